What follows belongs to an exercise in optimizing a design on an open flow for small area, a short achievable clock period and few clock cycles per item; a production flow would make more cautious choices. Where RTL was checked, it was by simulation tests only, not by an equivalence proof against the original. The runs stand in the order in which they began. Some may have run side by side, so a run need not build on the results above it, and the first need not be the original design. Some runs may be left out. An edit can pass the tests and still lose a function that they never use. The RTL of runs 2, 8, 9 and 13 was laid out without a check of its function. Power and IR drop assume default switching activity.

File: flow/run.sh
#!/bin/bash
# synth_recipe.tcl (not shown) runs the flow's synth.tcl, then flattens the netlist and writes it again
# the make line also repeats each setting of config.mk as NAME=value (left out here)
make -C /OpenROAD-flow-scripts/flow DESIGN_CONFIG=/design/flow/config.mk WORK_HOME=/design/flow/orfs CLKGATE_MAP_FILE= SYNTH_SCRIPT=/design/flow/synth_recipe.tcl finish
File: flow/config.mk
export PLATFORM = sky130hd
export DESIGN_NAME = int_float_compare_bitmask_packer
export DESIGN_NICKNAME = int_float_compare_bitmask_packer
export VERILOG_FILES = /design/flow/design.v
export SDC_FILE = /design/flow/constraint.sdc
export NUM_CORES = 4
export LEC_CHECK = 0
export CAP_MARGIN = 20
export CORE_MARGIN = 2
export CORE_UTILIZATION = 40
export SLEW_MARGIN = 20
File: flow/constraint.sdc
create_clock -name core_clock -period 13.0 [get_ports {clock}]
set_input_delay 2.6000 -clock core_clock [delete_from_list [all_inputs] [get_ports {clock}]]
set_output_delay 2.6000 -clock core_clock [all_outputs]
set_load 0.01 [all_outputs]
File: flow/design.v
package ifcb_pkg;
   localparam logic [1:0] OP_EQ = 2'd0;
   localparam logic [1:0] OP_LT = 2'd1;
   localparam logic [1:0] OP_GT = 2'd2;
   localparam logic [1:0] REG_WIDTH = 2'd0;
   localparam logic [1:0] REG_ORDER = 2'd1;
   localparam logic [1:0] REG_OP    = 2'd2;
   localparam logic [1:0] W8  = 2'd0;
   localparam logic [1:0] W16 = 2'd1;
   localparam logic [1:0] W32 = 2'd2;
   localparam logic [1:0] W64 = 2'd3;
   typedef struct packed {
      logic [1:0] width_code;
      logic       int_on_left;
      logic [1:0] op;
   } cfg_type;
   typedef struct packed {
      logic hit;
      logic last;
   } bit_type;
endpackage
module ifcb_cmp (
   input  logic [63:0]      int_elem,
   input  logic [63:0]      float_bits,
   input  ifcb_pkg::cfg_type cfg,
   output logic             hit
);
   logic [63:0] sx;
   logic        sgn;
   logic [63:0] mag;
   logic [5:0]  p;
   logic [63:0] norm;
   logic [53:0] keep;
   logic        rnd;
   logic        sticky;
   logic [10:0] iexp;
   logic [51:0] ifrac;
   logic        izero;
   logic        fnan;
   logic        a_lt_b;
   logic        a_eq_b;
   logic        lt;
   logic        eq;
   logic [63:0] ib;
   logic        fsgn;
   logic [62:0] fmag;
   logic        fzero;
   always_comb begin
      unique case (cfg.width_code)
         ifcb_pkg::W8:      sx = {{56{int_elem[7]}}, int_elem[7:0]};
         ifcb_pkg::W16:     sx = {{48{int_elem[15]}}, int_elem[15:0]};
         ifcb_pkg::W32:     sx = {{32{int_elem[31]}}, int_elem[31:0]};
         default: sx = int_elem;
      endcase
   end
   always_comb begin
      sgn  = sx[63];
      mag  = sgn ? (64'd0 - sx) : sx;
      p    = 6'd0;
      for (int i = 0; i < 64; i++) begin
         if (mag[i]) p = 6'(i);
      end
      norm   = mag << (6'd63 - p);
      sticky = |norm[9:0];
      rnd    = norm[10] && (sticky || norm[11]);
      keep   = {1'b0, norm[63:11]} + 54'(rnd);
      izero  = (mag == 64'd0);
      if (keep[53]) begin
         iexp  = 11'(p) + 11'd1024;
         ifrac = keep[52:1];
      end else begin
         iexp  = 11'(p) + 11'd1023;
         ifrac = keep[51:0];
      end
      ib = izero ? 64'd0 : {sgn, iexp, ifrac};
   end
   always_comb begin
      fsgn  = float_bits[63];
      fmag  = float_bits[62:0];
      fnan  = (float_bits[62:52] == 11'h7ff) && (float_bits[51:0] != 52'd0);
      fzero = (fmag == 63'd0);
      eq = (izero && fzero) || (ib == float_bits);
      if (izero && fzero)
         lt = 1'b0;
      else if (ib[63] != fsgn)
         lt = ib[63];
      else if (ib[63])
         lt = ib[62:0] > fmag;
      else
         lt = ib[62:0] < fmag;
      a_eq_b = eq;
      a_lt_b = cfg.int_on_left ? lt : (!lt && !eq);
      if (fnan)
         hit = 1'b0;
      else begin
         unique case (cfg.op)
            ifcb_pkg::OP_EQ:   hit = a_eq_b;
            ifcb_pkg::OP_LT:   hit = a_lt_b;
            default: hit = !a_lt_b && !a_eq_b;
         endcase
      end
   end
endmodule
module ifcb_pack #(
   parameter int WORD_BITS = 64
) (
   input  logic              clock,
   input  logic              reset,
   input  logic              in_valid,
   input  ifcb_pkg::bit_type in_bit,
   output logic              in_ready,
   output logic              out_valid,
   input  logic              out_ready,
   output logic [63:0]       out_word,
   output logic [6:0]        out_count,
   output logic              out_final
);
   localparam int PW = $clog2(WORD_BITS);
   logic [WORD_BITS-1:0] part_ff, part_in;
   logic [PW-1:0]        pos_ff, pos_in;
   logic                 ov_ff, ov_in;
   logic [63:0]          word_ff, word_in;
   logic [6:0]           cnt_ff, cnt_in;
   logic                 fin_ff, fin_in;
   logic [WORD_BITS-1:0] merged;
   logic                 full;
   logic                 take;
   assign in_ready = !ov_ff || out_ready;
   assign take     = in_valid && in_ready;
   always_comb begin
      merged = part_ff;
      merged[pos_ff] = in_bit.hit;
      full    = (pos_ff == PW'(WORD_BITS - 1));
      part_in = part_ff;
      pos_in  = pos_ff;
      ov_in   = ov_ff && !out_ready;
      word_in = word_ff;
      cnt_in  = cnt_ff;
      fin_in  = fin_ff;
      if (take) begin
         if (full || in_bit.last) begin
            part_in = '0;
            pos_in  = '0;
            ov_in   = 1'b1;
            word_in = 64'(merged);
            cnt_in  = 7'(pos_ff) + 7'd1;
            fin_in  = in_bit.last;
         end else begin
            part_in = merged;
            pos_in  = pos_ff + PW'(1);
         end
      end
   end
   always_ff @(posedge clock) begin
      if (reset) begin
         part_ff <= '0;
         pos_ff  <= '0;
         ov_ff   <= 1'b0;
      end else begin
         part_ff <= part_in;
         pos_ff  <= pos_in;
         ov_ff   <= ov_in;
      end
      word_ff <= word_in;
      cnt_ff  <= cnt_in;
      fin_ff  <= fin_in;
   end
   assign out_valid = ov_ff;
   assign out_word  = word_ff;
   assign out_count = cnt_ff;
   assign out_final = fin_ff;
endmodule
module int_float_compare_bitmask_packer (
   input  logic        clock,
   input  logic        reset,
   input  logic        req_valid,
   output logic        req_ready,
   input  logic [63:0] req_int_elem,
   input  logic [63:0] req_float_bits,
   input  logic        req_last_item,
   output logic        rsp_valid,
   input  logic        rsp_ready,
   output logic [63:0] rsp_mask_word,
   output logic [6:0]  rsp_valid_bits,
   output logic        rsp_final_word,
   input  logic        csr_valid,
   output logic        csr_ready,
   input  logic [1:0]  csr_index,
   input  logic [63:0] csr_data
);
   localparam int WORD_BITS = 64;
   ifcb_pkg::cfg_type     cfg_ff, cfg_in;
   logic        iv_ff, iv_in;
   logic [63:0] int_ff, int_in;
   logic [63:0] flt_ff, flt_in;
   logic        last_ff, last_in;
   logic        hit;
   logic        pk_ready;
   ifcb_pkg::bit_type     pk_bit;
   assign csr_ready = 1'b1;
   always_comb begin
      cfg_in = cfg_ff;
      if (csr_valid) begin
         unique case (csr_index)
            ifcb_pkg::REG_WIDTH: cfg_in.width_code  = csr_data[1:0];
            ifcb_pkg::REG_ORDER: cfg_in.int_on_left = csr_data[0];
            ifcb_pkg::REG_OP:    cfg_in.op          = csr_data[1:0];
            default:   cfg_in = cfg_ff;
         endcase
      end
   end
   assign req_ready = !iv_ff || pk_ready;
   always_comb begin
      iv_in   = iv_ff && !pk_ready;
      int_in  = int_ff;
      flt_in  = flt_ff;
      last_in = last_ff;
      if (req_valid && req_ready) begin
         iv_in   = 1'b1;
         int_in  = req_int_elem;
         flt_in  = req_float_bits;
         last_in = req_last_item;
      end
   end
   always_ff @(posedge clock) begin
      if (reset) begin
         cfg_ff.width_code  <= ifcb_pkg::W64;
         cfg_ff.int_on_left <= 1'b1;
         cfg_ff.op          <= ifcb_pkg::OP_EQ;
         iv_ff  <= 1'b0;
      end else begin
         cfg_ff <= cfg_in;
         iv_ff  <= iv_in;
      end
      int_ff  <= int_in;
      flt_ff  <= flt_in;
      last_ff <= last_in;
   end
   ifcb_cmp u_cmp (
      .int_elem   (int_ff),
      .float_bits (flt_ff),
      .cfg        (cfg_ff),
      .hit        (hit)
   );
   assign pk_bit.hit  = hit;
   assign pk_bit.last = last_ff;
   ifcb_pack #(.WORD_BITS(WORD_BITS)) u_pack (
      .clock     (clock),
      .reset     (reset),
      .in_valid  (iv_ff),
      .in_bit    (pk_bit),
      .in_ready  (pk_ready),
      .out_valid (rsp_valid),
      .out_ready (rsp_ready),
      .out_word  (rsp_mask_word),
      .out_count (rsp_valid_bits),
      .out_final (rsp_final_word)
   );
endmodule
==> flow_summary.ini, run 1 <==
[cts]
clockBufferDepth = 3
cts-buffers-inserted = 30
clkTransAtPathRegs_ns = 0.06
worstSkewPairLatency_ns = 0.62
ctsHtreeMaxLevel = 1
cts_tree = done
cts_root_buffer = clkbuf_16
cts.sinks = 278

[timing]
slew_headroom_pct = 25.4
setup_tns_ns = 0
final-setup-viol-count = 0
worst_clock_skew_ns = 0.00797
max_freq_mhz = 81.8
worst_slew_pin_slew_ns = 1.11
min_period_ns = 12.22
min_period_over_period_pct = 94.0
finalWorstSetupSlack_ns = 0.778
drv_slew = 0
rsz0062_at_grt = no
hold_viol_final = 0

[critical_path]
slowest_stage = a211oi_1
worst_setup_path_start_kind = flop
endpoint_kind = flop
cp_max_fo = 20
slowest_delay_ns = 0.95
path_delay_family = compound AO/OA/AOI/OAI gates
cp_common_cell = buf_4
required_ns = 13.49
worstSetupPathType = reg2reg
crit_buf_inv = 10
cp.arrival_ns = 12.71

[die]
die_w_um = 251
die-area_sq_um = 63000
ioPinCount = 275
die-height_um = 251
placementRows = 90
initial_core_util_pct = 40.4
core_area_sq_um = 60400

[placed_design]
dp_cells = 4158
globalplace.congestion = 0.997
pre_cts_slack_ns = 0.572
numPortBuffers = 211
hpwl_um = 85900

[global_routing]
grt_pass1_wl_um = 163000
grt_overflow_total = 0
grt_max_degree = 66
met3_usage_pct = 7.53
grt_antenna_before_repair = 2
grt_use_met2_pct = 53.8
grt_pass1_vias = 25995
track_usage_pct = 33.5
grt_busiest_layer = met2
grtUsageMet1_pct = 44.1

[routing]
drc = 0
vias_per_cell = 6.41
drtIter0Drc = 3015
vias = 27044
totalWireLength_um = 109000
drt_pass1_iterations = 7
drt-wirelength-per-cell_um = 25.9
postRouteAntennaNets = 0

[run]
drv_cap = 0

[synth]
synth_area_sq_um = 24400
yosysWarnings = 3
synth.ff_latch_count = 278
yosysMostFrequentCell = o21ai_0
synth_area_leaders = edfxtp_1 25%, o21ai_0 7.2%, dfxtp_1 6.3%
synth_ff_type = edfxtp_1
yosysTopAreaCell = edfxtp_1
syn-num-nets = 3263
synthArstFlopShare_pct = 0
yosys-top-cells-count = 349 x o21ai_0, 263 x nor2_1, 237 x a21oi_1
ys_types = 126
seq_area_frac_synth_pct = 31.0
synth_area_per_cell_sq_um = 8.16
synth_top_area_share_pct = 24.7
synth_edf_count = 201
syn_inst = 2992

[finish]
area_delta_synth_final_pct = 25.4
nFillCells = 5902
layout-drive-gt1-share_pct = 16.2
fin_nets = 3682
post-route-util_pct = 50.7
layoutNonFillerInstCount = 4218

[pwr]
p_leak_nw = 11.5
total_power_mw = 4.38
peakVddDrop_uv = 125
p_per_area_nw_per_um2 = 143

[worst_hold_path]
hold_path.class = reg2reg

[status]
outcome = no timing/DRC/antenna violations
[what timing repair did]
item | 4_1_cts | 5_1_grt
endpoints found under the setup margin | 0 | 128
hold buffers | 0 | 0
setup buffers | 0 | 2
resized for setup | 0 | 11
[where the power goes]
group	total (mW)	switching [mW]	internal [mW]
logic	2.49	1.49	1.00
registers	1.01	0.0320	0.982
clock network	0.870	0.379	0.491
[metrics by stage]
step / instance area [sq um] / hold WS, ns
final: 30600 / 0.457
after global routing: 30600 / 0.482
after CTS: 30500 / 0.457
after detailed placement: 29500 / 0.449
after global placement: 29500 / 0.434
after floorplan: 24400 / 0.425
[registers in the layout, summed over array words and instances (netlist names)]
name            count
u_pack.part_ff     64
u_pack.ov_ff        1
iv_ff               1
last_ff             1
u_pack.pos_ff       6
int_ff             64
u_pack.fin_ff       1
cfg_ff              5
u_pack.word_ff     64
flt_ff             64
u_pack.cnt_ff       7
[cell families (layout without fill, tap and decap cells)]
group           count (synthesis)  after routing  synth area share [%]
xor+xnor                      107            107                  3.84
flops                         278            278                  31.0
other cells                     1              2                0.0154
fa+ha+maj                      71             71                  3.64
mux                            89             90                  4.23
compound gates               1087           1087                  29.0
simple gates                 1076           1076                  23.0
buf+inv                       283            725                  5.27
[cell usage in the layout, fill, tap and decap left out, drive strengths merged, types with 21 or more instances in the layout]
| cell | n |
|---|---|
| buf | 365 |
| o21ai | 365 |
| nor2 | 267 |
| a21oi | 238 |
| nand2 | 217 |
| clkdlybuf4s50 | 211 |
| edfxtp | 201 |
| nor3 | 119 |
| nand3 | 115 |
| inv | 93 |
| dfxtp | 77 |
| ha | 71 |
| nand4 | 67 |
| nor4 | 67 |
| xnor2 | 64 |
| a211oi | 53 |
| mux2i | 47 |
| xor2 | 43 |
| o211ai | 42 |
| a21o | 38 |
| a31oi | 38 |
| mux2 | 37 |
| clkbuf | 37 |
| and3 | 31 |
| o22ai | 28 |
| or3 | 28 |
| and2 | 26 |
| nor2b | 25 |
| nand2b | 22 |
| a211o | 21 |
[worst reg2reg max path, delay by kind of cell (launching register included)]
kind,cells,cell delay (ns)
adder cells (fa/ha/maj),1,0.34
AND/OR/NAND/NOR,10,2.18
flip-flops,1,0.60
AO/OA/AOI/OAI,24,6.37
multiplexers,1,0.47
buffers and inverters,10,2.14
[routing by layer]
layer / vias up / share of wire [%]
met1: 13087 / 42
met2: 1345 / 45
met4: 2 / 4.0
li1: 12357 / -
met3: 253 / 8.9
met5: - / 0.010
[worst paths after layout]
check | slack, ns | start | cells past startpoint | endpoint
setup / recovery | 0.78 | cfg_ff[3]$_SDFFE_PP1P_ | 46 | u_pack.word_ff[2]$_DFFE_PP_
hold / removal | 0.46 | u_pack.part_ff[12]$_SDFFE_PP0P_ | 2 | u_pack.part_ff[12]$_SDFFE_PP0P_
setup reg to reg | 0.78 | cfg_ff[3]$_SDFFE_PP1P_ | 46 | u_pack.word_ff[2]$_DFFE_PP_
hold reg to reg | 0.46 | u_pack.part_ff[12]$_SDFFE_PP0P_ | 2 | u_pack.part_ff[12]$_SDFFE_PP0P_
[cell type report]
type	count	area, sq um	area share (%)
timing repair buffer	576	5010	16.4
clock buffer	37	787	2.57
sequential	278	7580	24.8
multi-input combinational	2432	15700	51.3
tap	782	978	3.20
clock inverter	19	204	0.666
antenna	1	2.50	0.00818
inverter	93	349	1.14
Testbench counts, summed over its fixed seeds: cycles 16,332, items 16,012.
==> run 2: changes to the inputs <==
==> flow/design.v (replaced) <==
package ifcb_pkg;
   localparam logic [1:0] OP_EQ = 2'd0;
   localparam logic [1:0] OP_LT = 2'd1;
   localparam logic [1:0] OP_GT = 2'd2;
   localparam logic [1:0] REG_WIDTH = 2'd0;
   localparam logic [1:0] REG_ORDER = 2'd1;
   localparam logic [1:0] REG_OP    = 2'd2;
   localparam logic [1:0] W8  = 2'd0;
   localparam logic [1:0] W16 = 2'd1;
   localparam logic [1:0] W32 = 2'd2;
   localparam logic [1:0] W64 = 2'd3;
   localparam int ALEV = 1;
   typedef struct packed {
      logic [1:0] width_code;
      logic       int_on_left;
      logic [1:0] op;
   } cfg_type;
   typedef struct packed {
      logic        sf;      
      logic        fnan;    
      logic        fzero;   
      logic        fsml;    
      logic        fone;    
      logic        fbig;    
      logic        e53;     
      logic [3:0]  k;       
      logic        mzero;   
      logic        m0;      
   } fcls_type;
   typedef struct packed {
      logic [63:0] x;       
      logic [64:0] v;       
      logic [5:0]  sa;      
      logic        st;      
      fcls_type    c;
   } sa_type;
   typedef struct packed {
      logic        s;       
      logic        xzero;   
      logic        xone;    
      logic        fz;      
      logic        c11;     
      logic        gh;      
      logic        ph;      
      logic        p11;     
      logic        zall;    
      logic        oall;    
      logic        lz;      
      logic        winp;    
      logic        winn;    
      fcls_type    c;
   } sb_type;
endpackage
module ifcb_step_a (
   input  logic [63:0]     int_elem,
   input  logic [63:0]     float_bits,
   input  logic [1:0]      width_code,
   output ifcb_pkg::sa_type o
);
   logic [10:0] ef;
   logic [51:0] m;
   always_comb begin
      unique case (width_code)
         ifcb_pkg::W8:  o.x = {{56{int_elem[7]}}, int_elem[7:0]};
         ifcb_pkg::W16: o.x = {{48{int_elem[15]}}, int_elem[15:0]};
         ifcb_pkg::W32: o.x = {{32{int_elem[31]}}, int_elem[31:0]};
         default:       o.x = int_elem;
      endcase
      ef         = float_bits[62:52];
      m          = float_bits[51:0];
      o.c.sf     = float_bits[63];
      o.c.mzero  = (m == 52'd0);
      o.c.m0     = m[0];
      o.c.fnan   = (ef == 11'h7ff) && !o.c.mzero;
      o.c.fzero  = (ef == 11'd0) && o.c.mzero;
      o.c.fsml   = !ef[10];
      o.c.fone   = (ef == 11'd1023);
      o.c.fbig   = (ef >= 11'd1087);
      o.c.e53    = (ef >= 11'd1076);
      o.c.k      = 4'(ef - 11'd1076);
      o.sa = ~ef[5:0];
      o.v  = {1'b1, m, 12'd0};
      o.st = 1'b0;
      for (int l = 5; l > 5 - ifcb_pkg::ALEV; l--) begin
         if (o.sa[l]) begin
            o.st = o.st | (|(o.v & ((65'd1 << (1 << l)) - 65'd1)));
            o.v  = o.v >> (1 << l);
         end
      end
   end
endmodule
module ifcb_step_b (
   input  ifcb_pkg::sa_type i,
   output ifcb_pkg::sb_type o
);
   logic [64:0] v;
   logic        st;
   logic        s;
   logic [63:0] g;
   logic [63:0] y;
   logic [63:0] pp;
   logic [63:0] gg;
   logic [11:0] c;
   logic [10:0] lg;
   logic [10:0] lp;
   logic [63:0] tg;
   logic [63:0] tp;
   logic [63:12] tz;
   logic [63:12] to;
   logic [10:0] rl;
   logic [10:0] nl;
   logic [3:0]  jp;
   logic [3:0]  jn;
   function automatic logic below(logic [10:0] val, logic [3:0] j);
      below = ((val >> j) == 11'd0);
   endfunction
   always_comb begin
      v  = i.v;
      st = i.st;
      for (int l = 5 - ifcb_pkg::ALEV; l >= 0; l--) begin
         if (i.sa[l]) begin
            st = st | (|(v & ((65'd1 << (1 << l)) - 65'd1)));
            v  = v >> (1 << l);
         end
      end
      g       = v[63:0];
      o.fz    = st;
      o.c     = i.c;
      s       = i.x[63];
      o.s     = s;
      o.xzero = (i.x == 64'd0);
      o.xone  = (i.x == 64'd1) || (i.x == '1);
      y       = g ^ {64{!s}};
      pp      = i.x ^ y;
      gg      = i.x & y;
      lg    = gg[10:0];
      lp    = pp[10:0];
      lg[0] = gg[0] | (pp[0] & !s);
      for (int lv = 0; lv < 4; lv++) begin
         for (int b = 0; b < 11; b++) begin
            if (((b >> lv) & 1) == 1) begin
               int src;
               src = ((b >> lv) << lv) - 1;
               lg[b] = lg[b] | (lp[b] & lg[src]);
               lp[b] = lp[b] & lp[src];
            end
         end
      end
      c[0] = !s;
      for (int b = 0; b < 11; b++)
         c[b+1] = lg[b];
      rl    = pp[10:0] ^ c[10:0];
      o.c11 = c[11];
      for (int b = 0; b < 64; b++) begin
         tg[b] = (b >= 11 && b < 64) ? gg[b] : 1'b0;
         tp[b] = (b >= 11 && b < 64) ? pp[b] : 1'b1;
      end
      for (int w = 1; w < 64; w = w * 2) begin
         for (int b = 0; b < 64; b += 2 * w) begin
            tg[b] = tg[b + w] | (tp[b + w] & tg[b]);
            tp[b] = tp[b + w] & tp[b];
         end
      end
      o.gh = tg[0];
      o.ph = tp[0];
      o.p11 = pp[11];
      for (int b = 12; b < 64; b++) begin
         tz[b] = (pp[b] == (gg[b-1] | pp[b-1]));
         to[b] = (pp[b] != gg[b-1]);
      end
      o.zall = (&tz[63:12]) && (gg[63] | pp[63]);
      o.oall = (&to[63:12]) && !gg[63];
      o.lz = (rl == 11'd0);
      nl     = ~rl;
      jp     = (s && i.c.mzero) ? i.c.k - 4'd1 : i.c.k;
      o.winp = o.lz || (!(s && i.c.mzero && i.c.k == 4'd0)
                        && (below(rl, jp) || (rl == (11'd1 << jp) && !i.c.m0)));
      jn     = (!s && i.c.mzero) ? i.c.k - 4'd1 : i.c.k;
      o.winn = !(!s && i.c.mzero && i.c.k == 4'd0)
               && below(nl, jn) && !(nl == ((11'd1 << jn) - 11'd1) && i.c.m0);
   end
endmodule
module ifcb_step_c (
   input  ifcb_pkg::sb_type i,
   input  logic            int_on_left,
   input  logic [1:0]      op,
   output logic            hit
);
   logic rneg;
   logic hz;
   logic ho;
   logic rz;
   logic qneg;
   logic eqwin;
   logic cl, ce, cg;
   logic lt, eq, gt;
   always_comb begin
      rneg  = !(i.gh | (i.ph & i.c11));
      hz    = i.zall && (i.p11 == i.c11);
      ho    = i.oall && (i.p11 != i.c11);
      rz    = hz && i.lz;
      qneg  = (rneg ^ i.s) && !rz;
      eqwin = (hz && i.winp) || (ho && i.winn);
      cl = 1'b0;
      ce = 1'b0;
      cg = 1'b0;
      if (i.c.fbig)
         cl = 1'b1;
      else if (i.c.fsml) begin
         if (i.c.fone) begin
            if (i.xzero) cl = 1'b1;
            else if (i.xone) begin
               if (i.c.mzero) ce = 1'b1;
               else cl = 1'b1;
            end else cg = 1'b1;
         end else begin
            if (!i.xzero) cg = 1'b1;
            else if (i.c.fzero) ce = 1'b1;
            else cl = 1'b1;
         end
      end else if (!i.c.e53) begin
         if (rz) begin
            if (i.fz) cl = 1'b1;
            else ce = 1'b1;
         end else if (qneg) cl = 1'b1;
         else cg = 1'b1;
      end else begin
         if (eqwin) ce = 1'b1;
         else if (qneg) cl = 1'b1;
         else cg = 1'b1;
      end
      if (i.xzero && i.c.fzero) begin
         lt = 1'b0; eq = 1'b1; gt = 1'b0;
      end else if (i.s != i.c.sf) begin
         lt = i.s; eq = 1'b0; gt = !i.s;
      end else if (!i.s) begin
         lt = cl; eq = ce; gt = cg;
      end else begin
         lt = cg; eq = ce; gt = cl;
      end
      if (i.c.fnan)
         hit = 1'b0;
      else begin
         unique case (op)
            ifcb_pkg::OP_EQ: hit = eq;
            ifcb_pkg::OP_LT: hit = int_on_left ? lt : gt;
            default:         hit = int_on_left ? gt : lt;
         endcase
      end
   end
endmodule
module ifcb_pack #(
   parameter int QD = 3           
) (
   input  logic        clock,
   input  logic        reset,
   input  logic        in_valid,    
   input  logic        in_hit,
   input  logic        in_last,
   output logic [1:0]  queued,      
   output logic        absorb,      
   output logic        out_valid,
   input  logic        out_ready,
   output logic [63:0] out_word,
   output logic [6:0]  out_count,
   output logic        out_final
);
   logic [QD-1:0] qh_ff, qh_in;
   logic [QD-1:0] ql_ff, ql_in;
   logic [1:0]    qc_ff, qc_in;
   logic [63:0]   word_ff, word_in;
   logic [6:0]    cnt_ff, cnt_in;
   logic          ov_ff, ov_in;
   logic          fin_ff, fin_in;
   logic          qe;
   logic          src_valid;
   logic          src_hit;
   logic          src_last;
   logic          can;
   logic          start;
   logic          close;
   int            n;
   always_comb begin
      qe        = (qc_ff == 2'd0);
      src_valid = !qe || in_valid;
      src_hit   = qe ? in_hit : qh_ff[0];
      src_last  = qe ? in_last : ql_ff[0];
      can       = !ov_ff || out_ready;
      absorb    = src_valid && can;
      start     = ov_ff || (cnt_ff == 7'd0);
      close     = src_last || (!start && cnt_ff == 7'd63);
      n = int'(qc_ff) + int'(in_valid) - int'(absorb);
      qc_in = 2'(n);
      qh_in = qh_ff;
      ql_in = ql_ff;
      for (int j = 0; j < QD; j++) begin
         if (absorb) begin
            if (j + 1 < int'(qc_ff)) begin
               qh_in[j] = qh_ff[j+1];
               ql_in[j] = ql_ff[j+1];
            end else if (j + 1 == int'(qc_ff)) begin
               qh_in[j] = in_hit;
               ql_in[j] = in_last;
            end
         end else if (j == int'(qc_ff)) begin
            qh_in[j] = in_hit;
            ql_in[j] = in_last;
         end
      end
      word_in = word_ff;
      cnt_in  = cnt_ff;
      ov_in   = ov_ff && !out_ready;
      fin_in  = fin_ff;
      if (absorb) begin
         if (start) begin
            word_in    = '0;
            word_in[0] = src_hit;
            cnt_in     = 7'd1;
         end else begin
            word_in[cnt_ff[5:0]] = src_hit;
            cnt_in = cnt_ff + 7'd1;
         end
         ov_in  = close;
         fin_in = src_last;
      end else if (ov_ff && out_ready) begin
         cnt_in = 7'd0;
      end
   end
   always_ff @(posedge clock) begin
      if (reset) begin
         qc_ff  <= 2'd0;
         cnt_ff <= 7'd0;
         ov_ff  <= 1'b0;
      end else begin
         qc_ff  <= qc_in;
         cnt_ff <= cnt_in;
         ov_ff  <= ov_in;
      end
      qh_ff   <= qh_in;
      ql_ff   <= ql_in;
      word_ff <= word_in;
      fin_ff  <= fin_in;
   end
   assign queued    = qc_ff;
   assign out_valid = ov_ff;
   assign out_word  = word_ff;
   assign out_count = cnt_ff;
   assign out_final = fin_ff;
endmodule
module int_float_compare_bitmask_packer (
   input  logic        clock,
   input  logic        reset,
   input  logic        req_valid,
   output logic        req_ready,
   input  logic [63:0] req_int_elem,
   input  logic [63:0] req_float_bits,
   input  logic        req_last_item,
   output logic        rsp_valid,
   input  logic        rsp_ready,
   output logic [63:0] rsp_mask_word,
   output logic [6:0]  rsp_valid_bits,
   output logic        rsp_final_word,
   input  logic        csr_valid,
   output logic        csr_ready,
   input  logic [1:0]  csr_index,
   input  logic [63:0] csr_data
);
   ifcb_pkg::cfg_type cfg_ff, cfg_in;
   ifcb_pkg::sa_type  sa_d, sa_ff;
   ifcb_pkg::sb_type  sb_d, sb_ff;
   logic              va_ff, va_in;
   logic              vb_ff;
   logic              la_ff;
   logic              lb_ff;
   logic              rdy_ff, rdy_in;
   logic              hit;
   logic [1:0]        queued_ff;
   logic [1:0]        owed;
   logic              absorb;
   assign csr_ready = 1'b1;
   always_comb begin
      cfg_in = cfg_ff;
      if (csr_valid) begin
         unique case (csr_index)
            ifcb_pkg::REG_WIDTH: cfg_in.width_code  = csr_data[1:0];
            ifcb_pkg::REG_ORDER: cfg_in.int_on_left = csr_data[0];
            ifcb_pkg::REG_OP:    cfg_in.op          = csr_data[1:0];
            default:   cfg_in = cfg_ff;
         endcase
      end
   end
   ifcb_step_a u_a (
      .int_elem   (req_int_elem),
      .float_bits (req_float_bits),
      .width_code (cfg_ff.width_code),
      .o          (sa_d)
   );
   ifcb_step_b u_b (
      .i (sa_ff),
      .o (sb_d)
   );
   assign req_ready = rdy_ff;
   assign va_in     = req_valid && rdy_ff;
   assign owed      = 2'(3'(queued_ff) + 3'(va_ff) + 3'(vb_ff));
   assign rdy_in    = !(((owed == 2'd3) || ((owed == 2'd2) && va_in)) && !absorb);
   always_ff @(posedge clock) begin
      if (reset) begin
         cfg_ff.width_code  <= ifcb_pkg::W64;
         cfg_ff.int_on_left <= 1'b1;
         cfg_ff.op          <= ifcb_pkg::OP_EQ;
         va_ff  <= 1'b0;
         vb_ff  <= 1'b0;
         rdy_ff <= 1'b1;
      end else begin
         cfg_ff <= cfg_in;
         va_ff  <= va_in;
         vb_ff  <= va_ff;
         rdy_ff <= rdy_in;
      end
      sa_ff <= sa_d;
      la_ff <= req_last_item;
      sb_ff <= sb_d;
      lb_ff <= la_ff;
   end
   ifcb_step_c u_c (
      .i           (sb_ff),
      .int_on_left (cfg_ff.int_on_left),
      .op          (cfg_ff.op),
      .hit         (hit)
   );
   ifcb_pack #(.QD(3)) u_pack (
      .clock     (clock),
      .reset     (reset),
      .in_valid  (vb_ff),
      .in_hit    (hit),
      .in_last   (lb_ff),
      .queued    (queued_ff),
      .absorb    (absorb),
      .out_valid (rsp_valid),
      .out_ready (rsp_ready),
      .out_word  (rsp_mask_word),
      .out_count (rsp_valid_bits),
      .out_final (rsp_final_word)
   );
endmodule
==> flow_summary.ini, run 2 <==
[status]
outcome = no timing/DRC/antenna violations

[global_routing]
track_usage_pct = 24.2
grt_pass1_vias = 16074
grt_pass1_wl_um = 94700
grt_max_degree = 73
grt_antenna_before_repair = 7
grt_overflow_total = 0

[synth]
yosys-top-cells-count = 188 x dfxtp_1, 184 x nand2_1, 172 x xnor2_1
synth_edf_count = 71
syn_inst = 2205
ys_types = 83
syn-num-nets = 2563
synth_area_per_cell_sq_um = 8.83
seq_area_frac_synth_pct = 30.3
synth_top_area_share_pct = 19.3
yosysWarnings = 7
synth.ff_latch_count = 259
synth_area_leaders = dfxtp_1 19%, edfxtp_1 11%, ha_1 8.2%
synth_ff_type = dfxtp_1
yosysMostFrequentCell = dfxtp_1
synthArstFlopShare_pct = 0
synth_area_sq_um = 19500
yosysTopAreaCell = dfxtp_1

[worst_hold_path]
min_to = sb_ff[11]$_DFF_P_
min_delay_path_depth = 0
worstHoldStart = sa_ff[11]$_DFF_P_
hold_path.class = reg2reg

[die]
die-area_sq_um = 50500
die-height_um = 225
die_w_um = 225
core_area_sq_um = 47900
initial_core_util_pct = 40.6
placementRows = 80
ioPinCount = 275

[finish]
fin_nets = 2693
nFillCells = 4678
largest_reg_flops = 147
layout_common_cells = 210 x clkdlybuf4s50_1, 184 x nand2_1, 183 x dfxtp_1
regMostFlops = sa_ff
area_delta_synth_final_pct = 17.5
layout-drive-gt1-share_pct = 7.04
largest_registers = sa_ff x147, u_pack.word_ff x64, sb_ff x21
final_common_cell = clkdlybuf4s50_1
layoutNonFillerInstCount = 2975

[placed_design]
numPortBuffers = 211
dp_cells = 2919
hpwl_um = 49400
globalplace.congestion = 0.974

[timing]
worst_clock_skew_ns = 0.0174
hold_viol_final = 0
max_freq_mhz = 146
setup_tns_ns = 0
final-setup-viol-count = 0
min_period_over_period_pct = 52.6
drv_slew = 0
rsz0062_at_grt = no
slew_headroom_pct = 32.0
min_period_ns = 6.84
worst_slew_pin_slew_ns = 1.01

[critical_path]
r2r_start = sa_ff[17]$_DFF_P_
slowest_delay_ns = 0.95
worstSetupPathType = reg2reg
slowest_stage = clkinv_1
worst_r2r_path_depth = 16
cp.arrival_ns = 7.32
endpoint_kind = flop
rr_endpoint = sb_ff[13]$_DFF_P_
r2r_setup_slack_ns = 6.16
cp_max_fo = 62
crit_chain = buf_4 -> clkinv_1 -> mux4_2 -> mux4_2 -> mux2_2 -> fa_1 -> a211o_1 -> a21oi_1 -> nor2_1 -> fa_1 -> xor2_1 -> o21a_1 -> nor2_1 -> or4_1 -> a311o_1 -> a21oi_1
required_ns = 13.48
worst_setup_path_start_kind = flop

[cts]
ctsHoldBuffers = 0
cts_resized = 0
clkTransAtPathRegs_ns = 0.06
cts_tree = done
cts.sinks = 259
cts-buffers-inserted = 29
cts_root_buffer = clkbuf_16
clockBufferDepth = 3
worstSkewPairLatency_ns = 0.58
ctsHtreeMaxLevel = 1
post_cts_buffers = 0

[routing]
vias = 16747
drt_pass1_iterations = 5
vias_per_cell = 5.63
drc = 0
totalWireLength_um = 62700
drtIter0Drc = 1237
postRouteAntennaNets = 0
drt-wirelength-per-cell_um = 21.1

[pwr]
p_per_area_nw_per_um2 = 161
internal_power_mw = 2.21
power.share.combinational_pct = 46.0
total_power_mw = 3.68
peakVddDrop_uv = 98.0
p_leak_nw = 9.11
p_sw_share_pct = 40.0
p_sw_mw = 1.47
pwr-share-clk_pct = 21.8
pwr-share-seq_pct = 32.3

[run]
drv_cap = 0
## run 2: cell count changes in the layout (fill, tap and decap cells not counted), moves of 90 or more
| cell | before | now |
|---|---|---|
| mux2i_1 | 43 | 136 |
| a21oi_1 | 237 | 92 |
| nor2_1 | 261 | 149 |
| xnor2_1 | 64 | 172 |
| o21ai_0 | 349 | 138 |
| nor3_1 | 115 | 25 |
| edfxtp_1 | 201 | 71 |
| buf_4 | 352 | 18 |
| dfxtp_1 | 75 | 183 |
## run 2: layout make-up
type	instances	area (sq um)	area share [%]
inverters	135	507	2.21
clock inverters	13	88.8	0.388
multi-input cells	1682	12500	54.8
repair buffers	228	2240	9.78
well taps	615	769	3.36
clock buffers	41	843	3.69
flip-flops and latches	259	5900	25.8
diodes	2	5.00	0.0219
## run 2: logic make-up (layout without fill, tap and decap cells)
group	count (synthesis)	after routing	synth area share (%)
AO/OA/AOI/OAI	477	477	15.6
XOR/XNOR	196	196	8.89
adder cells (fa/ha/maj)	158	158	11.3
buffers and inverters	264	417	5.51
flip-flops	259	259	30.3
multiplexers	210	210	12.0
other	1	3	0.0193
AND/OR/NAND/NOR	640	640	16.4
## run 2: through the flow
step	setup slack [ns]	util (%)	area, sq um	hold slack, ns
6_report	6.16	47.7	22900	0.327
5_1_grt	5.66	47.7	22900	0.348
4_1_cts	6.23	47.7	22900	0.327
3_5_place_dp	6.28	45.8	21900	0.312
3_3_place_gp	6.32	45.8	21900	0.317
2_1_floorplan	7.00	-	19500	0.310
## run 2: worst max path at each step
stage,cells after the start,start,endpoint
after global routing,18,sa_ff[17]$_DFF_P_,sb_ff[13]$_DFF_P_
after global placement,16,sa_ff[17]$_DFF_P_,sb_ff[13]$_DFF_P_
after detailed placement,16,sa_ff[17]$_DFF_P_,sb_ff[13]$_DFF_P_
final,16,sa_ff[17]$_DFF_P_,sb_ff[13]$_DFF_P_
after floorplan,9,rsp_ready,u_pack.qc_ff[1]$_SDFF_PP0_
after CTS,16,sa_ff[17]$_DFF_P_,sb_ff[13]$_DFF_P_
## run 2: power groups by stage
stage	clock network (mW)	logic, mW	registers (mW)
6_report	0.802	1.69	1.19
5_1_grt	0.847	1.84	1.21
4_1_cts	0.816	1.69	1.19
3_5_place_dp	0	1.68	1.20
3_3_place_gp	0	1.67	1.20
2_1_floorplan	0	1.04	1.19
## run 2: worst max-delay path: cells and delay by family, from the launching register on
kind | cells | cell delay (ns)
muxes | 3 | 1.47
buffers and inverters | 2 | 1.45
AOI/OAI and AO/OA | 5 | 1.34
adders and majority gates | 2 | 0.85
and+or+nand+nor | 3 | 0.71
xor gates and xnor gates | 1 | 0.60
DFF | 1 | 0.31
## run 2: routing by layer
layer  wire, um  GRT usage (%)  vias to the layer above
li1           -              -                     8138
met1      27500           32.4                     7975
met2      29300           39.8                      513
met3       3800           3.85                      111
met4       2110           7.82                       10
met5         62              0                        -
==> run 3: changes to the inputs <==
--- a/flow/design.v
+++ b/flow/design.v
@@ -28,7 +28,8 @@
       logic        m0;      
    } fcls_type;
    typedef struct packed {
-      logic [63:0] x;       
+      logic        s;       
+      logic [63:0] xs;      
       logic [64:0] v;       
       logic [5:0]  sa;      
       logic        st;      
@@ -59,13 +60,16 @@
 );
    logic [10:0] ef;
    logic [51:0] m;
+   logic [63:0] x;
    always_comb begin
       unique case (width_code)
-         ifcb_pkg::W8:  o.x = {{56{int_elem[7]}}, int_elem[7:0]};
-         ifcb_pkg::W16: o.x = {{48{int_elem[15]}}, int_elem[15:0]};
-         ifcb_pkg::W32: o.x = {{32{int_elem[31]}}, int_elem[31:0]};
-         default:       o.x = int_elem;
+         ifcb_pkg::W8:  x = {{56{int_elem[7]}}, int_elem[7:0]};
+         ifcb_pkg::W16: x = {{48{int_elem[15]}}, int_elem[15:0]};
+         ifcb_pkg::W32: x = {{32{int_elem[31]}}, int_elem[31:0]};
+         default:       x = int_elem;
       endcase
+      o.s        = x[63];
+      o.xs       = x ^ {64{!x[63]}};
       ef         = float_bits[62:52];
       m          = float_bits[51:0];
       o.c.sf     = float_bits[63];
@@ -97,7 +101,6 @@
    logic        st;
    logic        s;
    logic [63:0] g;
-   logic [63:0] y;
    logic [63:0] pp;
    logic [63:0] gg;
    logic [11:0] c;
@@ -110,7 +113,6 @@
    logic [10:0] rl;
    logic [10:0] nl;
    logic [3:0]  jp;
-   logic [3:0]  jn;
    function automatic logic below(logic [10:0] val, logic [3:0] j);
       below = ((val >> j) == 11'd0);
    endfunction
@@ -126,13 +128,12 @@
       g       = v[63:0];
       o.fz    = st;
       o.c     = i.c;
-      s       = i.x[63];
+      s       = i.s;
       o.s     = s;
-      o.xzero = (i.x == 64'd0);
-      o.xone  = (i.x == 64'd1) || (i.x == '1);
-      y       = g ^ {64{!s}};
-      pp      = i.x ^ y;
-      gg      = i.x & y;
+      o.xzero = !s && (&i.xs);
+      o.xone  = (&i.xs[63:1]) && (s == i.xs[0]);
+      pp      = g ^ i.xs;
+      gg      = g & i.xs;
       lg    = gg[10:0];
       lp    = pp[10:0];
       lg[0] = gg[0] | (pp[0] & !s);
@@ -172,12 +173,10 @@
       o.oall = (&to[63:12]) && !gg[63];
       o.lz = (rl == 11'd0);
       nl     = ~rl;
-      jp     = (s && i.c.mzero) ? i.c.k - 4'd1 : i.c.k;
-      o.winp = o.lz || (!(s && i.c.mzero && i.c.k == 4'd0)
+      jp     = i.c.mzero ? i.c.k - 4'd1 : i.c.k;
+      o.winp = o.lz || (!(i.c.mzero && i.c.k == 4'd0)
                         && (below(rl, jp) || (rl == (11'd1 << jp) && !i.c.m0)));
-      jn     = (!s && i.c.mzero) ? i.c.k - 4'd1 : i.c.k;
-      o.winn = !(!s && i.c.mzero && i.c.k == 4'd0)
-               && below(nl, jn) && !(nl == ((11'd1 << jn) - 11'd1) && i.c.m0);
+      o.winn = below(nl, i.c.k) && !(nl == ((11'd1 << i.c.k) - 11'd1) && i.c.m0);
    end
 endmodule
 module ifcb_step_c (
@@ -199,7 +198,7 @@
       hz    = i.zall && (i.p11 == i.c11);
       ho    = i.oall && (i.p11 != i.c11);
       rz    = hz && i.lz;
-      qneg  = (rneg ^ i.s) && !rz;
+      qneg  = !rneg && !rz;
       eqwin = (hz && i.winp) || (ho && i.winn);
       cl = 1'b0;
       ce = 1'b0;
==> flow/flow/run.sh (new file) <==
#!/bin/bash
set -euo pipefail
bash standard.sh SETUP_SLACK_MARGIN=8.5 finish > standard.log 2>&1
==> flow/standard.sh (new file) <==
#!/bin/bash
# synth_recipe.tcl (not shown) runs the flow's synth.tcl, then flattens the netlist and writes it again
# the make line also repeats each setting of config.mk as NAME=value (left out here)
make -C /OpenROAD-flow-scripts/flow DESIGN_CONFIG=/design/flow/config.mk WORK_HOME=/design/flow/orfs CLKGATE_MAP_FILE= SYNTH_SCRIPT=/design/flow/synth_recipe.tcl "${@:-finish}"
removed: flow/run.sh
==> flow_summary.ini, run 3 <==
[critical_path]
crit_buf_inv = 3
r2r_setup_slack_ns = 8.16
cp_common_cell = fa_2
worst_setup_path_start_kind = flop
required_ns = 13.47
path_delay_family = compound AO/OA/AOI/OAI gates
cp_max_fo = 10
endpoint_kind = flop
cp_num_cells = 22
worst_r2r_path_depth = 22
crit_chain = buf_12 -> mux4_2 -> mux2i_2 -> and2_1 -> o21ai_1 -> nand2_2 -> fa_2 -> fa_2 -> nor2b_4 -> o21a_1 -> nor2_1 -> fa_2 -> xor2_4 -> nor3_2 -> o21ai_2 -> a2111oi_4 -> buf_4 -> a211oi_1 -> o22ai_2 -> buf_4 -> a311oi_2 -> a2111oi_4
slowest_stage = fa_2
cp.arrival_ns = 5.31
slowest_delay_ns = 0.40
worstSetupPathType = reg2reg

[global_routing]
grt_max_degree = 83
grt_use_met2_pct = 41.7
grt_pass1_wl_um = 96200
grt_antenna_before_repair = 6
grtUsageMet1_pct = 31.5
met3_usage_pct = 3.19
grt_overflow_total = 0
track_usage_pct = 24.6
grt_pass1_vias = 16792
grt_busiest_layer = met2

[die]
placementRows = 80
die_w_um = 224
die-height_um = 224
ioPinCount = 275
core_area_sq_um = 47600
die-area_sq_um = 50000
initial_core_util_pct = 40.5

[synth]
synth.ff_latch_count = 259
synth_edf_count = 71
yosys-top-cells-count = 293 x nand2_1, 219 x nor2_1, 188 x dfxtp_1
synth_area_leaders = dfxtp_1 19%, edfxtp_1 11%, ha_1 8.4%
synth_area_per_cell_sq_um = 8.65
ys_types = 86
seq_area_frac_synth_pct = 30.5
syn-num-nets = 2592
yosysMostFrequentCell = nand2_1
syn_inst = 2231
yosysTopAreaCell = dfxtp_1
synthArstFlopShare_pct = 0
synth_top_area_share_pct = 19.5
synth_ff_type = dfxtp_1
yosysWarnings = 7
synth_area_sq_um = 19300

[pwr]
p_per_area_nw_per_um2 = 160
p_leak_nw = 9.65
peakVddDrop_uv = 116
total_power_mw = 3.83

[routing]
drt-wirelength-per-cell_um = 20.6
postRouteAntennaNets = 0
vias_per_cell = 5.67
drtIter0Drc = 1450
drc = 0
vias = 17236
drt_pass1_iterations = 5
totalWireLength_um = 62600

[cts]
cts.sinks = 259
worstSkewPairLatency_ns = 0.59
clockBufferDepth = 3
cts_tree = done
ctsHtreeMaxLevel = 1
clkTransAtPathRegs_ns = 0.06
cts_root_buffer = clkbuf_16
cts-buffers-inserted = 30

[placed_design]
hpwl_um = 47200
placed_cell_area_sq_um = 21900
dp_cells = 2941
globalplace.congestion = 0.953
numPortBuffers = 211

[timing]
min_period_ns = 4.84
worst_slew_pin_slew_ns = 1.02
min_period_over_period_pct = 37.2
rsz0062_at_grt = yes
max_freq_mhz = 207
setup_tns_ns = 0
drv_slew = 0
final-setup-viol-count = 0
worst_clock_skew_ns = 0.0115
slew_headroom_pct = 31.9
hold_viol_final = 0

[finish]
largest_registers = sa_ff x147, u_pack.word_ff x64, sb_ff x21
multiInputGateArea_sq_um = 12900
largest_reg_flops = 147
nFillCells = 4542
register_area_sq_um = 5910
layout-drive-gt1-share_pct = 11.5
regMostFlops = sa_ff
final_cell_area_sq_um = 24000
area_delta_synth_final_pct = 24.2
layoutNonFillerInstCount = 3042
final_common_cell = nand2_1
post-route-util_pct = 50.3
layout_common_cells = 289 x nand2_1, 213 x nor2_1, 209 x clkdlybuf4s50_1
fin_nets = 2761

[worst_hold_path]
hold_path.class = reg2reg
min_delay_path_depth = 0

[run]
drv_cap = 0

[status]
outcome = no timing/DRC/antenna violations
run 3: changes by cell type in the layout (fill, tap and decap cells not counted), moves of 29 or more:
cell,change
a21o_1,-43
a32o_1,+48
mux2_2,-31
mux2i_1,-59
nand2_1,+105
nor2_1,+64
nor4_1,-29
o211ai_1,-50
o21ai_0,-33
o31ai_1,-32
xnor2_1,-90
xor2_1,+56
run 3: cell type report:
class                           instances  area share [%]
Multi-Input combinational cell       1712            53.7
Clock inverter                         16           0.642
Inverter                              129            2.10
Antenna cell                            4          0.0418
Tap cell                              615            3.21
Timing Repair Buffer                  268            11.9
Clock buffer                           39            3.81
Sequential cell                       259            24.7
run 3: final timing paths:
| kind | endpoint | start |
|---|---|---|
| hold / removal | sb_ff[8]$_DFF_P_ | sa_ff[8]$_DFF_P_ |
| setup / recovery | sb_ff[13]$_DFF_P_ | sa_ff[17]$_DFF_P_ |
| setup reg to reg | sb_ff[13]$_DFF_P_ | sa_ff[17]$_DFF_P_ |
| hold reg to reg | sb_ff[8]$_DFF_P_ | sa_ff[8]$_DFF_P_ |
run 3: cells by family (layout without fill, tap and decap cells):
kind of cell / Yosys count / after routing / synth area share, %
simple gates: 818 / 818 / 20.2
flops: 259 / 259 / 30.5
compound gates: 418 / 418 / 14.7
other cells: 1 / 5 / 0.0194
xor+xnor: 166 / 166 / 7.57
fa+ha+maj: 161 / 161 / 11.6
buf+inv: 260 / 452 / 5.28
mux: 148 / 148 / 10.1
run 3: power by group:
part	internal, mW	switching [mW]
sequential	1.05	0.160
combinational	0.766	0.970
clock	0.520	0.364
total	2.34	1.49
run 3: metrics by stage:
step	setup WS, ns	hold WS, ns
floorplan	8.11	0.310
global placement	6.86	0.314
detailed placement	6.88	0.312
CTS	8.12	0.328
global route	8.01	0.333
finish	8.16	0.327
run 3: repair_timing:
| action | 4_1_cts | 5_1_grt |
|---|---|---|
| pin swaps | 25 | 18 |
| cloned | 7 | 0 |
| setup endpoints to repair | 44 | 8 |
| resized for setup | 63 | 37 |
| setup buffers | 25 | 10 |
| hold buffers | 0 | 0 |
run 3: per-layer routing:
layer,wire length (um),vias up
met2,30100,636
met1,26100,8225
met3,3580,129
li1,-,8244
met5,12,-
met4,2850,2
Testbench counts for the RTL of run 3, summed over its fixed seeds: cycles 16,396, items 16,012.
==> run 4: changes to the inputs <==
==> flow/flow/run.sh (replaced) <==
#!/bin/bash
set -euo pipefail
bash standard.sh SETUP_SLACK_MARGIN=8.5 ADDER_MAP_FILE= finish > standard.log 2>&1
==> flow_summary.ini, run 4 <==
[pwr]
p_sw_mw = 1.22
pwr-share-seq_pct = 33.8
internal_power_mw = 2.06
peakVddDrop_uv = 112
p_leak_nw = 8.41
power.share.combinational_pct = 39.0
pwr-share-clk_pct = 27.2
p_per_area_nw_per_um2 = 143
p_sw_share_pct = 37.2

[critical_path]
cp_num_cells = 1
worst_setup_path_start_kind = flop
endpoint_kind = output pin
rr_endpoint = sb_ff[20]$_DFF_P_
r2r_setup_slack_ns = 8.57
slowest_delay_ns = 0.63
endpoint = rsp_valid_bits[5]
worst_r2r_path_depth = 14
slowest_stage = clkdlybuf4s50_1
r2r_start = sa_ff[18]$_DFF_P_
worstSetupPathType = reg2out
required_ns = 10.40
crit_buf_inv = 1
crit_chain = clkdlybuf4s50_1
critPathLaunch = u_pack.cnt_ff[5]$_SDFFE_PP0P_
path_delay_family = buffers and inverters
cp_max_fo = 15
cp.arrival_ns = 1.85

[timing]
slew_headroom_pct = 33.8
worst_slew_pin_slew_ns = 0.985
drv_slew = 0
rsz0062_at_grt = yes
whs_ns = 0.324
hold_viol_final = 0
final-setup-viol-count = 0
min_period_ns = 4.45
min_period_over_period_pct = 34.2
setup_tns_ns = 0
max_freq_mhz = 225
worst_clock_skew_ns = 0.0153

[routing]
drc = 0
totalWireLength_um = 64100
drt-wirelength-per-cell_um = 21.6
vias = 17532
drtIter0Drc = 1587
vias_per_cell = 5.90
postRouteAntennaNets = 0
drt_pass1_iterations = 5

[cts]
clkTransAtPathRegs_ns = 0.06
ctsHtreeMaxLevel = 1
cts_root_buffer = clkbuf_16
clockBufferDepth = 3
cts_tree = done
cts-buffers-inserted = 29
worstSkewPairLatency_ns = 0.60
ctsHoldBuffers = 0
cts.sinks = 259

[synth]
yosysWarnings = 7
yosysMostFrequentCell = nand2_1
synth_edf_count = 71
syn-num-nets = 2408
synth_area_leaders = dfxtp_1 20%, edfxtp_1 11%, mux4_2 8.1%
synth_area_per_cell_sq_um = 8.53
synth.ff_latch_count = 259
seq_area_frac_synth_pct = 31.3
synth_ff_type = dfxtp_1
synth_area_sq_um = 18800
synth_top_area_share_pct = 20.0
yosysTopAreaCell = dfxtp_1
yosys-top-cells-count = 242 x nand2_1, 231 x nor2_1, 188 x dfxtp_1
syn_inst = 2208
ys_types = 76
synthArstFlopShare_pct = 0

[global_routing]
grt_max_degree = 73
grt_pass1_vias = 16461
grt_pass1_wl_um = 97100
track_usage_pct = 24.9
grt_antenna_before_repair = 1
grt_overflow_total = 0

[finish]
nFillCells = 4455
fin_nets = 2544
area_delta_synth_final_pct = 21.8
largest_registers = sa_ff x147, u_pack.word_ff x64, sb_ff x21
final_cell_area_sq_um = 22900
layout-drive-gt1-share_pct = 12.3
layout_common_cells = 241 x nand2_1, 230 x nor2_1, 209 x clkdlybuf4s50_1
largest_reg_flops = 147
regMostFlops = sa_ff
final_common_cell = nand2_1

[worst_hold_path]
hold_path.class = reg2reg
min_delay_path_depth = 0

[placed_design]
globalplace.congestion = 0.980
placed_cell_area_sq_um = 21300
hpwl_um = 48500
numPortBuffers = 211

[die]
ioPinCount = 275
die-height_um = 221
die-area_sq_um = 48800
initial_core_util_pct = 40.5
core_area_sq_um = 46600
placementRows = 79
die_w_um = 221

[run]
drv_cap = 0

[status]
outcome = no timing/DRC/antenna violations
==> run 4: cell count changes after synthesis, sizes merged, moves of 17 or more <==
cell	delta
nor3	+78
mux4	+34
and2	+19
a32o	-48
nand2	-51
nand2b	+17
inv	-74
mux2	+26
maj3	+37
ha	-130
mux2i	+47
a21oi	+54
fa	-31
==> run 4: final cells by class <==
cell class	instances	area, sq um	share of cell area, %
Multi-Input combinational cell	1757	12500	54.3
Sequential cell	259	5910	25.8
Timing Repair Buffer	243	2560	11.2
Clock buffer	41	856	3.73
Tap cell	607	759	3.31
Inverter	54	203	0.884
Clock inverter	12	193	0.840
Antenna cell	1	2.50	0.0109
==> run 4: timing repair <==
| item | 4_1_cts | 5_1_grt |
|---|---|---|
| pin swaps | 1 | 6 |
| setup buffers | 4 | 1 |
| hold endpoints to repair | 0 | 0 |
| resized for setup | 34 | 51 |
| endpoints found under the setup margin | 11 | 21 |
| cloned | 2 | 4 |
==> run 4: power groups by stage <==
stage	Sequential [mW]	Clock [mW]	Combinational (mW)
floorplan	1.09	0	0.783
global placement	1.12	0	1.19
detailed placement	1.12	0	1.20
CTS	1.11	0.915	1.22
global route	1.12	0.941	1.38
finish	1.11	0.895	1.28
==> run 4: per-layer routing <==
metal	vias up	GRT usage [%]	wire length [um]	part of all wire (%)
met5	-	0	0	0
met4	0	7.47	1770	2.8
met3	106	3.07	4010	6.3
met2	686	41.8	30400	47
met1	8439	33.6	27900	44
li1	8301	-	-	-
==> run 4: cells by family (layout without fill, tap and decap cells) <==
kind of cell	Yosys count	count (layout)	share of synthesized area, %
and+or+nand+nor	893	893	22.6
AOI/OAI and AO/OA	417	417	13.9
DFF	259	259	31.3
muxes	255	255	18.4
buffers and inverters	192	350	4.42
xor gates and xnor gates	154	154	7.29
adders and majority gates	37	37	1.98
other	1	2	0.0199
==> run 4: through the flow <==
| step | std cells | worst slack (ns) | power, mW | util, % |
|---|---|---|---|---|
| 6_report | 2974 | 8.55 | 3.29 | 49.3 |
| 5_1_grt | 2974 | 8.38 | 3.44 | 49.3 |
| 4_1_cts | 2968 | 8.43 | 3.25 | 48.5 |
| 3_5_place_dp | 2909 | 7.19 | 2.32 | 45.7 |
| 3_3_place_gp | 2909 | 7.18 | 2.31 | 45.7 |
| 2_1_floorplan | 2208 | 8.57 | 1.87 | - |
==> run 4: how the worst min path moves through the flow <==
stage	startpoint	endpoint	slack (ns)
3_5_place_dp	sa_ff[8]$_DFF_P_	sb_ff[8]$_DFF_P_	0.31
3_3_place_gp	sa_ff[11]$_DFF_P_	sb_ff[11]$_DFF_P_	0.31
6_report	sa_ff[6]$_DFF_P_	sb_ff[6]$_DFF_P_	0.32
4_1_cts	sa_ff[6]$_DFF_P_	sb_ff[6]$_DFF_P_	0.33
2_1_floorplan	la_ff$_DFF_P_	lb_ff$_DFF_P_	0.31
5_1_grt	sa_ff[6]$_DFF_P_	sb_ff[6]$_DFF_P_	0.33
==> run 5: changes to the inputs <==
--- a/flow/design.v
+++ b/flow/design.v
@@ -9,7 +9,7 @@
    localparam logic [1:0] W16 = 2'd1;
    localparam logic [1:0] W32 = 2'd2;
    localparam logic [1:0] W64 = 2'd3;
-   localparam int ALEV = 1;
+   localparam int ALEV = 2;
    typedef struct packed {
       logic [1:0] width_code;
       logic       int_on_left;
@@ -267,10 +267,14 @@
    logic [QD-1:0] qh_ff, qh_in;
    logic [QD-1:0] ql_ff, ql_in;
    logic [1:0]    qc_ff, qc_in;
-   logic [63:0]   word_ff, word_in;
+   logic [63:0]   word_ff;
+   logic [63:0]   dec;
+   logic [63:0]   wen;
+   logic [63:0]   wd;
    logic [6:0]    cnt_ff, cnt_in;
    logic          ov_ff, ov_in;
-   logic          fin_ff, fin_in;
+   logic          fresh_ff, fresh_in;    
+   logic          fin_ff;
    logic          qe;
    logic          src_valid;
    logic          src_hit;
@@ -286,7 +290,7 @@
       src_last  = qe ? in_last : ql_ff[0];
       can       = !ov_ff || out_ready;
       absorb    = src_valid && can;
-      start     = ov_ff || (cnt_ff == 7'd0);
+      start     = ov_ff || fresh_ff;
       close     = src_last || (!start && cnt_ff == 7'd63);
       n = int'(qc_ff) + int'(in_valid) - int'(absorb);
       qc_in = 2'(n);
@@ -306,39 +310,33 @@
             ql_in[j] = in_last;
          end
       end
-      word_in = word_ff;
-      cnt_in  = cnt_ff;
-      ov_in   = ov_ff && !out_ready;
-      fin_in  = fin_ff;
-      if (absorb) begin
-         if (start) begin
-            word_in    = '0;
-            word_in[0] = src_hit;
-            cnt_in     = 7'd1;
-         end else begin
-            word_in[cnt_ff[5:0]] = src_hit;
-            cnt_in = cnt_ff + 7'd1;
-         end
-         ov_in  = close;
-         fin_in = src_last;
-      end else if (ov_ff && out_ready) begin
-         cnt_in = 7'd0;
+      dec = 64'd1 << cnt_ff[5:0];
+      for (int b = 0; b < 64; b++) begin
+         wen[b] = absorb && (start || dec[b]);
+         wd[b]  = (b == 0) ? src_hit : (src_hit && !start);
       end
+      cnt_in   = start ? 7'd1 : cnt_ff + 7'd1;
+      ov_in    = absorb ? close : (ov_ff && !out_ready);
+      fresh_in = absorb ? 1'b0 : (fresh_ff || (ov_ff && out_ready));
    end
    always_ff @(posedge clock) begin
       if (reset) begin
-         qc_ff  <= 2'd0;
-         cnt_ff <= 7'd0;
-         ov_ff  <= 1'b0;
+         qc_ff    <= 2'd0;
+         ov_ff    <= 1'b0;
+         fresh_ff <= 1'b1;
       end else begin
-         qc_ff  <= qc_in;
+         qc_ff    <= qc_in;
+         ov_ff    <= ov_in;
+         fresh_ff <= fresh_in;
+      end
+      qh_ff <= qh_in;
+      ql_ff <= ql_in;
+      if (absorb) begin
          cnt_ff <= cnt_in;
-         ov_ff  <= ov_in;
+         fin_ff <= src_last;
       end
-      qh_ff   <= qh_in;
-      ql_ff   <= ql_in;
-      word_ff <= word_in;
-      fin_ff  <= fin_in;
+      for (int b = 0; b < 64; b++)
+         if (wen[b]) word_ff[b] <= wd[b];
    end
    assign queued    = qc_ff;
    assign out_valid = ov_ff;
==> flow/flow/run.sh (replaced) <==
#!/bin/bash
set -euo pipefail
bash standard.sh SETUP_SLACK_MARGIN=9.3 ADDER_MAP_FILE= \
   "BUFFER_PORTS_ARGS=-buffer_cell sky130_fd_sc_hd__buf_1" finish > standard.log 2>&1
--- a/flow/config.mk
+++ b/flow/config.mk
@@ -7,5 +7,5 @@
 export LEC_CHECK = 0
 export CAP_MARGIN = 20
 export CORE_MARGIN = 2
-export CORE_UTILIZATION = 40
+export CORE_UTILIZATION = 55
 export SLEW_MARGIN = 20
==> flow_summary.ini, run 5 <==
[synth]
syn_inst = 2070
ys_types = 83
synth_ff_type = dfxtp_1
yosys-top-cells-count = 248 x nand2_1, 227 x nor2_1, 181 x dfxtp_1
seq_area_frac_synth_pct = 33.3
synth_area_leaders = dfxtp_1 20%, edfxtp_1 13%, mux4_2 7.0%
syn-num-nets = 2270
yosysMostFrequentCell = nand2_1
synthArstFlopShare_pct = 0
synth.ff_latch_count = 259
synth_area_sq_um = 17900
yosysTopAreaCell = dfxtp_1
synth_top_area_share_pct = 20.2
yosysWarnings = 7
synth_edf_count = 78
synth_area_per_cell_sq_um = 8.66

[pwr]
p_leak_nw = 8.53
peakVddDrop_uv = 104
p_per_area_nw_per_um2 = 132
total_power_mw = 2.91

[timing]
worst_clock_skew_ns = 0.0251
final-setup-viol-count = 0
rsz0062_at_grt = yes
setup_tns_ns = 0
whs_ns = 0.330
finalWorstSetupSlack_ns = 8.77
max_freq_mhz = 236
slew_headroom_pct = 42.3
min_period_ns = 4.23
min_period_over_period_pct = 32.5
worst_slew_pin_slew_ns = 0.864
hold_viol_final = 0
drv_slew = 0

[routing]
drtIter0Drc = 1704
drc = 0
postRouteAntennaNets = 0
vias_per_cell = 6.07
drt-wirelength-per-cell_um = 21.1
vias = 16723
drt_pass1_iterations = 5
totalWireLength_um = 58100

[die]
core_area_sq_um = 32300
die-height_um = 185
die-area_sq_um = 34100
die_w_um = 185
ioPinCount = 275
initial_core_util_pct = 55.5
placementRows = 66

[run]
drv_cap = 0

[finish]
largest_reg_flops = 146
largest_registers = sa_ff x146, u_pack.word_ff x64, sb_ff x21
nFillCells = 2627
layout-drive-gt1-share_pct = 22.0
regMostFlops = sa_ff
fin_nets = 2490
final_common_cell = nand2_1
layout_common_cells = 246 x nand2_1, 176 x dfxtp_1, 164 x nor2_1
layoutNonFillerInstCount = 2753
area_delta_synth_final_pct = 22.7

[critical_path]
required_ns = 13.47
slowest_stage = or4_4
r2r_start = sa_ff[14]$_DFF_P_
endpoint_kind = flop
worstSetupPathType = reg2reg
crit_chain = buf_6 -> mux4_2 -> mux4_2 -> o21ba_1 -> o31a_1 -> maj3_2 -> o21a_4 -> a31oi_4 -> maj3_4 -> xnor2_4 -> nand4_1 -> or4_4 -> o211ai_1
r2r_setup_slack_ns = 8.77
worst_setup_path_start_kind = flop
worst_r2r_path_depth = 13
cp_common_cell = mux4_2
rr_endpoint = sb_ff[14]$_DFF_P_
cp_max_fo = 8
slowest_delay_ns = 0.54
cp.arrival_ns = 4.70

[cts]
clockBufferDepth = 3
cts.sinks = 259
ctsHtreeMaxLevel = 1
cts_root_buffer = clkbuf_16
worstSkewPairLatency_ns = 0.57
clkTransAtPathRegs_ns = 0.06
cts_tree = done
ctsHoldBuffers = 0
cts-buffers-inserted = 27

[global_routing]
met3_usage_pct = 4.37
grt_antenna_before_repair = 2
grt_overflow_total = 0
grt_max_degree = 72
track_usage_pct = 33.3
grtUsageMet1_pct = 44.8
grt_pass1_wl_um = 87600
grt_use_met2_pct = 54.9
grt_pass1_vias = 15658
grt_busiest_layer = met2

[placed_design]
globalplace.congestion = 1.00
dp_cells = 2616
hpwl_um = 41600
numPortBuffers = 211
pre_cts_slack_ns = 7.61

[worst_hold_path]
min_to = sb_ff[8]$_DFF_P_
worstHoldStart = sa_ff[8]$_DFF_P_
hold_path.class = reg2reg
min_delay_path_depth = 0

[status]
outcome = no timing/DRC/antenna violations
[run 5: cell families after synthesis]
family / synth area share [%]
xor gates and xnor gates: 11.2
DFF: 33.3
other: 0.0209
AOI/OAI and AO/OA: 14.2
muxes: 16.0
adders and majority gates: 1.20
and+or+nand+nor: 20.0
buffers and inverters: 4.03
[run 5: what timing repair did]
action | in CTS | in global routing
setup buffers | 47 | 29
gates resized for setup | 134 | 131
setup endpoints to repair | 205 | 135
cloned | 10 | 1
pin swaps | 31 | 25
[run 5: metal layers]
layer	up-vias	routed length, um
met4	2	2210
li1	7913	-
met1	8016	25000
met2	669	27200
met5	-	12
met3	123	3720
[run 5: where the power goes]
group / switching (mW) / total (mW) / internal (mW)
clock: 0.329 / 0.754 / 0.425
combinational: 0.650 / 1.15 / 0.500
sequential: 0.0994 / 1.00 / 0.902
total: 1.08 / 2.91 / 1.83
[run 5: critical path, delay by kind of cell, from the launching register on]
kind                       cells  cell delay (ns)
muxes                          2             1.01
DFF                            1             0.39
and+or+nand+nor                2             0.67
AOI/OAI and AO/OA              5             1.12
buffers and inverters          1             0.13
adders and majority gates      2             0.63
xor gates and xnor gates       1             0.19
[run 5: layout make-up]
type                       count  area [sq um]  area share, %
antenna                        1          2.50         0.0114
clock buffer                  39           753           3.42
clock inverter                10          98.8          0.449
inverter                      54           210          0.955
multi-input combinational   1636         12300           55.9
sequential                   259          5980           27.2
tap                          442           553           2.51
timing repair buffer         312          2100           9.52
[run 5: worst max-delay path by stage]
stage	startpoint	depth (start not counted)	slack (ns)	to
CTS	sa_ff[14]$_DFF_P_	13	8.79	sb_ff[14]$_DFF_P_
finish	sa_ff[14]$_DFF_P_	13	8.77	sb_ff[14]$_DFF_P_
global placement	sa_ff[17]$_DFF_P_	13	7.70	sb_ff[13]$_DFF_P_
floorplan	sa_ff[14]$_DFF_P_	14	8.91	sb_ff[14]$_DFF_P_
global route	sa_ff[14]$_DFF_P_	16	8.64	sb_ff[13]$_DFF_P_
detailed placement	sa_ff[17]$_DFF_P_	13	7.61	sb_ff[13]$_DFF_P_
[run 5: metrics by stage]
step	utilization [%]	cell area [sq um]
final	68.2	22000
after global routing	68.1	22000
after CTS	65.9	21300
after detailed placement	59.2	19100
after global placement	59.2	19100
after floorplan	-	18300
Testbench counts for the RTL of run 5, summed over its fixed seeds: cycles 16,396, items 16,012.
==> run 6: changes to the inputs <==
==> flow/flow/run.sh (replaced) <==
#!/bin/bash
set -euo pipefail
bash standard.sh SETUP_SLACK_MARGIN=8.8 ADDER_MAP_FILE= \
   "BUFFER_PORTS_ARGS=-buffer_cell sky130_fd_sc_hd__buf_1" finish > standard.log 2>&1
==> flow_summary.ini, run 6 <==
[status]
outcome = no timing/DRC/antenna violations

[synth]
yosys-top-cells-count = 248 x nand2_1, 227 x nor2_1, 181 x dfxtp_1
synth_edf_count = 78
yosysMostFrequentCell = nand2_1
synth.ff_latch_count = 259
syn_inst = 2070
seq_area_frac_synth_pct = 33.3
synth_area_sq_um = 17900
syn-num-nets = 2270
synth_area_leaders = dfxtp_1 20%, edfxtp_1 13%, mux4_2 7.0%
synth_ff_type = dfxtp_1
yosysTopAreaCell = dfxtp_1
yosysWarnings = 7
synth_top_area_share_pct = 20.2
synth_area_per_cell_sq_um = 8.66
ys_types = 83
synthArstFlopShare_pct = 0

[timing]
setup_tns_ns = 0
min_period_ns = 4.25
rsz0062_at_grt = yes
drv_slew = 0
max_freq_mhz = 235
hold_viol_final = 0
min_period_over_period_pct = 32.7
slew_headroom_pct = 22.0
worst_slew_pin_slew_ns = 1.17
final-setup-viol-count = 0
worst_clock_skew_ns = 0.0159

[global_routing]
grt_pass1_vias = 14995
grt_antenna_before_repair = 0
grt_overflow_total = 0
grt_max_degree = 74
grt_pass1_wl_um = 84400
track_usage_pct = 32.0

[placed_design]
numPortBuffers = 211
placed_cell_area_sq_um = 18900
hpwl_um = 41400
dp_cells = 2617
globalplace.congestion = 1.00

[routing]
postRouteAntennaNets = 0
drt_pass1_iterations = 6
drt-wirelength-per-cell_um = 20.7
vias = 16470
vias_per_cell = 6.08
drc = 0
drtIter0Drc = 1614
totalWireLength_um = 56200

[cts]
clockBufferDepth = 3
clkTransAtPathRegs_ns = 0.07
worstSkewPairLatency_ns = 0.56
cts_tree = done
cts-buffers-inserted = 28
cts.sinks = 259
ctsHoldBuffers = 0
cts_root_buffer = clkbuf_16
ctsHtreeMaxLevel = 1

[die]
ioPinCount = 275
die-area_sq_um = 34100
placementRows = 66
die_w_um = 185
initial_core_util_pct = 55.5
core_area_sq_um = 32300
die-height_um = 185

[critical_path]
endpoint_kind = flop
worstSetupPathType = reg2reg
cp.arrival_ns = 4.72
worst_setup_path_start_kind = flop
cp_max_fo = 8
required_ns = 13.47

[pwr]
p_per_area_nw_per_um2 = 138
peakVddDrop_uv = 107
p_leak_nw = 8.03
total_power_mw = 2.88

[finish]
largest_reg_flops = 146
nFillCells = 2806
largest_registers = sa_ff x146, u_pack.word_ff x64, sb_ff x21
register_area_sq_um = 5980
layout-drive-gt1-share_pct = 12.3
final_common_cell = nand2_1
layoutNonFillerInstCount = 2711
regMostFlops = sa_ff
multiInputGateArea_sq_um = 11600
layout_common_cells = 245 x nand2_1, 224 x nor2_1, 208 x buf_1
diodes = 0
area_delta_synth_final_pct = 16.4
final_cell_area_sq_um = 20900
fin_nets = 2447

[worst_hold_path]
hold_path.class = reg2reg

[run]
drv_cap = 0
==> run 6: cell counts after synthesis <==
Identical to the previous run, type by type.
==> run 6: power breakdown <==
group	switching [mW]	internal [mW]	total, mW
Clock	0.332	0.471	0.803
Combinational	0.619	0.460	1.08
Sequential	0.0976	0.903	1.00
==> run 6: kinds of logic (layout without fill, tap and decap cells) <==
| family | after synthesis | after routing | synth area share [%] |
|---|---|---|---|
| adder cells (fa/ha/maj) | 21 | 21 | 1.20 |
| XOR/XNOR | 225 | 225 | 11.2 |
| other | 1 | 1 | 0.0209 |
| AND/OR/NAND/NOR | 771 | 771 | 20.0 |
| AO/OA/AOI/OAI | 408 | 409 | 14.2 |
| flip-flops | 259 | 259 | 33.3 |
| buffers and inverters | 175 | 373 | 4.03 |
| multiplexers | 210 | 210 | 16.0 |
==> run 6: final timing paths <==
check | slack, ns | depth (start not counted) | start | end
worst max-delay path | 8.75 | 14 | sa_ff[14]$_DFF_P_ | sb_ff[14]$_DFF_P_
worst min-delay path | 0.32 | 0 | sa_ff[11]$_DFF_P_ | sb_ff[11]$_DFF_P_
worst max register to register | 8.75 | 14 | sa_ff[14]$_DFF_P_ | sb_ff[14]$_DFF_P_
worst min register to register | 0.32 | 0 | sa_ff[11]$_DFF_P_ | sb_ff[11]$_DFF_P_
==> run 6: what timing repair did <==
action / CTS / global route
endpoints found under the setup margin: 40 / 70
resized for setup: 51 / 46
gates cloned: 8 / 2
setup buffers: 15 / 17
pin swaps: 15 / 15
hold endpoints to repair: 0 / 0
==> run 6: area by class of cell <==
class                   count  area share [%]
repair buffers            267            7.51
clock buffers              41            3.85
clock inverters            11           0.623
well taps                 442            2.65
multi-input cells        1637            55.7
inverters                  54            1.01
flip-flops and latches    259            28.6
==> run 6: critical path: stages (launching register included) <==
cell	delay [ns]
dfxtp_4	0.38
buf_16	0.14
mux4_2	0.52
mux4_2	0.49
o21ba_1	0.19
o31a_1	0.30
maj3_2	0.34
o21a_4	0.28
a31oi_4	0.21
maj3_4	0.28
o21ai_4	0.10
xnor2_4	0.20
buf_4	0.17
or4_4	0.43
o211ai_1	0.12
==> run 6: metrics by stage <==
stage,hold slack (ns),utilization (%),setup WS [ns]
3_3_place_gp,0.312,58.6,7.64
5_1_grt,0.321,64.7,8.63
2_1_floorplan,0.310,-,8.85
6_report,0.316,64.7,8.75
3_5_place_dp,0.313,58.6,7.60
4_1_cts,0.318,63.4,8.75
==> run 6: routing by layer <==
metal | vias up | GRT usage [%] | routed length, um
met4 | 0 | 11.6 | 2120
met3 | 112 | 3.81 | 4100
met2 | 717 | 52.1 | 25800
met5 | - | 0 | 0
li1 | 7825 | - | -
met1 | 7816 | 43.8 | 24200
==> run 7: changes to the inputs <==
==> flow/flow/run.sh (replaced) <==
#!/bin/bash
set -euo pipefail
bash standard.sh SETUP_SLACK_MARGIN=8.3 ADDER_MAP_FILE= \
   "BUFFER_PORTS_ARGS=-buffer_cell sky130_fd_sc_hd__buf_1" finish > standard.log 2>&1
--- a/flow/config.mk
+++ b/flow/config.mk
@@ -7,5 +7,5 @@
 export LEC_CHECK = 0
 export CAP_MARGIN = 20
 export CORE_MARGIN = 2
-export CORE_UTILIZATION = 55
+export CORE_UTILIZATION = 65
 export SLEW_MARGIN = 20
==> flow_summary.ini, run 7 <==
[synth]
synth_ff_type = dfxtp_1
yosysWarnings = 7
ys_types = 83
synth_area_sq_um = 17900
synth_area_leaders = dfxtp_1 20%, edfxtp_1 13%, mux4_2 7.0%
synth_compound_area_share_pct = 14.2
syn-num-nets = 2270
yosys-top-cells-count = 248 x nand2_1, 227 x nor2_1, 181 x dfxtp_1
syn_inst = 2070
yosys.area_share.adder_pct = 1.20
synth_edf_count = 78
synthMuxAreaShare_pct = 16.0
synth_area_per_cell_sq_um = 8.66
synth_comb_area_leader = simple AND/OR/NAND/NOR gates
synthSimpleGateAreaFrac_pct = 20.0
yosysMostFrequentCell = nand2_1
synthArstFlopShare_pct = 0
synth.ff_latch_count = 259
synthXorXnorAreaFrac_pct = 11.2
seq_area_frac_synth_pct = 33.3
synth_top_area_share_pct = 20.2
yosysTopAreaCell = dfxtp_1

[critical_path]
endpoint_kind = flop
required_ns = 13.47
worstSetupPathType = reg2reg
worst_setup_path_start_kind = flop
cp_max_fo = 11
cp.arrival_ns = 5.05

[finish]
register_area_sq_um = 5980
final_common_cell = nand2_1
largest_registers = sa_ff x146, u_pack.word_ff x64, sb_ff x21
regMostFlops = sa_ff
fin_nets = 2417
largest_reg_flops = 146
nFillCells = 1956
layout_common_cells = 247 x nand2_1, 227 x nor2_1, 208 x buf_1
layout-drive-gt1-share_pct = 9.83
multiInputGateArea_sq_um = 11400
area_delta_synth_final_pct = 13.1
final_cell_area_sq_um = 20300

[global_routing]
track_usage_pct = 36.5
grt_max_degree = 83
grt_antenna_before_repair = 4
grt_pass1_wl_um = 82500
grt_overflow_total = 0
grt_pass1_vias = 15308

[die]
core_area_sq_um = 27000
die-height_um = 170
initial_core_util_pct = 66.4
ioPinCount = 275
die_w_um = 170
die-area_sq_um = 28900
placementRows = 60

[timing]
worst_slew_pin_slew_ns = 1.09
finalWorstSetupSlack_ns = 8.42
rsz0062_at_grt = no
min_period_ns = 4.58
drv_slew = 0
whs_ns = 0.326
final-setup-viol-count = 0
setup_tns_ns = 0
slew_headroom_pct = 27.1
min_period_over_period_pct = 35.3
hold_viol_final = 0
max_freq_mhz = 218
worst_clock_skew_ns = 0.0231

[cts]
clockBufferDepth = 3
cts_root_buffer = clkbuf_16
cts_tree = done
clkTransAtPathRegs_ns = 0.06
cts-buffers-inserted = 27
ctsHtreeMaxLevel = 1
cts.sinks = 259
worstSkewPairLatency_ns = 0.58

[run]
drv_cap = 0

[routing]
drt_pass1_iterations = 6
drc = 0
postRouteAntennaNets = 0
drtIter0Drc = 1690
totalWireLength_um = 55400
vias_per_cell = 6.47
drt-wirelength-per-cell_um = 21.5
vias = 16693

[placed_design]
hpwl_um = 40100
placed_cell_area_sq_um = 18800
numPortBuffers = 211
pre_cts_slack_ns = 7.52
globalplace.congestion = 1.08

[pwr]
p_per_area_nw_per_um2 = 142
peakVddDrop_uv = 114
total_power_mw = 2.89
p_leak_nw = 7.80

[status]
outcome = no timing/DRC/antenna violations

[worst_hold_path]
hold_path.class = reg2reg
## run 7: cell counts after synthesis
Identical to the previous run, type by type.
## run 7: repair_timing
item | in CTS | in global routing
pin swaps | 2 | 6
gates cloned | 2 | 3
hold endpoints to repair | 0 | 0
hold buffers | 0 | 0
gates resized for setup | 19 | 30
setup endpoints to repair | 7 | 5
setup buffers | 5 | 3
## run 7: routing by layer
layer / up-vias / global-route usage, % / wire length, um / part of all wire, %
met4: 4 / 15.4 / 2820 / 5.1
met3: 178 / 8.23 / 5360 / 9.7
li1: 7781 / - / - / -
met1: 7794 / 46.6 / 22000 / 40
met5: - / 0 / 27 / 0.049
met2: 936 / 59.9 / 25200 / 46
## run 7: worst paths after layout
| check | from | endpoint | slack [ns] | cells past startpoint |
|---|---|---|---|---|
| hold reg to reg | sa_ff[10]$_DFF_P_ | sb_ff[10]$_DFF_P_ | 0.33 | 0 |
| setup reg to reg | sa_ff[14]$_DFF_P_ | sb_ff[13]$_DFF_P_ | 8.42 | 15 |
| hold / removal | sa_ff[10]$_DFF_P_ | sb_ff[10]$_DFF_P_ | 0.33 | 0 |
| setup / recovery | sa_ff[14]$_DFF_P_ | sb_ff[13]$_DFF_P_ | 8.42 | 15 |
## run 7: worst max-delay path, cell delays in order, from the launching register on
cell	delay, ns
dfxtp_4	0.40
buf_16	0.16
mux4_2	0.53
mux2_2	0.32
a311o_1	0.38
o31a_1	0.35
maj3_2	0.39
o21a_4	0.30
a31oi_4	0.24
buf_4	0.17
xor2_4	0.23
mux2i_1	0.11
a211oi_1	0.26
o22ai_1	0.13
a32o_1	0.28
a21oi_2	0.23
## run 7: cell families after synthesis
group / after synthesis
AND/OR/NAND/NOR: 771
multiplexers: 210
AO/OA/AOI/OAI: 408
flip-flops: 259
other: 1
XOR/XNOR: 225
buffers and inverters: 175
adder cells (fa/ha/maj): 21
## run 7: power by group
part / internal, mW / total (mW) / leakage, nW / switching (mW)
clock: 0.521 / 0.870 / 0.506 / 0.349
sequential: 0.902 / 0.999 / 2.25 / 0.0970
combinational: 0.419 / 1.02 / 5.05 / 0.597
## run 7: final cells by class
type	count	area share (%)
inverter	54	1.01
sequential	259	29.5
clock inverter	16	1.13
antenna	3	0.0370
multi-input combinational	1636	56.3
clock buffer	34	3.92
tap	341	2.10
timing repair buffer	239	6.03
## run 7: stage by stage
stage	instances	utilization (%)
global placement	2515	69.4
finish	2582	75.0
floorplan	2070	-
detailed placement	2516	69.6
global route	2579	75.0
CTS	2573	74.0
==> run 8: changes to the inputs <==
--- a/flow/design.v
+++ b/flow/design.v
@@ -9,7 +9,7 @@
    localparam logic [1:0] W16 = 2'd1;
    localparam logic [1:0] W32 = 2'd2;
    localparam logic [1:0] W64 = 2'd3;
-   localparam int ALEV = 2;
+   localparam int ALEV = 1;
    typedef struct packed {
       logic [1:0] width_code;
       logic       int_on_left;
@@ -28,8 +28,7 @@
       logic        m0;      
    } fcls_type;
    typedef struct packed {
-      logic        s;       
-      logic [63:0] xs;      
+      logic [63:0] xr;      
       logic [64:0] v;       
       logic [5:0]  sa;      
       logic        st;      
@@ -46,30 +45,19 @@
       logic        p11;     
       logic        zall;    
       logic        oall;    
-      logic        lz;      
-      logic        winp;    
-      logic        winn;    
+      logic [10:0] rl;      
       fcls_type    c;
    } sb_type;
 endpackage
 module ifcb_step_a (
    input  logic [63:0]     int_elem,
    input  logic [63:0]     float_bits,
-   input  logic [1:0]      width_code,
    output ifcb_pkg::sa_type o
 );
    logic [10:0] ef;
    logic [51:0] m;
-   logic [63:0] x;
    always_comb begin
-      unique case (width_code)
-         ifcb_pkg::W8:  x = {{56{int_elem[7]}}, int_elem[7:0]};
-         ifcb_pkg::W16: x = {{48{int_elem[15]}}, int_elem[15:0]};
-         ifcb_pkg::W32: x = {{32{int_elem[31]}}, int_elem[31:0]};
-         default:       x = int_elem;
-      endcase
-      o.s        = x[63];
-      o.xs       = x ^ {64{!x[63]}};
+      o.xr       = int_elem;
       ef         = float_bits[62:52];
       m          = float_bits[51:0];
       o.c.sf     = float_bits[63];
@@ -95,11 +83,14 @@
 endmodule
 module ifcb_step_b (
    input  ifcb_pkg::sa_type i,
+   input  logic [1:0]      width_code,
    output ifcb_pkg::sb_type o
 );
    logic [64:0] v;
    logic        st;
    logic        s;
+   logic [63:0] x;
+   logic [63:0] xs;
    logic [63:0] g;
    logic [63:0] pp;
    logic [63:0] gg;
@@ -111,11 +102,6 @@
    logic [63:12] tz;
    logic [63:12] to;
    logic [10:0] rl;
-   logic [10:0] nl;
-   logic [3:0]  jp;
-   function automatic logic below(logic [10:0] val, logic [3:0] j);
-      below = ((val >> j) == 11'd0);
-   endfunction
    always_comb begin
       v  = i.v;
       st = i.st;
@@ -128,12 +114,19 @@
       g       = v[63:0];
       o.fz    = st;
       o.c     = i.c;
-      s       = i.s;
+      unique case (width_code)
+         ifcb_pkg::W8:  x = {{56{i.xr[7]}}, i.xr[7:0]};
+         ifcb_pkg::W16: x = {{48{i.xr[15]}}, i.xr[15:0]};
+         ifcb_pkg::W32: x = {{32{i.xr[31]}}, i.xr[31:0]};
+         default:       x = i.xr;
+      endcase
+      s       = x[63];
+      xs      = x ^ {64{!s}};
       o.s     = s;
-      o.xzero = !s && (&i.xs);
-      o.xone  = (&i.xs[63:1]) && (s == i.xs[0]);
-      pp      = g ^ i.xs;
-      gg      = g & i.xs;
+      o.xzero = !s && (&xs);
+      o.xone  = (&xs[63:1]) && (s == xs[0]);
+      pp      = g ^ xs;
+      gg      = g & xs;
       lg    = gg[10:0];
       lp    = pp[10:0];
       lg[0] = gg[0] | (pp[0] & !s);
@@ -171,12 +164,7 @@
       end
       o.zall = (&tz[63:12]) && (gg[63] | pp[63]);
       o.oall = (&to[63:12]) && !gg[63];
-      o.lz = (rl == 11'd0);
-      nl     = ~rl;
-      jp     = i.c.mzero ? i.c.k - 4'd1 : i.c.k;
-      o.winp = o.lz || (!(i.c.mzero && i.c.k == 4'd0)
-                        && (below(rl, jp) || (rl == (11'd1 << jp) && !i.c.m0)));
-      o.winn = below(nl, i.c.k) && !(nl == ((11'd1 << i.c.k) - 11'd1) && i.c.m0);
+      o.rl = rl;
    end
 endmodule
 module ifcb_step_c (
@@ -185,6 +173,11 @@
    input  logic [1:0]      op,
    output logic            hit
 );
+   logic [10:0] nl;
+   logic [3:0]  jp;
+   logic lz;
+   logic winp;
+   logic winn;
    logic rneg;
    logic hz;
    logic ho;
@@ -193,13 +186,22 @@
    logic eqwin;
    logic cl, ce, cg;
    logic lt, eq, gt;
+   function automatic logic below(logic [10:0] val, logic [3:0] j);
+      below = ((val >> j) == 11'd0);
+   endfunction
    always_comb begin
+      lz    = (i.rl == 11'd0);
+      nl    = ~i.rl;
+      jp    = i.c.mzero ? i.c.k - 4'd1 : i.c.k;
+      winp  = lz || (!(i.c.mzero && i.c.k == 4'd0)
+                     && (below(i.rl, jp) || (i.rl == (11'd1 << jp) && !i.c.m0)));
+      winn  = below(nl, i.c.k) && !(nl == ((11'd1 << i.c.k) - 11'd1) && i.c.m0);
       rneg  = !(i.gh | (i.ph & i.c11));
       hz    = i.zall && (i.p11 == i.c11);
       ho    = i.oall && (i.p11 != i.c11);
-      rz    = hz && i.lz;
+      rz    = hz && lz;
       qneg  = !rneg && !rz;
-      eqwin = (hz && i.winp) || (ho && i.winn);
+      eqwin = (hz && winp) || (ho && winn);
       cl = 1'b0;
       ce = 1'b0;
       cg = 1'b0;
@@ -389,12 +391,12 @@
    ifcb_step_a u_a (
       .int_elem   (req_int_elem),
       .float_bits (req_float_bits),
-      .width_code (cfg_ff.width_code),
       .o          (sa_d)
    );
    ifcb_step_b u_b (
-      .i (sa_ff),
-      .o (sb_d)
+      .i          (sa_ff),
+      .width_code (cfg_ff.width_code),
+      .o          (sb_d)
    );
    assign req_ready = rdy_ff;
    assign va_in     = req_valid && rdy_ff;
==> flow/flow/run.sh (replaced) <==
#!/bin/bash
set -euo pipefail
bash standard.sh SETUP_SLACK_MARGIN=9.1 ADDER_MAP_FILE= \
   "BUFFER_PORTS_ARGS=-buffer_cell sky130_fd_sc_hd__buf_1" finish > standard.log 2>&1
--- a/flow/config.mk
+++ b/flow/config.mk
@@ -7,5 +7,5 @@
 export LEC_CHECK = 0
 export CAP_MARGIN = 20
 export CORE_MARGIN = 2
-export CORE_UTILIZATION = 65
+export CORE_UTILIZATION = 55
 export SLEW_MARGIN = 20
==> flow_summary.ini, run 8 <==
[synth]
synth_top_area_share_pct = 21.6
ys_types = 87
synthXorXnorAreaFrac_pct = 8.62
synth_area_sq_um = 18100
seq_area_frac_synth_pct = 34.5
syn-num-nets = 2215
synth_ff_type = dfxtp_1
synth_area_leaders = dfxtp_1 22%, edfxtp_1 13%, mux4_2 7.1%
synthArstFlopShare_pct = 0
syn_inst = 2015
yosysMostFrequentCell = nor2_1
synth_compound_area_share_pct = 13.7
synth_comb_area_leader = simple AND/OR/NAND/NOR gates
synth_edf_count = 78
synthSimpleGateAreaFrac_pct = 20.7
synth_area_per_cell_sq_um = 8.98
yosysWarnings = 7
yosys.area_share.adder_pct = 0.975
synth.ff_latch_count = 273
synthMuxAreaShare_pct = 17.7
yosysTopAreaCell = dfxtp_1
yosys-top-cells-count = 238 x nor2_1, 195 x dfxtp_1, 167 x nand2_1

[critical_path]
required_ns = 13.45
slowest_delay_ns = 0.57
slowest_stage = mux4_2
cp_max_fo = 8
crit_chain = buf_16 -> mux4_2 -> mux4_2 -> mux2i_4 -> o211a_1 -> buf_4 -> o41ai_2 -> maj3_2 -> o211ai_2 -> nand2_2 -> maj3_2 -> maj3_2 -> maj3_2 -> maj3_2
worst_setup_path_start_kind = flop
worstSetupPathType = reg2reg
cp.arrival_ns = 4.64
cp_common_cell = maj3_2
endpoint_kind = flop

[timing]
worst_clock_skew_ns = 0.0227
drv_slew = 0
max_freq_mhz = 238
worst_slew_pin_slew_ns = 0.812
rsz0062_at_grt = yes
finalWorstSetupSlack_ns = 8.80
min_period_over_period_pct = 32.3
slew_headroom_pct = 45.5
final-setup-viol-count = 0
min_period_ns = 4.20
hold_viol_final = 0
setup_tns_ns = 0
whs_ns = 0.325

[finish]
layoutNonFillerInstCount = 2665
layout_common_cells = 231 x nor2_1, 210 x buf_1, 185 x dfxtp_1
register_area_sq_um = 6270
final_common_cell = nor2_1
layout-drive-gt1-share_pct = 16.6
diodes = 0
largest_registers = sa_ff x147, u_pack.word_ff x64, sb_ff x34
area_delta_synth_final_pct = 16.5
fin_nets = 2401
multiInputGateArea_sq_um = 11700
largest_reg_flops = 147
regMostFlops = sa_ff
nFillCells = 2797

[placed_design]
numPortBuffers = 211
dp_cells = 2561
pre_cts_slack_ns = 7.77
globalplace.congestion = 1.03
hpwl_um = 40300

[die]
core_area_sq_um = 32500
placementRows = 66
ioPinCount = 275
initial_core_util_pct = 55.7
die-area_sq_um = 34400
die-height_um = 185
die_w_um = 185

[routing]
drt_pass1_iterations = 5
postRouteAntennaNets = 0
totalWireLength_um = 54600
drt-wirelength-per-cell_um = 20.5
vias = 16169
vias_per_cell = 6.07
drtIter0Drc = 1208
drc = 0

[run]
drv_cap = 0

[worst_hold_path]
hold_path.class = reg2reg

[pwr]
p_per_area_nw_per_um2 = 147
total_power_mw = 3.10
p_leak_nw = 7.83
peakVddDrop_uv = 130

[cts]
cts_tree = done
clockBufferDepth = 3
ctsHtreeMaxLevel = 1
cts.sinks = 273
worstSkewPairLatency_ns = 0.57
cts_root_buffer = clkbuf_16
clkTransAtPathRegs_ns = 0.06
cts-buffers-inserted = 29

[global_routing]
grt_pass1_vias = 14883
grt_pass1_wl_um = 82600
grt_overflow_total = 0
grt_antenna_before_repair = 2
grt_max_degree = 70
track_usage_pct = 30.9

[status]
outcome = no timing/DRC/antenna violations
[run 8: cell types whose count changed after synthesis, moves of 14 or more]
cell | previous run | this run
a21oi_1 | 141 | 118
a22o_1 | 20 | 3
and2_1 | 22 | 50
dfxtp_1 | 181 | 195
mux2_2 | 36 | 77
mux2i_1 | 105 | 79
nand2_1 | 248 | 167
nand2b_1 | 9 | 37
nand4_1 | 37 | 20
xor2_1 | 100 | 45
[run 8: worst max-delay path: cells and delay by family, from the launching register on]
family	cells	cell delay, ns
compound gates	3	0.40
mux	3	1.34
simple gates	1	0.08
buf+inv	2	0.28
flops	1	0.40
fa+ha+maj	5	1.59
[run 8: layout make-up]
cell class / instances / share of cell area (%)
sequential: 273 / 29.8
clock inverter: 15 / 0.588
timing repair buffer: 275 / 7.05
inverter: 45 / 0.843
clock buffer: 38 / 3.70
multi-input combinational: 1577 / 55.4
tap: 442 / 2.62
[run 8: cells by family after synthesis]
| group | count (synthesis) |
|---|---|
| xor gates and xnor gates | 178 |
| adders and majority gates | 17 |
| buffers and inverters | 167 |
| and+or+nand+nor | 765 |
| DFF | 273 |
| muxes | 224 |
| AOI/OAI and AO/OA | 390 |
| other | 1 |
[run 8: path summary, 6_finish.rpt]
path / startpoint / endpoint / slack [ns] / depth (start not counted)
max: sa_ff[18]$_DFF_P_ / sb_ff[29]$_DFF_P_ / 8.80 / 14
min: sa_ff[12]$_DFF_P_ / sb_ff[12]$_DFF_P_ / 0.33 / 0
max reg2reg: sa_ff[18]$_DFF_P_ / sb_ff[29]$_DFF_P_ / 8.80 / 14
min reg2reg: sa_ff[12]$_DFF_P_ / sb_ff[12]$_DFF_P_ / 0.33 / 0
[run 8: repair_timing]
action | in CTS | in global routing
resized for setup | 63 | 80
setup buffers | 18 | 27
pin swaps | 3 | 21
endpoints found under the setup margin | 110 | 77
hold buffers | 0 | 0
cloned | 5 | 1
[run 8: routing by layer]
layer	share of wire, %	track usage, %	up-vias	routed length [um]
li1	-	-	7708	-
met1	43	41.6	7740	23300
met2	47	51.5	631	25800
met3	7.4	4.90	88	4030
met4	2.8	9.02	2	1530
met5	0.024	0	-	13
[run 8: power breakdown]
part,switching [mW],internal [mW]
clock network,0.342,0.445
registers,0.126,1.03
logic,0.694,0.462
[run 8: metrics by stage]
| step | area [sq um] | utilization, % |
|---|---|---|
| 2_1_floorplan | 18100 | - |
| 4_1_cts | 20600 | 63.3 |
| 3_3_place_gp | 19100 | 58.8 |
| 6_report | 21100 | 65.0 |
| 3_5_place_dp | 19100 | 58.8 |
| 5_1_grt | 21100 | 65.0 |
==> run 9: changes to the inputs <==
--- a/flow/config.mk
+++ b/flow/config.mk
@@ -8,4 +8,5 @@
 export CAP_MARGIN = 20
 export CORE_MARGIN = 2
 export CORE_UTILIZATION = 55
+export CTS_BUF_LIST = sky130_fd_sc_hd__clkbuf_4 sky130_fd_sc_hd__clkbuf_8
 export SLEW_MARGIN = 20
==> flow_summary.ini, run 9 <==
[die]
initial_core_util_pct = 55.7
die-area_sq_um = 34400
core_area_sq_um = 32500
die_w_um = 185
ioPinCount = 275
die-height_um = 185
placementRows = 66

[placed_design]
dp_cells = 2561
numPortBuffers = 211
hpwl_um = 40300
globalplace.congestion = 1.03
placed_cell_area_sq_um = 19100

[timing]
worst_slew_pin_slew_ns = 0.843
min_period_ns = 4.14
rsz0062_at_grt = yes
setup_tns_ns = 0
worst_clock_skew_ns = 0.0183
slew_headroom_pct = 43.2
final-setup-viol-count = 0
min_period_over_period_pct = 31.8
max_freq_mhz = 242
drv_slew = 0
hold_viol_final = 0

[global_routing]
grt_antenna_before_repair = 0
grt_max_degree = 70
grt_overflow_total = 0
grt_pass1_wl_um = 84300
track_usage_pct = 31.8
grt_pass1_vias = 15150

[critical_path]
cp.arrival_ns = 4.64
worstSetupPathType = reg2reg
crit_chain = buf_16 -> mux4_2 -> mux4_2 -> mux2i_4 -> o221a_4 -> nor4b_2 -> o22a_1 -> o211ai_2 -> nand2_2 -> maj3_2 -> maj3_2 -> maj3_2 -> maj3_2
slowest_delay_ns = 0.56
r2r_setup_slack_ns = 8.86
worst_r2r_path_depth = 13
r2r_start = sa_ff[18]$_DFF_P_
cp_max_fo = 5
worst_setup_path_start_kind = flop
rr_endpoint = sb_ff[29]$_DFF_P_
required_ns = 13.51
slowest_stage = mux4_2
crit_buf_inv = 1
path_delay_family = multiplexers
endpoint_kind = flop
cp_common_cell = maj3_2

[synth]
synthArstFlopShare_pct = 0
synth_area_sq_um = 18100
yosys-top-cells-count = 238 x nor2_1, 195 x dfxtp_1, 167 x nand2_1
synth_area_leaders = dfxtp_1 22%, edfxtp_1 13%, mux4_2 7.1%
synth_area_per_cell_sq_um = 8.98
syn_inst = 2015
synth_edf_count = 78
synth_ff_type = dfxtp_1
yosysTopAreaCell = dfxtp_1
ys_types = 87
yosysWarnings = 7
synth_top_area_share_pct = 21.6
seq_area_frac_synth_pct = 34.5
yosysMostFrequentCell = nor2_1
synth.ff_latch_count = 273
syn-num-nets = 2215

[finish]
diodes = 0
nFillCells = 2817
final_common_cell = nor2_1
fin_nets = 2417
layout_common_cells = 232 x nor2_1, 210 x buf_1, 184 x dfxtp_1
largest_reg_flops = 147
layoutNonFillerInstCount = 2696
layout-drive-gt1-share_pct = 17.7
final_cell_area_sq_um = 21100
largest_registers = sa_ff x147, u_pack.word_ff x64, sb_ff x34
regMostFlops = sa_ff
area_delta_synth_final_pct = 16.9

[cts]
worstSkewPairLatency_ns = 0.62
ctsHtreeMaxLevel = 2
cts-buffers-inserted = 45
clkTransAtPathRegs_ns = 0.07
ctsHoldBuffers = 0
clockBufferDepth = 3
cts_root_buffer = clkbuf_8
cts_tree = done
cts.sinks = 273

[worst_hold_path]
min_to = sb_ff[2]$_DFF_P_
worstHoldStart = sa_ff[2]$_DFF_P_
hold_path.class = reg2reg
min_delay_path_depth = 0

[pwr]
p_leak_nw = 7.89
p_per_area_nw_per_um2 = 150
peakVddDrop_uv = 112
total_power_mw = 3.18

[routing]
drc = 0
drt-wirelength-per-cell_um = 20.5
drtIter0Drc = 1235
totalWireLength_um = 55400
postRouteAntennaNets = 0
vias = 16331
drt_pass1_iterations = 7
vias_per_cell = 6.06

[status]
outcome = no timing/DRC/antenna violations

[run]
drv_cap = 0
-- run 9: changes by cell type in the layout (fill, tap and decap cells not counted), sizes merged --
cell / change
buf: -1
bufinv: +3
clkinvlp: +2
clkinv: +3
a22o: +1
clkbuf: +23
-- run 9: area by class of cell --
type	count	area [sq um]	share of cell area [%]
multi-input cells	1578	11600	55.1
flip-flops and latches	273	6270	29.7
well taps	442	553	2.62
inverters	45	178	0.840
clock inverters	23	248	1.17
repair buffers	274	1460	6.91
clock buffers	61	783	3.71
-- run 9: report_power, final --
part           leakage, nW  switching (mW)  total, mW  internal [mW]
Combinational         4.97           0.702       1.17          0.464
Clock                0.539           0.375      0.856          0.481
Sequential            2.39           0.124       1.16           1.03
-- run 9: worst max path at each step --
| stage | startpoint | endpoint | slack (ns) | cells past startpoint |
|---|---|---|---|---|
| after floorplan | sa_ff[18]$_DFF_P_ | sb_ff[29]$_DFF_P_ | 9.10 | 14 |
| after global placement | sa_ff[17]$_DFF_P_ | sb_ff[28]$_DFF_P_ | 7.82 | 13 |
| after detailed placement | sa_ff[18]$_DFF_P_ | sb_ff[28]$_DFF_P_ | 7.77 | 13 |
| after CTS | sa_ff[18]$_DFF_P_ | sb_ff[29]$_DFF_P_ | 8.86 | 13 |
| after global routing | sa_ff[18]$_DFF_P_ | sb_ff[29]$_DFF_P_ | 8.73 | 13 |
| final | sa_ff[18]$_DFF_P_ | sb_ff[29]$_DFF_P_ | 8.86 | 13 |
-- run 9: timing repair --
action / CTS / global route
pin swaps: 10 / 12
setup buffers: 25 / 18
gates cloned: 8 / 0
gates resized for setup: 89 / 34
endpoints found under the setup margin: 113 / 75
-- run 9: logic make-up after synthesis --
group | count (synthesis) | share of synthesized area, %
flip-flops | 273 | 34.5
AND/OR/NAND/NOR | 765 | 20.7
other | 1 | 0.0207
buffers and inverters | 167 | 3.82
AO/OA/AOI/OAI | 390 | 13.7
XOR/XNOR | 178 | 8.62
adder cells (fa/ha/maj) | 17 | 0.975
multiplexers | 224 | 17.7
-- run 9: per-stage QoR --
stage / hold WS (ns) / util [%] / setup WS (ns)
floorplan: 0.310 / - / 9.10
global placement: 0.311 / 58.8 / 7.82
detailed placement: 0.315 / 58.8 / 7.77
CTS: 0.326 / 64.3 / 8.86
global route: 0.331 / 65.1 / 8.73
finish: 0.328 / 65.1 / 8.86
-- run 9: routing by layer --
layer / share of wire, % / wire, um / vias up / global-route usage (%)
li1: - / - / 7734 / -
met1: 43 / 23700 / 7779 / 42.6
met2: 47 / 26300 / 724 / 53.0
met3: 7.1 / 3920 / 94 / 5.11
met4: 2.8 / 1550 / 0 / 9.43
met5: 0 / 0 / - / 0
==> run 10: changes to the inputs <==
--- a/flow/design.v
+++ b/flow/design.v
@@ -9,7 +9,7 @@
    localparam logic [1:0] W16 = 2'd1;
    localparam logic [1:0] W32 = 2'd2;
    localparam logic [1:0] W64 = 2'd3;
-   localparam int ALEV = 1;
+   localparam int ALEV = 2;
    typedef struct packed {
       logic [1:0] width_code;
       logic       int_on_left;
@@ -35,9 +35,15 @@
       fcls_type    c;
    } sa_type;
    typedef struct packed {
+      logic        fixed;   
+      logic        flt;     
+      logic        feq;     
+      logic        fgt;     
       logic        s;       
-      logic        xzero;   
-      logic        xone;    
+      logic        e53;     
+      logic [3:0]  k;       
+      logic        mzero;   
+      logic        m0;      
       logic        fz;      
       logic        c11;     
       logic        gh;      
@@ -46,7 +52,6 @@
       logic        zall;    
       logic        oall;    
       logic [10:0] rl;      
-      fcls_type    c;
    } sb_type;
 endpackage
 module ifcb_step_a (
@@ -102,6 +107,9 @@
    logic [63:12] tz;
    logic [63:12] to;
    logic [10:0] rl;
+   logic        xzero;
+   logic        xone;
+   logic        cl, ce, cg;
    always_comb begin
       v  = i.v;
       st = i.st;
@@ -113,7 +121,10 @@
       end
       g       = v[63:0];
       o.fz    = st;
-      o.c     = i.c;
+      o.e53   = i.c.e53;
+      o.k     = i.c.k;
+      o.mzero = i.c.mzero;
+      o.m0    = i.c.m0;
       unique case (width_code)
          ifcb_pkg::W8:  x = {{56{i.xr[7]}}, i.xr[7:0]};
          ifcb_pkg::W16: x = {{48{i.xr[15]}}, i.xr[15:0]};
@@ -123,8 +134,8 @@
       s       = x[63];
       xs      = x ^ {64{!s}};
       o.s     = s;
-      o.xzero = !s && (&xs);
-      o.xone  = (&xs[63:1]) && (s == xs[0]);
+      xzero   = !s && (&xs);
+      xone    = (&xs[63:1]) && (s == xs[0]);
       pp      = g ^ xs;
       gg      = g & xs;
       lg    = gg[10:0];
@@ -165,6 +176,34 @@
       o.zall = (&tz[63:12]) && (gg[63] | pp[63]);
       o.oall = (&to[63:12]) && !gg[63];
       o.rl = rl;
+      cl = 1'b0;
+      ce = 1'b0;
+      cg = 1'b0;
+      if (i.c.fbig)
+         cl = 1'b1;
+      else if (i.c.fone) begin
+         if (xzero) cl = 1'b1;
+         else if (xone) begin
+            if (i.c.mzero) ce = 1'b1;
+            else cl = 1'b1;
+         end else cg = 1'b1;
+      end else begin
+         if (!xzero) cg = 1'b1;
+         else if (i.c.fzero) ce = 1'b1;
+         else cl = 1'b1;
+      end
+      o.fixed = i.c.fnan || (s != i.c.sf) || i.c.fbig || i.c.fsml;
+      if (i.c.fnan) begin
+         o.flt = 1'b0; o.feq = 1'b0; o.fgt = 1'b0;
+      end else if (xzero && i.c.fzero) begin
+         o.flt = 1'b0; o.feq = 1'b1; o.fgt = 1'b0;
+      end else if (s != i.c.sf) begin
+         o.flt = s; o.feq = 1'b0; o.fgt = !s;
+      end else if (!s) begin
+         o.flt = cl; o.feq = ce; o.fgt = cg;
+      end else begin
+         o.flt = cg; o.feq = ce; o.fgt = cl;
+      end
    end
 endmodule
 module ifcb_step_c (
@@ -192,10 +231,10 @@
    always_comb begin
       lz    = (i.rl == 11'd0);
       nl    = ~i.rl;
-      jp    = i.c.mzero ? i.c.k - 4'd1 : i.c.k;
-      winp  = lz || (!(i.c.mzero && i.c.k == 4'd0)
-                     && (below(i.rl, jp) || (i.rl == (11'd1 << jp) && !i.c.m0)));
-      winn  = below(nl, i.c.k) && !(nl == ((11'd1 << i.c.k) - 11'd1) && i.c.m0);
+      jp    = i.mzero ? i.k - 4'd1 : i.k;
+      winp  = lz || (!(i.mzero && i.k == 4'd0)
+                     && (below(i.rl, jp) || (i.rl == (11'd1 << jp) && !i.m0)));
+      winn  = below(nl, i.k) && !(nl == ((11'd1 << i.k) - 11'd1) && i.m0);
       rneg  = !(i.gh | (i.ph & i.c11));
       hz    = i.zall && (i.p11 == i.c11);
       ho    = i.oall && (i.p11 != i.c11);
@@ -205,21 +244,7 @@
       cl = 1'b0;
       ce = 1'b0;
       cg = 1'b0;
-      if (i.c.fbig)
-         cl = 1'b1;
-      else if (i.c.fsml) begin
-         if (i.c.fone) begin
-            if (i.xzero) cl = 1'b1;
-            else if (i.xone) begin
-               if (i.c.mzero) ce = 1'b1;
-               else cl = 1'b1;
-            end else cg = 1'b1;
-         end else begin
-            if (!i.xzero) cg = 1'b1;
-            else if (i.c.fzero) ce = 1'b1;
-            else cl = 1'b1;
-         end
-      end else if (!i.c.e53) begin
+      if (!i.e53) begin
          if (rz) begin
             if (i.fz) cl = 1'b1;
             else ce = 1'b1;
@@ -230,24 +255,18 @@
          else if (qneg) cl = 1'b1;
          else cg = 1'b1;
       end
-      if (i.xzero && i.c.fzero) begin
-         lt = 1'b0; eq = 1'b1; gt = 1'b0;
-      end else if (i.s != i.c.sf) begin
-         lt = i.s; eq = 1'b0; gt = !i.s;
+      if (i.fixed) begin
+         lt = i.flt; eq = i.feq; gt = i.fgt;
       end else if (!i.s) begin
          lt = cl; eq = ce; gt = cg;
       end else begin
          lt = cg; eq = ce; gt = cl;
       end
-      if (i.c.fnan)
-         hit = 1'b0;
-      else begin
-         unique case (op)
-            ifcb_pkg::OP_EQ: hit = eq;
-            ifcb_pkg::OP_LT: hit = int_on_left ? lt : gt;
-            default:         hit = int_on_left ? gt : lt;
-         endcase
-      end
+      unique case (op)
+         ifcb_pkg::OP_EQ: hit = eq;
+         ifcb_pkg::OP_LT: hit = int_on_left ? lt : gt;
+         default:         hit = int_on_left ? gt : lt;
+      endcase
    end
 endmodule
 module ifcb_pack #(
==> flow_summary.ini, run 10 <==
[routing]
drt_pass1_iterations = 5
drc = 0
wl_met3_um = 2750
vias_per_cell = 5.96
wl_met1_um = 22700
postRouteAntennaNets = 0
vias = 15321
wl_met2_um = 25700
top_layer_used = met4
drt-wirelength-per-cell_um = 20.4
totalWireLength_um = 52300
drtIter0Drc = 1082

[finish]
final_cell_area_sq_um = 20300
regMostFlops = sa_ff
area_delta_synth_final_pct = 13.8
layout-drive-gt1-share_pct = 15.4
layoutNonFillerInstCount = 2570
post-route-util_pct = 63.9
layout_common_cells = 209 x buf_1, 200 x nand2_1, 188 x nor2_1
largest_reg_flops = 146
nFillCells = 2711
largest_registers = sa_ff x146, u_pack.word_ff x64, sb_ff x30
diodes = 0
final_common_cell = buf_1
fin_nets = 2331

[timing]
whs_ns = 0.326
hold_viol_final = 0
finalWorstSetupSlack_ns = 9.14
worst_clock_skew_ns = 0.0269
worst_slew_pin_slew_ns = 0.814
min_period_ns = 3.86
setup_tns_ns = 0
rsz0062_at_grt = yes
slew_headroom_pct = 45.1
min_period_over_period_pct = 29.7
drv_slew = 0
final-setup-viol-count = 0
max_freq_mhz = 259

[critical_path]
worstSetupPathType = reg2reg
rr_endpoint = sb_ff[12]$_DFF_P_
worst_setup_path_start_kind = flop
path_delay_family = multiplexers
cp.arrival_ns = 4.33
r2r_setup_slack_ns = 9.14
slowest_delay_ns = 0.51
r2r_start = sa_ff[16]$_DFF_P_
required_ns = 13.47
critPathLaunch = sa_ff[16]$_DFF_P_
slowest_stage = a2111oi_1
crit_chain = clkbuf_4 -> clkbuf_16 -> nand2b_1 -> mux4_2 -> mux2i_2 -> xor2_1 -> xnor2_1 -> a2111oi_1 -> and4bb_1 -> nand4_1 -> nor3_2
crit_buf_inv = 2
worst_r2r_path_depth = 11
cp_num_cells = 11
cp_max_fo = 20
endpoint = sb_ff[12]$_DFF_P_
endpoint_kind = flop

[die]
core_area_sq_um = 31700
die_w_um = 184
ioPinCount = 275
initial_core_util_pct = 56.2
placementRows = 65
die-height_um = 184
die-area_sq_um = 33900

[pwr]
p_per_area_nw_per_um2 = 131
total_power_mw = 2.66
peakVddDrop_uv = 100
p_leak_nw = 7.77

[cts]
cts_root_buffer = clkbuf_8
cts.sinks = 268
worstSkewPairLatency_ns = 0.59
clkTransAtPathRegs_ns = 0.06
clockBufferDepth = 3
ctsHoldBuffers = 0
cts-buffers-inserted = 45
cts_tree = done
ctsHtreeMaxLevel = 2

[synth]
yosys-top-cells-count = 201 x nand2_1, 191 x nor2_1, 190 x dfxtp_1
synth_compound_area_share_pct = 13.6
synth_area_sq_um = 17800
yosysTopAreaCell = dfxtp_1
synth_area_leaders = dfxtp_1 21%, edfxtp_1 13%, mux4_2 6.6%
synthMuxAreaShare_pct = 17.1
synth.ff_latch_count = 268
ys_types = 103
seq_area_frac_synth_pct = 34.5
synthXorXnorAreaFrac_pct = 9.16
synth_top_area_share_pct = 21.3
synth_area_per_cell_sq_um = 9.11
yosys.area_share.adder_pct = 0.800
synth_edf_count = 78
synthSimpleGateAreaFrac_pct = 20.6
yosysMostFrequentCell = nand2_1
syn-num-nets = 2155
synth_ff_type = dfxtp_1
yosysWarnings = 7
synth_comb_area_leader = simple AND/OR/NAND/NOR gates
synthArstFlopShare_pct = 0
syn_inst = 1955

[run]
drv_cap = 0

[placed_design]
hpwl_um = 38800
dp_cells = 2456
placed_cell_area_sq_um = 18600
numPortBuffers = 211
globalplace.congestion = 1.00
pre_cts_slack_ns = 8.07

[global_routing]
grt_pass1_wl_um = 78900
grt_overflow_total = 0
grt_antenna_before_repair = 0
grt_max_degree = 86
grt_pass1_vias = 14395
track_usage_pct = 29.9

[worst_hold_path]
hold_path.class = reg2reg

[status]
outcome = no timing/DRC/antenna violations
## run 10: cell count changes after synthesis, moves of 12 or more
cell     delta
and3_1     +20
nor2_1     -47
mux2i_1    +31
buf_2      +14
and2_1     -22
a31oi_1    -12
nand2_1    +34
mux2_2     -27
nor4_1     -12
## run 10: final cells by class
cell class	instances	area, sq um	share of cell area, %
clock buffer	66	821	4.05
clock inverter	18	239	1.18
inverter	33	131	0.648
multi-input combinational	1533	11200	55.0
sequential	268	6170	30.4
tap	402	503	2.48
timing repair buffer	250	1260	6.22
## run 10: power breakdown
part | internal, mW | switching [mW] | leakage, nW | total, mW
Sequential | 0.916 | 0.0919 | 2.39 | 1.01
Combinational | 0.331 | 0.457 | 4.83 | 0.788
Clock | 0.512 | 0.351 | 0.553 | 0.862
Total | 1.76 | 0.900 | 7.77 | 2.66
## run 10: worst register-to-register path: cells and delay by family, from the launching register on
family	cells	cell delay (ns)
XOR/XNOR	2	0.65
flip-flops	1	0.40
multiplexers	2	0.91
AND/OR/NAND/NOR	4	0.88
AO/OA/AOI/OAI	1	0.51
buffers and inverters	2	0.40
## run 10: cell families (layout without fill, tap and decap cells)
logic type,count (synthesis),after routing
adder cells (fa/ha/maj),14,14
multiplexers,222,223
AO/OA/AOI/OAI,373,374
other,1,1
AND/OR/NAND/NOR,739,739
buffers and inverters,156,367
XOR/XNOR,182,182
flip-flops,268,268
## run 10: how the worst min path moves through the flow
stage                          start                 to  slack, ns  cells past startpoint
finish              sa_ff[6]$_DFF_P_  sb_ff[24]$_DFF_P_       0.33                      0
detailed placement  sa_ff[5]$_DFF_P_  sb_ff[23]$_DFF_P_       0.31                      0
global placement    sa_ff[6]$_DFF_P_  sb_ff[24]$_DFF_P_       0.31                      0
global route        sa_ff[5]$_DFF_P_  sb_ff[23]$_DFF_P_       0.33                      0
floorplan              la_ff$_DFF_P_      lb_ff$_DFF_P_       0.31                      0
CTS                 sa_ff[5]$_DFF_P_  sb_ff[23]$_DFF_P_       0.32                      0
## run 10: per-layer routing
layer | GRT usage [%] | vias to the layer above
met1 | 40.0 | 7305
met5 | 0 | -
met3 | 3.35 | 74
met4 | 7.97 | 0
li1 | - | 7462
met2 | 51.6 | 480
## run 10: what timing repair did
item                                    4_1_cts  5_1_grt
resized for setup                            35       44
hold endpoints to repair                      0        0
setup buffers                                 8       16
endpoints found under the setup margin      112       88
cloned                                        1        5
pin swaps                                     3        6
Testbench counts for the RTL of run 10, summed over its fixed seeds: cycles 16,396, items 16,012.
==> run 11: changes to the inputs <==
--- a/flow/config.mk
+++ b/flow/config.mk
@@ -8,5 +8,6 @@
 export CAP_MARGIN = 20
 export CORE_MARGIN = 2
 export CORE_UTILIZATION = 55
-export CTS_BUF_LIST = sky130_fd_sc_hd__clkbuf_4 sky130_fd_sc_hd__clkbuf_8
+export CTS_CLUSTER_DIAMETER = 100
+export CTS_CLUSTER_SIZE = 30
 export SLEW_MARGIN = 20
==> flow_summary.ini, run 11 <==
[status]
outcome = no timing/DRC/antenna violations

[timing]
worst_clock_skew_ns = 0.0288
min_period_ns = 3.81
min_period_over_period_pct = 29.3
final-setup-viol-count = 0
slew_headroom_pct = 41.0
worst_slew_pin_slew_ns = 0.885
hold_viol_final = 0
drv_slew = 0
setup_tns_ns = 0
whs_ns = 0.333
rsz0062_at_grt = yes
max_freq_mhz = 262

[finish]
register_area_sq_um = 6180
largest_registers = sa_ff x146, u_pack.word_ff x64, sb_ff x30
area_delta_synth_final_pct = 10.2
nFillCells = 2777
layout-drive-gt1-share_pct = 12.5
layoutNonFillerInstCount = 2500
final_common_cell = buf_1
post-route-util_pct = 61.9
multiInputGateArea_sq_um = 11200
regMostFlops = sa_ff
layout_common_cells = 209 x buf_1, 200 x nand2_1, 189 x nor2_1
diodes = 0
largest_reg_flops = 146
fin_nets = 2290

[cts]
cts_tree = done
clockBufferDepth = 3
worstSkewPairLatency_ns = 0.52
ctsHoldBuffers = 0
cts.sinks = 268
clkTransAtPathRegs_ns = 0.11
cts-buffers-inserted = 14
ctsHtreeMaxLevel = 1
cts_root_buffer = clkbuf_16

[routing]
drtIter0Drc = 1029
vias = 15134
drt_pass1_iterations = 5
drt-wirelength-per-cell_um = 20.5
drc = 0
vias_per_cell = 6.05
totalWireLength_um = 51300
postRouteAntennaNets = 0

[synth]
ys_types = 103
yosys-top-cells-count = 201 x nand2_1, 191 x nor2_1, 190 x dfxtp_1
synth_edf_count = 78
yosysWarnings = 7
yosysTopAreaCell = dfxtp_1
synth_ff_type = dfxtp_1
syn_inst = 1955
seq_area_frac_synth_pct = 34.5
synthArstFlopShare_pct = 0
yosysMostFrequentCell = nand2_1
syn-num-nets = 2155
synth_area_per_cell_sq_um = 9.11
synth_area_sq_um = 17800
synth_area_leaders = dfxtp_1 21%, edfxtp_1 13%, mux4_2 6.6%
synth_top_area_share_pct = 21.3
synth.ff_latch_count = 268

[critical_path]
worst_setup_path_start_kind = flop
worstSetupPathType = reg2out
required_ns = 10.40
cp_max_fo = 7
crit_buf_inv = 1
slowest_stage = edfxtp_1
cp.arrival_ns = 1.21
endpoint_kind = output pin
path_delay_family = flip-flops
slowest_delay_ns = 0.48
crit_chain = buf_1

[pwr]
p_per_area_nw_per_um2 = 118
peakVddDrop_uv = 81.5
p_leak_nw = 7.38

[global_routing]
grt_max_degree = 86
grt_antenna_before_repair = 2
track_usage_pct = 29.2
grt_pass1_vias = 13951
grt_overflow_total = 0
grt_pass1_wl_um = 77300

[die]
ioPinCount = 275
initial_core_util_pct = 56.2
die-height_um = 184
die_w_um = 184
die-area_sq_um = 33900
core_area_sq_um = 31700
placementRows = 65

[placed_design]
hpwl_um = 38800
dp_cells = 2456
globalplace.congestion = 1.00
numPortBuffers = 211

[run]
drv_cap = 0

[worst_hold_path]
hold_path.class = reg2reg
==> run 11: per-stage QoR <==
step | total power [mW] | worst slack [ns] | cell area, sq um
after floorplan | 1.57 | 9.12 | 17800
after detailed placement | 1.76 | 8.07 | 18600
after global placement | 1.75 | 8.12 | 18600
after CTS | 2.28 | 9.10 | 19300
final | 2.31 | 9.19 | 19600
after global routing | 2.43 | 9.05 | 19600
==> run 11: power by group <==
group	total [mW]	internal, mW	switching [mW]
sequential	1.01	0.914	0.0912
combinational	0.792	0.332	0.460
clock	0.516	0.227	0.289
==> run 11: area by class of cell <==
class,count,area share (%)
Clock buffer,20,2.01
Clock inverter,4,0.363
Inverter,33,0.669
Multi-Input combinational cell,1534,56.9
Sequential cell,268,31.5
Tap cell,402,2.56
Timing Repair Buffer,239,6.03
==> run 11: final timing paths <==
kind	cells past startpoint	startpoint	end	slack (ns)
worst min register to register	0	sa_ff[5]$_DFF_P_	sb_ff[23]$_DFF_P_	0.33
worst max-delay path	1	u_pack.cnt_ff[3]$_SDFFCE_PN0P_	rsp_valid_bits[3]	9.19
worst max register to register	12	sa_ff[16]$_DFF_P_	sb_ff[11]$_DFF_P_	9.21
worst min-delay path	0	sa_ff[5]$_DFF_P_	sb_ff[23]$_DFF_P_	0.33
==> run 11: kinds of logic after synthesis <==
| kind of cell | count (synthesis) | synth area share [%] |
|---|---|---|
| AO/OA/AOI/OAI | 373 | 13.6 |
| XOR/XNOR | 182 | 9.16 |
| adder cells (fa/ha/maj) | 14 | 0.800 |
| buffers and inverters | 156 | 4.28 |
| flip-flops | 268 | 34.5 |
| multiplexers | 222 | 17.1 |
| other | 1 | 0.0210 |
| AND/OR/NAND/NOR | 739 | 20.6 |
==> run 11: worst reg2reg max path, cell delays in order (launching register included) <==
cell	delay, ns
dfxtp_4	0.42
buf_4	0.17
buf_16	0.17
mux4_2	0.55
mux2_2	0.29
nand2b_1	0.16
and3_1	0.28
nor2_2	0.23
o21ai_0	0.15
a221oi_1	0.32
nand4_1	0.15
or4_1	0.53
nor3_4	0.29
==> run 11: timing repair <==
action,CTS,global route
setup endpoints to repair,113,116
hold endpoints to repair,0,0
setup buffers,7,7
pin swaps,2,9
gates cloned,1,5
resized for setup,30,53
==> run 11: metal layers <==
| layer | routed length, um | vias to the layer above | global-route usage, % |
|---|---|---|---|
| met5 | 9 | - | 0 |
| met2 | 25000 | 448 | 50.5 |
| met4 | 1160 | 2 | 6.40 |
| met3 | 2500 | 61 | 2.38 |
| met1 | 22600 | 7268 | 40.0 |
| li1 | - | 7355 | - |
==> run 12: changes to the inputs <==
==> flow/flow/run.sh (replaced) <==
#!/bin/bash
set -euo pipefail
bash standard.sh SETUP_SLACK_MARGIN=9.4 ADDER_MAP_FILE= \
   "BUFFER_PORTS_ARGS=-buffer_cell sky130_fd_sc_hd__buf_1" finish > standard.log 2>&1
==> flow_summary.ini, run 12 <==
[status]
outcome = no timing/DRC/antenna violations

[critical_path]
worstSetupPathType = reg2out
critPathLaunch = u_pack.cnt_ff[5]$_SDFFCE_PN0P_
path_delay_family = flip-flops
slowest_delay_ns = 0.45
endpoint = rsp_valid_bits[5]
worst_r2r_path_depth = 14
crit_chain = clkbuf_2
r2r_setup_slack_ns = 9.42
worst_setup_path_start_kind = flop
cp_max_fo = 2
r2r_start = sa_ff[16]$_DFF_P_
cp_num_cells = 1
slowest_stage = edfxtp_1
endpoint_kind = output pin
crit_buf_inv = 1
required_ns = 10.40
rr_endpoint = sb_ff[16]$_DFF_P_
cp.arrival_ns = 1.10

[cts]
cts.sinks = 268
cts_tree = done
clockBufferDepth = 3
clkTransAtPathRegs_ns = 0.11
ctsHtreeMaxLevel = 1
worstSkewPairLatency_ns = 0.51
ctsHoldBuffers = 0
cts-buffers-inserted = 14
cts_root_buffer = clkbuf_16

[pwr]
total_power_mw = 2.40
pwr-share-clk_pct = 21.4
p_per_area_nw_per_um2 = 115
p_sw_mw = 0.887
p_sw_share_pct = 36.9
internal_power_mw = 1.52
pwr-share-seq_pct = 41.9
p_leak_nw = 8.08
power.share.combinational_pct = 36.7
peakVddDrop_uv = 100

[timing]
hold_viol_final = 0
slew_headroom_pct = 35.6
min_period_ns = 3.70
worst_clock_skew_ns = 0.0283
setup_tns_ns = 0
worst_slew_pin_slew_ns = 0.962
drv_slew = 0
max_freq_mhz = 270
min_period_over_period_pct = 28.4
rsz0062_at_grt = yes
final-setup-viol-count = 0

[synth]
syn_inst = 1955
ys_types = 103
synthArstFlopShare_pct = 0
synth_area_leaders = dfxtp_1 21%, edfxtp_1 13%, mux4_2 6.6%
syn-num-nets = 2155
synth.ff_latch_count = 268
yosys-top-cells-count = 201 x nand2_1, 191 x nor2_1, 190 x dfxtp_1
synth_edf_count = 78
synth_area_sq_um = 17800
synth_area_per_cell_sq_um = 9.11
yosysTopAreaCell = dfxtp_1
synth_ff_type = dfxtp_1
synth_top_area_share_pct = 21.3
seq_area_frac_synth_pct = 34.5
yosysWarnings = 7
yosysMostFrequentCell = nand2_1

[routing]
vias = 15628
totalWireLength_um = 54200
drc = 0
drtIter0Drc = 1320
drt-wirelength-per-cell_um = 21.2
drt_pass1_iterations = 5
vias_per_cell = 6.12
postRouteAntennaNets = 0

[finish]
post-route-util_pct = 65.9
largest_reg_flops = 146
layout_common_cells = 200 x nand2_1, 178 x dfxtp_1, 148 x nor2_1
layoutNonFillerInstCount = 2553
diodes = 0
area_delta_synth_final_pct = 17.4
layout-drive-gt1-share_pct = 22.9
regMostFlops = sa_ff
nFillCells = 2704
largest_registers = sa_ff x146, u_pack.word_ff x64, sb_ff x30
final_common_cell = nand2_1
fin_nets = 2343

[die]
core_area_sq_um = 31700
die-height_um = 184
placementRows = 65
die-area_sq_um = 33900
die_w_um = 184
initial_core_util_pct = 56.2
ioPinCount = 275

[run]
drv_cap = 0

[global_routing]
grt_pass1_wl_um = 79800
grt_max_degree = 86
grt_antenna_before_repair = 0
grt_overflow_total = 0
track_usage_pct = 30.1
grt_pass1_vias = 14408

[placed_design]
hpwl_um = 39300
numPortBuffers = 211
dp_cells = 2456
globalplace.congestion = 0.997

[worst_hold_path]
hold_path.class = reg2reg
-- run 12: cell types whose count changed in the layout (fill, tap and decap cells not counted), moves of 16 or more --
cell	previous run	this run
buf_1	209	141
buf_4	14	61
clkbuf_2	2	60
mux2i_1	103	87
nor2_1	189	148
nor2_2	4	42
-- run 12: timing repair --
item,4_1_cts,5_1_grt
endpoints found under the setup margin,231,157
pin swaps,12,36
setup buffers,30,35
gates resized for setup,102,172
gates cloned,4,4
-- run 12: cell type report --
type | instances | area, sq um | area share (%)
clock buffers | 19 | 390 | 1.87
clock inverters | 5 | 66.3 | 0.317
flip-flops and latches | 268 | 6180 | 29.6
multi-input cells | 1532 | 11800 | 56.4
inverters | 33 | 150 | 0.718
repair buffers | 294 | 1810 | 8.68
well taps | 402 | 503 | 2.41
-- run 12: kinds of logic (layout without fill, tap and decap cells) --
family,after synthesis,after routing,share of synthesized area (%)
simple gates,739,739,20.6
compound gates,373,373,13.6
flops,268,268,34.5
mux,222,223,17.1
xor+xnor,182,182,9.16
buf+inv,156,351,4.28
fa+ha+maj,14,14,0.800
other cells,1,1,0.0210
-- run 12: per-stage QoR --
stage	area, sq um	setup WS, ns	hold slack, ns
floorplan	18000	9.27	0.310
global placement	18700	8.05	0.313
detailed placement	18700	8.02	0.312
CTS	19900	9.30	0.337
global route	20900	9.25	0.347
finish	20900	9.30	0.337
-- run 12: per-layer routing --
layer | GRT usage [%] | vias to the layer above | wire length [um]
met5 | 0 | - | 0
met1 | 40.3 | 7512 | 23100
met2 | 52.5 | 565 | 26300
li1 | - | 7455 | -
met3 | 3.03 | 96 | 3270
met4 | 7.23 | 0 | 1540
-- run 12: power by group through the flow --
stage          Combinational (mW)  Clock, mW  Sequential (mW)
2_1_floorplan               0.608          0            0.965
3_3_place_gp                0.739          0             1.02
3_5_place_dp                0.746          0             1.02
4_1_cts                     0.797      0.523             1.00
5_1_grt                     0.948      0.553             1.01
6_report                    0.882      0.515             1.01
-- run 12: worst min-delay path by stage --
stage | startpoint | end | slack (ns) | cells past startpoint
after floorplan | la_ff$_DFF_P_ | lb_ff$_DFF_P_ | 0.31 | 0
after global placement | sa_ff[3]$_DFF_P_ | sb_ff[21]$_DFF_P_ | 0.31 | 0
after detailed placement | sa_ff[2]$_DFF_P_ | sb_ff[20]$_DFF_P_ | 0.31 | 0
after CTS | sa_ff[6]$_DFF_P_ | sb_ff[24]$_DFF_P_ | 0.34 | 0
after global routing | la_ff$_DFF_P_ | lb_ff$_DFF_P_ | 0.35 | 0
final | sa_ff[6]$_DFF_P_ | sb_ff[24]$_DFF_P_ | 0.34 | 0
==> run 13: changes to the inputs <==
--- a/flow/design.v
+++ b/flow/design.v
@@ -288,14 +288,14 @@
    logic [QD-1:0] qh_ff, qh_in;
    logic [QD-1:0] ql_ff, ql_in;
    logic [1:0]    qc_ff, qc_in;
-   logic [63:0]   word_ff;
+   logic [63:0]   word_ff, word_in;
    logic [63:0]   dec;
-   logic [63:0]   wen;
-   logic [63:0]   wd;
+   logic          clr;
+   logic          seth;
    logic [6:0]    cnt_ff, cnt_in;
    logic          ov_ff, ov_in;
    logic          fresh_ff, fresh_in;    
-   logic          fin_ff;
+   logic          fin_ff, fin_in;
    logic          qe;
    logic          src_valid;
    logic          src_hit;
@@ -331,12 +331,17 @@
             ql_in[j] = in_last;
          end
       end
-      dec = 64'd1 << cnt_ff[5:0];
+      dec  = 64'd1 << cnt_ff[5:0];
+      clr  = absorb && start;
+      seth = absorb && src_hit;
       for (int b = 0; b < 64; b++) begin
-         wen[b] = absorb && (start || dec[b]);
-         wd[b]  = (b == 0) ? src_hit : (src_hit && !start);
+         if (b == 0)
+            word_in[b] = clr ? src_hit : (word_ff[b] || (seth && dec[b]));
+         else
+            word_in[b] = !clr && (word_ff[b] || (seth && dec[b]));
       end
-      cnt_in   = start ? 7'd1 : cnt_ff + 7'd1;
+      cnt_in   = absorb ? (start ? 7'd1 : cnt_ff + 7'd1) : cnt_ff;
+      fin_in   = absorb ? src_last : fin_ff;
       ov_in    = absorb ? close : (ov_ff && !out_ready);
       fresh_in = absorb ? 1'b0 : (fresh_ff || (ov_ff && out_ready));
    end
@@ -350,14 +355,11 @@
          ov_ff    <= ov_in;
          fresh_ff <= fresh_in;
       end
-      qh_ff <= qh_in;
-      ql_ff <= ql_in;
-      if (absorb) begin
-         cnt_ff <= cnt_in;
-         fin_ff <= src_last;
-      end
-      for (int b = 0; b < 64; b++)
-         if (wen[b]) word_ff[b] <= wd[b];
+      qh_ff   <= qh_in;
+      ql_ff   <= ql_in;
+      cnt_ff  <= cnt_in;
+      fin_ff  <= fin_in;
+      word_ff <= word_in;
    end
    assign queued    = qc_ff;
    assign out_valid = ov_ff;
==> flow/flow/run.sh (replaced) <==
#!/bin/bash
set -euo pipefail
bash standard.sh SETUP_SLACK_MARGIN=9.1 ADDER_MAP_FILE= \
   "BUFFER_PORTS_ARGS=-buffer_cell sky130_fd_sc_hd__buf_1" finish > standard.log 2>&1
==> flow_summary.ini, run 13 <==
[cts]
cts_tree = done
worstSkewPairLatency_ns = 0.52
ctsHtreeMaxLevel = 1
cts_root_buffer = clkbuf_16
clockBufferDepth = 3
cts.sinks = 268
cts-buffers-inserted = 14
ctsHoldBuffers = 0
clkTransAtPathRegs_ns = 0.11

[global_routing]
grt_antenna_before_repair = 1
grt_overflow_total = 0
grt_max_degree = 86
grt_pass1_wl_um = 82600
track_usage_pct = 31.5
grt_pass1_vias = 14814

[timing]
max_freq_mhz = 256
slew_headroom_pct = 50.9
worst_clock_skew_ns = 0.0315
drv_slew = 0
hold_viol_final = 0
rsz0062_at_grt = yes
worst_slew_pin_slew_ns = 0.718
min_period_ns = 3.91
min_period_over_period_pct = 30.1
final-setup-viol-count = 0
setup_tns_ns = 0

[synth]
synthSimpleGateAreaFrac_pct = 20.9
synth_area_sq_um = 17400
yosysWarnings = 7
synth_ff_type = dfxtp_1
synth_area_per_cell_sq_um = 8.55
synth_area_leaders = dfxtp_1 29%, mux4_2 6.9%, mux2i_1 6.8%
synth_top_area_share_pct = 29.2
synthMuxAreaShare_pct = 16.7
yosysMostFrequentCell = nand2_1
synth_compound_area_share_pct = 17.9
yosysTopAreaCell = dfxtp_1
synth_edf_count = 14
synth.ff_latch_count = 268
synthXorXnorAreaFrac_pct = 8.40
ys_types = 81
synth_comb_area_leader = simple AND/OR/NAND/NOR gates
yosys-top-cells-count = 284 x nand2_1, 254 x dfxtp_1, 130 x o21ai_0
synthArstFlopShare_pct = 0
yosys.area_share.adder_pct = 0.288
syn_inst = 2035
syn-num-nets = 2235
seq_area_frac_synth_pct = 31.6

[pwr]
p_per_area_nw_per_um2 = 113
peakVddDrop_uv = 155
p_leak_nw = 7.49
total_power_mw = 2.25

[worst_hold_path]
hold_path.class = reg2reg

[critical_path]
required_ns = 13.38
worst_setup_path_start_kind = flop
endpoint_kind = flop
cp.arrival_ns = 4.29
worstSetupPathType = reg2reg
cp_max_fo = 12

[die]
placementRows = 65
die_w_um = 182
ioPinCount = 275
initial_core_util_pct = 55.4
die-height_um = 182
core_area_sq_um = 31400
die-area_sq_um = 33100

[routing]
drc = 0
drtIter0Drc = 1295
drt_pass1_iterations = 5
vias_per_cell = 6.27
totalWireLength_um = 54800
postRouteAntennaNets = 0
drt-wirelength-per-cell_um = 21.1
vias = 16318

[finish]
register_area_sq_um = 5540
regMostFlops = sa_ff
nFillCells = 2776
final_common_cell = nand2_1
layout-drive-gt1-share_pct = 14.8
largest_reg_flops = 146
area_delta_synth_final_pct = 14.9
largest_registers = sa_ff x146, u_pack.word_ff x64, sb_ff x30
fin_nets = 2392
final_cell_area_sq_um = 20000
layout_common_cells = 283 x nand2_1, 239 x dfxtp_1, 209 x buf_1
multiInputGateArea_sq_um = 11800

[placed_design]
hpwl_um = 40900
numPortBuffers = 211
globalplace.congestion = 1.05
placed_cell_area_sq_um = 18300

[status]
outcome = no timing/DRC/antenna violations

[run]
drv_cap = 0
## run 13: worst paths after layout
kind,to,cells after the start,startpoint,slack (ns)
max,sb_ff[15]$_DFF_P_,13,sa_ff[16]$_DFF_P_,9.09
min,sb_ff[21]$_DFF_P_,0,sa_ff[3]$_DFF_P_,0.33
max reg2reg,sb_ff[15]$_DFF_P_,13,sa_ff[16]$_DFF_P_,9.09
min reg2reg,sb_ff[21]$_DFF_P_,0,sa_ff[3]$_DFF_P_,0.33
## run 13: critical path, stage by stage (launching register included)
cell      delay (ns)
dfxtp_4         0.44
buf_6           0.21
mux4_2          0.57
mux2_2          0.31
mux2i_2         0.29
or2_2           0.27
nand2_1         0.17
nor4_1          0.22
nand4_1         0.23
nor3_2          0.35
nand3_2         0.19
a31oi_2         0.25
a211oi_1        0.08
o21ai_1         0.22
## run 13: per-stage QoR
| stage | std cells | hold slack [ns] | utilization, % | setup slack [ns] |
|---|---|---|---|---|
| after floorplan | 2035 | 0.310 | - | 8.93 |
| after global placement | 2532 | 0.311 | 58.3 | 7.74 |
| after detailed placement | 2532 | 0.312 | 58.3 | 7.69 |
| after CTS | 2571 | 0.332 | 61.4 | 9.00 |
| after global routing | 2600 | 0.344 | 63.7 | 9.04 |
| final | 2601 | 0.332 | 63.7 | 9.09 |
## run 13: what timing repair did
item / CTS / global route
endpoints found under the setup margin: 79 / 49
cloned: 4 / 4
pin swaps: 5 / 17
setup buffers: 13 / 25
gates resized for setup: 70 / 89
## run 13: cells by family after synthesis
group                      count (synthesis)
AOI/OAI and AO/OA                        472
xor gates and xnor gates                 167
adders and majority gates                  5
buffers and inverters                    168
DFF                                      268
muxes                                    218
other                                      1
and+or+nand+nor                          736
## run 13: area by class of cell
type,count,area share (%)
Tap cell,402,2.52
Clock inverter,3,0.350
Antenna cell,1,0.0125
Timing Repair Buffer,271,7.69
Clock buffer,19,1.95
Sequential cell,268,27.7
Inverter,37,0.782
Multi-Input combinational cell,1600,59.0
## run 13: routing by layer
layer / global-route usage [%] / vias up / share of wire [%]
met5: 0 / - / 0
met4: 11.0 / 0 / 3.9
met3: 3.73 / 112 / 6.2
met2: 52.2 / 605 / 47
met1: 42.8 / 7836 / 43
li1: - / 7765 / -
## run 13: power breakdown
part	internal [mW]	switching (mW)
clock	0.226	0.285
sequential	0.884	0.0927
combinational	0.320	0.447
total	1.43	0.824
==> run 14: changes to the inputs <==
--- a/flow/design.v
+++ b/flow/design.v
@@ -32,7 +32,10 @@
       logic [64:0] v;       
       logic [5:0]  sa;      
       logic        st;      
-      fcls_type    c;
+      logic [4:0]  eh;      
+      logic        sf;      
+      logic        mzero;   
+      logic        m0;      
    } sa_type;
    typedef struct packed {
       logic        fixed;   
@@ -65,16 +68,10 @@
       o.xr       = int_elem;
       ef         = float_bits[62:52];
       m          = float_bits[51:0];
-      o.c.sf     = float_bits[63];
-      o.c.mzero  = (m == 52'd0);
-      o.c.m0     = m[0];
-      o.c.fnan   = (ef == 11'h7ff) && !o.c.mzero;
-      o.c.fzero  = (ef == 11'd0) && o.c.mzero;
-      o.c.fsml   = !ef[10];
-      o.c.fone   = (ef == 11'd1023);
-      o.c.fbig   = (ef >= 11'd1087);
-      o.c.e53    = (ef >= 11'd1076);
-      o.c.k      = 4'(ef - 11'd1076);
+      o.sf       = float_bits[63];
+      o.mzero    = (m == 52'd0);
+      o.m0       = m[0];
+      o.eh       = ef[10:6];
       o.sa = ~ef[5:0];
       o.v  = {1'b1, m, 12'd0};
       o.st = 1'b0;
@@ -91,6 +88,8 @@
    input  logic [1:0]      width_code,
    output ifcb_pkg::sb_type o
 );
+   logic [10:0] ef;
+   ifcb_pkg::fcls_type fc;
    logic [64:0] v;
    logic        st;
    logic        s;
@@ -111,6 +110,17 @@
    logic        xone;
    logic        cl, ce, cg;
    always_comb begin
+      ef        = {i.eh, ~i.sa};
+      fc.sf     = i.sf;
+      fc.mzero  = i.mzero;
+      fc.m0     = i.m0;
+      fc.fnan   = (ef == 11'h7ff) && !i.mzero;
+      fc.fzero  = (ef == 11'd0) && i.mzero;
+      fc.fsml   = !ef[10];
+      fc.fone   = (ef == 11'd1023);
+      fc.fbig   = (ef >= 11'd1087);
+      fc.e53    = (ef >= 11'd1076);
+      fc.k      = 4'(ef - 11'd1076);
       v  = i.v;
       st = i.st;
       for (int l = 5 - ifcb_pkg::ALEV; l >= 0; l--) begin
@@ -121,10 +131,10 @@
       end
       g       = v[63:0];
       o.fz    = st;
-      o.e53   = i.c.e53;
-      o.k     = i.c.k;
-      o.mzero = i.c.mzero;
-      o.m0    = i.c.m0;
+      o.e53   = fc.e53;
+      o.k     = fc.k;
+      o.mzero = fc.mzero;
+      o.m0    = fc.m0;
       unique case (width_code)
          ifcb_pkg::W8:  x = {{56{i.xr[7]}}, i.xr[7:0]};
          ifcb_pkg::W16: x = {{48{i.xr[15]}}, i.xr[15:0]};
@@ -179,25 +189,25 @@
       cl = 1'b0;
       ce = 1'b0;
       cg = 1'b0;
-      if (i.c.fbig)
+      if (fc.fbig)
          cl = 1'b1;
-      else if (i.c.fone) begin
+      else if (fc.fone) begin
          if (xzero) cl = 1'b1;
          else if (xone) begin
-            if (i.c.mzero) ce = 1'b1;
+            if (fc.mzero) ce = 1'b1;
             else cl = 1'b1;
          end else cg = 1'b1;
       end else begin
          if (!xzero) cg = 1'b1;
-         else if (i.c.fzero) ce = 1'b1;
+         else if (fc.fzero) ce = 1'b1;
          else cl = 1'b1;
       end
-      o.fixed = i.c.fnan || (s != i.c.sf) || i.c.fbig || i.c.fsml;
-      if (i.c.fnan) begin
+      o.fixed = fc.fnan || (s != fc.sf) || fc.fbig || fc.fsml;
+      if (fc.fnan) begin
          o.flt = 1'b0; o.feq = 1'b0; o.fgt = 1'b0;
-      end else if (xzero && i.c.fzero) begin
+      end else if (xzero && fc.fzero) begin
          o.flt = 1'b0; o.feq = 1'b1; o.fgt = 1'b0;
-      end else if (s != i.c.sf) begin
+      end else if (s != fc.sf) begin
          o.flt = s; o.feq = 1'b0; o.fgt = !s;
       end else if (!s) begin
          o.flt = cl; o.feq = ce; o.fgt = cg;
@@ -288,14 +298,14 @@
    logic [QD-1:0] qh_ff, qh_in;
    logic [QD-1:0] ql_ff, ql_in;
    logic [1:0]    qc_ff, qc_in;
-   logic [63:0]   word_ff, word_in;
+   logic [63:0]   word_ff;
    logic [63:0]   dec;
-   logic          clr;
-   logic          seth;
+   logic [63:0]   wen;
+   logic [63:0]   wd;
    logic [6:0]    cnt_ff, cnt_in;
    logic          ov_ff, ov_in;
    logic          fresh_ff, fresh_in;    
-   logic          fin_ff, fin_in;
+   logic          fin_ff;
    logic          qe;
    logic          src_valid;
    logic          src_hit;
@@ -331,17 +341,12 @@
             ql_in[j] = in_last;
          end
       end
-      dec  = 64'd1 << cnt_ff[5:0];
-      clr  = absorb && start;
-      seth = absorb && src_hit;
+      dec = 64'd1 << cnt_ff[5:0];
       for (int b = 0; b < 64; b++) begin
-         if (b == 0)
-            word_in[b] = clr ? src_hit : (word_ff[b] || (seth && dec[b]));
-         else
-            word_in[b] = !clr && (word_ff[b] || (seth && dec[b]));
+         wen[b] = absorb && (start || dec[b]);
+         wd[b]  = (b == 0) ? src_hit : (src_hit && !start);
       end
-      cnt_in   = absorb ? (start ? 7'd1 : cnt_ff + 7'd1) : cnt_ff;
-      fin_in   = absorb ? src_last : fin_ff;
+      cnt_in   = start ? 7'd1 : cnt_ff + 7'd1;
       ov_in    = absorb ? close : (ov_ff && !out_ready);
       fresh_in = absorb ? 1'b0 : (fresh_ff || (ov_ff && out_ready));
    end
@@ -355,11 +360,14 @@
          ov_ff    <= ov_in;
          fresh_ff <= fresh_in;
       end
-      qh_ff   <= qh_in;
-      ql_ff   <= ql_in;
-      cnt_ff  <= cnt_in;
-      fin_ff  <= fin_in;
-      word_ff <= word_in;
+      qh_ff <= qh_in;
+      ql_ff <= ql_in;
+      if (absorb) begin
+         cnt_ff <= cnt_in;
+         fin_ff <= src_last;
+      end
+      for (int b = 0; b < 64; b++)
+         if (wen[b]) word_ff[b] <= wd[b];
    end
    assign queued    = qc_ff;
    assign out_valid = ov_ff;
==> flow_summary.ini, run 14 <==
[status]
outcome = no timing/DRC/antenna violations

[critical_path]
worst_setup_path_start_kind = flop
endpoint = sb_ff[12]$_DFF_P_
crit_chain = buf_16 -> mux4_2 -> mux2i_1 -> nand2_1 -> a211oi_1 -> nor2_1 -> xor2_1 -> o21ai_0 -> nor3_1 -> nand3_1 -> nor4_4
rr_endpoint = sb_ff[12]$_DFF_P_
worst_r2r_path_depth = 11
required_ns = 13.39
critPathLaunch = sa_ff[11]$_DFF_P_
slowest_stage = mux4_2
cp_max_fo = 31
cp.arrival_ns = 4.34
r2r_start = sa_ff[11]$_DFF_P_
endpoint_kind = flop
r2r_setup_slack_ns = 9.05
worstSetupPathType = reg2reg
slowest_delay_ns = 0.55

[cts]
cts_root_buffer = clkbuf_16
cts_tree = done
cts-buffers-inserted = 14
clkTransAtPathRegs_ns = 0.11
cts.sinks = 266
ctsHtreeMaxLevel = 1
worstSkewPairLatency_ns = 0.51
clockBufferDepth = 3
ctsHoldBuffers = 0

[pwr]
p_per_area_nw_per_um2 = 116
total_power_mw = 2.24
pwr-share-seq_pct = 44.6
internal_power_mw = 1.44
p_leak_nw = 7.32
p_sw_mw = 0.803
pwr-share-clk_pct = 22.8
power.share.combinational_pct = 32.6
peakVddDrop_uv = 125
p_sw_share_pct = 35.8

[routing]
drtIter0Drc = 1202
vias = 15098
drt-wirelength-per-cell_um = 20.1
drc = 0
drt_pass1_iterations = 6
totalWireLength_um = 50300
postRouteAntennaNets = 0
vias_per_cell = 6.04

[finish]
nFillCells = 2817
layout_common_cells = 210 x buf_1, 209 x nand2_1, 207 x nor2_1
fin_nets = 2290
regMostFlops = sa_ff
largest_reg_flops = 144
largest_registers = sa_ff x144, u_pack.word_ff x64, sb_ff x30
multiInputGateArea_sq_um = 10700
register_area_sq_um = 6140
area_delta_synth_final_pct = 11.0
layout-drive-gt1-share_pct = 10.6
final_common_cell = buf_1
final_cell_area_sq_um = 19300
post-route-util_pct = 61.6

[placed_design]
hpwl_um = 37700
placed_cell_area_sq_um = 18200
globalplace.congestion = 0.964
numPortBuffers = 211

[die]
placementRows = 65
ioPinCount = 275
die-height_um = 182
initial_core_util_pct = 55.5
core_area_sq_um = 31300
die-area_sq_um = 33000
die_w_um = 182

[synth]
syn-num-nets = 2147
syn_inst = 1947
ys_types = 95
synth_area_leaders = dfxtp_1 22%, edfxtp_1 13%, xnor2_1 6.7%
synth_edf_count = 78
yosysTopAreaCell = dfxtp_1
synthSimpleGateAreaFrac_pct = 20.2
synth_ff_type = dfxtp_1
synthArstFlopShare_pct = 0
yosys-top-cells-count = 210 x nand2_1, 210 x nor2_1, 188 x dfxtp_1
synth_comb_area_leader = simple AND/OR/NAND/NOR gates
seq_area_frac_synth_pct = 35.2
synth_area_per_cell_sq_um = 8.92
synthMuxAreaShare_pct = 15.1
synthXorXnorAreaFrac_pct = 9.57
yosys.area_share.adder_pct = 0.576
synth_area_sq_um = 17400
synth.ff_latch_count = 266
synth_compound_area_share_pct = 14.8
yosysWarnings = 7
synth_top_area_share_pct = 21.7

[global_routing]
grt_overflow_total = 0
grt_max_degree = 77
grt_antenna_before_repair = 4
grt_pass1_vias = 14060
track_usage_pct = 29.5
grt_pass1_wl_um = 77400

[timing]
min_period_over_period_pct = 30.4
rsz0062_at_grt = yes
slew_headroom_pct = 49.6
hold_viol_final = 0
worst_clock_skew_ns = 0.0238
final-setup-viol-count = 0
max_freq_mhz = 253
setup_tns_ns = 0
min_period_ns = 3.95
worst_slew_pin_slew_ns = 0.756
drv_slew = 0

[run]
drv_cap = 0

[worst_hold_path]
hold_path.class = reg2reg
run 14: cell count changes in the layout (fill, tap and decap cells not counted), sizes merged, moves of 17 or more:
cell / change
mux2: -18
o41ai: -31
buf: -17
dfxtp: -66
edfxtp: +64
a22o: +24
a21oi: +19
nand2: -72
nor2b: -32
nor2: +100
o21ai: -35
run 14: cell type report:
cell class	instances	share of cell area (%)
Multi-Input combinational cell	1515	55.6
Inverter	43	0.889
Tap cell	402	2.61
Sequential cell	266	31.8
Clock inverter	5	0.415
Timing Repair Buffer	250	6.61
Clock buffer	19	2.02
Antenna cell	1	0.0130
run 14: repair_timing:
item	CTS	global route
setup endpoints to repair	127	125
setup buffers	0	20
gates cloned	1	4
pin swaps	0	6
gates resized for setup	37	43
run 14: how the worst min path moves through the flow:
stage | startpoint | end | slack [ns] | cells past startpoint
after detailed placement | la_ff$_DFF_P_ | lb_ff$_DFF_P_ | 0.32 | 0
final | sa_ff[0]$_DFF_P_ | sb_ff[18]$_DFF_P_ | 0.34 | 0
after CTS | sa_ff[0]$_DFF_P_ | sb_ff[18]$_DFF_P_ | 0.34 | 0
after global routing | la_ff$_DFF_P_ | lb_ff$_DFF_P_ | 0.36 | 0
after global placement | sa_ff[0]$_DFF_P_ | sb_ff[18]$_DFF_P_ | 0.31 | 0
after floorplan | la_ff$_DFF_P_ | lb_ff$_DFF_P_ | 0.31 | 0
run 14: power by group through the flow:
stage                     Sequential, mW  Combinational [mW]  Clock [mW]
after floorplan                    0.957               0.569           0
after CTS                          0.998               0.698       0.526
after global placement              1.02               0.678           0
after detailed placement            1.02               0.687           0
after global routing                1.01               0.800       0.553
final                               1.00               0.732       0.512
run 14: layer usage:
| layer | part of all wire (%) | vias up | global-route usage (%) | wire (um) |
|---|---|---|---|---|
| li1 | - | 7322 | - | - |
| met1 | 43 | 7207 | 38.7 | 21700 |
| met2 | 48 | 463 | 50.7 | 24200 |
| met3 | 4.8 | 102 | 3.13 | 2410 |
| met4 | 4.0 | 4 | 10.6 | 2030 |
| met5 | 0.046 | - | 0 | 23 |
run 14: cells by family after synthesis:
family	after synthesis
xor gates and xnor gates	188
buffers and inverters	167
DFF	266
AOI/OAI and AO/OA	394
and+or+nand+nor	728
other	1
adders and majority gates	10
muxes	193
run 14: worst max-delay path, delay by kind of cell, from the launching register on:
kind	cells	cell delay, ns
AO/OA/AOI/OAI	2	0.65
XOR/XNOR	1	0.32
buffers and inverters	1	0.24
flip-flops	1	0.43
multiplexers	2	0.98
AND/OR/NAND/NOR	5	1.18
run 14: through the flow:
stage	cells	hold WS (ns)	setup slack [ns]
floorplan	1947	0.310	8.86
global placement	2450	0.313	8.11
detailed placement	2451	0.315	8.21
CTS	2476	0.341	8.96
global route	2500	0.360	8.92
finish	2501	0.344	9.05
Testbench counts for the RTL of run 14, summed over its fixed seeds: cycles 16,396, items 16,012.
==> run 15: changes to the inputs <==
--- a/flow/design.v
+++ b/flow/design.v
@@ -298,14 +298,14 @@
    logic [QD-1:0] qh_ff, qh_in;
    logic [QD-1:0] ql_ff, ql_in;
    logic [1:0]    qc_ff, qc_in;
-   logic [63:0]   word_ff;
+   logic [63:0]   word_ff, word_in;
    logic [63:0]   dec;
-   logic [63:0]   wen;
-   logic [63:0]   wd;
+   logic          clr;
+   logic          seth;
    logic [6:0]    cnt_ff, cnt_in;
    logic          ov_ff, ov_in;
    logic          fresh_ff, fresh_in;    
-   logic          fin_ff;
+   logic          fin_ff, fin_in;
    logic          qe;
    logic          src_valid;
    logic          src_hit;
@@ -341,12 +341,17 @@
             ql_in[j] = in_last;
          end
       end
-      dec = 64'd1 << cnt_ff[5:0];
+      dec  = 64'd1 << cnt_ff[5:0];
+      clr  = absorb && start;
+      seth = absorb && src_hit;
       for (int b = 0; b < 64; b++) begin
-         wen[b] = absorb && (start || dec[b]);
-         wd[b]  = (b == 0) ? src_hit : (src_hit && !start);
+         if (b == 0)
+            word_in[b] = clr ? src_hit : (word_ff[b] || (seth && dec[b]));
+         else
+            word_in[b] = !clr && (word_ff[b] || (seth && dec[b]));
       end
-      cnt_in   = start ? 7'd1 : cnt_ff + 7'd1;
+      cnt_in   = absorb ? (start ? 7'd1 : cnt_ff + 7'd1) : cnt_ff;
+      fin_in   = absorb ? src_last : fin_ff;
       ov_in    = absorb ? close : (ov_ff && !out_ready);
       fresh_in = absorb ? 1'b0 : (fresh_ff || (ov_ff && out_ready));
    end
@@ -360,14 +365,11 @@
          ov_ff    <= ov_in;
          fresh_ff <= fresh_in;
       end
-      qh_ff <= qh_in;
-      ql_ff <= ql_in;
-      if (absorb) begin
-         cnt_ff <= cnt_in;
-         fin_ff <= src_last;
-      end
-      for (int b = 0; b < 64; b++)
-         if (wen[b]) word_ff[b] <= wd[b];
+      qh_ff   <= qh_in;
+      ql_ff   <= ql_in;
+      cnt_ff  <= cnt_in;
+      fin_ff  <= fin_in;
+      word_ff <= word_in;
    end
    assign queued    = qc_ff;
    assign out_valid = ov_ff;
==> flow_summary.ini, run 15 <==
[die]
initial_core_util_pct = 56.3
core_area_sq_um = 30700
ioPinCount = 275
die-area_sq_um = 32900
die-height_um = 181
die_w_um = 181
placementRows = 64

[routing]
drtIter0Drc = 1334
vias = 16137
drt-wirelength-per-cell_um = 21.1
postRouteAntennaNets = 0
drc = 0
drt_pass1_iterations = 6
totalWireLength_um = 54600
vias_per_cell = 6.24

[timing]
max_freq_mhz = 258
setup_tns_ns = 0
slew_headroom_pct = 32.5
min_period_over_period_pct = 29.8
final-setup-viol-count = 0
worst_slew_pin_slew_ns = 1.00
drv_slew = 0
min_period_ns = 3.87
worst_clock_skew_ns = 0.0253
hold_viol_final = 0
rsz0062_at_grt = yes

[synth]
ys_types = 87
synth_area_leaders = dfxtp_1 29%, mux4_2 6.5%, mux2i_1 5.7%
synth.ff_latch_count = 266
synth_area_per_cell_sq_um = 8.44
synth_edf_count = 14
synth_area_sq_um = 17300
syn_inst = 2049
yosys-top-cells-count = 252 x dfxtp_1, 206 x nand2_1, 204 x nor2_1
seq_area_frac_synth_pct = 31.6
synthArstFlopShare_pct = 0
synth_top_area_share_pct = 29.2
synth_ff_type = dfxtp_1
yosysTopAreaCell = dfxtp_1
yosysWarnings = 7
yosysMostFrequentCell = dfxtp_1
syn-num-nets = 2249

[cts]
cts.sinks = 266
cts_root_buffer = clkbuf_16
ctsHtreeMaxLevel = 1
clockBufferDepth = 3
clkTransAtPathRegs_ns = 0.11
worstSkewPairLatency_ns = 0.52
cts-buffers-inserted = 14
cts_tree = done

[finish]
final_common_cell = dfxtp_1
largest_reg_flops = 144
diodes = 0
register_area_sq_um = 5480
layout-drive-gt1-share_pct = 11.5
largest_registers = sa_ff x144, u_pack.word_ff x64, sb_ff x30
regMostFlops = sa_ff
fin_nets = 2380
multiInputGateArea_sq_um = 11300
area_delta_synth_final_pct = 10.9
final_cell_area_sq_um = 19200
nFillCells = 2782
layoutNonFillerInstCount = 2584
layout_common_cells = 243 x dfxtp_1, 210 x buf_1, 206 x nand2_1

[status]
outcome = no timing/DRC/antenna violations

[critical_path]
rr_endpoint = sb_ff[11]$_DFF_P_
worst_setup_path_start_kind = flop
worst_r2r_path_depth = 11
endpoint_kind = flop
r2r_setup_slack_ns = 9.13
r2r_start = sa_ff[11]$_DFF_P_
required_ns = 13.39
cp.arrival_ns = 4.26
cp_max_fo = 15
worstSetupPathType = reg2reg

[global_routing]
grt_pass1_wl_um = 83800
grt_max_degree = 77
grt_antenna_before_repair = 1
track_usage_pct = 32.2
grt_pass1_vias = 15000
grt_overflow_total = 0

[pwr]
peakVddDrop_uv = 148
p_per_area_nw_per_um2 = 130
total_power_mw = 2.50
p_leak_nw = 7.23

[worst_hold_path]
worstHoldStart = sa_ff[0]$_DFF_P_
hold_path.class = reg2reg
min_delay_path_depth = 0
min_to = sb_ff[18]$_DFF_P_

[placed_design]
globalplace.congestion = 0.971
hpwl_um = 41600
dp_cells = 2540
placed_cell_area_sq_um = 18100
numPortBuffers = 211

[run]
drv_cap = 0
[run 15: cells by family (layout without fill, tap and decap cells)]
family | Yosys count | in the layout | synth area share [%]
buffers and inverters | 181 | 320 | 4.53
adder cells (fa/ha/maj) | 5 | 5 | 0.289
flip-flops | 266 | 266 | 31.6
XOR/XNOR | 142 | 142 | 7.19
AND/OR/NAND/NOR | 771 | 771 | 21.8
multiplexers | 200 | 200 | 16.3
other | 1 | 1 | 0.0217
AO/OA/AOI/OAI | 483 | 483 | 18.2
[run 15: layout make-up]
| type | count | share of cell area, % |
|---|---|---|
| Timing Repair Buffer | 251 | 6.45 |
| Multi-Input combinational cell | 1602 | 59.0 |
| Sequential cell | 266 | 28.6 |
| Tap cell | 396 | 2.58 |
| Inverter | 45 | 0.946 |
| Clock buffer | 19 | 2.03 |
| Clock inverter | 5 | 0.411 |
[run 15: how the worst max path moves through the flow]
stage                            from                    endpoint  slack [ns]  cells after the start
floorplan                   rsp_ready  u_pack.word_ff[62]$_DFF_P_        9.11                      6
global placement    sa_ff[11]$_DFF_P_           sb_ff[11]$_DFF_P_        7.89                     11
detailed placement  sa_ff[11]$_DFF_P_           sb_ff[11]$_DFF_P_        7.90                     11
CTS                 sa_ff[11]$_DFF_P_           sb_ff[11]$_DFF_P_        9.05                     10
global route        sa_ff[11]$_DFF_P_           sb_ff[11]$_DFF_P_        8.96                     12
finish              sa_ff[11]$_DFF_P_           sb_ff[11]$_DFF_P_        9.13                     11
[run 15: worst max-delay path: stages (launching register included)]
cell,delay [ns]
dfxtp_4,0.42
bufbuf_16,0.33
mux4_2,0.52
and2_1,0.20
o31ai_1,0.57
or2_2,0.28
and2_1,0.18
xor2_1,0.21
nand2_1,0.08
a221oi_1,0.32
nand4_1,0.17
nor4_2,0.45
[run 15: metrics by stage]
step                      utilization (%)  hold slack [ns]  worst slack [ns]
final                                62.4            0.348              9.13
after detailed placement             59.0            0.326              7.90
after global routing                 62.4            0.352              8.96
after floorplan                         -            0.310              9.11
after CTS                            61.5            0.350              9.05
after global placement               59.0            0.315              7.89
[run 15: power by group]
part | switching (mW) | internal [mW] | leakage [nW]
combinational | 0.602 | 0.375 | 4.79
clock | 0.290 | 0.226 | 0.219
sequential | 0.106 | 0.901 | 2.22
total | 0.998 | 1.50 | 7.23
[run 15: what timing repair did]
item | CTS | global route
setup buffers | 6 | 11
setup endpoints to repair | 69 | 73
hold buffers | 0 | 0
gates resized for setup | 50 | 51
gates cloned | 2 | 1
pin swaps | 1 | 11
[run 15: layer usage]
metal	global-route usage (%)	part of all wire (%)
met1	42.5	43
met2	54.4	47
met3	3.81	6.3
met4	11.5	4.1
met5	0	0.024
Testbench counts for the RTL of run 15, summed over its fixed seeds: cycles 16,396, items 16,012.
==> run 16: changes to the inputs <==
==> flow/flow/run.sh (replaced) <==
#!/bin/bash
set -euo pipefail
bash standard.sh SETUP_SLACK_MARGIN=9.25 ADDER_MAP_FILE= \
   "BUFFER_PORTS_ARGS=-buffer_cell sky130_fd_sc_hd__buf_1" finish > standard.log 2>&1
==> flow_summary.ini, run 16 <==
[die]
die-height_um = 181
initial_core_util_pct = 56.3
ioPinCount = 275
placementRows = 64
die-area_sq_um = 32900
die_w_um = 181
core_area_sq_um = 30700

[placed_design]
hpwl_um = 40700
pre_cts_slack_ns = 8.07
numPortBuffers = 211
globalplace.congestion = 1.04
dp_cells = 2540

[synth]
synth_compound_area_share_pct = 18.2
synth_ff_type = dfxtp_1
synth_comb_area_leader = simple AND/OR/NAND/NOR gates
yosysWarnings = 7
synth_area_sq_um = 17300
syn_inst = 2049
synthMuxAreaShare_pct = 16.3
seq_area_frac_synth_pct = 31.6
ys_types = 87
yosys.area_share.adder_pct = 0.289
synthArstFlopShare_pct = 0
yosysMostFrequentCell = dfxtp_1
yosysTopAreaCell = dfxtp_1
synth_top_area_share_pct = 29.2
synth.ff_latch_count = 266
yosys-top-cells-count = 252 x dfxtp_1, 206 x nand2_1, 204 x nor2_1
synthSimpleGateAreaFrac_pct = 21.8
syn-num-nets = 2249
synth_area_leaders = dfxtp_1 29%, mux4_2 6.5%, mux2i_1 5.7%
synthXorXnorAreaFrac_pct = 7.19
synth_edf_count = 14
synth_area_per_cell_sq_um = 8.44

[critical_path]
rr_endpoint = sb_ff[12]$_DFF_P_
crit_chain = buf_16 -> mux4_2 -> mux2_2 -> or2_1 -> a211oi_2 -> and2b_2 -> buf_4 -> a221oi_1 -> nand4_1 -> or4_1 -> nor3_4
slowest_stage = or4_1
slowest_delay_ns = 0.59
cp_num_cells = 11
worstSetupPathType = reg2reg
endpoint_kind = flop
cp_max_fo = 15
path_delay_family = simple AND/OR/NAND/NOR gates
required_ns = 13.43
r2r_start = sa_ff[11]$_DFF_P_
critPathLaunch = sa_ff[11]$_DFF_P_
cp.arrival_ns = 4.18
worst_r2r_path_depth = 11
crit_buf_inv = 2
r2r_setup_slack_ns = 9.25
worst_setup_path_start_kind = flop
endpoint = sb_ff[12]$_DFF_P_

[status]
outcome = no timing/DRC/antenna violations

[finish]
layout-drive-gt1-share_pct = 12.4
layout_common_cells = 243 x dfxtp_1, 209 x buf_1, 206 x nand2_1
layoutNonFillerInstCount = 2597
regMostFlops = sa_ff
largest_registers = sa_ff x144, u_pack.word_ff x64, sb_ff x30
final_common_cell = dfxtp_1
nFillCells = 2806
area_delta_synth_final_pct = 12.4
fin_nets = 2393
post-route-util_pct = 63.2
diodes = 0
largest_reg_flops = 144

[cts]
cts-buffers-inserted = 14
cts.sinks = 266
cts_root_buffer = clkbuf_16
ctsHtreeMaxLevel = 1
ctsHoldBuffers = 0
worstSkewPairLatency_ns = 0.52
clkTransAtPathRegs_ns = 0.11
cts_tree = done
clockBufferDepth = 3

[global_routing]
grt_antenna_before_repair = 0
grt_pass1_vias = 14982
track_usage_pct = 31.7
grt_max_degree = 77
grt_overflow_total = 0
grt_pass1_wl_um = 83700

[run]
drv_cap = 0

[timing]
min_period_over_period_pct = 28.8
setup_tns_ns = 0
hold_viol_final = 0
final-setup-viol-count = 0
worst_slew_pin_slew_ns = 0.977
finalWorstSetupSlack_ns = 9.25
rsz0062_at_grt = yes
max_freq_mhz = 267
worst_clock_skew_ns = 0.0321
drv_slew = 0
min_period_ns = 3.75
slew_headroom_pct = 34.8

[worst_hold_path]
worstHoldStart = la_ff$_DFF_P_
hold_path.class = reg2reg
min_delay_path_depth = 0

[routing]
drc = 0
totalWireLength_um = 54000
drtIter0Drc = 1511
top_layer_used = met4
wl_met1_um = 23200
postRouteAntennaNets = 0
vias = 16188
drt-wirelength-per-cell_um = 20.8
wl_met3_um = 3210
wl_met2_um = 25600
drt_pass1_iterations = 6
vias_per_cell = 6.23

[pwr]
p_per_area_nw_per_um2 = 130
p_leak_nw = 7.36
peakVddDrop_uv = 144
run 16: cell count changes in the layout (fill, tap and decap cells not counted), moves of 3 or more:
cell / before / now
a2111oi_1: 1 / 4
a21oi_1: 100 / 97
a21oi_2: 1 / 4
buf_4: 26 / 36
mux2i_1: 95 / 89
mux2i_2: 3 / 8
nand3_1: 46 / 43
nand3_2: 1 / 4
run 16: per-stage QoR:
step / total power, mW / hold WS [ns] / instance area [sq um]
floorplan: 1.67 / 0.310 / 17400
global placement: 1.90 / 0.312 / 18200
detailed placement: 1.91 / 0.313 / 18200
CTS: 2.48 / 0.335 / 19100
global route: 2.66 / 0.338 / 19400
finish: 2.52 / 0.331 / 19400
run 16: what timing repair did:
| action | 4_1_cts | 5_1_grt |
|---|---|---|
| gates cloned | 2 | 3 |
| pin swaps | 5 | 10 |
| setup endpoints to repair | 88 | 76 |
| setup buffers | 11 | 17 |
| gates resized for setup | 69 | 53 |
run 16: per-layer routing:
layer	up-vias	GRT usage, %
met5	-	0
met4	0	10.8
met3	102	3.59
met2	591	53.5
met1	7736	42.2
li1	7759	-
run 16: worst min-delay path by stage:
stage / endpoint
3_3_place_gp: sb_ff[18]$_DFF_P_
4_1_cts: lb_ff$_DFF_P_
6_report: lb_ff$_DFF_P_
2_1_floorplan: lb_ff$_DFF_P_
3_5_place_dp: sb_ff[18]$_DFF_P_
5_1_grt: lb_ff$_DFF_P_
run 16: worst register-to-register path, stage by stage (launching register included):
cell and delay, ns:
dfxtp_4 0.42, buf_16 0.18, mux4_2 0.57, mux2_2 0.32, or2_1 0.28, a211oi_2 0.26
and2b_2 0.27, buf_4 0.16, a221oi_1 0.32, nand4_1 0.12, or4_1 0.59, nor3_4 0.20
run 16: report_power, final:
| part | total [mW] | switching (mW) | internal [mW] |
|---|---|---|---|
| Combinational | 0.981 | 0.599 | 0.382 |
| Clock | 0.535 | 0.289 | 0.245 |
| Sequential | 1.01 | 0.106 | 0.901 |
| Total | 2.52 | 0.994 | 1.53 |
run 16: cell type report:
class / count / area [sq um] / area share [%]
tap: 396 / 495 / 2.55
clock inverter: 6 / 98.8 / 0.508
sequential: 266 / 5480 / 28.2
timing repair buffer: 264 / 1400 / 7.19
clock buffer: 18 / 387 / 1.99
inverter: 45 / 204 / 1.05
multi-input combinational: 1602 / 11400 / 58.5
run 16: logic make-up (layout without fill, tap and decap cells):
logic type      after synthesis  after routing
compound gates              483            483
xor+xnor                    142            142
fa+ha+maj                     5              5
buf+inv                     181            333
flops                       266            266
mux                         200            200
other cells                   1              1
simple gates                771            771
==> run 17: changes to the inputs <==
==> flow/flow/run.sh (replaced) <==
#!/bin/bash
set -euo pipefail
bash standard.sh SETUP_SLACK_MARGIN=9.1 ADDER_MAP_FILE= \
   "BUFFER_PORTS_ARGS=-buffer_cell sky130_fd_sc_hd__buf_1" finish > standard.log 2>&1
--- a/flow/config.mk
+++ b/flow/config.mk
@@ -5,9 +5,8 @@
 export SDC_FILE = /design/flow/constraint.sdc
 export NUM_CORES = 4
 export LEC_CHECK = 0
+export ABC_AREA = 1
 export CAP_MARGIN = 20
 export CORE_MARGIN = 2
 export CORE_UTILIZATION = 55
-export CTS_CLUSTER_DIAMETER = 100
-export CTS_CLUSTER_SIZE = 30
 export SLEW_MARGIN = 20
==> flow_summary.ini, run 17 <==
[status]
outcome = no timing/DRC/antenna violations

[critical_path]
worst_setup_path_start_kind = flop
crit_buf_inv = 1
worstSetupPathType = reg2out
path_delay_family = flip-flops
endpoint_kind = output pin
required_ns = 10.40
crit_chain = buf_1
cp.arrival_ns = 1.25
slowest_stage = edfxtp_1
slowest_delay_ns = 0.47
cp_max_fo = 7

[cts]
clkTransAtPathRegs_ns = 0.06
worstSkewPairLatency_ns = 0.57
cts_tree = done
cts-buffers-inserted = 29
ctsHtreeMaxLevel = 1
clockBufferDepth = 3
cts_root_buffer = clkbuf_16
ctsHoldBuffers = 0
cts.sinks = 266

[synth]
synth_edf_count = 14
yosysTopAreaCell = dfxtp_1
synth_area_per_cell_sq_um = 6.66
synth_area_sq_um = 17300
yosysMostFrequentCell = nand2_1
synth_top_area_share_pct = 29.2
synth_ff_type = dfxtp_1
synth_area_leaders = dfxtp_1 29%, nand2_1 13%, o21ai_0 7.7%
yosys-top-cells-count = 601 x nand2_1, 295 x inv_1, 265 x o21ai_0
ys_types = 63
seq_area_frac_synth_pct = 31.6
syn_inst = 2594
synth.ff_latch_count = 266
syn-num-nets = 2794
synthArstFlopShare_pct = 0
yosysWarnings = 7

[worst_hold_path]
hold_path.class = reg2reg

[routing]
drtIter0Drc = 1503
wl_met3_um = 2820
drc = 0
wl_met1_um = 21900
totalWireLength_um = 50200
wl_met2_um = 23500
postRouteAntennaNets = 0
vias = 17146
drt_pass1_iterations = 8
vias_per_cell = 5.44
drt-wirelength-per-cell_um = 16.0
top_layer_used = met5

[global_routing]
grt_max_degree = 95
grt_pass1_vias = 15742
track_usage_pct = 29.6
grt_antenna_before_repair = 2
grt_overflow_total = 0
grt_pass1_wl_um = 78800

[die]
die-height_um = 181
die_w_um = 181
die-area_sq_um = 32800
core_area_sq_um = 30700
initial_core_util_pct = 56.2
ioPinCount = 275
placementRows = 64

[placed_design]
hpwl_um = 39300
numPortBuffers = 211
globalplace.congestion = 0.987

[finish]
diodes = 0
layout-drive-gt1-share_pct = 9.19
largest_registers = sa_ff x144, u_pack.word_ff x64, sb_ff x30
fin_nets = 2930
area_delta_synth_final_pct = 10.9
regMostFlops = sa_ff
final_common_cell = nand2_1
layout_common_cells = 600 x nand2_1, 293 x inv_1, 264 x o21ai_0
largest_reg_flops = 144

[timing]
whs_ns = 0.332
hold_viol_final = 0
slew_headroom_pct = 36.8
setup_tns_ns = 0
max_freq_mhz = 260
min_period_ns = 3.85
final-setup-viol-count = 0
worst_slew_pin_slew_ns = 0.942
worst_clock_skew_ns = 0.0124
min_period_over_period_pct = 29.6
drv_slew = 0
rsz0062_at_grt = yes

[pwr]
p_per_area_nw_per_um2 = 154
peakVddDrop_uv = 179
p_leak_nw = 8.12

[run]
drv_cap = 0
[run 17: cell count changes in the layout (fill, tap and decap cells not counted), moves of 36 or more]
cell | previous run | this run
a21oi_2 | 4 | 41
a22o_1 | 37 | 1
a31oi_1 | 50 | 5
inv_1 | 41 | 293
mux2_2 | 42 | 2
mux2i_1 | 89 | 30
mux4_2 | 54 | 0
nand2_1 | 206 | 600
nand3_1 | 43 | 190
nand3_2 | 4 | 43
o21ai_0 | 113 | 264
or2_2 | 10 | 46
xnor2_1 | 99 | 52
[run 17: kinds of logic (layout without fill, tap and decap cells)]
logic type / count (synthesis) / in the layout / share of synthesized area (%)
other: 1 / 1 / 0.0217
buffers and inverters: 436 / 595 / 10.8
flip-flops: 266 / 266 / 31.6
XOR/XNOR: 122 / 122 / 6.23
AND/OR/NAND/NOR: 1246 / 1246 / 33.4
multiplexers: 32 / 32 / 1.87
AO/OA/AOI/OAI: 491 / 491 / 16.0
[run 17: area by class of cell]
cell class / instances / area (sq um)
multi-input cells: 1892 / 9990
fillers: 2966 / 11600
flip-flops and latches: 266 / 5470
well taps: 396 / 495
inverters: 311 / 1180
repair inverters: 2 / 12.5
repair buffers: 228 / 961
clock buffers: 36 / 845
clock inverters: 18 / 198
[run 17: what timing repair did]
item / CTS / global route
setup buffers: 1 / 2
resized for setup: 7 / 21
endpoints found under the setup margin: 16 / 82
gates cloned: 1 / 1
[run 17: layer usage]
metal | vias to the layer above | track usage, %
met5 | - | 0
met1 | 7734 | 37.7
met3 | 123 | 3.99
met4 | 4 | 11.3
li1 | 8764 | -
met2 | 521 | 50.8
[run 17: per-stage QoR]
step                std cells  power, mW  utilization, %  area [sq um]  setup slack (ns)
finish                   3149       2.96            62.3         19200              9.15
global route             3149       3.13            62.3         19200              9.05
CTS                      3146       2.95            62.0         19100              9.03
detailed placement       3090       2.07            58.5         18000              8.15
global placement         3090       2.06            58.5         18000              8.18
floorplan                2594       1.84               -         17300              9.11
[run 17: path summary, 6_finish.rpt]
path	startpoint	to	slack [ns]	cells past startpoint
hold reg to reg	sa_ff[0]$_DFF_P_	sb_ff[18]$_DFF_P_	0.33	0
setup reg to reg	cfg_ff[4]$_SDFFE_PP1P_	sb_ff[15]$_DFF_P_	9.33	16
hold / removal	sa_ff[0]$_DFF_P_	sb_ff[18]$_DFF_P_	0.33	0
setup / recovery	u_pack.cnt_ff[2]$_SDFFCE_PN0P_	rsp_valid_bits[2]	9.15	1
[run 17: power breakdown]
part	total [mW]	switching, mW	internal [mW]	leakage, nW
logic	1.08	0.768	0.315	5.38
registers	1.00	0.0839	0.921	2.23
clock network	0.868	0.344	0.524	0.516
==> run 18: changes to the inputs <==
--- a/flow/config.mk
+++ b/flow/config.mk
@@ -5,8 +5,9 @@
 export SDC_FILE = /design/flow/constraint.sdc
 export NUM_CORES = 4
 export LEC_CHECK = 0
-export ABC_AREA = 1
 export CAP_MARGIN = 20
 export CORE_MARGIN = 2
-export CORE_UTILIZATION = 55
+export CORE_UTILIZATION = 45
+export CTS_CLUSTER_DIAMETER = 100
+export CTS_CLUSTER_SIZE = 30
 export SLEW_MARGIN = 20
==> flow_summary.ini, run 18 <==
[placed_design]
numPortBuffers = 211
hpwl_um = 44300
dp_cells = 2654
globalplace.congestion = 0.971

[finish]
largest_reg_flops = 144
final_common_cell = dfxtp_1
regMostFlops = sa_ff
largest_registers = sa_ff x144, u_pack.word_ff x64, sb_ff x30
layout-drive-gt1-share_pct = 13.6
layoutNonFillerInstCount = 2717
fin_nets = 2396
layout_common_cells = 243 x dfxtp_1, 210 x buf_1, 203 x nand2_1
area_delta_synth_final_pct = 14.6

[pwr]
p_per_area_nw_per_um2 = 129
p_leak_nw = 7.43
peakVddDrop_uv = 145
total_power_mw = 2.55

[critical_path]
crit_buf_inv = 3
path_delay_family = buffers and inverters
endpoint_kind = flop
required_ns = 13.43
slowest_stage = buf_4
worst_setup_path_start_kind = input port
cp_max_fo = 60
worstSetupPathType = in2reg
slowest_delay_ns = 0.50
cp.arrival_ns = 4.39
crit_chain = clkbuf_2 -> buf_4 -> inv_1 -> nor2_2 -> nand2_1 -> o21ai_0

[routing]
drt-wirelength-per-cell_um = 21.4
postRouteAntennaNets = 0
drtIter0Drc = 1157
drt_pass1_iterations = 5
vias_per_cell = 5.95
totalWireLength_um = 58300
vias = 16154
drc = 0

[timing]
max_freq_mhz = 252
min_period_ns = 3.96
drv_slew = 0
slew_headroom_pct = 35.8
worst_clock_skew_ns = 0.0333
setup_tns_ns = 0
hold_viol_final = 0
final-setup-viol-count = 0
min_period_over_period_pct = 30.5
worst_slew_pin_slew_ns = 0.955
rsz0062_at_grt = yes

[cts]
cts_tree = done
cts_root_buffer = clkbuf_16
worstSkewPairLatency_ns = 0.54
cts.sinks = 266
clockBufferDepth = 3
clkTransAtPathRegs_ns = 0.12
ctsHtreeMaxLevel = 1
cts-buffers-inserted = 14

[status]
outcome = no timing/DRC/antenna violations

[die]
initial_core_util_pct = 45.8
die_w_um = 200
ioPinCount = 275
core_area_sq_um = 37800
die-height_um = 200
placementRows = 71
die-area_sq_um = 40000

[synth]
synth_area_per_cell_sq_um = 8.44
yosysWarnings = 7
ys_types = 87
synthArstFlopShare_pct = 0
seq_area_frac_synth_pct = 31.6
synth_edf_count = 14
synth_ff_type = dfxtp_1
yosys-top-cells-count = 252 x dfxtp_1, 206 x nand2_1, 204 x nor2_1
synth.ff_latch_count = 266
synth_area_leaders = dfxtp_1 29%, mux4_2 6.5%, mux2i_1 5.7%
yosysTopAreaCell = dfxtp_1
synth_top_area_share_pct = 29.2
yosysMostFrequentCell = dfxtp_1
syn-num-nets = 2249
synth_area_sq_um = 17300
syn_inst = 2049

[worst_hold_path]
hold_path.class = reg2reg

[global_routing]
grt_max_degree = 77
grt_pass1_wl_um = 87000
grt_antenna_before_repair = 1
grt_overflow_total = 0
grt_pass1_vias = 14979
track_usage_pct = 28.3

[run]
drv_cap = 0
run 18: through the flow:
stage,hold slack (ns),utilization (%),setup WS (ns),cell area [sq um]
after global placement,0.316,48.4,7.87,18300
final,0.340,52.5,9.04,19800
after CTS,0.341,51.1,9.03,19300
after global routing,0.356,52.5,8.91,19800
after floorplan,0.310,-,9.11,17300
after detailed placement,0.314,48.4,7.85,18300
run 18: path summary, 6_finish.rpt:
path                                    startpoint  depth (start not counted)                end  slack, ns
worst max register to register   sa_ff[11]$_DFF_P_                         14  sb_ff[15]$_DFF_P_       9.11
worst min register to register    sa_ff[0]$_DFF_P_                          0  sb_ff[18]$_DFF_P_       0.34
worst min-delay path              sa_ff[0]$_DFF_P_                          0  sb_ff[18]$_DFF_P_       0.34
worst max-delay path            req_float_bits[56]                          6  sa_ff[15]$_DFF_P_       9.04
run 18: final cells by class:
cell class                      instances  area (sq um)
Antenna cell                            2          5.00
Clock buffer                           18           387
Clock inverter                          6          81.3
Fill cell                            3624         17900
Inverter                               45           184
Multi-Input combinational cell       1602         11600
Sequential cell                       266          5480
Tap cell                              511           639
Timing Repair Buffer                  267          1490
run 18: logic make-up after synthesis:
family,share of synthesized area [%]
AO/OA/AOI/OAI,18.2
other,0.0217
multiplexers,16.3
AND/OR/NAND/NOR,21.8
XOR/XNOR,7.19
flip-flops,31.6
buffers and inverters,4.53
adder cells (fa/ha/maj),0.289
run 18: metal layers:
layer	wire, um	vias up	global-route usage, %	part of all wire, %
met4	1830	0	8.15	3.1
met1	25500	7789	38.2	44
li1	-	7760	-	-
met5	0	-	0	0
met2	27700	515	47.8	48
met3	3210	90	3.29	5.5
run 18: power breakdown:
group          switching [mW]  internal [mW]
sequential              0.107          0.901
combinational           0.624          0.393
clock                   0.298          0.226
run 18: what timing repair did:
action,CTS,global route
hold buffers,0,0
gates cloned,3,3
hold endpoints to repair,0,0
pin swaps,6,16
setup buffers,19,12
resized for setup,75,94
endpoints found under the setup margin,77,98
==> run 19: changes to the inputs <==
--- a/flow/config.mk
+++ b/flow/config.mk
@@ -7,7 +7,7 @@
 export LEC_CHECK = 0
 export CAP_MARGIN = 20
 export CORE_MARGIN = 2
-export CORE_UTILIZATION = 45
+export CORE_UTILIZATION = 68
 export CTS_CLUSTER_DIAMETER = 100
 export CTS_CLUSTER_SIZE = 30
 export SLEW_MARGIN = 20
==> flow_summary.ini, run 19 <==
[status]
outcome = no timing/DRC/antenna violations

[critical_path]
worst_setup_path_start_kind = flop
cp.arrival_ns = 4.28
endpoint_kind = flop
cp_max_fo = 8
required_ns = 13.39
worstSetupPathType = reg2reg

[synth]
yosysTopAreaCell = dfxtp_1
synth_area_per_cell_sq_um = 8.44
ys_types = 87
synthArstFlopShare_pct = 0
synth_area_sq_um = 17300
synth_area_leaders = dfxtp_1 29%, mux4_2 6.5%, mux2i_1 5.7%
seq_area_frac_synth_pct = 31.6
yosys-top-cells-count = 252 x dfxtp_1, 206 x nand2_1, 204 x nor2_1
synth.ff_latch_count = 266
synthMuxAreaShare_pct = 16.3
yosys.area_share.adder_pct = 0.289
synthXorXnorAreaFrac_pct = 7.19
synthSimpleGateAreaFrac_pct = 21.8
synth_ff_type = dfxtp_1
synth_top_area_share_pct = 29.2
yosysWarnings = 7
synth_compound_area_share_pct = 18.2
synth_edf_count = 14
yosysMostFrequentCell = dfxtp_1
synth_comb_area_leader = simple AND/OR/NAND/NOR gates
syn-num-nets = 2249
syn_inst = 2049

[timing]
setup_tns_ns = 0
worst_clock_skew_ns = 0.0295
rsz0062_at_grt = yes
slew_headroom_pct = 33.1
min_period_over_period_pct = 29.9
worst_slew_pin_slew_ns = 1.00
max_freq_mhz = 257
drv_slew = 0
final-setup-viol-count = 0
finalWorstSetupSlack_ns = 9.11
hold_viol_final = 0
min_period_ns = 3.89

[die]
initial_core_util_pct = 68.9
die_w_um = 163
die-area_sq_um = 26700
core_area_sq_um = 25100
placementRows = 58
ioPinCount = 275
die-height_um = 163

[placed_design]
numPortBuffers = 211
dp_cells = 2471
hpwl_um = 39700
globalplace.congestion = 1.10
pre_cts_slack_ns = 8.21

[finish]
register_area_sq_um = 5480
area_delta_synth_final_pct = 9.43
layout_common_cells = 245 x dfxtp_1, 210 x buf_1, 206 x nand2_1
diodes = 0
post-route-util_pct = 75.4
largest_reg_flops = 144
nFillCells = 1896
multiInputGateArea_sq_um = 11300
largest_registers = sa_ff x144, u_pack.word_ff x64, sb_ff x30
fin_nets = 2376
layout-drive-gt1-share_pct = 10.4
layoutNonFillerInstCount = 2513
regMostFlops = sa_ff
final_common_cell = dfxtp_1

[cts]
cts.sinks = 266
cts-buffers-inserted = 13
clockBufferDepth = 3
clkTransAtPathRegs_ns = 0.11
worstSkewPairLatency_ns = 0.52
ctsHtreeMaxLevel = 1
cts_root_buffer = clkbuf_16
cts_tree = done
ctsHoldBuffers = 0

[routing]
vias_per_cell = 6.69
drc = 0
postRouteAntennaNets = 0
vias = 16803
drtIter0Drc = 2283
drt-wirelength-per-cell_um = 21.2
totalWireLength_um = 53300
drt_pass1_iterations = 8

[run]
drv_cap = 0

[global_routing]
track_usage_pct = 38.4
grt_overflow_total = 0
grt_antenna_before_repair = 0
grt_pass1_wl_um = 81300
grt_pass1_vias = 15257
grt_max_degree = 77

[pwr]
peakVddDrop_uv = 156
p_leak_nw = 7.17
total_power_mw = 2.44
p_per_area_nw_per_um2 = 129

[worst_hold_path]
hold_path.class = reg2reg
## run 19: area by class of cell
| type | instances | area share (%) |
|---|---|---|
| Inverter | 45 | 0.958 |
| Sequential cell | 266 | 28.9 |
| Tap cell | 330 | 2.18 |
| Multi-Input combinational cell | 1602 | 59.5 |
| Clock buffer | 17 | 1.80 |
| Clock inverter | 5 | 0.278 |
| Timing Repair Buffer | 248 | 6.37 |
## run 19: stage by stage
stage / instance area (sq um) / hold WS [ns]
6_report: 18900 / 0.336
2_1_floorplan: 17300 / 0.310
3_5_place_dp: 18000 / 0.313
4_1_cts: 18600 / 0.337
3_3_place_gp: 18000 / 0.313
5_1_grt: 18900 / 0.348
## run 19: cells by family after synthesis
kind of cell               count (synthesis)
muxes                                    200
other                                      1
adders and majority gates                  5
and+or+nand+nor                          771
AOI/OAI and AO/OA                        483
DFF                                      266
xor gates and xnor gates                 142
buffers and inverters                    181
## run 19: power by group
group	internal, mW	total, mW	switching [mW]
clock network	0.196	0.469	0.274
logic	0.365	0.957	0.592
registers	0.901	1.01	0.109
## run 19: final timing paths
kind / start / end / slack (ns) / cells after the start
setup / recovery: sa_ff[11]$_DFF_P_ / sb_ff[11]$_DFF_P_ / 9.11 / 12
setup reg to reg: sa_ff[11]$_DFF_P_ / sb_ff[11]$_DFF_P_ / 9.11 / 12
hold reg to reg: sa_ff[0]$_DFF_P_ / sb_ff[18]$_DFF_P_ / 0.34 / 0
hold / removal: sa_ff[0]$_DFF_P_ / sb_ff[18]$_DFF_P_ / 0.34 / 0
## run 19: worst max-delay path, stage by stage, from the launching register on
cell and delay (ns):
dfxtp_4 0.36, buf_4 0.18, buf_16 0.16, mux4_1 0.60, mux4_2 0.50, nor3_2 0.21, nand2b_1 0.19, nor2_1 0.06
a2111oi_1 0.45, o2111ai_1 0.18, nor4_1 0.32, nand4_1 0.21, nor4_2 0.34
## run 19: metal layers
layer	track usage [%]	part of all wire [%]	up-vias
li1	-	-	7715
met4	16.9	5.3	0
met1	49.0	39	7915
met3	5.61	8.7	196
met5	0	0	-
met2	64.6	47	977
## run 19: timing repair
item,in CTS,in global routing
setup buffers,5,11
pin swaps,0,3
gates cloned,1,3
endpoints found under the setup margin,74,102
resized for setup,29,49
==> run 20: changes to the inputs <==
--- a/flow/config.mk
+++ b/flow/config.mk
@@ -7,7 +7,7 @@
 export LEC_CHECK = 0
 export CAP_MARGIN = 20
 export CORE_MARGIN = 2
-export CORE_UTILIZATION = 68
+export CORE_UTILIZATION = 60
 export CTS_CLUSTER_DIAMETER = 100
 export CTS_CLUSTER_SIZE = 30
 export SLEW_MARGIN = 20
==> flow_summary.ini, run 20 <==
[cts]
cts_tree = done
cts-buffers-inserted = 13
ctsHtreeMaxLevel = 1
cts_root_buffer = clkbuf_16
clkTransAtPathRegs_ns = 0.11
clockBufferDepth = 3
cts.sinks = 266
worstSkewPairLatency_ns = 0.51

[global_routing]
grt_pass1_wl_um = 83300
grt_max_degree = 77
grt_overflow_total = 0
grt_pass1_vias = 15090
track_usage_pct = 34.3
grt_antenna_before_repair = 0

[synth]
yosys-top-cells-count = 252 x dfxtp_1, 206 x nand2_1, 204 x nor2_1
yosysTopAreaCell = dfxtp_1
ys_types = 87
synth_area_sq_um = 17300
synth_area_leaders = dfxtp_1 29%, mux4_2 6.5%, mux2i_1 5.7%
synth_area_per_cell_sq_um = 8.44
yosysWarnings = 7
synth_top_area_share_pct = 29.2
syn-num-nets = 2249
seq_area_frac_synth_pct = 31.6
synth.ff_latch_count = 266
synth_edf_count = 14
synthArstFlopShare_pct = 0
yosysMostFrequentCell = dfxtp_1
synth_ff_type = dfxtp_1
syn_inst = 2049

[placed_design]
dp_cells = 2527
numPortBuffers = 211
hpwl_um = 40700
pre_cts_slack_ns = 7.84
globalplace.congestion = 1.04

[finish]
diodes = 0
layoutNonFillerInstCount = 2575
final_common_cell = dfxtp_1
layout_common_cells = 244 x dfxtp_1, 211 x buf_1, 205 x nand2_1
nFillCells = 2441
multiInputGateArea_sq_um = 11200
largest_registers = sa_ff x144, u_pack.word_ff x64, sb_ff x30
area_delta_synth_final_pct = 10.2
register_area_sq_um = 5480
fin_nets = 2384
regMostFlops = sa_ff
largest_reg_flops = 144
layout-drive-gt1-share_pct = 10.7

[critical_path]
worstSetupPathType = reg2reg
worst_setup_path_start_kind = flop
cp.arrival_ns = 4.33
cp_max_fo = 29
required_ns = 13.43
worst_r2r_path_depth = 13
endpoint_kind = flop

[routing]
postRouteAntennaNets = 0
drtIter0Drc = 1839
vias = 16448
vias_per_cell = 6.39
drt_pass1_iterations = 6
drc = 0
totalWireLength_um = 54000
drt-wirelength-per-cell_um = 21.0

[pwr]
internal_power_mw = 1.49
pwr-share-seq_pct = 40.9
p_sw_mw = 0.976
p_per_area_nw_per_um2 = 129
power.share.combinational_pct = 39.4
pwr-share-clk_pct = 19.7
p_sw_share_pct = 39.6
p_leak_nw = 7.21
peakVddDrop_uv = 142

[timing]
whs_ns = 0.362
hold_viol_final = 0
finalWorstSetupSlack_ns = 9.10
max_freq_mhz = 257
min_period_ns = 3.90
setup_tns_ns = 0
worst_clock_skew_ns = 0.0252
drv_slew = 0
rsz0062_at_grt = yes
final-setup-viol-count = 0
slew_headroom_pct = 34.8
min_period_over_period_pct = 30.0
worst_slew_pin_slew_ns = 0.977

[die]
placementRows = 62
initial_core_util_pct = 60.6
die-height_um = 174
die_w_um = 174
ioPinCount = 275
die-area_sq_um = 30200
core_area_sq_um = 28500

[run]
drv_cap = 0

[status]
outcome = no timing/DRC/antenna violations

[worst_hold_path]
hold_path.class = reg2reg
min_delay_path_depth = 0
-- run 20: cell counts after synthesis --
Identical to the previous run, type by type.
-- run 20: final timing paths --
kind                     start                 to  slack (ns)
max          sa_ff[11]$_DFF_P_  sb_ff[12]$_DFF_P_        9.10
min           sa_ff[0]$_DFF_P_  sb_ff[18]$_DFF_P_        0.36
max reg2reg  sa_ff[11]$_DFF_P_  sb_ff[12]$_DFF_P_        9.10
min reg2reg   sa_ff[0]$_DFF_P_  sb_ff[18]$_DFF_P_        0.36
-- run 20: critical path, cell delays in order, from the launching register on --
cell	delay, ns
dfxtp_4	0.43
buf_6	0.21
bufbuf_16	0.38
mux4_2	0.54
mux2_2	0.29
nor2_1	0.09
a31o_2	0.13
nand2b_1	0.19
nand2_1	0.14
xor2_1	0.19
nor4_1	0.45
nand3_1	0.10
or4_1	0.47
nor3_4	0.20
-- run 20: power by group through the flow --
stage	logic (mW)	registers, mW	clock network [mW]
final	0.971	1.01	0.486
after global routing	1.05	1.02	0.521
after CTS	0.911	1.00	0.493
after detailed placement	0.873	1.04	0
after global placement	0.861	1.03	0
after floorplan	0.699	0.965	0
-- run 20: timing repair --
item / in CTS / in global routing
cloned: 1 / 2
pin swaps: 1 / 6
gates resized for setup: 33 / 45
setup buffers: 6 / 17
endpoints found under the setup margin: 81 / 71
hold buffers: 0 / 0
-- run 20: cell type report --
cell class	count	area share (%)
Multi-Input combinational cell	1602	59.0
Sequential cell	266	28.7
Timing Repair Buffer	256	6.64
Tap cell	384	2.52
Clock buffer	16	1.77
Inverter	45	0.919
Clock inverter	6	0.407
-- run 20: cells by family after synthesis --
| family | after synthesis | share of synthesized area [%] |
|---|---|---|
| AOI/OAI and AO/OA | 483 | 18.2 |
| xor gates and xnor gates | 142 | 7.19 |
| adders and majority gates | 5 | 0.289 |
| buffers and inverters | 181 | 4.53 |
| DFF | 266 | 31.6 |
| muxes | 200 | 16.3 |
| other | 1 | 0.0217 |
| and+or+nand+nor | 771 | 21.8 |
-- run 20: layer usage --
metal | up-vias | global-route usage [%] | share of wire, %
li1 | 7728 | - | -
met1 | 7842 | 46.5 | 42
met2 | 749 | 57.8 | 47
met3 | 129 | 3.09 | 6.5
met4 | 0 | 11.9 | 4.2
met5 | - | 0 | 0
-- run 20: stage by stage --
stage	util [%]	power [mW]	area, sq um
after floorplan	-	1.66	17300
after global placement	63.5	1.89	18100
after detailed placement	63.5	1.91	18100
after CTS	65.6	2.41	18700
after global routing	66.8	2.59	19100
final	66.8	2.46	19100
==> run 21: changes to the inputs <==
--- a/flow/config.mk
+++ b/flow/config.mk
@@ -5,9 +5,9 @@
 export SDC_FILE = /design/flow/constraint.sdc
 export NUM_CORES = 4
 export LEC_CHECK = 0
-export CAP_MARGIN = 20
+export CAP_MARGIN = 0
 export CORE_MARGIN = 2
-export CORE_UTILIZATION = 60
+export CORE_UTILIZATION = 55
 export CTS_CLUSTER_DIAMETER = 100
 export CTS_CLUSTER_SIZE = 30
-export SLEW_MARGIN = 20
+export SLEW_MARGIN = 0
==> flow_summary.ini, run 21 <==
[critical_path]
slowest_stage = o31ai_1
worst_setup_path_start_kind = flop
path_delay_family = simple AND/OR/NAND/NOR gates
crit_buf_inv = 1
slowest_delay_ns = 0.57
required_ns = 13.39
cp_max_fo = 15
cp.arrival_ns = 4.26
crit_chain = bufbuf_16 -> mux4_2 -> and2_1 -> o31ai_1 -> or2_2 -> and2_1 -> xor2_1 -> nand2_1 -> a221oi_1 -> nand4_1 -> nor4_2
cp_common_cell = and2_1
worstSetupPathType = reg2reg
endpoint_kind = flop

[synth]
synth_area_leaders = dfxtp_1 29%, mux4_2 6.5%, mux2i_1 5.7%
synth_top_area_share_pct = 29.2
synth.ff_latch_count = 266
yosysTopAreaCell = dfxtp_1
synth_edf_count = 14
ys_types = 87
syn_inst = 2049
yosys-top-cells-count = 252 x dfxtp_1, 206 x nand2_1, 204 x nor2_1
synth_area_per_cell_sq_um = 8.44
synth_area_sq_um = 17300
yosysWarnings = 7
seq_area_frac_synth_pct = 31.6
syn-num-nets = 2249
synth_ff_type = dfxtp_1
synthArstFlopShare_pct = 0
yosysMostFrequentCell = dfxtp_1

[cts]
clockBufferDepth = 3
clkTransAtPathRegs_ns = 0.11
cts_tree = done
cts_root_buffer = clkbuf_16
ctsHoldBuffers = 0
cts.sinks = 266
worstSkewPairLatency_ns = 0.52
ctsHtreeMaxLevel = 1
cts-buffers-inserted = 14

[routing]
drt-wirelength-per-cell_um = 21.1
wl_met2_um = 25700
drtIter0Drc = 1334
wl_met1_um = 23200
vias_per_cell = 6.24
drc = 0
top_layer_used = met5
drt_pass1_iterations = 6
postRouteAntennaNets = 0
vias = 16137
wl_met3_um = 3420
totalWireLength_um = 54600

[timing]
min_period_ns = 3.87
whs_ns = 0.348
setup_tns_ns = 0
drv_slew = 0
finalWorstSetupSlack_ns = 9.13
worst_slew_pin_slew_ns = 1.00
slew_headroom_pct = 32.5
max_freq_mhz = 258
min_period_over_period_pct = 29.8
final-setup-viol-count = 0
hold_viol_final = 0
rsz0062_at_grt = yes
worst_clock_skew_ns = 0.0253

[die]
die-height_um = 181
die-area_sq_um = 32900
ioPinCount = 275
placementRows = 64
core_area_sq_um = 30700
initial_core_util_pct = 56.3
die_w_um = 181

[placed_design]
dp_cells = 2540
hpwl_um = 41600
globalplace.congestion = 0.971
numPortBuffers = 211
pre_cts_slack_ns = 7.90
placed_cell_area_sq_um = 18100

[pwr]
total_power_mw = 2.50
p_leak_nw = 7.23
p_per_area_nw_per_um2 = 130
peakVddDrop_uv = 148

[finish]
nFillCells = 2782
layout-drive-gt1-share_pct = 11.5
final_cell_area_sq_um = 19200
regMostFlops = sa_ff
fin_nets = 2380
diodes = 0
final_common_cell = dfxtp_1
layout_common_cells = 243 x dfxtp_1, 210 x buf_1, 206 x nand2_1
largest_registers = sa_ff x144, u_pack.word_ff x64, sb_ff x30
layoutNonFillerInstCount = 2584
area_delta_synth_final_pct = 10.9
post-route-util_pct = 62.4
largest_reg_flops = 144

[worst_hold_path]
hold_path.class = reg2reg

[global_routing]
grt_pass1_wl_um = 83800
grt_max_degree = 77
grt_antenna_before_repair = 1
grt_overflow_total = 0
grt_pass1_vias = 15000
track_usage_pct = 32.2

[run]
drv_cap = 0

[status]
outcome = no timing/DRC/antenna violations
## run 21: cell counts after synthesis
No cell type changed its count.
## run 21: path summary, 6_finish.rpt
check | start | end | slack, ns | cells after the start
setup / recovery | sa_ff[11]$_DFF_P_ | sb_ff[11]$_DFF_P_ | 9.13 | 11
hold / removal | sa_ff[0]$_DFF_P_ | sb_ff[18]$_DFF_P_ | 0.35 | 0
setup reg to reg | sa_ff[11]$_DFF_P_ | sb_ff[11]$_DFF_P_ | 9.13 | 11
hold reg to reg | sa_ff[0]$_DFF_P_ | sb_ff[18]$_DFF_P_ | 0.35 | 0
## run 21: area by class of cell
| type | instances | area [sq um] | area share (%) |
|---|---|---|---|
| clock buffer | 19 | 390 | 2.03 |
| clock inverter | 5 | 78.8 | 0.411 |
| inverter | 45 | 181 | 0.946 |
| multi-input combinational | 1602 | 11300 | 59.0 |
| sequential | 266 | 5480 | 28.6 |
| tap | 396 | 495 | 2.58 |
| timing repair buffer | 251 | 1240 | 6.45 |
## run 21: worst register-to-register path, delay by kind of cell (launching register included)
family | cells | cell delay, ns
muxes | 1 | 0.52
and+or+nand+nor | 6 | 1.36
DFF | 1 | 0.42
xor gates and xnor gates | 1 | 0.21
buffers and inverters | 1 | 0.33
AOI/OAI and AO/OA | 2 | 0.89
## run 21: repair_timing
item / CTS / global route
resized for setup: 50 / 51
setup buffers: 6 / 11
pin swaps: 1 / 11
gates cloned: 2 / 1
setup endpoints to repair: 69 / 73
## run 21: logic make-up after synthesis
group | count (synthesis) | share of synthesized area [%]
buffers and inverters | 181 | 4.53
other | 1 | 0.0217
muxes | 200 | 16.3
adders and majority gates | 5 | 0.289
DFF | 266 | 31.6
AOI/OAI and AO/OA | 483 | 18.2
and+or+nand+nor | 771 | 21.8
xor gates and xnor gates | 142 | 7.19
## run 21: metal layers
metal	track usage, %	vias to the layer above
li1	-	7709
met1	42.5	7658
met2	54.4	655
met3	3.81	113
met4	11.5	2
met5	0	-
## run 21: power by group
part / internal, mW / switching (mW) / total [mW]
clock: 0.226 / 0.290 / 0.515
sequential: 0.901 / 0.106 / 1.01
combinational: 0.375 / 0.602 / 0.976
==> run 22: changes to the inputs <==
--- a/flow/config.mk
+++ b/flow/config.mk
@@ -5,9 +5,11 @@
 export SDC_FILE = /design/flow/constraint.sdc
 export NUM_CORES = 4
 export LEC_CHECK = 0
-export CAP_MARGIN = 0
+export ABC_AREA = 1
+export ABC_CLOCK_PERIOD_IN_PS = 3500
+export CAP_MARGIN = 20
 export CORE_MARGIN = 2
 export CORE_UTILIZATION = 55
 export CTS_CLUSTER_DIAMETER = 100
 export CTS_CLUSTER_SIZE = 30
-export SLEW_MARGIN = 0
+export SLEW_MARGIN = 20
==> flow_summary.ini, run 22 <==
[status]
outcome = no timing/DRC/antenna violations

[finish]
area_delta_synth_final_pct = 7.51
final_cell_area_sq_um = 18600
regMostFlops = sa_ff
largest_reg_flops = 144
fin_nets = 2915
post-route-util_pct = 60.4
layout_common_cells = 600 x nand2_1, 293 x inv_1, 264 x o21ai_0
diodes = 0
layout-drive-gt1-share_pct = 8.01
largest_registers = sa_ff x144, u_pack.word_ff x64, sb_ff x30
final_common_cell = nand2_1

[timing]
hold_viol_final = 0
min_period_over_period_pct = 29.3
rsz0062_at_grt = yes
max_freq_mhz = 263
whs_ns = 0.342
worst_clock_skew_ns = 0.0151
worst_slew_pin_slew_ns = 0.947
setup_tns_ns = 0
final-setup-viol-count = 0
slew_headroom_pct = 36.5
drv_slew = 0
min_period_ns = 3.81

[die]
initial_core_util_pct = 56.2
die-area_sq_um = 32800
die_w_um = 181
ioPinCount = 275
core_area_sq_um = 30700
die-height_um = 181
placementRows = 64

[cts]
clockBufferDepth = 3
ctsHtreeMaxLevel = 1
cts_root_buffer = clkbuf_16
cts_tree = done
cts.sinks = 266
worstSkewPairLatency_ns = 0.51
ctsHoldBuffers = 0
clkTransAtPathRegs_ns = 0.11
cts-buffers-inserted = 14

[critical_path]
path_delay_family = flip-flops
worstSetupPathType = reg2out
cp.arrival_ns = 1.21
slowest_delay_ns = 0.50
crit_chain = buf_1
crit_buf_inv = 1
endpoint_kind = output pin
cp_max_fo = 7
required_ns = 10.40
r2r_start = cfg_ff[4]$_SDFFE_PP1P_
worst_setup_path_start_kind = flop
slowest_stage = edfxtp_1
critPathLaunch = u_pack.cnt_ff[2]$_SDFFCE_PN0P_

[synth]
yosysTopAreaCell = dfxtp_1
yosysWarnings = 7
synth_area_leaders = dfxtp_1 29%, nand2_1 13%, o21ai_0 7.7%
syn_inst = 2594
yosysMostFrequentCell = nand2_1
synth_ff_type = dfxtp_1
synth_edf_count = 14
yosys-top-cells-count = 601 x nand2_1, 295 x inv_1, 265 x o21ai_0
synthArstFlopShare_pct = 0
synth.ff_latch_count = 266
seq_area_frac_synth_pct = 31.6
synth_top_area_share_pct = 29.2
syn-num-nets = 2794
synth_area_per_cell_sq_um = 6.66
ys_types = 63
synth_area_sq_um = 17300

[routing]
postRouteAntennaNets = 0
drt_pass1_iterations = 6
drtIter0Drc = 1412
vias_per_cell = 5.44
drc = 0
drt-wirelength-per-cell_um = 15.9
vias = 16947
totalWireLength_um = 49400

[worst_hold_path]
worstHoldStart = la_ff$_DFF_P_
hold_path.class = reg2reg

[placed_design]
numPortBuffers = 211
globalplace.congestion = 0.987
placed_cell_area_sq_um = 18000
hpwl_um = 39300

[pwr]
p_per_area_nw_per_um2 = 140
peakVddDrop_uv = 173
total_power_mw = 2.59
p_leak_nw = 7.83

[global_routing]
grt_overflow_total = 0
grt_antenna_before_repair = 2
track_usage_pct = 29.1
grt_pass1_wl_um = 77700
grt_pass1_vias = 15454
grt_max_degree = 95

[run]
drv_cap = 0
-- run 22: changes by cell type in the layout (fill, tap and decap cells not counted), sizes merged, moves of 46 or more --
cell   delta
a31oi    -46
inv     +264
mux2i    -69
mux4     -58
nand2   +410
nand3   +186
o21ai   +177
or2      +50
xnor2    -50
-- run 22: power breakdown --
part | switching, mW | leakage, nW | internal, mW | total (mW)
Clock | 0.282 | 0.221 | 0.225 | 0.507
Sequential | 0.0830 | 2.23 | 0.920 | 1.00
Combinational | 0.767 | 5.38 | 0.315 | 1.08
Total | 1.13 | 7.83 | 1.46 | 2.59
-- run 22: logic make-up after synthesis --
kind of cell / count (synthesis) / synth area share (%)
AO/OA/AOI/OAI: 491 / 16.0
XOR/XNOR: 122 / 6.23
buffers and inverters: 436 / 10.8
flip-flops: 266 / 31.6
multiplexers: 32 / 1.87
other: 1 / 0.0217
AND/OR/NAND/NOR: 1246 / 33.4
-- run 22: final cells by class --
cell class / instances / area (sq um)
fill: 3024 / 12200
multi-input combinational: 1892 / 9990
sequential: 266 / 5470
inverter: 311 / 1180
timing repair buffer: 228 / 961
tap: 396 / 495
clock buffer: 17 / 383
clock inverter: 4 / 68.8
timing repair inverter: 2 / 12.5
-- run 22: timing repair --
item                       4_1_cts  5_1_grt
gates resized for setup          7       21
gates cloned                     1        1
setup endpoints to repair       37       84
setup buffers                    1        2
pin swaps                        0        0
-- run 22: per-layer routing --
metal | part of all wire, % | vias up | global-route usage, %
met5 | 0.044 | - | 0
met4 | 3.6 | 4 | 10.0
met3 | 5.6 | 103 | 3.63
met2 | 47 | 515 | 50.2
met1 | 44 | 7605 | 37.4
li1 | - | 8720 | -
-- run 22: per-stage QoR --
step           setup slack [ns]  instances
2_1_floorplan              9.11       2594
3_3_place_gp               8.18       3090
3_5_place_dp               8.15       3090
4_1_cts                    8.98       3113
5_1_grt                    9.04       3116
6_report                   9.19       3116
-- run 22: final timing paths --
kind,to,slack (ns),cells after the start
worst max-delay path,rsp_valid_bits[2],9.19,1
worst min-delay path,lb_ff$_DFF_P_,0.34,0
worst max register to register,sb_ff[15]$_DFF_P_,9.33,14
worst min register to register,lb_ff$_DFF_P_,0.34,0
==> run 23: changes to the inputs <==
==> flow/flow/run.sh (replaced) <==
#!/bin/bash
set -euo pipefail
bash standard.sh SETUP_SLACK_MARGIN=9.25 ADDER_MAP_FILE= \
   "BUFFER_PORTS_ARGS=-buffer_cell sky130_fd_sc_hd__buf_1" finish > standard.log 2>&1
==> flow_summary.ini, run 23 <==
[critical_path]
crit_buf_inv = 2
r2r_setup_slack_ns = 9.40
worst_setup_path_start_kind = flop
rr_endpoint = sb_ff[15]$_DFF_P_
worst_r2r_path_depth = 16
r2r_start = cfg_ff[4]$_SDFFE_PP1P_
required_ns = 10.40
crit_chain = buf_12 -> buf_6
slowest_stage = edfxtp_1
worstSetupPathType = reg2out
endpoint_kind = output pin
path_delay_family = flip-flops
cp_max_fo = 2
cp.arrival_ns = 1.22
slowest_delay_ns = 0.45

[synth]
syn-num-nets = 2794
syn_inst = 2594
seq_area_frac_synth_pct = 31.6
yosysWarnings = 7
synth_area_sq_um = 17300
synth_top_area_share_pct = 29.2
synth_area_per_cell_sq_um = 6.66
ys_types = 63
synth_ff_type = dfxtp_1
synthArstFlopShare_pct = 0
yosysTopAreaCell = dfxtp_1
yosysMostFrequentCell = nand2_1
synth_edf_count = 14
synth_area_leaders = dfxtp_1 29%, nand2_1 13%, o21ai_0 7.7%
synth.ff_latch_count = 266
yosys-top-cells-count = 601 x nand2_1, 295 x inv_1, 265 x o21ai_0

[placed_design]
placed_cell_area_sq_um = 18000
dp_cells = 3089
hpwl_um = 39300
globalplace.congestion = 0.960
numPortBuffers = 211

[worst_hold_path]
min_to = lb_ff$_DFF_P_
hold_path.class = reg2reg
min_delay_path_depth = 0
worstHoldStart = la_ff$_DFF_P_

[cts]
clkTransAtPathRegs_ns = 0.11
cts.sinks = 266
cts-buffers-inserted = 14
clockBufferDepth = 3
ctsHtreeMaxLevel = 1
cts_tree = done
cts_root_buffer = clkbuf_16
worstSkewPairLatency_ns = 0.52
ctsHoldBuffers = 0

[routing]
drc = 0
drt-wirelength-per-cell_um = 16.1
drt_pass1_iterations = 6
vias_per_cell = 5.47
postRouteAntennaNets = 0
vias = 17109
totalWireLength_um = 50500
drtIter0Drc = 1570

[finish]
nFillCells = 3013
layout-drive-gt1-share_pct = 8.75
register_area_sq_um = 5470
multiInputGateArea_sq_um = 10100
fin_nets = 2924
regMostFlops = sa_ff
largest_reg_flops = 144
area_delta_synth_final_pct = 8.66
largest_registers = sa_ff x144, u_pack.word_ff x64, sb_ff x30
layout_common_cells = 599 x nand2_1, 292 x inv_1, 263 x o21ai_0
diodes = 0
final_cell_area_sq_um = 18800
layoutNonFillerInstCount = 3127
final_common_cell = nand2_1

[timing]
setup_tns_ns = 0
worst_slew_pin_slew_ns = 0.929
max_freq_mhz = 261
min_period_ns = 3.82
final-setup-viol-count = 0
min_period_over_period_pct = 29.4
drv_slew = 0
hold_viol_final = 0
worst_clock_skew_ns = 0.0303
slew_headroom_pct = 37.7
rsz0062_at_grt = yes

[global_routing]
grt_use_met2_pct = 51.3
track_usage_pct = 29.7
grt_max_degree = 95
grt_pass1_wl_um = 79300
grt_antenna_before_repair = 1
grt_busiest_layer = met2
grtUsageMet1_pct = 38.5
grt_overflow_total = 0
met3_usage_pct = 3.57
grt_pass1_vias = 15758

[pwr]
p_leak_nw = 7.93
p_per_area_nw_per_um2 = 141
peakVddDrop_uv = 149

[die]
die_w_um = 181
die-area_sq_um = 32800
die-height_um = 181
placementRows = 64
ioPinCount = 275
initial_core_util_pct = 56.2
core_area_sq_um = 30700

[run]
drv_cap = 0

[status]
outcome = no timing/DRC/antenna violations
[run 23: cell types whose count changed in the layout (fill, tap and decap cells not counted), moves of 2 or more]
cell	change
buf_4	+5
buf_12	+3
buf_1	-2
clkinvlp_4	+2
dfxtp_1	-2
dfxtp_2	+2
nor4_1	-2
nor4_2	+2
[run 23: power breakdown]
part,switching (mW),internal (mW)
logic,0.785,0.351
clock network,0.286,0.225
registers,0.0832,0.920
[run 23: metrics by stage]
stage          worst slack (ns)  hold WS (ns)  util (%)  power (mW)
5_1_grt                    9.14         0.353      61.0        2.82
2_1_floorplan              9.29         0.310         -        1.85
3_3_place_gp               8.21         0.310      58.5        2.06
4_1_cts                    9.12         0.335      60.5        2.63
6_report                   9.18         0.331      61.0        2.65
3_5_place_dp               8.16         0.315      58.5        2.07
[run 23: cell families (layout without fill, tap and decap cells)]
logic type,Yosys count,in the layout,share of synthesized area (%)
flops,266,266,31.6
compound gates,491,491,16.0
other cells,1,1,0.0217
buf+inv,436,572,10.8
mux,32,32,1.87
simple gates,1246,1247,33.4
xor+xnor,122,122,6.23
[run 23: layer usage]
metal	share of wire, %	wire length, um
met1	43	21900
met2	47	23700
met3	6.2	3120
met4	3.5	1780
met5	0.026	13
[run 23: worst max path at each step]
stage / endpoint / from / slack [ns] / cells after the start
floorplan: sa_ff[8]$_DFF_P_ / req_float_bits[57] / 9.29 / 6
global placement: sa_ff[8]$_DFF_P_ / req_float_bits[57] / 8.21 / 7
detailed placement: sa_ff[8]$_DFF_P_ / req_float_bits[57] / 8.16 / 7
CTS: sa_ff[8]$_DFF_P_ / req_float_bits[57] / 9.12 / 8
global route: rsp_valid_bits[5] / u_pack.cnt_ff[5]$_SDFFCE_PN0P_ / 9.14 / 2
finish: rsp_valid_bits[5] / u_pack.cnt_ff[5]$_SDFFCE_PN0P_ / 9.18 / 2
[run 23: final cells by class]
cell class | count | share of cell area [%]
tap | 396 | 2.64
timing repair buffer | 235 | 5.75
inverter | 311 | 6.32
clock inverter | 5 | 0.387
timing repair inverter | 3 | 0.107
clock buffer | 18 | 2.06
sequential | 266 | 29.2
multi-input combinational | 1893 | 53.6
[run 23: timing repair]
item | in CTS | in global routing
pin swaps | 1 | 2
setup buffers | 5 | 5
cloned | 3 | 2
endpoints found under the setup margin | 60 | 109
gates resized for setup | 20 | 29
==> run 24: changes to the inputs <==
==> flow/flow/run.sh (replaced) <==
#!/bin/bash
set -euo pipefail
bash standard.sh SETUP_SLACK_MARGIN=8.95 ADDER_MAP_FILE= \
   "BUFFER_PORTS_ARGS=-buffer_cell sky130_fd_sc_hd__buf_1" finish > standard.log 2>&1
==> flow_summary.ini, run 24 <==
[timing]
drv_slew = 0
min_period_over_period_pct = 30.6
min_period_ns = 3.98
slew_headroom_pct = 37.5
max_freq_mhz = 251
hold_viol_final = 0
setup_tns_ns = 0
worst_slew_pin_slew_ns = 0.932
finalWorstSetupSlack_ns = 9.02
final-setup-viol-count = 0
worst_clock_skew_ns = 0.0159
rsz0062_at_grt = yes

[die]
ioPinCount = 275
die-height_um = 181
die_w_um = 181
placementRows = 64
die-area_sq_um = 32800
core_area_sq_um = 30700
initial_core_util_pct = 56.2

[synth]
yosysWarnings = 7
yosysTopAreaCell = dfxtp_1
yosys-top-cells-count = 601 x nand2_1, 295 x inv_1, 265 x o21ai_0
syn-num-nets = 2794
synth_area_leaders = dfxtp_1 29%, nand2_1 13%, o21ai_0 7.7%
yosysMostFrequentCell = nand2_1
syn_inst = 2594
ys_types = 63
synthArstFlopShare_pct = 0
synth_area_per_cell_sq_um = 6.66
synth_area_sq_um = 17300
synth_ff_type = dfxtp_1
synth_top_area_share_pct = 29.2
seq_area_frac_synth_pct = 31.6
synth_edf_count = 14
synth.ff_latch_count = 266

[critical_path]
cp.arrival_ns = 1.38
worst_setup_path_start_kind = flop
required_ns = 10.40
worst_r2r_path_depth = 17
crit_buf_inv = 1
slowest_delay_ns = 0.65
crit_chain = buf_1
slowest_stage = edfxtp_1
endpoint_kind = output pin
cp_max_fo = 14
cp_num_cells = 1
path_delay_family = flip-flops
worstSetupPathType = reg2out

[finish]
area_delta_synth_final_pct = 7.15
fin_nets = 2912
regMostFlops = sa_ff
largest_registers = sa_ff x144, u_pack.word_ff x64, sb_ff x30
final_common_cell = nand2_1
largest_reg_flops = 144
nFillCells = 3044
layout_common_cells = 600 x nand2_1, 293 x inv_1, 265 x o21ai_0
layout-drive-gt1-share_pct = 7.84

[global_routing]
grt_pass1_wl_um = 78700
grt_antenna_before_repair = 2
grt_pass1_vias = 15680
grt_max_degree = 91
track_usage_pct = 29.4
grt_overflow_total = 0

[routing]
drtIter0Drc = 1552
vias_per_cell = 5.46
drt-wirelength-per-cell_um = 15.9
drt_pass1_iterations = 5
totalWireLength_um = 49400
postRouteAntennaNets = 0
drc = 0
vias = 16998

[cts]
ctsHtreeMaxLevel = 1
ctsHoldBuffers = 0
clkTransAtPathRegs_ns = 0.11
cts_root_buffer = clkbuf_16
cts.sinks = 266
worstSkewPairLatency_ns = 0.51
cts-buffers-inserted = 14
cts_tree = done
clockBufferDepth = 3

[placed_design]
globalplace.congestion = 0.955
pre_cts_slack_ns = 8.13
hpwl_um = 39300
numPortBuffers = 211

[pwr]
peakVddDrop_uv = 143
p_leak_nw = 7.80
p_per_area_nw_per_um2 = 139

[status]
outcome = no timing/DRC/antenna violations

[run]
drv_cap = 0

[worst_hold_path]
min_delay_path_depth = 0
hold_path.class = reg2reg
## run 24: worst paths after layout
check / start / to / slack, ns
setup / recovery: u_pack.cnt_ff[4]$_SDFFCE_PN0P_ / rsp_valid_bits[4] / 9.02
hold / removal: la_ff$_DFF_P_ / lb_ff$_DFF_P_ / 0.34
setup reg to reg: sa_ff[11]$_DFF_P_ / sb_ff[15]$_DFF_P_ / 9.14
hold reg to reg: la_ff$_DFF_P_ / lb_ff$_DFF_P_ / 0.34
## run 24: metrics by stage
| step | cell area (sq um) | util (%) | cells | hold slack (ns) | power [mW] |
|---|---|---|---|---|---|
| after CTS | 18500 | 60.0 | 3113 | 0.341 | 2.57 |
| final | 18500 | 60.2 | 3115 | 0.340 | 2.58 |
| after detailed placement | 18000 | 58.5 | 3090 | 0.314 | 2.07 |
| after global routing | 18500 | 60.2 | 3114 | 0.354 | 2.75 |
| after global placement | 18000 | 58.5 | 3090 | 0.310 | 2.05 |
| after floorplan | 17300 | - | 2594 | 0.310 | 1.84 |
## run 24: worst reg2reg max path, stage by stage, from the launching register on
cell and delay [ns]:
dfxtp_2 0.34, buf_6 0.39, inv_2 0.44, nand3_1 0.18, o21ai_0 0.11, or2_2 0.30, o21ai_0 0.10, nand2_1 0.07
o21ai_0 0.19, or2_2 0.20, nand2_1 0.11, nor2_1 0.17, nand2_1 0.09, nor3_1 0.37, nand3_1 0.19, a41oi_1 0.29
o21bai_1 0.12, nand3_1 0.13
## run 24: cell families (layout without fill, tap and decap cells)
| kind of cell | Yosys count | after routing | synth area share, % |
|---|---|---|---|
| simple gates | 1246 | 1246 | 33.4 |
| compound gates | 491 | 491 | 16.0 |
| buf+inv | 436 | 560 | 10.8 |
| flops | 266 | 266 | 31.6 |
| xor+xnor | 122 | 122 | 6.23 |
| mux | 32 | 32 | 1.87 |
| other cells | 1 | 2 | 0.0217 |
## run 24: layer usage
metal	vias up	GRT usage, %	part of all wire (%)
li1	8711	-	-
met1	7674	38.2	45
met2	519	50.4	46
met3	90	3.79	5.7
met4	4	9.63	3.3
met5	-	0	0.042
## run 24: power by group
part	total, mW	internal [mW]	switching (mW)
Clock	0.510	0.225	0.285
Sequential	1.01	0.920	0.0880
Combinational	1.06	0.309	0.752
Total	2.58	1.45	1.13
## run 24: area by class of cell
cell class                 count  area (sq um)  share of cell area, %
tap                          396           495                   2.68
inverter                     311          1180                   6.37
clock inverter                 5          70.1                  0.379
clock buffer                  17           383                   2.07
sequential                   266          5470                   29.6
timing repair inverter         2          12.5                 0.0676
antenna                        1          2.50                 0.0135
multi-input combinational   1892          9980                   53.9
timing repair buffer         225           912                   4.93
## run 24: what timing repair did
action / 4_1_cts / 5_1_grt
cloned: 1 / 1
setup endpoints to repair: 5 / 28
setup buffers: 0 / 0
gates resized for setup: 3 / 8
==> run 25: changes to the inputs <==
--- a/flow/design.v
+++ b/flow/design.v
@@ -298,14 +298,14 @@
    logic [QD-1:0] qh_ff, qh_in;
    logic [QD-1:0] ql_ff, ql_in;
    logic [1:0]    qc_ff, qc_in;
-   logic [63:0]   word_ff, word_in;
+   logic [63:0]   word_ff;
    logic [63:0]   dec;
-   logic          clr;
-   logic          seth;
+   logic [63:0]   wen;
+   logic [63:0]   wd;
    logic [6:0]    cnt_ff, cnt_in;
    logic          ov_ff, ov_in;
    logic          fresh_ff, fresh_in;    
-   logic          fin_ff, fin_in;
+   logic          fin_ff;
    logic          qe;
    logic          src_valid;
    logic          src_hit;
@@ -341,17 +341,12 @@
             ql_in[j] = in_last;
          end
       end
-      dec  = 64'd1 << cnt_ff[5:0];
-      clr  = absorb && start;
-      seth = absorb && src_hit;
+      dec = 64'd1 << cnt_ff[5:0];
       for (int b = 0; b < 64; b++) begin
-         if (b == 0)
-            word_in[b] = clr ? src_hit : (word_ff[b] || (seth && dec[b]));
-         else
-            word_in[b] = !clr && (word_ff[b] || (seth && dec[b]));
+         wen[b] = absorb && (start || dec[b]);
+         wd[b]  = (b == 0) ? src_hit : (src_hit && !start);
       end
-      cnt_in   = absorb ? (start ? 7'd1 : cnt_ff + 7'd1) : cnt_ff;
-      fin_in   = absorb ? src_last : fin_ff;
+      cnt_in   = start ? 7'd1 : cnt_ff + 7'd1;
       ov_in    = absorb ? close : (ov_ff && !out_ready);
       fresh_in = absorb ? 1'b0 : (fresh_ff || (ov_ff && out_ready));
    end
@@ -365,11 +360,14 @@
          ov_ff    <= ov_in;
          fresh_ff <= fresh_in;
       end
-      qh_ff   <= qh_in;
-      ql_ff   <= ql_in;
-      cnt_ff  <= cnt_in;
-      fin_ff  <= fin_in;
-      word_ff <= word_in;
+      qh_ff <= qh_in;
+      ql_ff <= ql_in;
+      if (absorb) begin
+         cnt_ff <= cnt_in;
+         fin_ff <= src_last;
+      end
+      for (int b = 0; b < 64; b++)
+         if (wen[b]) word_ff[b] <= wd[b];
    end
    assign queued    = qc_ff;
    assign out_valid = ov_ff;
==> flow/flow/run.sh (replaced) <==
#!/bin/bash
set -euo pipefail
bash standard.sh SETUP_SLACK_MARGIN=9.1 ADDER_MAP_FILE= \
   "BUFFER_PORTS_ARGS=-buffer_cell sky130_fd_sc_hd__buf_1" finish > standard.log 2>&1
==> flow_summary.ini, run 25 <==
[status]
outcome = no timing/DRC/antenna violations

[finish]
diodes = 0
final_common_cell = nand2_1
area_delta_synth_final_pct = 9.49
layout-drive-gt1-share_pct = 5.51
largest_registers = sa_ff x144, u_pack.word_ff x64, sb_ff x30
layoutNonFillerInstCount = 2991
largest_reg_flops = 144
layout_common_cells = 633 x nand2_1, 222 x inv_1, 216 x o21ai_0
regMostFlops = sa_ff
post-route-util_pct = 60.7
fin_nets = 2788
nFillCells = 2927
final_cell_area_sq_um = 18400

[global_routing]
grt_overflow_total = 0
track_usage_pct = 31.3
grt_antenna_before_repair = 2
grt_max_degree = 97
grt_pass1_vias = 14879
grt_pass1_wl_um = 78200

[cts]
clockBufferDepth = 3
cts.sinks = 266
clkTransAtPathRegs_ns = 0.11
cts_tree = done
cts-buffers-inserted = 14
ctsHtreeMaxLevel = 1
cts_root_buffer = clkbuf_16
worstSkewPairLatency_ns = 0.51
ctsHoldBuffers = 0

[timing]
max_freq_mhz = 262
rsz0062_at_grt = no
whs_ns = 0.341
setup_tns_ns = 0
hold_viol_final = 0
worst_clock_skew_ns = 0.0305
finalWorstSetupSlack_ns = 9.19
min_period_ns = 3.81
final-setup-viol-count = 0
slew_headroom_pct = 39.1
worst_slew_pin_slew_ns = 0.904
drv_slew = 0
min_period_over_period_pct = 29.3

[routing]
vias_per_cell = 5.52
totalWireLength_um = 51800
vias = 16525
drt_pass1_iterations = 6
drtIter0Drc = 1690
drc = 0
drt-wirelength-per-cell_um = 17.3
postRouteAntennaNets = 0

[critical_path]
worst_setup_path_start_kind = flop
worstSetupPathType = reg2out
crit_buf_inv = 1
cp_max_fo = 7
crit_chain = buf_1
slowest_delay_ns = 0.50
required_ns = 10.40
endpoint_kind = output pin
cp.arrival_ns = 1.21
slowest_stage = edfxtp_1
path_delay_family = flip-flops

[die]
placementRows = 64
ioPinCount = 275
die-height_um = 179
core_area_sq_um = 30300
die-area_sq_um = 32000
initial_core_util_pct = 55.4
die_w_um = 179

[synth]
yosysMostFrequentCell = nand2_1
ys_types = 66
synth_area_per_cell_sq_um = 6.90
yosysWarnings = 7
synth_top_area_share_pct = 22.4
synth.ff_latch_count = 266
yosysTopAreaCell = dfxtp_1
yosys-top-cells-count = 635 x nand2_1, 222 x inv_1, 220 x o21ai_0
synth_edf_count = 78
syn-num-nets = 2638
syn_inst = 2438
synthArstFlopShare_pct = 0
synth_area_leaders = dfxtp_1 22%, nand2_1 14%, edfxtp_1 14%
synth_area_sq_um = 16800
synth_ff_type = dfxtp_1
seq_area_frac_synth_pct = 36.3

[placed_design]
pre_cts_slack_ns = 8.15
placed_cell_area_sq_um = 17700
globalplace.congestion = 1.02
hpwl_um = 39900
dp_cells = 2956
numPortBuffers = 211

[pwr]
p_leak_nw = 8.03
p_per_area_nw_per_um2 = 159
total_power_mw = 2.93
peakVddDrop_uv = 203

[worst_hold_path]
hold_path.class = reg2reg

[run]
drv_cap = 0
[run 25: changes by cell type after synthesis, moves of 30 or more]
cell and change:
inv_1 -73, dfxtp_1 -64, edfxtp_1 +64, o21ai_0 -45, nand3_2 -43, o21ai_1 +39
a21oi_2 -36, nand2_1 +34, or2_1 +33, nand3_1 -31, nor2_1 +30
[run 25: power breakdown]
part	internal, mW	total [mW]	switching, mW
combinational	0.385	1.24	0.856
clock	0.244	0.529	0.285
sequential	1.07	1.16	0.0906
[run 25: final cells by class]
class	instances	area (sq um)	area share [%]
clock buffers	18	387	2.10
multi-input cells	1836	9400	51.0
inverters	239	905	4.91
repair buffers	231	1020	5.54
well taps	396	495	2.69
clock inverters	5	101	0.550
flip-flops and latches	266	6110	33.2
[run 25: path summary, 6_finish.rpt]
| check | endpoint | startpoint | slack (ns) | cells past startpoint |
|---|---|---|---|---|
| min | lb_ff$_DFF_P_ | la_ff$_DFF_P_ | 0.34 | 0 |
| max reg2reg | sb_ff[11]$_DFF_P_ | sa_ff[12]$_DFF_P_ | 9.27 | 17 |
| max | rsp_valid_bits[2] | u_pack.cnt_ff[2]$_SDFFCE_PN0P_ | 9.19 | 1 |
| min reg2reg | lb_ff$_DFF_P_ | la_ff$_DFF_P_ | 0.34 | 0 |
[run 25: layer usage]
layer | routed length [um] | GRT usage [%]
met3 | 3600 | 4.03
met5 | 27 | 0
met4 | 1810 | 10.1
met2 | 24500 | 53.8
met1 | 21800 | 40.8
[run 25: cell families (layout without fill, tap and decap cells)]
logic type	after synthesis	count (layout)	synth area share [%]
flip-flops	266	266	36.3
other	1	1	0.0223
AO/OA/AOI/OAI	484	487	15.7
XOR/XNOR	118	118	6.59
AND/OR/NAND/NOR	1201	1202	31.2
buffers and inverters	340	493	8.54
multiplexers	28	28	1.67
[run 25: what timing repair did]
item / 4_1_cts / 5_1_grt
pin swaps: 2 / 5
resized for setup: 8 / 17
gates cloned: 3 / 1
setup endpoints to repair: 110 / 68
setup buffers: 3 / 4
Testbench counts for the RTL of run 25, summed over its fixed seeds: cycles 16,396, items 16,012.
==> run 26: changes to the inputs <==
==> flow/flow/run.sh (replaced) <==
#!/bin/bash
set -euo pipefail
bash standard.sh SETUP_SLACK_MARGIN=9.2 ADDER_MAP_FILE= \
   "BUFFER_PORTS_ARGS=-buffer_cell sky130_fd_sc_hd__buf_1" finish > standard.log 2>&1
==> flow_summary.ini, run 26 <==
[timing]
max_freq_mhz = 266
drv_slew = 0
min_period_ns = 3.77
finalWorstSetupSlack_ns = 9.23
setup_tns_ns = 0
final-setup-viol-count = 0
whs_ns = 0.341
worst_clock_skew_ns = 0.0300
hold_viol_final = 0
rsz0062_at_grt = no
slew_headroom_pct = 35.5
min_period_over_period_pct = 29.0
worst_slew_pin_slew_ns = 0.958

[die]
die-area_sq_um = 32000
initial_core_util_pct = 55.4
die-height_um = 179
ioPinCount = 275
placementRows = 64
die_w_um = 179
core_area_sq_um = 30300

[global_routing]
grt_pass1_wl_um = 78300
track_usage_pct = 31.4
grt_overflow_total = 0
grt_max_degree = 97
grt_antenna_before_repair = 2
grt_pass1_vias = 14906

[cts]
worstSkewPairLatency_ns = 0.51
cts_root_buffer = clkbuf_16
cts_tree = done
clockBufferDepth = 3
cts.sinks = 266
clkTransAtPathRegs_ns = 0.11
ctsHtreeMaxLevel = 1
ctsHoldBuffers = 0
cts-buffers-inserted = 14

[routing]
totalWireLength_um = 51700
vias = 16475
postRouteAntennaNets = 0
vias_per_cell = 5.50
drc = 0
drt_pass1_iterations = 5
drt-wirelength-per-cell_um = 17.2
drtIter0Drc = 1581

[placed_design]
globalplace.congestion = 1.02
hpwl_um = 39900
pre_cts_slack_ns = 8.15
numPortBuffers = 211
placed_cell_area_sq_um = 17700

[critical_path]
slowest_stage = edfxtp_1
path_delay_family = flip-flops
cp_num_cells = 1
worstSetupPathType = reg2out
r2r_start = cfg_ff[3]$_SDFFE_PP1P_
cp.arrival_ns = 1.17
slowest_delay_ns = 0.47
critPathLaunch = u_pack.cnt_ff[5]$_SDFFCE_PN0P_
endpoint_kind = output pin
cp_max_fo = 4
crit_chain = clkbuf_2
endpoint = rsp_valid_bits[5]
rr_endpoint = sb_ff[12]$_DFF_P_
worst_setup_path_start_kind = flop
required_ns = 10.40
r2r_setup_slack_ns = 9.33
crit_buf_inv = 1
worst_r2r_path_depth = 18

[finish]
largest_registers = sa_ff x144, u_pack.word_ff x64, sb_ff x30
regMostFlops = sa_ff
area_delta_synth_final_pct = 9.84
final_cell_area_sq_um = 18500
final_common_cell = nand2_1
layout_common_cells = 633 x nand2_1, 221 x inv_1, 216 x o21ai_0
fin_nets = 2793
largest_reg_flops = 144
layout-drive-gt1-share_pct = 5.92

[synth]
synth_top_area_share_pct = 22.4
synth_area_per_cell_sq_um = 6.90
synthArstFlopShare_pct = 0
yosys-top-cells-count = 635 x nand2_1, 222 x inv_1, 220 x o21ai_0
ys_types = 66
syn-num-nets = 2638
synthMuxAreaShare_pct = 1.67
synth_ff_type = dfxtp_1
synth.ff_latch_count = 266
synthSimpleGateAreaFrac_pct = 31.2
synth_comb_area_leader = simple AND/OR/NAND/NOR gates
synth_edf_count = 78
yosys.area_share.adder_pct = 0
yosysMostFrequentCell = nand2_1
yosysWarnings = 7
syn_inst = 2438
yosysTopAreaCell = dfxtp_1
synth_compound_area_share_pct = 15.7
synth_area_sq_um = 16800
synth_area_leaders = dfxtp_1 22%, nand2_1 14%, edfxtp_1 14%
seq_area_frac_synth_pct = 36.3
synthXorXnorAreaFrac_pct = 6.59

[worst_hold_path]
hold_path.class = reg2reg

[status]
outcome = no timing/DRC/antenna violations

[pwr]
total_power_mw = 2.93
peakVddDrop_uv = 202
p_leak_nw = 8.06
p_per_area_nw_per_um2 = 159

[run]
drv_cap = 0
## run 26: changes by cell type in the layout (fill, tap and decap cells not counted), sizes merged
cell,before,now
clkbuf,19,21
inv,238,237
clkinvlp,0,2
buf,230,232
diode,0,1
## run 26: how the worst min path moves through the flow
stage,from,end,slack [ns],cells past startpoint
floorplan,la_ff$_DFF_P_,lb_ff$_DFF_P_,0.31,0
global route,la_ff$_DFF_P_,lb_ff$_DFF_P_,0.35,0
finish,la_ff$_DFF_P_,lb_ff$_DFF_P_,0.34,0
detailed placement,la_ff$_DFF_P_,lb_ff$_DFF_P_,0.32,0
CTS,la_ff$_DFF_P_,lb_ff$_DFF_P_,0.35,0
global placement,sa_ff[0]$_DFF_P_,sb_ff[18]$_DFF_P_,0.32,0
## run 26: kinds of logic (layout without fill, tap and decap cells)
kind of cell    after synthesis  after routing
buf+inv                     340            498
compound gates              484            487
other cells                   1              2
mux                          28             28
simple gates               1201           1202
xor+xnor                    118            118
flops                       266            266
## run 26: routing by layer
layer	part of all wire, %	GRT usage (%)	vias up
met5	0.056	0	-
met3	6.6	3.99	90
met1	43	40.8	7433
met4	3.5	10.1	4
li1	-	-	8320
met2	47	54.0	628
## run 26: repair_timing
| action | CTS | global route |
|---|---|---|
| endpoints found under the setup margin | 130 | 76 |
| pin swaps | 3 | 4 |
| setup buffers | 6 | 5 |
| resized for setup | 12 | 22 |
| cloned | 3 | 2 |
## run 26: power breakdown
group | internal (mW) | switching, mW | total (mW)
clock network | 0.244 | 0.285 | 0.529
logic | 0.390 | 0.856 | 1.25
registers | 1.07 | 0.0870 | 1.16
total | 1.70 | 1.23 | 2.93
## run 26: area by class of cell
type / instances / area [sq um]
multi-input cells: 1836 / 9420
fillers: 2925 / 11900
diodes: 1 / 2.50
repair inverters: 1 / 5.00
clock buffers: 18 / 387
inverters: 239 / 908
well taps: 396 / 495
repair buffers: 235 / 1050
flip-flops and latches: 266 / 6110
clock inverters: 5 / 101
## run 26: metrics by stage
stage / util [%] / cells
CTS: 60.3 / 2988
detailed placement: 58.3 / 2956
global route: 60.9 / 2996
floorplan: - / 2438
finish: 60.9 / 2997
global placement: 58.3 / 2956

## afterwards: timing with drivers on the ports
No port has a modelled driver above. Below, the same layouts with a new extraction and two added sets of constraints. Step 1 sets driving cells, clkbuf_16 on the clock port and buf_2 on the other inputs (assumed; they add their load-dependent delay and slew). Step 2 adds t to the input delays and takes it off the output delays; t is the mean of the earliest and latest rising clock arrival at the registers after step 1. Input paths then give back, and output paths get back, about the clock's delay inside the block. Slacks: ideal ports / drivers / drivers and shift; pairs: ideal ports / drivers.
run | t, ns | slack for setup (ns) | pins driven straight from the clock port
run 1 | 0.679 | 0.778 / 0.778 / 0.778 | 1
run 2 | 0.629 | 6.163 / 6.163 / 6.163 | 1
run 3 | 0.643 | 8.165 / 8.165 / 8.048 | 1
run 4 | 0.644 | 8.549 / 8.494 / 8.123 | 1
run 5 | 0.617 | 8.770 / 8.770 / 8.731 | 1
run 6 | 0.608 | 8.750 / 8.750 / 8.278 | 1
run 7 | 0.617 | 8.417 / 8.417 / 7.942 | 1
run 8 | 0.611 | 8.805 / 8.805 / 8.628 | 1
run 9 | 0.664 | 8.864 / 8.864 / 8.571 | 1
run 10 | 0.625 | 9.138 / 9.118 / 8.623 | 1
run 11 | 0.552 | 9.190 / 9.139 / 8.687 | 1
run 12 | 0.549 | 9.302 / 9.249 / 8.905 | 1
run 13 | 0.553 | 9.091 / 9.091 / 8.699 | 1
run 14 | 0.558 | 9.048 / 9.048 / 8.681 | 1
run 15 | 0.564 | 9.130 / 9.130 / 8.677 | 1
run 16 | 0.553 | 9.250 / 9.207 / 8.830 | 1
run 17 | 0.621 | 9.153 / 9.099 / 8.608 | 1
run 18 | 0.578 | 9.038 / 9.062 / 8.485 | 1
run 19 | 0.552 | 9.112 / 9.112 / 8.680 | 1
run 20 | 0.551 | 9.101 / 9.101 / 8.674 | 1
run 21 | 0.564 | 9.130 / 9.130 / 8.677 | 1
run 22 | 0.556 | 9.195 / 9.140 / 8.704 | 1
run 23 | 0.559 | 9.176 / 9.121 / 8.809 | 1
run 24 | 0.550 | 9.017 / 8.967 / 8.609 | 1
run 25 | 0.554 | 9.190 / 9.137 / 8.785 | 1
run 26 | 0.554 | 9.234 / 9.181 / 8.808 | 1
After both steps every run listed still meets setup and hold. For run 18, which loses most, drivers alone change the setup slack by +0.024 ns; drivers and shift together by -0.553 ns.
